Context: an optimization exercise on an open-source flow, tuned for small area, a short achievable clock period and few clock cycles per item. The choices shown serve that exercise and are no tape-out recipe. At most, simulation tests tie the RTL to the original design; equivalence was not proved. The runs stand in the order in which they began. Some may have run side by side, so a run need not build on the results above it, and the first need not be the original design. Not every run is shown, and edits may drop behaviour that the tests do not exercise. The RTL of runs 1 to 5, 7 to 11, 20, 21 and 23 was laid out without a check of its function. Power figures rest on the tool's default switching activity, not on a simulated workload.

--- design.v ---
`default_nettype none
package cwc_pkg;
  localparam int TIME_W    = 32;   
  localparam int REG_W     = 16;   
  localparam int WIN_W     = 32;   
  localparam int FRAC_W    = 16;
  localparam int CNT_W     = 16;   
  localparam int SAV_W     = 18;   
  localparam int CFG_IDX_W = 2;
  localparam logic [REG_W-1:0] RST_TIMEOUT_LIMIT = 16'd90;
  localparam logic [REG_W-1:0] RST_INIT_WINDOW   = 16'd13;
  localparam logic [REG_W-1:0] RST_INIT_THRESH   = 16'd1000;
  localparam logic [CFG_IDX_W-1:0] REG_TIMEOUT_LIMIT = 2'd0;
  localparam logic [CFG_IDX_W-1:0] REG_INIT_WINDOW   = 2'd1;
  localparam logic [CFG_IDX_W-1:0] REG_INIT_THRESH   = 2'd2;
  localparam logic [1:0] PH_IDLE  = 2'd0;   
  localparam logic [1:0] PH_START = 2'd1;   
  localparam logic [1:0] PH_DIV   = 2'd2;   
  localparam logic [1:0] PH_OUT   = 2'd3;   
endpackage
`default_nettype wire
`default_nettype none
import cwc_pkg::*;
module cwc_recip (
  input  wire logic              clk,
  input  wire logic              start,
  input  wire logic              start_next,
  input  wire logic [WIN_W-1:0]  divisor,
  output logic      [WIN_W:0]    quotient,
  output logic                   done
);
  logic [WIN_W:0]   rem_r;     
  logic [WIN_W+1:0] q_r;       
  logic [WIN_W-1:0] above;     
  logic [WIN_W-1:0] lead;      
  logic             zero;
  logic             pow2;
  logic [WIN_W+1:0] diff;
  logic             ge;
  logic [WIN_W:0]   rem_init;
  logic [WIN_W+1:0] q_init;
  always_comb begin
    above[WIN_W-1] = 1'b0;
    for (int i = WIN_W - 2; i >= 0; i--) above[i] = above[i+1] | divisor[i+1];
    lead = divisor & ~above;
    zero = !(above[0] || divisor[0]);
    pow2 = start && (divisor == lead);
    rem_init = pow2 ? '0 : {lead, zero};
    q_init   = {1'b0, lead, zero | pow2};
    diff = {1'b0, rem_r} - {2'b00, divisor};
    ge   = !diff[WIN_W+1];
  end
  always_ff @(posedge clk) begin
    if (start || start_next) begin
      rem_r <= rem_init;
      q_r   <= q_init;
    end else begin
      rem_r <= {(ge ? diff[WIN_W-1:0] : rem_r[WIN_W-1:0]), 1'b0};
      q_r   <= {q_r[WIN_W:0], ge};
    end
  end
  assign quotient = q_r[WIN_W:0];
  assign done     = q_r[WIN_W+1];
endmodule
`default_nettype wire
`default_nettype none
import cwc_pkg::*;
module congestion_window_controller (
  input  wire logic                 clk,
  input  wire logic                 rst_n,
  input  wire logic                 in_tvalid,
  output logic                      in_tready,
  input  wire logic [63:0]          in_tdata,    
  output logic                      out_tvalid,
  input  wire logic                 out_tready,
  output logic      [15:0]          out_tdata,   
  output logic      [1:0]           out_tuser,   
  input  wire logic                 cfg_valid,
  output logic                      cfg_ready,
  input  wire logic [CFG_IDX_W-1:0] cfg_index,
  input  wire logic [REG_W-1:0]     cfg_data
);
  localparam logic [WIN_W-1:0] WIN_MAX = '1;
  logic [WIN_W-1:0] win_r;       
  logic [WIN_W-1:0] thr_r;       
  logic [SAV_W-1:0] sav_r;       
  logic [CNT_W-1:0] cnt_r;       
  logic [REG_W-1:0] lim_r;       
  logic             avoid_r;     
  logic [1:0]       ph_r;
  logic             pend_v_r;    
  logic             pend_tout_r;
  logic             cur_tout_r;  
  logic             out_v_r;
  logic [15:0]      out_win_r;
  logic             out_tout_r, out_avoid_r;
  logic             rc_start, rc_next, rc_done;
  logic [WIN_W:0]   rc_q;
  cwc_recip u_recip (
    .clk        (clk),
    .start      (rc_start),
    .start_next (rc_next),
    .divisor    (win_r),
    .quotient   (rc_q),
    .done       (rc_done)
  );
  logic [TIME_W-1:0] rtt;
  logic              tout_in;
  logic [CNT_W-1:0]  cnt_inc;
  logic [SAV_W-1:0]  cnt_x3;
  logic              sav_zero, rep_clear, halve;
  logic [WIN_W:0]    win_p2;
  logic [WIN_W+1:0]  win_sum;
  logic [WIN_W-1:0]  win_fin;
  logic              out_free, eval, fast, take;
  always_comb begin
    rtt      = in_tdata[2*TIME_W-1:TIME_W] - in_tdata[TIME_W-1:0];
    tout_in  = rtt >= TIME_W'(lim_r);
    cnt_inc  = (cnt_r != '1) ? cnt_r + 1'b1 : cnt_r;
    cnt_x3   = SAV_W'(cnt_r) + SAV_W'({cnt_r, 1'b0});
    sav_zero = (sav_r == '0);
    rep_clear = (cnt_r != '0) && (sav_r <= cnt_x3);
    halve    = pend_tout_r && sav_zero;
    win_p2   = {1'b0, win_r} + (33'd2 << FRAC_W);
    win_sum  = {2'b00, win_r} + {1'b0, rc_q};
    win_fin  = (win_sum[WIN_W+1:WIN_W] != '0) ? WIN_MAX : win_sum[WIN_W-1:0];
    out_free = !out_v_r || out_tready;
    eval     = (ph_r == PH_IDLE) && pend_v_r;
    fast     = (ph_r == PH_DIV) && rc_done && out_free && pend_v_r && avoid_r && !halve;
    take     = eval || fast;
    rc_next  = fast;
    rc_start = (ph_r == PH_START);
  end
  assign in_tready = !pend_v_r;
  always_ff @(posedge clk) begin
    if (!rst_n) begin
      win_r    <= WIN_W'(RST_INIT_WINDOW) << FRAC_W;
      thr_r    <= WIN_W'(RST_INIT_THRESH) << FRAC_W;
      sav_r    <= '0;
      cnt_r    <= '0;
      lim_r    <= RST_TIMEOUT_LIMIT;
      avoid_r  <= 1'b0;
      ph_r     <= PH_IDLE;
      pend_v_r <= 1'b0;
      out_v_r  <= 1'b0;
    end else begin
      if (in_tvalid && !pend_v_r) pend_v_r <= 1'b1;
      else if (take)              pend_v_r <= 1'b0;
      if (take && pend_tout_r) begin
        if (halve) begin
          cnt_r <= cnt_inc;
          sav_r <= SAV_W'(win_r[WIN_W-1:15]) + SAV_W'(|win_r[14:0]);
        end else if (rep_clear) begin
          cnt_r <= '0;
          sav_r <= '0;
        end else begin
          cnt_r <= cnt_inc;
        end
      end
      if (out_v_r && out_tready) out_v_r <= 1'b0;
      unique case (ph_r)
        PH_IDLE: begin
          if (eval) begin
            if (halve) begin
              avoid_r <= 1'b0;
              thr_r   <= win_r >> 1;
              win_r   <= (win_r >> 1) + (WIN_W'(3) << FRAC_W);
              ph_r    <= avoid_r ? PH_START : PH_OUT;
            end else if (pend_tout_r || avoid_r) begin
              ph_r    <= avoid_r ? PH_START : PH_OUT;
            end else if (win_r > thr_r) begin
              avoid_r <= 1'b1;
              ph_r    <= PH_START;
            end else begin
              win_r   <= win_p2[WIN_W] ? WIN_MAX : win_p2[WIN_W-1:0];
              ph_r    <= PH_OUT;
            end
          end
        end
        PH_START: ph_r <= PH_DIV;
        PH_DIV: begin
          if (rc_done) begin
            win_r <= win_fin;
            if (!out_free)  ph_r <= PH_OUT;
            else if (!fast) ph_r <= PH_IDLE;
            if (out_free) out_v_r <= 1'b1;
          end
        end
        PH_OUT: begin
          if (out_free) begin
            out_v_r <= 1'b1;
            ph_r    <= PH_IDLE;
          end
        end
        default: ph_r <= PH_IDLE;
      endcase
      if (cfg_valid) begin
        unique case (cfg_index)
          REG_TIMEOUT_LIMIT: lim_r <= cfg_data;
          REG_INIT_WINDOW:   win_r <= WIN_W'(cfg_data) << FRAC_W;
          REG_INIT_THRESH:   thr_r <= WIN_W'(cfg_data) << FRAC_W;
          default: ;
        endcase
      end
    end
  end
  always_ff @(posedge clk) begin
    if (in_tvalid && !pend_v_r) pend_tout_r <= tout_in;
    if (take) cur_tout_r <= pend_tout_r;
    if (ph_r == PH_DIV && rc_done && out_free) begin
      out_win_r   <= win_fin[WIN_W-1:FRAC_W];
      out_tout_r  <= cur_tout_r;
      out_avoid_r <= avoid_r;
    end else if (ph_r == PH_OUT && out_free) begin
      out_win_r   <= win_r[WIN_W-1:FRAC_W];
      out_tout_r  <= cur_tout_r;
      out_avoid_r <= avoid_r;
    end
  end
  assign cfg_ready  = 1'b1;
  assign out_tvalid = out_v_r;
  assign out_tdata  = out_win_r;
  assign out_tuser  = {out_tout_r, out_avoid_r};
endmodule
`default_nettype wire
--- run.sh ---
#!/bin/bash
# synth_recipe.tcl (not shown) runs the flow's synth.tcl, then flattens the netlist and writes it again
# the make line also repeats each setting of config.mk as NAME=value (left out here)
make -C /OpenROAD-flow-scripts/flow DESIGN_CONFIG=/design/flow/config.mk WORK_HOME=/design/flow/orfs CLKGATE_MAP_FILE= SYNTH_SCRIPT=/design/flow/synth_recipe.tcl finish
--- config.mk ---
export PLATFORM = sky130hd
export DESIGN_NAME = congestion_window_controller
export DESIGN_NICKNAME = congestion_window_controller
export VERILOG_FILES = /design/flow/design.v
export SDC_FILE = /design/flow/constraint.sdc
export NUM_CORES = 4
export LEC_CHECK = 0
export CAP_MARGIN = 20
export CORE_MARGIN = 2
export CORE_UTILIZATION = 40
export SLEW_MARGIN = 20
--- constraint.sdc ---
create_clock -name core_clock -period 6.0 [get_ports {clk}]
set_input_delay 1.2000 -clock core_clock [delete_from_list [all_inputs] [get_ports {clk}]]
set_output_delay 1.2000 -clock core_clock [all_outputs]
set_load 0.01 [all_outputs]
==> results.cfg, run 1 <==
[outcome]
run_status = finished clean

[final_layout]
fraction_of_final_layout_cells_sized_beyond_drive_strength_1_pct = 4.40
final_nets = 2645
antenna_cells_inserted = 0
synthToLayoutAreaGrowth_pct = 14.7
layout.cells.non_filler = 2970

[hold_path]
hold_path.class = flip-flop to flip-flop
hold_depth = 2

[floorplanning]
io_pins = 108
floorplan.rows = 76
dieWidth_um = 212
initial_core_util_pct = 40.3
dieArea_um2 = 44800
die_height_um = 212
coreArea_um2 = 42900

[routing]
post-route-drc-count = 0
routed-wl-met2_mm = 25.0
routed.top_layer = met5
detail_route_antenna_nets = 0
vias = 17053
dr.first_iter.drc_count = 1337
m1WireLength_mm = 25.8
post_drt_wl_per_cell_um = 18.7
wl_met3_mm = 3.30
average_via_count_per_standard_cell = 5.74
firstDrtPassIters = 6
totalWireLength_mm = 55.4

[critical_path]
crit_buf_inv = 3
cp_top_family = compound AO/OA/AOI/OAI gates
cp.arrival_ns = 5.50
critical_path.slowest_cell = sky130_fd_sc_hd__o311ai_0
critical_path_peak_fanout = 5
slowest_delay_ns = 0.48
endpoint_kind = flip-flop
critical_path.startpoint_type = primary input
criticalPathCategory = primary input to flip-flop
critical_path.cell_chain = clkdlybuf4s50_1 > inv_1 > ha_1 > o211ai_1 > a21oi_1 > o41ai_1 > buf_4 > o311ai_0 > a21oi_1 > o21ai_0 > xnor2_1 > ha_1 > a2111oi_0 > o2111ai_1 > nor4_1 > o2111ai_1 > nor4_1 > nand4_1 > nor3_1 > nand4_1
timing.critical_path.depth = 20
worst-r2r-cell-count = 19
cp_data_required_time_ns = 6.28

[timing]
worst-slew-pin-transition_ns = 1.01
timing.max_slew.rel_slack_pct = 32.5
rsz0062_at_grt = false
slew_violations = 0
highest_attainable_clock_frequency_mhz = 192
fin_worst_hold_slack_ns = 0.451
period_needed_ns = 5.21
hold_viol = 0
fin_skew_ns = 0.0152
finalCritPeriodShare_pct = 86.9
finalSetupTns_ns = 0
finalSetupViolCount = 0

[grt]
antenna_found_initial = 4
global_route_wire_length_before_repair_mm = 87.3
residual_overflow_from_global_routing = 0
vias_in_the_first_global_route = 16131
global_route.usage.total_pct = 24.2
maximum_number_of_pins_on_one_net_before_global_route_repair = 61

[synthesis]
mappedNetlistNets = 2589
synth_seq_area_share_pct = 25.0
synthDominantCellAreaShare_pct = 21.6
synthesis.area_um2 = 17300
ranking_of_synthesized_cells_by_area = sky130_fd_sc_hd__dfxtp_1, sky130_fd_sc_hd__ha_1, sky130_fd_sc_hd__nand2_1
ys_ff_latch = 206
synth_warnings = 2
synth-async-reset-ratio_pct = 0
synth_cells = 2309
synthFlopType = sky130_fd_sc_hd__dfxtp_1
syn-mean-instance-area_um2 = 7.48
ys_types = 83
number_of_synthesized_flops_with_an_enable_pin = 20
synthDominantAreaCellType = sky130_fd_sc_hd__dfxtp_1

[pwr]
power.leakage_nw = 8.09
vdd_drop_max_uv = 266
p_per_area_nw_per_um2 = 463

[clocking]
postCtsHoldBufs = 0
ctsResizeCount = 0
cts.root.buffer_cell = sky130_fd_sc_hd__clkbuf_16
worst_skew_pair.late_latency_ns = 0.55
cts_htree_levels = 1
cts_sinks = 206
tritoncts.num_buffers = 26
cts_setup_buffers = 0
cts_tree = done
clk_transition_reported_paths_ns = 0.07
cts_buffer_depth = 3

[placement]
io_buffers = 106
dp_hpwl_mm = 42.3
routabilityCongestion = 0.930
place.detailed.instances = 2922

[run]
max-cap-violations = 0
## cells in the mapped netlist, drive strengths merged, types with 7 or more instances
cell type / number
nor2: 180
o31ai: 17
a21oi: 200
o21a: 21
inv: 169
nor2b: 17
nor3: 40
nand4: 32
a211oi: 18
and2: 12
xor2: 28
or3: 16
nand2b: 23
a221oi: 11
nand2: 280
clkbuf: 81
or2: 7
o21ai: 194
and3: 25
o211ai: 29
o21bai: 17
ha: 189
o221ai: 9
a22oi: 7
o22ai: 57
dfxtp: 186
a31oi: 27
a21boi: 7
or4: 8
nand3: 59
xnor2: 91
mux2i: 26
buf: 25
a21o: 58
nor4: 19
edfxtp: 20
## power by group
part           switching [mW]  internal, mW
registers               0.373          1.77
logic                    3.21          2.10
clock network           0.657          1.05
## cells in the final DEF, fill, tap and decap left out, types with 29 or more instances in the layout
master / n
sky130_fd_sc_hd__a21o_1: 58
sky130_fd_sc_hd__o22ai_1: 57
sky130_fd_sc_hd__o21ai_0: 192
sky130_fd_sc_hd__xnor2_1: 91
sky130_fd_sc_hd__nor3_1: 40
sky130_fd_sc_hd__inv_1: 168
sky130_fd_sc_hd__nor2_1: 180
sky130_fd_sc_hd__nand2_1: 280
sky130_fd_sc_hd__nand3_1: 59
sky130_fd_sc_hd__ha_1: 189
sky130_fd_sc_hd__dfxtp_1: 186
sky130_fd_sc_hd__nand4_1: 32
sky130_fd_sc_hd__o211ai_1: 29
sky130_fd_sc_hd__clkdlybuf4s50_1: 105
sky130_fd_sc_hd__a21oi_1: 200
## worst paths after layout
kind / start / to / slack (ns)
min reg2reg: u_recip.q_r[3]$_DFF_P_ / u_recip.q_r[4]$_DFF_P_ / 0.45
max: in_tdata[2] / pend_tout_r$_DFFE_PP_ / 0.79
min: u_recip.q_r[3]$_DFF_P_ / u_recip.q_r[4]$_DFF_P_ / 0.45
max reg2reg: cnt_r[0]$_SDFFE_PN0P_ / sav_r[4]$_SDFFE_PN0P_ / 0.82
## per-layer routing
layer	up-vias	global-route usage, %
met4	8	5.54
met3	98	3.71
met5	-	0
met1	8003	33.7
li1	8431	-
met2	513	39.4
## tightest hold or removal path: cells and delay by family (launching register included)
family | cells | cell delay, ns
flops | 1 | 0.32
simple gates | 2 | 0.10
## cells by family (layout without fill, tap and decap cells)
group | Yosys count | count (layout) | synth area share, %
AND/OR/NAND/NOR | 743 | 743 | 20.0
AO/OA/AOI/OAI | 736 | 736 | 26.7
adder cells (fa/ha/maj) | 196 | 196 | 14.3
other | 1 | 1 | 0.0217
flip-flops | 206 | 206 | 25.0
XOR/XNOR | 119 | 119 | 6.04
buffers and inverters | 280 | 356 | 6.25
multiplexers | 28 | 28 | 1.64
## flip-flops by register name, summed over array words and instances (netlist names), 2 cells and up
name           count
ph_r               2
out_win_r         16
win_r             32
u_recip.rem_r     33
u_recip.q_r       34
thr_r             32
lim_r             16
sav_r             18
cnt_r             16
## through the flow
stage	instance area, um^2	utilization, %	setup WS [ns]	power (mW)
after floorplan	17300	-	1.09	5.97
after global placement	18900	44.0	0.391	7.31
after detailed placement	18900	44.0	0.242	7.37
after CTS	19800	46.2	0.788	9.13
after global routing	19800	46.2	0.167	9.91
final	19800	46.2	0.786	9.17
## cell type report
type	instances	area, um^2
Clock buffer	36	791
Sequential cell	206	4320
Multi-Input combinational cell	1823	11900
Timing Repair Buffer	134	1270
Inverter	174	653
Clock inverter	12	151
Tap cell	585	732
Fill cell	4357	23100
==> run 2: changes to the inputs <==
==> design.v (replaced) <==
`default_nettype none
package cwc_pkg;
  localparam int TIME_W    = 32;   
  localparam int REG_W     = 16;   
  localparam int WIN_W     = 32;   
  localparam int FRAC_W    = 16;
  localparam int CNT3_W    = 18;   
  localparam int SAV_W     = 17;   
  localparam int CFG_IDX_W = 2;
  localparam logic [REG_W-1:0] RST_TIMEOUT_LIMIT = 16'd90;
  localparam logic [REG_W-1:0] RST_INIT_WINDOW   = 16'd13;
  localparam logic [REG_W-1:0] RST_INIT_THRESH   = 16'd1000;
  localparam logic [CNT3_W-1:0] CNT3_MAX = 18'(3 * 65535);
  localparam logic [CFG_IDX_W-1:0] REG_TIMEOUT_LIMIT = 2'd0;
  localparam logic [CFG_IDX_W-1:0] REG_INIT_WINDOW   = 2'd1;
  localparam logic [CFG_IDX_W-1:0] REG_INIT_THRESH   = 2'd2;
  localparam logic [1:0] PH_IDLE  = 2'd0;   
  localparam logic [1:0] PH_START = 2'd1;   
  localparam logic [1:0] PH_DIV   = 2'd2;   
endpackage
`default_nettype wire
`default_nettype none
import cwc_pkg::*;
module cwc_recip (
  input  wire logic              clk,
  input  wire logic              start,
  input  wire logic              start_next,
  input  wire logic [WIN_W-1:0]  divisor,
  output logic      [WIN_W:0]    quotient,
  output logic                   done
);
  localparam int NP = WIN_W / 2;
  logic [WIN_W:0]   rem_r;     
  logic [WIN_W+1:0] q_r;       
  logic [NP-1:0]    above;     
  logic [NP-1:0]    pair;      
  logic [WIN_W-1:0] oh;        
  logic [WIN_W-1:0] lead_even;
  logic             zero, pow2;
  logic [WIN_W+1:0] d1, d2;
  logic             ge1, ge2;
  logic [WIN_W-1:0] r1;
  logic [WIN_W:0]   t2;
  logic [WIN_W-1:0] r2;
  always_comb begin
    above[NP-1] = 1'b0;
    for (int m = NP - 2; m >= 0; m--)
      above[m] = above[m+1] | divisor[2*m+2] | divisor[2*m+3];
    for (int m = 0; m < NP; m++) begin
      pair[m]            = (divisor[2*m] | divisor[2*m+1]) & !above[m];
      lead_even[2*m]     = divisor[2*m] & !divisor[2*m+1] & !above[m];
      lead_even[2*m+1]   = 1'b0;
      oh[2*m]            = 1'b0;
      oh[2*m+1]          = pair[m];
    end
    zero = !(above[0] | divisor[0] | divisor[1]);
    oh[WIN_W-1] = pair[NP-1] | zero;
    pow2 = !zero && (divisor == lead_even);
    d1  = {1'b0, rem_r} - {2'b00, divisor};
    ge1 = !d1[WIN_W+1];
    r1  = ge1 ? d1[WIN_W-1:0] : rem_r[WIN_W-1:0];
    t2  = {r1, 1'b0};
    d2  = {1'b0, t2} - {2'b00, divisor};
    ge2 = !d2[WIN_W+1];
    r2  = ge2 ? d2[WIN_W-1:0] : t2[WIN_W-1:0];
  end
  always_ff @(posedge clk) begin
    if (start) begin
      rem_r <= pow2 ? '0 : {1'b0, oh};
      q_r   <= zero ? '1 : {2'b00, oh[WIN_W-1:1], oh[0] | pow2};
    end else if (start_next) begin
      rem_r <= {1'b0, oh};
      q_r   <= {2'b00, oh};
    end else if (!q_r[WIN_W+1]) begin
      rem_r <= {r2, 1'b0};
      q_r   <= {q_r[WIN_W-1:0], ge1, ge2};
    end
  end
  assign quotient = q_r[WIN_W:0];
  assign done     = q_r[WIN_W+1];
endmodule
`default_nettype wire
`default_nettype none
import cwc_pkg::*;
module congestion_window_controller (
  input  wire logic                 clk,
  input  wire logic                 rst_n,
  input  wire logic                 in_tvalid,
  output logic                      in_tready,
  input  wire logic [63:0]          in_tdata,    
  output logic                      out_tvalid,
  input  wire logic                 out_tready,
  output logic      [15:0]          out_tdata,   
  output logic      [1:0]           out_tuser,   
  input  wire logic                 cfg_valid,
  output logic                      cfg_ready,
  input  wire logic [CFG_IDX_W-1:0] cfg_index,
  input  wire logic [REG_W-1:0]     cfg_data
);
  localparam logic [WIN_W-1:0] WIN_MAX = '1;
  logic [WIN_W-1:0]  win_r;       
  logic [WIN_W-1:0]  thr_r;       
  logic [SAV_W-1:0]  sav_r;       
  logic              sav_f_r;     
  logic [CNT3_W-1:0] cnt3_r;      
  logic [REG_W-1:0]  lim_r;       
  logic              avoid_r;     
  logic [1:0]        ph_r;
  logic              pend_v_r;    
  logic              pend_tout_r;
  logic              cur_tout_r;  
  logic              out_v_r;
  logic              out_tout_r;
  logic              rc_start, rc_next, rc_done;
  logic [WIN_W:0]    rc_q;
  cwc_recip u_recip (
    .clk        (clk),
    .start      (rc_start),
    .start_next (rc_next),
    .divisor    (win_r),
    .quotient   (rc_q),
    .done       (rc_done)
  );
  logic [TIME_W-1:0] rtt;
  logic              tout_in;
  logic [CNT3_W-1:0] cnt3_inc;
  logic [CNT3_W:0]   rep_diff;
  logic              sav_zero, rep_clear, halve;
  logic [WIN_W:0]    win_p2;
  logic [WIN_W+1:0]  win_sum;
  logic [WIN_W-1:0]  win_fin;
  logic              out_free, eval, finish, fast, take, recip;
  always_comb begin
    rtt      = in_tdata[2*TIME_W-1:TIME_W] - in_tdata[TIME_W-1:0];
    tout_in  = rtt >= TIME_W'(lim_r);
    cnt3_inc = (cnt3_r != CNT3_MAX) ? cnt3_r + CNT3_W'(3) : cnt3_r;
    rep_diff  = {1'b0, cnt3_r} + {1'b0, ~(CNT3_W'(sav_r))} + {{CNT3_W{1'b0}}, !sav_f_r};
    rep_clear = (cnt3_r != '0) && rep_diff[CNT3_W];
    sav_zero  = (sav_r == '0) && !sav_f_r;
    halve     = pend_tout_r && sav_zero;
    win_p2   = {1'b0, win_r} + (33'd2 << FRAC_W);
    win_sum  = {2'b00, win_r} + {1'b0, rc_q};
    win_fin  = (win_sum[WIN_W+1:WIN_W] != '0) ? WIN_MAX : win_sum[WIN_W-1:0];
    out_free = !out_v_r || out_tready;
    eval     = (ph_r == PH_IDLE) && pend_v_r && out_free;
    finish   = (ph_r == PH_DIV) && rc_done && out_free;
    fast     = finish && pend_v_r && avoid_r && !halve;
    take     = eval || fast;
    rc_next  = fast;
    rc_start = (ph_r == PH_START);
    recip    = avoid_r || (!pend_tout_r && (win_r > thr_r));
  end
  assign in_tready = !pend_v_r;
  always_ff @(posedge clk) begin
    if (!rst_n) begin
      win_r    <= WIN_W'(RST_INIT_WINDOW) << FRAC_W;
      thr_r    <= WIN_W'(RST_INIT_THRESH) << FRAC_W;
      sav_r    <= '0;
      sav_f_r  <= 1'b0;
      cnt3_r   <= '0;
      lim_r    <= RST_TIMEOUT_LIMIT;
      avoid_r  <= 1'b0;
      ph_r     <= PH_IDLE;
      pend_v_r <= 1'b0;
      out_v_r  <= 1'b0;
    end else begin
      if (in_tvalid && !pend_v_r) pend_v_r <= 1'b1;
      else if (take)              pend_v_r <= 1'b0;
      if (take && pend_tout_r) begin
        if (halve) begin
          cnt3_r  <= cnt3_inc;
          sav_r   <= win_r[WIN_W-1:15];
          sav_f_r <= |win_r[14:0];
        end else if (rep_clear) begin
          cnt3_r  <= '0;
          sav_r   <= '0;
          sav_f_r <= 1'b0;
        end else begin
          cnt3_r  <= cnt3_inc;
        end
      end
      if (out_tready) out_v_r <= 1'b0;
      unique case (ph_r)
        PH_IDLE: begin
          if (eval) begin
            if (halve) begin
              avoid_r <= 1'b0;
              thr_r   <= win_r >> 1;
              win_r   <= (win_r >> 1) + (WIN_W'(3) << FRAC_W);
            end else if (!pend_tout_r && !avoid_r) begin
              if (recip) avoid_r <= 1'b1;
              else       win_r   <= win_p2[WIN_W] ? WIN_MAX : win_p2[WIN_W-1:0];
            end
            if (recip) begin
              ph_r    <= PH_START;
            end else begin
              out_v_r <= 1'b1;
            end
          end
        end
        PH_START: ph_r <= PH_DIV;
        PH_DIV: begin
          if (finish) begin
            win_r   <= win_fin;
            out_v_r <= 1'b1;
            if (!fast) ph_r <= PH_IDLE;
          end
        end
        default: ph_r <= PH_IDLE;
      endcase
      if (cfg_valid) begin
        unique case (cfg_index)
          REG_TIMEOUT_LIMIT: lim_r <= cfg_data;
          REG_INIT_WINDOW:   win_r <= WIN_W'(cfg_data) << FRAC_W;
          REG_INIT_THRESH:   thr_r <= WIN_W'(cfg_data) << FRAC_W;
          default: ;
        endcase
      end
    end
  end
  always_ff @(posedge clk) begin
    if (in_tvalid && !pend_v_r) pend_tout_r <= tout_in;
    if (take) cur_tout_r <= pend_tout_r;
    if (eval && !recip) out_tout_r <= pend_tout_r;
    else if (finish)    out_tout_r <= cur_tout_r;
  end
  assign cfg_ready  = 1'b1;
  assign out_tvalid = out_v_r;
  assign out_tdata  = win_r[WIN_W-1:FRAC_W];
  assign out_tuser  = {out_tout_r, avoid_r};
endmodule
`default_nettype wire
==> run 2 against run 1 <==
Still clean. Count of clock-buffer cells in the layout decreased by 15. Global-route usage increased by 2.1 points. Worst setup slack got worse by 0.48 ns. Critical path type is now flip-flop to flip-flop. Critical endpoint is now u_recip.rem_r[29]$_DFFE_PP_. Largest power group unchanged.
==> results.cfg, run 2 <==
[outcome]
run_status = finished clean

[clocking]
cts_sinks = 190
postCtsHoldBufs = 0
cts_htree_levels = 4
cts_buffer_depth = 2
cts_tree = done
cts.root.buffer_cell = sky130_fd_sc_hd__clkbuf_16
tritoncts.num_buffers = 17
worst_skew_pair.late_latency_ns = 0.51
clk_transition_reported_paths_ns = 0.08

[routing]
vias = 18605
post-route-drc-count = 0
totalWireLength_mm = 63.1
post_drt_wl_per_cell_um = 20.2
dr.first_iter.drc_count = 1916
average_via_count_per_standard_cell = 5.97
detail_route_antenna_nets = 0
firstDrtPassIters = 8

[critical_path]
cp.arrival_ns = 5.95
cp_data_required_time_ns = 6.26
critical_path.startpoint_type = flip-flop
timing.reg2reg.setup_slack_ns = 0.31
endpoint_kind = flip-flop
slowest_delay_ns = 0.45
worst_r2r_endpoint = u_recip.rem_r[29]$_DFFE_PP_
critical_path_peak_fanout = 22
criticalPathCategory = flip-flop to flip-flop
worst-r2r-cell-count = 20
critical_path.slowest_cell = sky130_fd_sc_hd__a311o_1
critical_path.cell_chain = ha_1 > a21oi_1 > o2111ai_1 > a21oi_1 > o21ai_0 > a311o_1 > a31oi_4 > buf_12 > mux2_2 > ha_1 > nand3_1 > o211ai_1 > a221o_1 > o31a_1 > a211o_1 > a22o_1 > o41a_1 > xor2_1 > mux2i_1 > o2bb2ai_1
r2r-start = u_recip.rem_r[18]$_SDFFCE_PP0P_

[synthesis]
synthDominantCellAreaShare_pct = 13.4
mappedNetlistNets = 2678
number_of_synthesized_flops_with_an_enable_pin = 68
synth_seq_area_share_pct = 24.7
ys_types = 92
synthTopCellsByCount = sky130_fd_sc_hd__nand2_1, sky130_fd_sc_hd__o21ai_0, sky130_fd_sc_hd__a21oi_1
synth_cells = 2394
syn-mean-instance-area_um2 = 7.59
ranking_of_synthesized_cells_by_area = sky130_fd_sc_hd__dfxtp_1, sky130_fd_sc_hd__ha_1, sky130_fd_sc_hd__edfxtp_1
synthesis.area_um2 = 18200
synth-async-reset-ratio_pct = 0
ys_ff_latch = 190
synthFlopType = sky130_fd_sc_hd__dfxtp_1
synth_warnings = 2
yosysMostFrequentCell = sky130_fd_sc_hd__nand2_1
synthDominantAreaCellType = sky130_fd_sc_hd__dfxtp_1

[pwr]
power.internal_mw = 3.38
p_comb_share_pct = 52.6
switching_share_pct = 42.3
switching_power_mw = 2.48
clock_power_share_pct = 21.8
register_share_of_total_power_pct = 25.6
p_per_area_nw_per_um2 = 279
power.leakage_nw = 8.50
vdd_drop_max_uv = 221

[timing]
finalCritPeriodShare_pct = 94.8
slew_violations = 0
worst-slew-pin-transition_ns = 1.12
finalSetupViolCount = 0
fin_skew_ns = 0.0254
post-route-worst-setup-slack_ns = 0.309
highest_attainable_clock_frequency_mhz = 176
period_needed_ns = 5.69
timing.max_slew.rel_slack_pct = 24.9
finalSetupTns_ns = 0
hold_viol = 0

[floorplanning]
dieWidth_um = 217
die_height_um = 217
initial_core_util_pct = 40.3
coreArea_um2 = 45100
dieArea_um2 = 47200
io_pins = 108
floorplan.rows = 78

[final_layout]
most-common-layout-cells = sky130_fd_sc_hd__nand2_1, sky130_fd_sc_hd__o21ai_0, sky130_fd_sc_hd__a21oi_1
final_nets = 2789
antenna_cells_inserted = 0
regMostFlops = u_recip.q_r
final_design_area_no_fill_um2 = 21000
synthToLayoutAreaGrowth_pct = 15.3
largest_register_ffs = 34
layout_commonest_cell = sky130_fd_sc_hd__nand2_1
fraction_of_final_layout_cells_sized_beyond_drive_strength_1_pct = 7.23

[run]
max-cap-violations = 0

[placement]
dp_hpwl_mm = 48.5
io_buffers = 106
routabilityCongestion = 0.972
placement.setup.worst_slack_ns = -0.0993
placement.cell_area_um2 = 20300

[grt]
residual_overflow_from_global_routing = 0
antenna_found_initial = 1
maximum_number_of_pins_on_one_net_before_global_route_repair = 78
vias_in_the_first_global_route = 17405
global_route.usage.total_pct = 26.3
global_route_wire_length_before_repair_mm = 97.2

[hold_path]
hold_depth = 2
hold_path.class = flip-flop to flip-flop
min_from = thr_r[9]$_SDFF_PN0_
min_delay_worst_endpoint = thr_r[9]$_SDFF_PN0_
run 2: changes by cell type after synthesis, moves of 10 or more:
| cell | change |
|---|---|
| sky130_fd_sc_hd__edfxtp_1 | +48 |
| sky130_fd_sc_hd__and2_1 | +16 |
| sky130_fd_sc_hd__nand2_1 | +10 |
| sky130_fd_sc_hd__a211oi_1 | +10 |
| sky130_fd_sc_hd__buf_4 | +15 |
| sky130_fd_sc_hd__a21boi_0 | +18 |
| sky130_fd_sc_hd__a21oi_1 | +22 |
| sky130_fd_sc_hd__nor2_1 | -13 |
| sky130_fd_sc_hd__xor2_1 | +12 |
| sky130_fd_sc_hd__dfxtp_1 | -64 |
| sky130_fd_sc_hd__o21ai_0 | +43 |
| sky130_fd_sc_hd__xnor2_1 | -12 |
| sky130_fd_sc_hd__o22ai_1 | -41 |
run 2: repair_timing:
| action | in CTS | in global routing |
|---|---|---|
| hold endpoints to repair | 0 | 0 |
| endpoints found under the setup margin | 0 | 23 |
| resized for setup | 0 | 3 |
| setup buffers | 0 | 1 |
run 2: worst max path at each step:
| stage | slack (ns) | start | to |
|---|---|---|---|
| final | 0.31 | u_recip.rem_r[18]$_SDFFCE_PP0P_ | u_recip.rem_r[29]$_DFFE_PP_ |
| after global routing | -0.002 | in_tdata[0] | pend_tout_r$_DFFE_PP_ |
| after CTS | 0.32 | u_recip.rem_r[18]$_SDFFCE_PP0P_ | u_recip.rem_r[32]$_SDFFCE_PP0P_ |
| after detailed placement | -0.1 | in_tdata[0] | pend_tout_r$_DFFE_PP_ |
| after global placement | 0.002 | in_tdata[0] | pend_tout_r$_DFFE_PP_ |
| after floorplan | 0.06 | win_r[18]$_SDFF_PN1_ | u_recip.rem_r[29]$_DFFE_PP_ |
run 2: metal layers:
| layer | vias up | part of all wire (%) | track usage, % |
|---|---|---|---|
| met5 | - | 0 | 0 |
| met4 | 0 | 2.8 | 9.27 |
| met3 | 115 | 7.1 | 4.54 |
| met2 | 746 | 45 | 41.5 |
| met1 | 8809 | 45 | 36.1 |
| li1 | 8935 | - | - |
run 2: power by group through the flow:
stage	Combinational (mW)	Clock (mW)	Sequential (mW)
2_1_floorplan	2.07	0	1.54
3_3_place_gp	2.97	0	1.52
3_5_place_dp	3.01	0	1.53
4_1_cts	3.02	1.30	1.50
5_1_grt	3.38	1.34	1.50
6_report	3.08	1.28	1.50
run 2: cell families after synthesis:
logic type	after synthesis	synth area share (%)
muxes	28	1.58
xor gates and xnor gates	119	5.73
and+or+nand+nor	775	20.5
DFF	190	24.7
AOI/OAI and AO/OA	802	27.5
buffers and inverters	282	6.33
adders and majority gates	197	13.7
other	1	0.0206
run 2: final cells by class:
cell class	instances	area, um^2
clock inverter	11	133
tap	600	751
fill	4539	24100
sequential	190	4480
inverter	166	623
clock buffer	21	504
timing repair buffer	208	1860
multi-input combinational	1922	12600
run 2: critical path, delay by kind of cell, from the launching register on:
| family | cells | cell delay (ns) |
|---|---|---|
| DFF | 1 | 0.41 |
| adders and majority gates | 2 | 0.64 |
| xor gates and xnor gates | 1 | 0.15 |
| AOI/OAI and AO/OA | 13 | 3.44 |
| and+or+nand+nor | 1 | 0.10 |
| muxes | 2 | 0.49 |
| buffers and inverters | 1 | 0.20 |
run 2: stage by stage:
stage                     power [mW]  hold WS (ns)  util, %  std cells
after floorplan                 3.61         0.432        -       2394
after global placement          4.50         0.440     45.0       3085
after detailed placement        4.53         0.446     45.0       3085
after CTS                       5.82         0.456     46.4       3117
after global routing            6.22         0.472     46.5       3118
final                           5.86         0.455     46.5       3118
==> run 3: changes to the inputs <==
--- a/config.mk
+++ b/config.mk
@@ -10,2 +10,3 @@
 export CORE_UTILIZATION = 40
+export SETUP_SLACK_MARGIN = 2.0
 export SLEW_MARGIN = 20
==> run 3 against run 2 <==
Still clean on timing, DRC and antenna. Global-route usage increased by 0.91 points. Highest routed layer unchanged. Area after synthesis unchanged. Critical endpoint is now u_recip.rem_r[31]$_DFFE_PP_. Die area unchanged.
==> results.cfg, run 3 <==
[run]
max-cap-violations = 0

[synthesis]
syn-mean-instance-area_um2 = 7.59
synthDominantCellAreaShare_pct = 13.4
synthesis.area_um2 = 18200
synthFlopType = sky130_fd_sc_hd__dfxtp_1
yosysMostFrequentCell = sky130_fd_sc_hd__nand2_1
ys_types = 92
synthDominantAreaCellType = sky130_fd_sc_hd__dfxtp_1
synth_cells = 2394
number_of_synthesized_flops_with_an_enable_pin = 68
synth_warnings = 2
synth_seq_area_share_pct = 24.7
synthTopCellsByCount = sky130_fd_sc_hd__nand2_1, sky130_fd_sc_hd__o21ai_0, sky130_fd_sc_hd__a21oi_1
ranking_of_synthesized_cells_by_area = sky130_fd_sc_hd__dfxtp_1, sky130_fd_sc_hd__ha_1, sky130_fd_sc_hd__edfxtp_1
ys_ff_latch = 190
synth-async-reset-ratio_pct = 0
mappedNetlistNets = 2678

[routing]
totalWireLength_mm = 66.1
dr.first_iter.drc_count = 1804
post-route-drc-count = 0
firstDrtPassIters = 7
detail_route_antenna_nets = 0
vias = 19142
post_drt_wl_per_cell_um = 20.8
average_via_count_per_standard_cell = 6.02

[pwr]
p_per_area_nw_per_um2 = 283
vdd_drop_max_uv = 195
total_power_mw = 6.38
power.leakage_nw = 9.00

[placement]
dp_hpwl_mm = 48.5
io_buffers = 106
routabilityCongestion = 0.942
placement.setup.worst_slack_ns = 0.206

[clocking]
postCtsHoldBufs = 0
tritoncts.num_buffers = 17
cts_tree = done
clk_transition_reported_paths_ns = 0.08
cts_sinks = 190
cts.root.buffer_cell = sky130_fd_sc_hd__clkbuf_16
cts_buffer_depth = 2
cts_htree_levels = 4
worst_skew_pair.late_latency_ns = 0.51

[final_layout]
layout_commonest_cell = sky130_fd_sc_hd__nand2_1
nFillCells = 4363
largest_register_ffs = 34
synthToLayoutAreaGrowth_pct = 23.8
most-common-layout-cells = sky130_fd_sc_hd__nand2_1, sky130_fd_sc_hd__o21ai_0, sky130_fd_sc_hd__a21oi_1
final_nets = 2850
fraction_of_final_layout_cells_sized_beyond_drive_strength_1_pct = 15.7
regMostFlops = u_recip.q_r

[floorplanning]
io_pins = 108
floorplan.rows = 78
initial_core_util_pct = 40.3
dieWidth_um = 217
die_height_um = 217
dieArea_um2 = 47200
coreArea_um2 = 45100

[critical_path]
criticalPathCategory = flip-flop to flip-flop
cp_data_required_time_ns = 6.21
critical_path.startpoint_type = flip-flop
cp.arrival_ns = 5.50
critical_path_peak_fanout = 5
endpoint_kind = flip-flop
worst-r2r-cell-count = 21

[grt]
antenna_found_initial = 0
vias_in_the_first_global_route = 18020
global_route.usage.total_pct = 27.2
global_route_wire_length_before_repair_mm = 101
residual_overflow_from_global_routing = 0
maximum_number_of_pins_on_one_net_before_global_route_repair = 78

[timing]
timing.max_slew.rel_slack_pct = 31.3
hold_viol = 0
rsz0062_at_grt = true
finalCritPeriodShare_pct = 88.2
slew_violations = 0
finalSetupViolCount = 0
fin_skew_ns = 0.0212
worst-slew-pin-transition_ns = 1.03
post-route-worst-setup-slack_ns = 0.707
highest_attainable_clock_frequency_mhz = 189
period_needed_ns = 5.29
finalSetupTns_ns = 0

[hold_path]
hold_path.class = flip-flop to flip-flop
hold_depth = 2

[outcome]
run_status = finished clean
-- run 3: final timing paths --
path / startpoint / end / slack (ns)
max reg2reg: u_recip.rem_r[26]$_SDFFCE_PP0P_ / u_recip.rem_r[31]$_DFFE_PP_ / 0.71
max: u_recip.rem_r[26]$_SDFFCE_PP0P_ / u_recip.rem_r[31]$_DFFE_PP_ / 0.71
min: thr_r[12]$_SDFF_PN0_ / thr_r[12]$_SDFF_PN0_ / 0.45
min reg2reg: thr_r[12]$_SDFF_PN0_ / thr_r[12]$_SDFF_PN0_ / 0.45
-- run 3: what timing repair did --
item	CTS	global route
pin swaps	70	70
gates cloned	2	3
resized for setup	118	106
setup buffers	43	16
endpoints found under the setup margin	66	65
-- run 3: area by class of cell --
type	count	area, um^2	share of cell area, %
well taps	600	751	3.34
clock buffers	19	464	2.06
repair buffers	268	2450	10.9
clock inverters	13	163	0.723
multi-input cells	1923	13500	60.1
inverters	166	641	2.85
diodes	1	2.50	0.0111
flip-flops and latches	190	4500	20.0
-- run 3: logic make-up after synthesis --
kind of cell | after synthesis | synth area share (%)
other cells | 1 | 0.0206
xor+xnor | 119 | 5.73
mux | 28 | 1.58
buf+inv | 282 | 6.33
fa+ha+maj | 197 | 13.7
simple gates | 775 | 20.5
compound gates | 802 | 27.5
flops | 190 | 24.7
-- run 3: critical path, stage by stage, from the launching register on --
cell                       delay (ns)
sky130_fd_sc_hd__edfxtp_1        0.44
sky130_fd_sc_hd__ha_4            0.27
sky130_fd_sc_hd__a21o_1          0.18
sky130_fd_sc_hd__a22o_1          0.19
sky130_fd_sc_hd__o21ai_1         0.13
sky130_fd_sc_hd__a21oi_1         0.09
sky130_fd_sc_hd__a311o_1         0.41
sky130_fd_sc_hd__a31oi_4         0.20
sky130_fd_sc_hd__buf_12          0.16
sky130_fd_sc_hd__buf_8           0.11
sky130_fd_sc_hd__mux2i_4         0.25
sky130_fd_sc_hd__ha_4            0.24
sky130_fd_sc_hd__nand3_2         0.06
sky130_fd_sc_hd__o211ai_1        0.13
sky130_fd_sc_hd__a221o_1         0.41
sky130_fd_sc_hd__o31a_1          0.34
sky130_fd_sc_hd__a211o_1         0.32
sky130_fd_sc_hd__a22o_1          0.27
sky130_fd_sc_hd__o211ai_1        0.30
sky130_fd_sc_hd__a21oi_1         0.11
sky130_fd_sc_hd__o211ai_1        0.19
sky130_fd_sc_hd__o221ai_1        0.17
-- run 3: stage by stage --
stage	area, um^2	hold WS (ns)	utilization (%)	std cells
finish	22500	0.454	49.9	3180
CTS	21900	0.455	48.6	3159
detailed placement	20500	0.445	45.4	3082
global route	22500	0.469	49.9	3179
floorplan	18600	0.432	-	2394
global placement	20500	0.439	45.4	3081
-- run 3: report_power, final --
| part | leakage (nW) | switching, mW | internal (mW) |
|---|---|---|---|
| sequential | 1.61 | 0.0464 | 1.46 |
| clock | 0.307 | 0.633 | 0.634 |
| combinational | 7.08 | 2.06 | 1.55 |
-- run 3: per-layer routing --
metal | wire length [um] | part of all wire (%) | up-vias | GRT usage, %
met5 | 0 | 0 | - | 0
met2 | 29400 | 45 | 797 | 42.5
met1 | 29200 | 44 | 9139 | 37.1
li1 | - | - | 9060 | -
met3 | 5110 | 7.7 | 146 | 4.77
met4 | 2360 | 3.6 | 0 | 10.8
==> run 4: changes to the inputs <==
--- a/design.v
+++ b/design.v
@@ -6,4 +6,4 @@
   localparam int FRAC_W    = 16;
-  localparam int CNT3_W    = 18;   
-  localparam int SAV_W     = 17;   
+  localparam int QUO_W     = 17;   
+  localparam int REP_W     = 19;   
   localparam int CFG_IDX_W = 2;
@@ -12,3 +12,2 @@
   localparam logic [REG_W-1:0] RST_INIT_THRESH   = 16'd1000;
-  localparam logic [CNT3_W-1:0] CNT3_MAX = 18'(3 * 65535);
   localparam logic [CFG_IDX_W-1:0] REG_TIMEOUT_LIMIT = 2'd0;
@@ -27,55 +26,83 @@
   input  wire logic              start_next,
+  input  wire logic              load,
+  input  wire logic [WIN_W-1:0]  cmp_val,
   input  wire logic [WIN_W-1:0]  divisor,
-  output logic      [WIN_W:0]    quotient,
-  output logic                   done
+  output logic      [QUO_W-1:0]  quotient,
+  output logic                   done,
+  output logic                   zero,
+  output logic                   ge
 );
+  localparam int M0 = FRAC_W / 2;    
   localparam int NP = WIN_W / 2;
   logic [WIN_W:0]   rem_r;     
-  logic [WIN_W+1:0] q_r;       
-  logic [NP-1:0]    above;     
-  logic [NP-1:0]    pair;      
-  logic [WIN_W-1:0] oh;        
-  logic [WIN_W-1:0] lead_even;
-  logic             zero, pow2;
-  logic [WIN_W+1:0] d1, d2;
-  logic             ge1, ge2;
-  logic [WIN_W-1:0] r1;
-  logic [WIN_W:0]   t2;
-  logic [WIN_W-1:0] r2;
+  logic [QUO_W:0]   q_r;       
+  logic [NP-1:M0-1] above;     
+  logic [NP-1:M0]   pair;      
+  logic [NP-1:M0]   lead_even;
+  logic             low, pow2;
+  logic [WIN_W:0]   oh;        
+  logic [QUO_W:0]   mark;      
+  localparam int XW = WIN_W + 4;
+  logic [XW-1:0]    x, a1, a3, s3, k3, xo, nw1, nw2;
+  logic [WIN_W+1:0] a2;
+  logic             c1, c2, c3;
+  logic [WIN_W-1:0] rn;
   always_comb begin
     above[NP-1] = 1'b0;
-    for (int m = NP - 2; m >= 0; m--)
+    for (int m = NP - 2; m >= M0 - 1; m--)
       above[m] = above[m+1] | divisor[2*m+2] | divisor[2*m+3];
-    for (int m = 0; m < NP; m++) begin
-      pair[m]            = (divisor[2*m] | divisor[2*m+1]) & !above[m];
-      lead_even[2*m]     = divisor[2*m] & !divisor[2*m+1] & !above[m];
-      lead_even[2*m+1]   = 1'b0;
-      oh[2*m]            = 1'b0;
+    for (int m = M0; m < NP; m++) begin
+      pair[m]      = (divisor[2*m] | divisor[2*m+1]) & !above[m];
+      lead_even[m] = divisor[2*m] & !divisor[2*m+1] & !above[m];
+    end
+    zero = !above[M0-1] && (divisor[FRAC_W-1:0] == '0);
+    low  = !above[M0-1] && !zero;
+    pow2 = (divisor[FRAC_W-1:0] == '0) && (lead_even != '0) &&
+           (divisor[WIN_W-1:FRAC_W] == lead_bits(lead_even));
+    oh   = '0;
+    mark = '0;
+    for (int m = M0; m < NP; m++) begin
       oh[2*m+1]          = pair[m];
-    end
-    zero = !(above[0] | divisor[0] | divisor[1]);
-    oh[WIN_W-1] = pair[NP-1] | zero;
-    pow2 = !zero && (divisor == lead_even);
-    d1  = {1'b0, rem_r} - {2'b00, divisor};
-    ge1 = !d1[WIN_W+1];
-    r1  = ge1 ? d1[WIN_W-1:0] : rem_r[WIN_W-1:0];
-    t2  = {r1, 1'b0};
-    d2  = {1'b0, t2} - {2'b00, divisor};
-    ge2 = !d2[WIN_W+1];
-    r2  = ge2 ? d2[WIN_W-1:0] : t2[WIN_W-1:0];
-  end
+      mark[2*m+1-FRAC_W] = pair[m];
+    end
+    oh[2*M0+1]          = pair[M0] | low;
+    mark[1]             = pair[M0] | low;
+    oh[WIN_W-1]         = pair[NP-1] | zero;
+    mark[QUO_W-2]       = pair[NP-1] | zero;
+    x   = XW'({rem_r, 1'b0});
+    a1  = x - XW'(divisor);
+    a2  = {1'b0, rem_r} - {2'b00, divisor};                 
+    xo  = x | XW'(1);
+    nw1 = ~(XW'(divisor));
+    nw2 = ~(XW'({divisor, 1'b0}));
+    s3  = xo ^ nw1 ^ nw2;
+    k3  = (xo & nw1) | (xo & nw2) | (nw1 & nw2);
+    a3  = s3 + {k3[XW-2:0], 1'b1};
+    c1  = !a1[XW-1];
+    c2  = !a2[WIN_W+1];
+    c3  = !a3[XW-1];
+    rn  = c3 ? a3[WIN_W-1:0] :
+          c2 ? {a2[WIN_W-2:0], 1'b0} :
+          c1 ? a1[WIN_W-1:0] : x[WIN_W-1:0];
+  end
+  function automatic logic [WIN_W-FRAC_W-1:0] lead_bits(input logic [NP-1:M0] le);
+    lead_bits = '0;
+    for (int m = M0; m < NP; m++) lead_bits[2*m-FRAC_W] = le[m];
+  endfunction
   always_ff @(posedge clk) begin
     if (start) begin
-      rem_r <= pow2 ? '0 : {1'b0, oh};
-      q_r   <= zero ? '1 : {2'b00, oh[WIN_W-1:1], oh[0] | pow2};
+      rem_r <= pow2 ? '0 : oh;
+      q_r   <= zero ? {1'b1, {QUO_W{1'b0}}} : {mark[QUO_W:1], pow2};
     end else if (start_next) begin
-      rem_r <= {1'b0, oh};
-      q_r   <= {2'b00, oh};
-    end else if (!q_r[WIN_W+1]) begin
-      rem_r <= {r2, 1'b0};
-      q_r   <= {q_r[WIN_W-1:0], ge1, ge2};
-    end
-  end
-  assign quotient = q_r[WIN_W:0];
-  assign done     = q_r[WIN_W+1];
+      rem_r <= oh;
+      q_r   <= mark;
+    end else begin
+      if (load) rem_r <= {1'b0, cmp_val};
+      else      rem_r <= {rn, 1'b0};
+      if (!q_r[QUO_W]) q_r <= {q_r[QUO_W-2:0], c2, c3 | (c1 & !c2)};
+    end
+  end
+  assign quotient = q_r[QUO_W-1:0];
+  assign done     = q_r[QUO_W];
+  assign ge       = c2;
 endmodule
@@ -102,5 +129,4 @@
   logic [WIN_W-1:0]  thr_r;       
-  logic [SAV_W-1:0]  sav_r;       
-  logic              sav_f_r;     
-  logic [CNT3_W-1:0] cnt3_r;      
+  logic              sz_r;
+  logic [REP_W-1:0]  rep_r;
   logic [REG_W-1:0]  lim_r;       
@@ -113,4 +139,4 @@
   logic              out_tout_r;
-  logic              rc_start, rc_next, rc_done;
-  logic [WIN_W:0]    rc_q;
+  logic              rc_start, rc_next, rc_load, rc_done, rc_zero, rc_ge;
+  logic [QUO_W-1:0]  rc_q;
   cwc_recip u_recip (
@@ -119,13 +145,18 @@
     .start_next (rc_next),
+    .load       (rc_load),
+    .cmp_val    (thr_r),
     .divisor    (win_r),
     .quotient   (rc_q),
-    .done       (rc_done)
+    .done       (rc_done),
+    .zero       (rc_zero),
+    .ge         (rc_ge)
   );
-  logic [TIME_W-1:0] rtt;
+  logic              rtt_b, rtt_h0, rtt_h1;
+  logic [17:0]       rtt_e;
   logic              tout_in;
-  logic [CNT3_W-1:0] cnt3_inc;
-  logic [CNT3_W:0]   rep_diff;
-  logic              sav_zero, rep_clear, halve;
+  logic [REP_W-1:0]  rep_inc, rep_halve, rep_nk, rep_cv, rep_s, rep_k;
+  logic              rep_sat, rep_f;
+  logic              rep_clear, halve, win_gt_thr;
   logic [WIN_W:0]    win_p2;
-  logic [WIN_W+1:0]  win_sum;
+  logic [WIN_W:0]    win_sum;
   logic [WIN_W-1:0]  win_fin;
@@ -133,12 +164,23 @@
   always_comb begin
-    rtt      = in_tdata[2*TIME_W-1:TIME_W] - in_tdata[TIME_W-1:0];
-    tout_in  = rtt >= TIME_W'(lim_r);
-    cnt3_inc = (cnt3_r != CNT3_MAX) ? cnt3_r + CNT3_W'(3) : cnt3_r;
-    rep_diff  = {1'b0, cnt3_r} + {1'b0, ~(CNT3_W'(sav_r))} + {{CNT3_W{1'b0}}, !sav_f_r};
-    rep_clear = (cnt3_r != '0) && rep_diff[CNT3_W];
-    sav_zero  = (sav_r == '0) && !sav_f_r;
-    halve     = pend_tout_r && sav_zero;
+    rtt_b    = in_tdata[TIME_W+15:TIME_W] < in_tdata[15:0];
+    rtt_h0   = in_tdata[2*TIME_W-1:TIME_W+16] == in_tdata[31:16];
+    rtt_h1   = in_tdata[2*TIME_W-1:TIME_W+16] == in_tdata[31:16] + 16'd1;
+    rtt_e    = {2'b00, in_tdata[TIME_W+15:TIME_W]} + {2'b00, ~in_tdata[15:0]} +
+               {2'b00, ~lim_r} + 18'd2;
+    tout_in  = !((rtt_b ? rtt_h1 : rtt_h0) &&
+                 (rtt_b ? (rtt_e[17:16] == 2'b00) : !rtt_e[17]));
+    rep_sat   = !rep_r[REP_W-1] && rep_r[REP_W-2];
+    rep_inc   = rep_sat ? rep_r : rep_r + REP_W'(3);
+    rep_f     = |win_r[14:0];
+    rep_nk    = ~(REP_W'(win_r[WIN_W-1:15]));
+    rep_cv    = {{(REP_W-3){1'b0}}, !rep_sat && !rep_f, !rep_sat && rep_f, rep_sat ^ rep_f};
+    rep_s     = rep_r ^ rep_nk ^ rep_cv;
+    rep_k     = (rep_r & rep_nk) | (rep_r & rep_cv) | (rep_nk & rep_cv);
+    rep_halve = rep_s + {rep_k[REP_W-2:0], 1'b0};
+    rep_clear = !sz_r && !rep_r[REP_W-1];
+    halve     = pend_tout_r && sz_r;
+    win_gt_thr = !rc_ge;
     win_p2   = {1'b0, win_r} + (33'd2 << FRAC_W);
-    win_sum  = {2'b00, win_r} + {1'b0, rc_q};
-    win_fin  = (win_sum[WIN_W+1:WIN_W] != '0) ? WIN_MAX : win_sum[WIN_W-1:0];
+    win_sum  = {1'b0, win_r} + (WIN_W+1)'(rc_q);
+    win_fin  = (win_sum[WIN_W] || rc_zero) ? WIN_MAX : win_sum[WIN_W-1:0];
     out_free = !out_v_r || out_tready;
@@ -150,3 +192,4 @@
     rc_start = (ph_r == PH_START);
-    recip    = avoid_r || (!pend_tout_r && (win_r > thr_r));
+    rc_load  = (ph_r == PH_IDLE) || ((ph_r == PH_DIV) && rc_done);
+    recip    = avoid_r || (!pend_tout_r && win_gt_thr);
   end
@@ -157,5 +200,4 @@
       thr_r    <= WIN_W'(RST_INIT_THRESH) << FRAC_W;
-      sav_r    <= '0;
-      sav_f_r  <= 1'b0;
-      cnt3_r   <= '0;
+      sz_r     <= 1'b1;
+      rep_r    <= '0;
       lim_r    <= RST_TIMEOUT_LIMIT;
@@ -170,11 +212,9 @@
         if (halve) begin
-          cnt3_r  <= cnt3_inc;
-          sav_r   <= win_r[WIN_W-1:15];
-          sav_f_r <= |win_r[14:0];
+          sz_r  <= (win_r == '0);
+          rep_r <= (win_r == '0) ? rep_inc : rep_halve;
         end else if (rep_clear) begin
-          cnt3_r  <= '0;
-          sav_r   <= '0;
-          sav_f_r <= 1'b0;
+          sz_r  <= 1'b1;
+          rep_r <= '0;
         end else begin
-          cnt3_r  <= cnt3_inc;
+          rep_r <= rep_inc;
         end
--- a/config.mk
+++ b/config.mk
@@ -10,3 +10,3 @@
 export CORE_UTILIZATION = 40
-export SETUP_SLACK_MARGIN = 2.0
+export SETUP_SLACK_MARGIN = 2.5
 export SLEW_MARGIN = 20
==> run 4 against run 3 <==
Critical path depth unchanged. Die area down 2.6%. Worst hold slack better by 0.010 ns. Area after synthesis down 2.7%. Sequential power down 16%. Final cell count down 1.3%. Sequential share of layout area down 5.4 points. Combinational power up 35%.
==> results.cfg, run 4 <==
[hold_path]
min_from = lim_r[9]$_SDFFE_PN0P_
hold_path.class = flip-flop to flip-flop
hold_depth = 2
min_delay_worst_endpoint = lim_r[9]$_SDFFE_PN0P_

[final_layout]
synthToLayoutAreaGrowth_pct = 33.7
antenna_cells_inserted = 0
fraction_of_final_layout_cells_sized_beyond_drive_strength_1_pct = 24.2
layout_commonest_cell = sky130_fd_sc_hd__nand2_1
most-common-layout-cells = sky130_fd_sc_hd__nand2_1, sky130_fd_sc_hd__a21oi_1, sky130_fd_sc_hd__buf_4
final_nets = 2857
largest_register_ffs = 33
regMostFlops = u_recip.rem_r
largest_registers = u_recip.rem_r (33), thr_r (32), win_r (32)

[synthesis]
synth-xor-area-share_pct = 7.53
synth_warnings = 2
synthDominantCellAreaShare_pct = 15.7
yosysMostFrequentCell = sky130_fd_sc_hd__a21oi_1
ys_types = 84
synth_compound_area_share_pct = 29.8
synthAdderAreaFrac_pct = 19.0
synth-async-reset-ratio_pct = 0
muxShareOfSynthArea_pct = 0.637
area_share_of_and_or_nand_nor_cells_after_synthesis_pct = 18.2
ranking_of_synthesized_cells_by_area = sky130_fd_sc_hd__dfxtp_1, sky130_fd_sc_hd__ha_1, sky130_fd_sc_hd__a21oi_1
number_of_synthesized_flops_with_an_enable_pin = 20
largest_family_of_logic_cells_by_synthesized_area = compound AO/OA/AOI/OAI gates
synthTopCellsByCount = sky130_fd_sc_hd__a21oi_1, sky130_fd_sc_hd__nand2_1, sky130_fd_sc_hd__o21ai_0
synth_cells = 2305
ys_ff_latch = 159
synthesis.area_um2 = 17700
mappedNetlistNets = 2629
synthFlopType = sky130_fd_sc_hd__dfxtp_1
synthDominantAreaCellType = sky130_fd_sc_hd__dfxtp_1
syn-mean-instance-area_um2 = 7.67
synth_seq_area_share_pct = 19.1

[clocking]
cts.root.buffer_cell = sky130_fd_sc_hd__clkbuf_16
worst_skew_pair.late_latency_ns = 0.47
cts_htree_levels = 4
postCtsHoldBufs = 0
cts_tree = done
tritoncts.num_buffers = 17
cts_sinks = 159
cts_buffer_depth = 2
clk_transition_reported_paths_ns = 0.08

[critical_path]
cp_data_required_time_ns = 6.33
endpoint_kind = flip-flop
worst-r2r-cell-count = 21
criticalPathCategory = flip-flop to flip-flop
cp.arrival_ns = 4.26
r2r-start = win_r[12]$_SDFF_PN0_
timing.reg2reg.setup_slack_ns = 2.07
worst_r2r_endpoint = rep_r[13]$_SDFFE_PN0P_
critical_path_peak_fanout = 6
critical_path.startpoint_type = flip-flop

[timing]
finalSetupViolCount = 0
highest_attainable_clock_frequency_mhz = 255
finalSetupTns_ns = 0
timing.max_slew.rel_slack_pct = 17.6
post-route-worst-setup-slack_ns = 2.07
rsz0062_at_grt = true
worst-slew-pin-transition_ns = 1.23
fin_skew_ns = 0.0126
hold_viol = 0
finalCritPeriodShare_pct = 65.4
slew_violations = 0
period_needed_ns = 3.93

[routing]
firstDrtPassIters = 5
totalWireLength_mm = 71.6
post-route-drc-count = 0
detail_route_antenna_nets = 0
average_via_count_per_standard_cell = 6.21
vias = 19493
post_drt_wl_per_cell_um = 22.8
dr.first_iter.drc_count = 2046

[grt]
residual_overflow_from_global_routing = 0
vias_in_the_first_global_route = 18580
maximum_number_of_pins_on_one_net_before_global_route_repair = 44
global_route.usage.total_pct = 29.8
global_route_wire_length_before_repair_mm = 108
antenna_found_initial = 0

[pwr]
p_comb_share_pct = 67.0
p_per_area_nw_per_um2 = 308
switching_share_pct = 45.2
power.internal_mw = 4.00
switching_power_mw = 3.29
clock_power_share_pct = 15.7
power.leakage_nw = 9.22
vdd_drop_max_uv = 225
register_share_of_total_power_pct = 17.3

[placement]
routabilityCongestion = 0.983
placement.setup.worst_slack_ns = 0.941
dp_hpwl_mm = 50.6
io_buffers = 106

[run]
max-cap-violations = 0

[floorplanning]
die_height_um = 214
dieArea_um2 = 45900
io_pins = 108
dieWidth_um = 214
floorplan.rows = 77
initial_core_util_pct = 40.3
coreArea_um2 = 43900

[outcome]
run_status = finished clean
## run 4: cell count changes after synthesis, moves of 14 or more
| cell | delta |
|---|---|
| sky130_fd_sc_hd__edfxtp_1 | -48 |
| sky130_fd_sc_hd__inv_1 | -53 |
| sky130_fd_sc_hd__a21boi_0 | -23 |
| sky130_fd_sc_hd__mux2i_1 | -14 |
| sky130_fd_sc_hd__dfxtp_1 | +17 |
| sky130_fd_sc_hd__xor2_1 | +20 |
| sky130_fd_sc_hd__fa_1 | +49 |
| sky130_fd_sc_hd__o211ai_1 | +16 |
| sky130_fd_sc_hd__nand2_1 | -66 |
| sky130_fd_sc_hd__o21a_1 | +22 |
| sky130_fd_sc_hd__o21ai_0 | -41 |
## run 4: critical path, stage by stage (launching register included)
cell and delay [ns]:
sky130_fd_sc_hd__dfxtp_2 0.38, sky130_fd_sc_hd__nor4_2 0.26, sky130_fd_sc_hd__nand4_1 0.14, sky130_fd_sc_hd__buf_6 0.17, sky130_fd_sc_hd__ha_4 0.15, sky130_fd_sc_hd__fa_1 0.51, sky130_fd_sc_hd__ha_4 0.19, sky130_fd_sc_hd__fa_2 0.37
sky130_fd_sc_hd__a21oi_2 0.16, sky130_fd_sc_hd__o21bai_2 0.09, sky130_fd_sc_hd__a21oi_2 0.21, sky130_fd_sc_hd__o21ai_2 0.11, sky130_fd_sc_hd__a21o_1 0.21, sky130_fd_sc_hd__nand2_2 0.10, sky130_fd_sc_hd__buf_6 0.10, sky130_fd_sc_hd__buf_6 0.08
sky130_fd_sc_hd__buf_6 0.09, sky130_fd_sc_hd__nand2b_4 0.05, sky130_fd_sc_hd__xnor2_2 0.12, sky130_fd_sc_hd__a21oi_1 0.08, sky130_fd_sc_hd__o21ai_1 0.15, sky130_fd_sc_hd__a21oi_1 0.07
## run 4: cell type report
type | instances | area, um^2
Sequential cell | 159 | 3460
Timing Repair Buffer | 334 | 3170
Multi-Input combinational cell | 1906 | 15200
Inverter | 115 | 523
Fill cell | 4084 | 20300
Clock buffer | 17 | 425
Clock inverter | 15 | 164
Tap cell | 592 | 741
## run 4: power by group through the flow
stage	clock, mW	combinational (mW)	sequential (mW)
finish	1.14	4.89	1.26
global route	1.19	5.21	1.27
CTS	1.15	4.14	1.26
detailed placement	0	3.30	1.29
global placement	0	3.30	1.28
floorplan	0	2.44	1.24
## run 4: worst max-delay path by stage
stage                    startpoint                           end  cells past startpoint
3_5_place_dp   win_r[19]$_SDFF_PN1_  u_recip.rem_r[14]$_SDFF_PP0_                     14
6_report       win_r[12]$_SDFF_PN0_        rep_r[13]$_SDFFE_PN0P_                     21
4_1_cts         win_r[5]$_SDFF_PN0_        rep_r[17]$_SDFFE_PN0P_                     18
3_3_place_gp   win_r[19]$_SDFF_PN1_     u_recip.rem_r[29]$_DFF_P_                     14
2_1_floorplan          in_tdata[33]         pend_tout_r$_DFFE_PP_                     13
5_1_grt        win_r[12]$_SDFF_PN0_        rep_r[18]$_SDFFE_PN0P_                     20
## run 4: cell families after synthesis
| family | Yosys count |
|---|---|
| simple gates | 677 |
| buf+inv | 243 |
| flops | 159 |
| mux | 11 |
| xor+xnor | 152 |
| fa+ha+maj | 237 |
| compound gates | 825 |
| other cells | 1 |
## run 4: per-stage QoR
stage,std cells,cell area (um^2),hold slack (ns),power (mW),util (%)
5_1_grt,3138,23700,0.479,7.68,53.9
4_1_cts,3069,22100,0.462,6.55,50.4
6_report,3138,23700,0.465,7.29,53.9
3_5_place_dp,2918,19400,0.451,4.58,44.1
2_1_floorplan,2305,17800,0.432,3.69,-
3_3_place_gp,2917,19400,0.441,4.59,44.1
## run 4: timing repair
item / 4_1_cts / 5_1_grt
pin swaps: 93 / 158
setup buffers: 113 / 66
cloned: 6 / 3
gates resized for setup: 318 / 254
endpoints found under the setup margin: 109 / 117
## run 4: metal layers
layer / global-route usage (%) / vias up / routed length, um
met2: 48.8 / 900 / 33400
met5: 0 / - / 0
li1: - / 8910 / -
met3: 3.66 / 201 / 4560
met4: 14.5 / 0 / 3400
met1: 38.8 / 9482 / 30300
==> run 5: changes to the inputs <==
--- a/config.mk
+++ b/config.mk
@@ -10,3 +10,2 @@
 export CORE_UTILIZATION = 40
-export SETUP_SLACK_MARGIN = 2.5
 export SLEW_MARGIN = 20
==> run 5 against run 4 <==
Fmax fell by 23%. Die area did not move. Worst setup slack got worse by 1.2 ns. Critical endpoint is now u_recip.rem_r[14]$_SDFF_PP0_. Largest power group unchanged.
==> results.cfg, run 5 <==
[outcome]
run_status = finished clean

[routing]
totalWireLength_mm = 63.7
post_drt_wl_per_cell_um = 21.6
vias = 17837
post-route-drc-count = 0
dr.first_iter.drc_count = 1404
firstDrtPassIters = 6
wl_met3_mm = 3.30
routed-wl-met2_mm = 29.3
average_via_count_per_standard_cell = 6.05
m1WireLength_mm = 28.3
routed.top_layer = met4
detail_route_antenna_nets = 0

[synthesis]
synth-async-reset-ratio_pct = 0
syn-mean-instance-area_um2 = 7.67
synth_seq_area_share_pct = 19.1
mappedNetlistNets = 2629
ranking_of_synthesized_cells_by_area = sky130_fd_sc_hd__dfxtp_1, sky130_fd_sc_hd__ha_1, sky130_fd_sc_hd__a21oi_1
synth_warnings = 2
synthDominantAreaCellType = sky130_fd_sc_hd__dfxtp_1
yosysMostFrequentCell = sky130_fd_sc_hd__a21oi_1
synth_cells = 2305
synthesis.area_um2 = 17700
ys_types = 84
number_of_synthesized_flops_with_an_enable_pin = 20
synthFlopType = sky130_fd_sc_hd__dfxtp_1
synthTopCellsByCount = sky130_fd_sc_hd__a21oi_1, sky130_fd_sc_hd__nand2_1, sky130_fd_sc_hd__o21ai_0
ys_ff_latch = 159
synthDominantCellAreaShare_pct = 15.7

[timing]
slew_violations = 0
timing.max_slew.rel_slack_pct = 24.4
rsz0062_at_grt = false
finalSetupTns_ns = 0
highest_attainable_clock_frequency_mhz = 197
fin_skew_ns = 0.0142
worst-slew-pin-transition_ns = 1.12
finalCritPeriodShare_pct = 84.7
hold_viol = 0
period_needed_ns = 5.08
finalSetupViolCount = 0

[critical_path]
cp.arrival_ns = 5.48
crit_buf_inv = 1
critical_path_peak_fanout = 18
criticalPathCategory = flip-flop to flip-flop
cp_data_required_time_ns = 6.40
critical_path.startpoint_type = flip-flop
cp_top_family = compound AO/OA/AOI/OAI gates
endpoint_kind = flip-flop
critical_path.cell_chain = clkinv_1 > fa_1 > ha_1 > a21o_1 > a211oi_1 > o21bai_1 > a21o_1 > a31oi_1 > o31ai_2 > o21ai_1 > o21a_1 > nand3_1 > a211oi_1 > a221o_1
critical_path.slowest_cell = sky130_fd_sc_hd__nand3_1
slowest_delay_ns = 0.68

[final_layout]
largest_register_ffs = 33
layout_commonest_cell = sky130_fd_sc_hd__a21oi_1
utilization_pct = 45.2
regMostFlops = u_recip.rem_r
final_nets = 2667
fraction_of_final_layout_cells_sized_beyond_drive_strength_1_pct = 4.20
largest_registers = u_recip.rem_r (33), thr_r (32), win_r (32)
antenna_cells_inserted = 0
synthToLayoutAreaGrowth_pct = 12.1
most-common-layout-cells = sky130_fd_sc_hd__a21oi_1, sky130_fd_sc_hd__nand2_1, sky130_fd_sc_hd__o21ai_0

[pwr]
power.leakage_nw = 7.82
p_comb_share_pct = 57.6
clock_power_share_pct = 20.1
p_per_area_nw_per_um2 = 289
power.internal_mw = 3.13
vdd_drop_max_uv = 208
switching_power_mw = 2.60
register_share_of_total_power_pct = 22.2
switching_share_pct = 45.4

[clocking]
cts_htree_levels = 4
cts.root.buffer_cell = sky130_fd_sc_hd__clkbuf_16
worst_skew_pair.late_latency_ns = 0.46
cts_setup_buffers = 0
clk_transition_reported_paths_ns = 0.07
cts_tree = done
tritoncts.num_buffers = 17
cts_sinks = 159
postCtsHoldBufs = 0
cts_buffer_depth = 2
ctsResizeCount = 0

[floorplanning]
floorplan.rows = 77
die_height_um = 214
initial_core_util_pct = 40.3
dieWidth_um = 214
coreArea_um2 = 43900
dieArea_um2 = 45900
io_pins = 108

[grt]
vias_in_the_first_global_route = 17358
maximum_number_of_pins_on_one_net_before_global_route_repair = 56
residual_overflow_from_global_routing = 0
global_route_wire_length_before_repair_mm = 98.5
antenna_found_initial = 1
global_route.usage.total_pct = 27.2

[run]
max-cap-violations = 0

[placement]
routabilityCongestion = 0.988
io_buffers = 106
dp_hpwl_mm = 50.3

[hold_path]
hold_path.class = flip-flop to flip-flop
[run 5: cell counts after synthesis]
No cell type changed its count.
[run 5: worst register-to-register path: cells and delay by family, from the launching register on]
family          cells  cell delay [ns]
compound gates     10             2.47
fa+ha+maj           2             0.89
buf+inv             1             0.40
flops               1             0.59
simple gates        1             0.68
[run 5: metal layers]
| metal | up-vias | global-route usage (%) |
|---|---|---|
| met4 | 0 | 12.4 |
| met2 | 614 | 45.0 |
| met3 | 132 | 3.21 |
| met5 | - | 0 |
| li1 | 8546 | - |
| met1 | 8545 | 35.4 |
[run 5: worst paths after layout]
check	startpoint	endpoint	slack (ns)	cells past startpoint
worst max register to register	win_r[20]$_SDFF_PN0_	u_recip.rem_r[14]$_SDFF_PP0_	0.92	14
worst min register to register	thr_r[2]$_SDFF_PN0_	thr_r[2]$_SDFF_PN0_	0.45	2
worst max-delay path	win_r[20]$_SDFF_PN0_	u_recip.rem_r[14]$_SDFF_PP0_	0.92	14
worst min-delay path	thr_r[2]$_SDFF_PN0_	thr_r[2]$_SDFF_PN0_	0.45	2
[run 5: logic make-up after synthesis]
kind of cell / synth area share, %
AOI/OAI and AO/OA: 29.8
xor gates and xnor gates: 7.53
adders and majority gates: 19.0
buffers and inverters: 5.69
DFF: 19.1
muxes: 0.637
other: 0.0212
and+or+nand+nor: 18.2
[run 5: cell type report]
class                   instances  area, um^2
fillers                      4428       24100
multi-input cells            1903       13300
flip-flops and latches        159        3380
repair buffers                147        1370
well taps                     592         741
clock buffers                  19         433
inverters                     115         432
clock inverters                13         154
[run 5: through the flow]
| step | hold WS, ns | total power [mW] | setup WS (ns) | instances | instance area (um^2) |
|---|---|---|---|---|---|
| after floorplan | 0.432 | 3.65 | 2.13 | 2305 | 17700 |
| after global routing | 0.469 | 6.14 | 0.509 | 2948 | 19800 |
| after global placement | 0.440 | 4.52 | 1.15 | 2916 | 19200 |
| after CTS | 0.454 | 5.71 | 0.938 | 2948 | 19800 |
| final | 0.455 | 5.73 | 0.920 | 2948 | 19800 |
| after detailed placement | 0.444 | 4.53 | 1.03 | 2916 | 19200 |
[run 5: power by group through the flow]
stage / combinational [mW] / sequential, mW / clock [mW]
after CTS: 3.27 / 1.27 / 1.17
after global placement: 3.23 / 1.29 / 0
after global routing: 3.65 / 1.28 / 1.21
after floorplan: 2.41 / 1.24 / 0
final: 3.30 / 1.27 / 1.15
after detailed placement: 3.24 / 1.29 / 0
==> run 6: changes to the inputs <==
--- a/design.v
+++ b/design.v
@@ -18,2 +18,3 @@
   localparam logic [1:0] PH_DIV   = 2'd2;   
+  localparam logic [1:0] PH_FIX   = 2'd3;   
 endpackage
@@ -139,2 +140,3 @@
   logic              out_tout_r;
+  logic              fix_r;       
   logic              rc_start, rc_next, rc_load, rc_done, rc_zero, rc_ge;
@@ -155,9 +157,10 @@
   logic [17:0]       rtt_e;
+  logic [15:0]       rtt_cs_s, rtt_cs_k;
+  logic [18:0]       rtt_e2;
   logic              tout_in;
-  logic [REP_W-1:0]  rep_inc, rep_halve, rep_nk, rep_cv, rep_s, rep_k;
-  logic              rep_sat, rep_f;
-  logic              rep_clear, halve, win_gt_thr;
-  logic [WIN_W:0]    win_p2;
-  logic [WIN_W:0]    win_sum;
-  logic [WIN_W-1:0]  win_fin;
+  logic [REP_W-1:0]  rep_x, rep_sum;
+  logic [REP_W:0]    rep_sum2;
+  logic              rep_cin, rep_sat, rep_clear, halve, win_gt_thr;
+  logic [WIN_W:0]    win_q, win_sum;
+  logic [WIN_W-1:0]  win_sat, win_fin;
   logic              out_free, eval, finish, fast, take, recip;
@@ -167,22 +170,12 @@
     rtt_h1   = in_tdata[2*TIME_W-1:TIME_W+16] == in_tdata[31:16] + 16'd1;
-    rtt_e    = {2'b00, in_tdata[TIME_W+15:TIME_W]} + {2'b00, ~in_tdata[15:0]} +
-               {2'b00, ~lim_r} + 18'd2;
+    rtt_cs_s = in_tdata[TIME_W+15:TIME_W] ^ ~in_tdata[15:0] ^ ~lim_r;
+    rtt_cs_k = (in_tdata[TIME_W+15:TIME_W] & ~in_tdata[15:0]) |
+               (in_tdata[TIME_W+15:TIME_W] & ~lim_r) | (~in_tdata[15:0] & ~lim_r);
+    rtt_e2   = {2'b00, rtt_cs_s, 1'b1} + {1'b0, rtt_cs_k, 1'b1, 1'b1};
+    rtt_e    = rtt_e2[18:1];
     tout_in  = !((rtt_b ? rtt_h1 : rtt_h0) &&
                  (rtt_b ? (rtt_e[17:16] == 2'b00) : !rtt_e[17]));
-    rep_sat   = !rep_r[REP_W-1] && rep_r[REP_W-2];
-    rep_inc   = rep_sat ? rep_r : rep_r + REP_W'(3);
-    rep_f     = |win_r[14:0];
-    rep_nk    = ~(REP_W'(win_r[WIN_W-1:15]));
-    rep_cv    = {{(REP_W-3){1'b0}}, !rep_sat && !rep_f, !rep_sat && rep_f, rep_sat ^ rep_f};
-    rep_s     = rep_r ^ rep_nk ^ rep_cv;
-    rep_k     = (rep_r & rep_nk) | (rep_r & rep_cv) | (rep_nk & rep_cv);
-    rep_halve = rep_s + {rep_k[REP_W-2:0], 1'b0};
-    rep_clear = !sz_r && !rep_r[REP_W-1];
-    halve     = pend_tout_r && sz_r;
-    win_gt_thr = !rc_ge;
-    win_p2   = {1'b0, win_r} + (33'd2 << FRAC_W);
-    win_sum  = {1'b0, win_r} + (WIN_W+1)'(rc_q);
-    win_fin  = (win_sum[WIN_W] || rc_zero) ? WIN_MAX : win_sum[WIN_W-1:0];
     out_free = !out_v_r || out_tready;
     eval     = (ph_r == PH_IDLE) && pend_v_r && out_free;
+    halve    = pend_tout_r && sz_r;
     finish   = (ph_r == PH_DIV) && rc_done && out_free;
@@ -192,4 +185,21 @@
     rc_start = (ph_r == PH_START);
-    rc_load  = (ph_r == PH_IDLE) || ((ph_r == PH_DIV) && rc_done);
+    rc_load  = (ph_r == PH_IDLE) || (ph_r == PH_FIX) || ((ph_r == PH_DIV) && rc_done);
+    rep_sat   = !rep_r[REP_W-1] && rep_r[REP_W-2];
+    if ((ph_r == PH_IDLE) && halve) begin
+      rep_x   = ~(REP_W'(win_r[WIN_W-1:15]));
+      rep_cin = ~|win_r[14:0];
+    end else begin
+      rep_x   = (sz_r && rep_sat) ? '0 : REP_W'(3);
+      rep_cin = 1'b0;
+    end
+    rep_sum2  = {rep_r, 1'b1} + {rep_x, rep_cin};
+    rep_sum   = rep_sum2[REP_W:1];
+    rep_clear = !sz_r && !rep_r[REP_W-1];
+    win_gt_thr = !rc_ge;
     recip    = avoid_r || (!pend_tout_r && win_gt_thr);
+    win_q    = (ph_r == PH_DIV) ? (WIN_W+1)'(rc_q) :
+               (WIN_W+1)'(halve ? 3'd6 : 3'd2) << FRAC_W;
+    win_sum  = {1'b0, win_r} + win_q;
+    win_sat  = win_sum[WIN_W] ? WIN_MAX : win_sum[WIN_W-1:0];
+    win_fin  = rc_zero ? WIN_MAX : win_sat;
   end
@@ -213,3 +223,3 @@
           sz_r  <= (win_r == '0);
-          rep_r <= (win_r == '0) ? rep_inc : rep_halve;
+          rep_r <= rep_sum;
         end else if (rep_clear) begin
@@ -218,4 +228,6 @@
         end else begin
-          rep_r <= rep_inc;
+          rep_r <= rep_sum;
         end
+      end else if (ph_r == PH_FIX || (ph_r == PH_START && fix_r)) begin
+        rep_r <= rep_sum;
       end
@@ -228,12 +240,10 @@
               thr_r   <= win_r >> 1;
-              win_r   <= (win_r >> 1) + (WIN_W'(3) << FRAC_W);
+              win_r   <= win_sum[WIN_W:1];
             end else if (!pend_tout_r && !avoid_r) begin
               if (recip) avoid_r <= 1'b1;
-              else       win_r   <= win_p2[WIN_W] ? WIN_MAX : win_p2[WIN_W-1:0];
+              else       win_r   <= win_sat;
             end
-            if (recip) begin
-              ph_r    <= PH_START;
-            end else begin
-              out_v_r <= 1'b1;
-            end
+            if (recip)      ph_r <= PH_START;
+            else if (halve) ph_r <= PH_FIX;
+            if (!recip) out_v_r <= 1'b1;
           end
@@ -248,3 +258,3 @@
         end
-        default: ph_r <= PH_IDLE;
+        default: ph_r <= PH_IDLE;    
       endcase
@@ -265,2 +275,3 @@
     else if (finish)    out_tout_r <= cur_tout_r;
+    fix_r <= eval && halve;
   end
--- a/config.mk
+++ b/config.mk
@@ -10,2 +10,3 @@
 export CORE_UTILIZATION = 40
+export SETUP_SLACK_MARGIN = 2.5
 export SLEW_MARGIN = 20
==> run 6 against run 5 <==
Global-route usage grew 1.2 points. Critical path depth shrank 1. Non-clock buffer count grew 176. Synthesized cell count grew 1.7%. First-iteration DRC count grew 50%. Count of clock-buffer cells in the layout shrank 2. Wire length grew 8.7%. Fmax grew 38%. Design area grew 18%. Die area grew 1.6%.
==> results.cfg, run 6 <==
[critical_path]
worst-r2r-cell-count = 13
endpoint_kind = flip-flop
critical_path_peak_fanout = 4
criticalPathCategory = flip-flop to flip-flop
cp.arrival_ns = 4.01
critical_path.startpoint_type = flip-flop
cp_data_required_time_ns = 6.32

[timing]
finalSetupTns_ns = 0
timing.max_slew.rel_slack_pct = 43.4
fin_skew_ns = 0.0131
highest_attainable_clock_frequency_mhz = 271
period_needed_ns = 3.69
hold_viol = 0
slew_violations = 0
worst-slew-pin-transition_ns = 0.846
rsz0062_at_grt = true
fin_worst_hold_slack_ns = 0.455
post-route-worst-setup-slack_ns = 2.31
finalCritPeriodShare_pct = 61.4
finalSetupViolCount = 0

[synthesis]
synthFlopType = sky130_fd_sc_hd__dfxtp_1
synth-async-reset-ratio_pct = 0
yosysMostFrequentCell = sky130_fd_sc_hd__nand2_1
synth_cells = 2344
synthDominantCellAreaShare_pct = 15.6
synthDominantAreaCellType = sky130_fd_sc_hd__dfxtp_1
mappedNetlistNets = 2650
synth_warnings = 2
synthTopCellsByCount = sky130_fd_sc_hd__nand2_1, sky130_fd_sc_hd__a21oi_1, sky130_fd_sc_hd__ha_1
syn-mean-instance-area_um2 = 7.67
ranking_of_synthesized_cells_by_area = sky130_fd_sc_hd__dfxtp_1, sky130_fd_sc_hd__ha_1, sky130_fd_sc_hd__a21oi_1
number_of_synthesized_flops_with_an_enable_pin = 20
synth_seq_area_share_pct = 18.9
ys_ff_latch = 160
ys_types = 103
synthesis.area_um2 = 18000

[final_layout]
largest_register_ffs = 33
final_nets = 2870
layout_commonest_cell = sky130_fd_sc_hd__nand2_1
final_design_area_no_fill_um2 = 23400
most-common-layout-cells = sky130_fd_sc_hd__nand2_1, sky130_fd_sc_hd__a21oi_1, sky130_fd_sc_hd__buf_4
synthToLayoutAreaGrowth_pct = 30.2
antenna_cells_inserted = 0
regMostFlops = u_recip.rem_r
largest_registers = u_recip.rem_r (33), thr_r (32), win_r (32)
fraction_of_final_layout_cells_sized_beyond_drive_strength_1_pct = 23.4

[clocking]
cts_sinks = 160
clk_transition_reported_paths_ns = 0.07
worst_skew_pair.late_latency_ns = 0.46
tritoncts.num_buffers = 17
cts_buffer_depth = 2
cts_htree_levels = 4
cts.root.buffer_cell = sky130_fd_sc_hd__clkbuf_16
cts_tree = done

[floorplanning]
dieArea_um2 = 46700
dieWidth_um = 216
die_height_um = 216
initial_core_util_pct = 40.6
coreArea_um2 = 44300
floorplan.rows = 77
io_pins = 108

[placement]
placement.cell_area_um2 = 19700
routabilityCongestion = 1.02
placement.setup.worst_slack_ns = 1.46
dp_hpwl_mm = 49.7
io_buffers = 106

[outcome]
run_status = finished clean

[routing]
totalWireLength_mm = 69.3
post_drt_wl_per_cell_um = 21.9
firstDrtPassIters = 7
dr.first_iter.drc_count = 2102
post-route-drc-count = 0
average_via_count_per_standard_cell = 6.17
detail_route_antenna_nets = 0
vias = 19564

[hold_path]
hold_path.class = flip-flop to flip-flop
hold_depth = 2

[grt]
antenna_found_initial = 0
global_route_wire_length_before_repair_mm = 105
residual_overflow_from_global_routing = 0
global_route.usage.total_pct = 28.3
vias_in_the_first_global_route = 18872
maximum_number_of_pins_on_one_net_before_global_route_repair = 52

[run]
max-cap-violations = 0
-- run 6: layout make-up --
| type | instances | area [um^2] |
|---|---|---|
| fill | 4162 | 20900 |
| multi-input combinational | 1955 | 15200 |
| sequential | 160 | 3490 |
| timing repair buffer | 323 | 2920 |
| tap | 592 | 741 |
| inverter | 107 | 488 |
| clock buffer | 17 | 425 |
| clock inverter | 15 | 124 |
-- run 6: critical path, cell delays in order, from the launching register on --
cell and delay [ns]:
sky130_fd_sc_hd__dfxtp_4 0.37, sky130_fd_sc_hd__clkinvlp_4 0.12, sky130_fd_sc_hd__fa_2 0.58, sky130_fd_sc_hd__ha_4 0.22, sky130_fd_sc_hd__nor2b_4 0.13, sky130_fd_sc_hd__o31a_1 0.30, sky130_fd_sc_hd__o31ai_4 0.31, sky130_fd_sc_hd__a311o_1 0.33
sky130_fd_sc_hd__a31oi_4 0.15, sky130_fd_sc_hd__a211o_1 0.35, sky130_fd_sc_hd__a21oi_2 0.15, sky130_fd_sc_hd__xnor2_1 0.09, sky130_fd_sc_hd__a222oi_1 0.32, sky130_fd_sc_hd__o21ai_1 0.11
-- run 6: cell families (layout without fill, tap and decap cells) --
group           count (synthesis)  in the layout  share of synthesized area, %
compound gates                850            850                          31.5
mux                             6              6                         0.348
simple gates                  741            742                          19.7
fa+ha+maj                     219            219                          17.3
flops                         160            160                          18.9
xor+xnor                      137            137                          6.68
buf+inv                       230            462                          5.45
other cells                     1              1                        0.0209
-- run 6: final timing paths --
check,startpoint,end,slack (ns)
setup reg to reg,win_r[1]$_SDFF_PN0_,u_recip.rem_r[29]$_DFF_P_,2.31
setup / recovery,win_r[1]$_SDFF_PN0_,u_recip.rem_r[29]$_DFF_P_,2.31
hold / removal,thr_r[13]$_SDFF_PN0_,thr_r[13]$_SDFF_PN0_,0.46
hold reg to reg,thr_r[13]$_SDFF_PN0_,thr_r[13]$_SDFF_PN0_,0.46
-- run 6: repair_timing --
action | CTS | global route
setup endpoints to repair | 91 | 95
gates resized for setup | 317 | 211
cloned | 2 | 2
pin swaps | 107 | 97
endpoints found under the hold margin | 0 | 0
hold buffers | 0 | 0
setup buffers | 94 | 73
-- run 6: per-layer routing --
layer / vias to the layer above / part of all wire, % / GRT usage [%]
li1: 9097 / - / -
met4: 0 / 4.0 / 11.0
met5: - / 0 / 0
met2: 979 / 46 / 46.9
met3: 193 / 8.4 / 5.23
met1: 9295 / 41 / 36.5
-- run 6: per-stage QoR --
step	util, %	cells
2_1_floorplan	-	2344
3_3_place_gp	44.3	2965
3_5_place_dp	44.4	2966
4_1_cts	49.5	3094
5_1_grt	52.8	3169
6_report	52.8	3169
Testbench counts for the RTL of run 6, summed over its fixed seeds: cycles 72,069, items 9,378.
Power of run 6 is not shown: the default activity estimate is doubtful for this run.
==> run 7: changes to the inputs <==
==> design.v (replaced) <==
`default_nettype none
package cwc_pkg;
  localparam int TIME_W    = 32;   
  localparam int REG_W     = 16;   
  localparam int WIN_W     = 32;   
  localparam int FRAC_W    = 16;
  localparam int QUO_W     = 17;   
  localparam int REP_W     = 19;   
  localparam int CHUNK_W   = 8;    
  localparam int CFG_IDX_W = 2;
  localparam logic [REG_W-1:0] RST_TIMEOUT_LIMIT = 16'd90;
  localparam logic [REG_W-1:0] RST_INIT_WINDOW   = 16'd13;
  localparam logic [REG_W-1:0] RST_INIT_THRESH   = 16'd1000;
  localparam logic [CFG_IDX_W-1:0] REG_TIMEOUT_LIMIT = 2'd0;
  localparam logic [CFG_IDX_W-1:0] REG_INIT_WINDOW   = 2'd1;
  localparam logic [CFG_IDX_W-1:0] REG_INIT_THRESH   = 2'd2;
  localparam logic [1:0] PH_IDLE  = 2'd0;   
  localparam logic [1:0] PH_START = 2'd1;   
  localparam logic [1:0] PH_DIV   = 2'd2;   
  localparam logic [1:0] PH_ADD   = 2'd3;   
endpackage
`default_nettype wire
`default_nettype none
import cwc_pkg::*;
module cwc_recip (
  input  wire logic              clk,
  input  wire logic              start,
  input  wire logic              start_next,
  input  wire logic              load,
  input  wire logic [WIN_W:0]    load_val,
  input  wire logic [WIN_W-1:0]  divisor,
  output logic                   done,
  output logic                   zero,
  output logic                   ge,       
  output logic      [WIN_W:0]    sum       
);
  localparam int M0 = FRAC_W / 2;    
  localparam int NP = WIN_W / 2;
  localparam int XW = WIN_W + 4;
  logic [WIN_W:0]   rem_r;     
  logic [QUO_W:0]   q_r;       
  logic [NP-1:M0-1] above;     
  logic [NP-1:M0]   pair;      
  logic [NP-1:M0]   lead_even;
  logic             low, pow2;
  logic [WIN_W:0]   oh;        
  logic [QUO_W:0]   mark;      
  logic [XW-1:0]    x, a1, a3, s3, k3, xo, nw1, nw2;
  logic [WIN_W+1:0] a2;
  logic             c1, c2, c3, last;
  logic [1:0]       dig;
  logic [WIN_W-1:0] rn;
  function automatic logic [WIN_W-FRAC_W-1:0] lead_bits(input logic [NP-1:M0] le);
    lead_bits = '0;
    for (int m = M0; m < NP; m++) lead_bits[2*m-FRAC_W] = le[m];
  endfunction
  always_comb begin
    above[NP-1] = 1'b0;
    for (int m = NP - 2; m >= M0 - 1; m--)
      above[m] = above[m+1] | divisor[2*m+2] | divisor[2*m+3];
    for (int m = M0; m < NP; m++) begin
      pair[m]      = (divisor[2*m] | divisor[2*m+1]) & !above[m];
      lead_even[m] = divisor[2*m] & !divisor[2*m+1] & !above[m];
    end
    zero = !above[M0-1] && (divisor[FRAC_W-1:0] == '0);
    low  = !above[M0-1] && !zero;
    pow2 = (divisor[FRAC_W-1:0] == '0) && (lead_even != '0) &&
           (divisor[WIN_W-1:FRAC_W] == lead_bits(lead_even));
    oh   = '0;
    mark = '0;
    for (int m = M0; m < NP; m++) begin
      oh[2*m+1]          = pair[m];
      mark[2*m+1-FRAC_W] = pair[m];
    end
    oh[2*M0+1]          = pair[M0] | low;
    mark[1]             = pair[M0] | low;
    oh[WIN_W-1]         = pair[NP-1] | zero;
    mark[QUO_W-2]       = pair[NP-1] | zero;
    x   = XW'({rem_r, 1'b0});
    a1  = (x | XW'(1)) + ~(XW'(divisor));
    a2  = {1'b0, rem_r} - {2'b00, divisor};
    xo  = x | XW'(1);
    nw1 = ~(XW'(divisor));
    nw2 = ~(XW'({divisor, 1'b0}));
    s3  = xo ^ nw1 ^ nw2;
    k3  = (xo & nw1) | (xo & nw2) | (nw1 & nw2);
    a3  = s3 + {k3[XW-2:0], 1'b1};
    c1  = !a1[XW-1];
    c2  = !a2[WIN_W+1];
    c3  = !a3[XW-1];
    rn  = c3 ? a3[WIN_W-1:0] :
          c2 ? {a2[WIN_W-2:0], 1'b0} :
          c1 ? a1[WIN_W-1:0] : x[WIN_W-1:0];
    dig  = {c2, c3 | (c1 & !c2)};
    last = q_r[QUO_W-2];
  end
  always_ff @(posedge clk) begin
    if (start) begin
      rem_r <= pow2 ? '0 : oh;
      q_r   <= zero ? {1'b1, {QUO_W{1'b0}}} : {mark[QUO_W:1], pow2};
    end else if (start_next) begin
      rem_r <= oh;
      q_r   <= mark;
    end else begin
      if (load)             rem_r <= load_val;
      else if (!q_r[QUO_W]) rem_r <= last ? ~((WIN_W+1)'({q_r[QUO_W-3:0], dig})) : {rn, 1'b0};
      if (!q_r[QUO_W]) q_r <= {q_r[QUO_W-2:0], dig};
    end
  end
  assign done = q_r[QUO_W];
  assign ge   = c2;
  assign sum  = ~a2[WIN_W:0];
endmodule
`default_nettype wire
`default_nettype none
import cwc_pkg::*;
module congestion_window_controller (
  input  wire logic                 clk,
  input  wire logic                 rst_n,
  input  wire logic                 in_tvalid,
  output logic                      in_tready,
  input  wire logic [63:0]          in_tdata,    
  output logic                      out_tvalid,
  input  wire logic                 out_tready,
  output logic      [15:0]          out_tdata,   
  output logic      [1:0]           out_tuser,   
  input  wire logic                 cfg_valid,
  output logic                      cfg_ready,
  input  wire logic [CFG_IDX_W-1:0] cfg_index,
  input  wire logic [REG_W-1:0]     cfg_data
);
  localparam logic [WIN_W-1:0] WIN_MAX = '1;
  localparam int NCHUNK = TIME_W / CHUNK_W;
  logic [WIN_W-1:0]  win_r;       
  logic [WIN_W-1:0]  thr_r;       
  logic [REG_W-1:0]  lim_r;       
  logic              avoid_r;     
  logic              sz_r;
  logic [REP_W-1:0]  rep_r;
  logic [1:0]        ph_r;
  logic [$clog2(NCHUNK)-1:0] ser_cnt_r;
  logic              ser_done_r;  
  logic              ser_b1_r;    
  logic              ser_b2_r;    
  logic              cur_tout_r;  
  logic              out_v_r;
  logic              out_tout_r;
  logic              add_halve_r;  
  logic              add_go_r;     
  logic              rc_start, rc_next, rc_load, rc_done, rc_zero, rc_ge;
  logic [WIN_W:0]    rc_load_val;
  logic [WIN_W:0]    rc_sum;
  cwc_recip u_recip (
    .clk        (clk),
    .start      (rc_start),
    .start_next (rc_next),
    .load       (rc_load),
    .load_val   (rc_load_val),
    .divisor    (win_r),
    .done       (rc_done),
    .zero       (rc_zero),
    .ge         (rc_ge),
    .sum        (rc_sum)
  );
  logic [CHUNK_W-1:0] ser_a, ser_s, ser_l;
  logic [CHUNK_W:0]   ser_r, ser_d;
  logic               tout;
  logic [REP_W-1:0]   rep_x, rep_sum;
  logic [REP_W:0]     rep_sum2;
  logic               rep_cin, rep_sat, rep_clear, halve, slow, win_gt_thr;
  logic [WIN_W-1:0]   win_sat;
  logic               eval, finish, fast, take, recip, to_add;
  always_comb begin
    ser_a    = in_tdata[TIME_W + CHUNK_W*ser_cnt_r +: CHUNK_W];
    ser_s    = in_tdata[CHUNK_W*ser_cnt_r +: CHUNK_W];
    ser_l    = (32'(ser_cnt_r) < REG_W / CHUNK_W) ? lim_r[CHUNK_W*ser_cnt_r[0] +: CHUNK_W] : '0;
    ser_r    = {1'b0, ser_a} - {1'b0, ser_s} - (CHUNK_W+1)'(ser_b1_r);
    ser_d    = {1'b0, ser_r[CHUNK_W-1:0]} - {1'b0, ser_l} - (CHUNK_W+1)'(ser_b2_r);
    tout     = !ser_b2_r;
    eval     = (ph_r == PH_IDLE) && ser_done_r && !out_v_r;
    halve    = tout && sz_r;
    finish   = (ph_r == PH_DIV) && rc_done && !out_v_r;
    fast     = finish && ser_done_r && avoid_r && !halve;
    take     = eval || fast;
    win_gt_thr = !rc_ge;
    slow     = !tout && !avoid_r;
    recip    = avoid_r || (slow && win_gt_thr);
    to_add   = halve || (slow && !win_gt_thr);
    rc_start = (ph_r == PH_START);
    rc_next  = fast;
    rc_load  = (ph_r == PH_IDLE) || (ph_r == PH_ADD) || (finish && !fast);
    rc_load_val = (eval && to_add) ? ~((WIN_W+1)'(halve ? 3'd6 : 3'd2) << FRAC_W) :
                                     {1'b0, thr_r};
    win_sat  = rc_sum[WIN_W] ? WIN_MAX : rc_sum[WIN_W-1:0];
    rep_sat   = !rep_r[REP_W-1] && rep_r[REP_W-2];
    if ((ph_r == PH_IDLE) && halve) begin
      rep_x   = ~(REP_W'(win_r[WIN_W-1:15]));
      rep_cin = ~|win_r[14:0];
    end else begin
      rep_x   = (sz_r && rep_sat) ? '0 : REP_W'(3);
      rep_cin = 1'b0;
    end
    rep_sum2  = {rep_r, 1'b1} + {rep_x, rep_cin};
    rep_sum   = rep_sum2[REP_W:1];
    rep_clear = !sz_r && !rep_r[REP_W-1];
  end
  assign in_tready = take;
  always_ff @(posedge clk) begin
    if (!rst_n) begin
      win_r      <= WIN_W'(RST_INIT_WINDOW) << FRAC_W;
      thr_r      <= WIN_W'(RST_INIT_THRESH) << FRAC_W;
      sz_r       <= 1'b1;
      rep_r      <= '0;
      lim_r      <= RST_TIMEOUT_LIMIT;
      avoid_r    <= 1'b0;
      ph_r       <= PH_IDLE;
      out_v_r    <= 1'b0;
      ser_cnt_r  <= '0;
      ser_done_r <= 1'b0;
      ser_b1_r   <= 1'b0;
      ser_b2_r   <= 1'b0;
    end else begin
      if (take) begin
        ser_cnt_r  <= '0;
        ser_done_r <= 1'b0;
        ser_b1_r   <= 1'b0;
        ser_b2_r   <= 1'b0;
      end else if (in_tvalid && !ser_done_r) begin
        ser_cnt_r  <= ser_cnt_r + 1'b1;
        ser_done_r <= (32'(ser_cnt_r) == NCHUNK - 1);
        ser_b1_r   <= ser_r[CHUNK_W];
        ser_b2_r   <= ser_d[CHUNK_W];
      end
      if (take && tout) begin
        if (halve) begin
          sz_r  <= (win_r == '0);
          rep_r <= rep_sum;
        end else if (rep_clear) begin
          sz_r  <= 1'b1;
          rep_r <= '0;
        end else begin
          rep_r <= rep_sum;
        end
      end else if (ph_r == PH_ADD && add_halve_r) begin
        rep_r <= rep_sum;
      end
      if (out_tready) out_v_r <= 1'b0;
      unique case (ph_r)
        PH_IDLE: begin
          if (eval) begin
            if (halve) begin
              avoid_r <= 1'b0;
              thr_r   <= win_r >> 1;
            end else if (slow && win_gt_thr) begin
              avoid_r <= 1'b1;
            end
            if (to_add)     ph_r <= PH_ADD;
            else if (recip) ph_r <= PH_START;
            else            out_v_r <= 1'b1;
          end
        end
        PH_ADD: begin
          win_r <= add_halve_r ? rc_sum[WIN_W:1] : win_sat;
          if (add_go_r) ph_r <= PH_START;
          else begin
            ph_r    <= PH_IDLE;
            out_v_r <= 1'b1;
          end
        end
        PH_START: ph_r <= PH_DIV;
        PH_DIV: begin
          if (finish) begin
            win_r   <= rc_zero ? WIN_MAX : win_sat;
            out_v_r <= 1'b1;
            if (!fast) ph_r <= PH_IDLE;
          end
        end
        default: ph_r <= PH_IDLE;
      endcase
      if (cfg_valid) begin
        unique case (cfg_index)
          REG_TIMEOUT_LIMIT: lim_r <= cfg_data;
          REG_INIT_WINDOW:   win_r <= WIN_W'(cfg_data) << FRAC_W;
          REG_INIT_THRESH:   thr_r <= WIN_W'(cfg_data) << FRAC_W;
          default: ;
        endcase
      end
    end
  end
  always_ff @(posedge clk) begin
    if (take) cur_tout_r <= tout;
    if (eval && !to_add && !recip)             out_tout_r <= tout;
    else if (finish || (ph_r == PH_ADD && !add_go_r)) out_tout_r <= cur_tout_r;
    if (eval) begin
      add_halve_r <= halve;
      add_go_r    <= halve && avoid_r;
    end
  end
  assign cfg_ready  = 1'b1;
  assign out_tvalid = out_v_r;
  assign out_tdata  = win_r[WIN_W-1:FRAC_W];
  assign out_tuser  = {out_tout_r, avoid_r};
endmodule
`default_nettype wire
==> run 7 against run 6 <==
First-iteration DRC count shrank 17%. Critical path type is now primary input to flip-flop. Non-clock buffer count shrank 52. Highest routed layer unchanged. Register-to-register slack lost 0.33 ns. Global-route usage grew 1.0 points. Fmax shrank 8.2%. Via count shrank 12%. Worst setup slack lost 0.33 ns. Flip-flop and latch count grew 3. Clock skew shrank 0.0021 ns. Wire length shrank 7.4%. Area after synthesis shrank 8.7%. Synthesized cell count shrank 12%.
==> results.cfg, run 7 <==
[timing]
period_needed_ns = 4.01
finalSetupTns_ns = 0
timing.max_slew.rel_slack_pct = 28.7
slew_violations = 0
rsz0062_at_grt = true
highest_attainable_clock_frequency_mhz = 249
finalCritPeriodShare_pct = 66.9
worst-slew-pin-transition_ns = 1.06
fin_skew_ns = 0.0110
post-route-worst-setup-slack_ns = 1.99
finalSetupViolCount = 0
hold_viol = 0

[final_layout]
nFillCells = 3665
final_design_area_no_fill_um2 = 21500
final_nets = 2488
fraction_of_final_layout_cells_sized_beyond_drive_strength_1_pct = 24.4
layout_commonest_cell = sky130_fd_sc_hd__nand2_1
area_of_the_multi_input_gates_um2 = 13200
antenna_cells_inserted = 0
synthToLayoutAreaGrowth_pct = 31.0
largest_register_ffs = 33
layout.cells.non_filler = 2764
most-common-layout-cells = sky130_fd_sc_hd__nand2_1, sky130_fd_sc_hd__a21oi_1, sky130_fd_sc_hd__nor2_1
largest_registers = u_recip.rem_r (33), thr_r (32), win_r (32)
sequential_cell_area_um2 = 3860
regMostFlops = u_recip.rem_r

[placement]
place.detailed.instances = 2595
io_buffers = 106
dp_hpwl_mm = 45.0
placement.setup.worst_slack_ns = 1.21
routabilityCongestion = 0.972
placement.cell_area_um2 = 17900

[critical_path]
critical_path.slowest_cell = sky130_fd_sc_hd__mux4_2
critical_path.startpoint_type = primary input
crit_path_frequent_cell = sky130_fd_sc_hd__fa_2
critical_path.cell_chain = buf_6 > mux4_2 > fa_2 > fa_2 > buf_4 > xor2_1 > ha_2 > inv_2 > ha_4 > a21o_1 > a21oi_4 > nor2b_4 > o21ai_1 > nand2b_1 > a21oi_2 > xnor2_1 > a211oi_2
endpoint_kind = flip-flop
criticalPathCategory = primary input to flip-flop
worst_r2r_endpoint = u_recip.rem_r[2]$_SDFFCE_PP0P_
cp_data_required_time_ns = 6.31
r2r-start = win_r[10]$_SDFF_PN0_
cp.arrival_ns = 4.32
worst-r2r-cell-count = 18
critical_path_peak_fanout = 2
timing.reg2reg.setup_slack_ns = 1.99
slowest_delay_ns = 0.50

[clocking]
worst_skew_pair.late_latency_ns = 0.45
cts_htree_levels = 4
cts_sinks = 163
cts.root.buffer_cell = sky130_fd_sc_hd__clkbuf_16
cts_tree = done
tritoncts.num_buffers = 17
clk_transition_reported_paths_ns = 0.07
postCtsHoldBufs = 0
cts_buffer_depth = 2

[grt]
maximum_number_of_pins_on_one_net_before_global_route_repair = 50
antenna_found_initial = 0
vias_in_the_first_global_route = 16298
residual_overflow_from_global_routing = 0
global_route.usage.total_pct = 29.3
global_route_wire_length_before_repair_mm = 95.6

[pwr]
p_per_area_nw_per_um2 = 439
power.leakage_nw = 8.47
total_power_mw = 9.45
vdd_drop_max_uv = 268

[floorplanning]
die_height_um = 207
coreArea_um2 = 40600
dieArea_um2 = 42700
io_pins = 108
initial_core_util_pct = 40.4
floorplan.rows = 74
dieWidth_um = 207

[synthesis]
synthesis.area_um2 = 16400
synth-xor-area-share_pct = 5.39
area_share_of_and_or_nand_nor_cells_after_synthesis_pct = 17.3
synthTopCellsByCount = sky130_fd_sc_hd__a21oi_1, sky130_fd_sc_hd__nand2_1, sky130_fd_sc_hd__nor2_1
muxShareOfSynthArea_pct = 3.86
synthDominantCellAreaShare_pct = 13.4
largest_family_of_logic_cells_by_synthesized_area = compound AO/OA/AOI/OAI gates
ys_types = 88
synth_seq_area_share_pct = 23.1
yosysMostFrequentCell = sky130_fd_sc_hd__a21oi_1
mappedNetlistNets = 2321
synth_warnings = 2
synthFlopType = sky130_fd_sc_hd__dfxtp_1
number_of_synthesized_flops_with_an_enable_pin = 53
synth-async-reset-ratio_pct = 0
syn-mean-instance-area_um2 = 8.00
synthDominantAreaCellType = sky130_fd_sc_hd__dfxtp_1
synthAdderAreaFrac_pct = 15.5
synth_compound_area_share_pct = 28.9
synth_cells = 2052
ranking_of_synthesized_cells_by_area = sky130_fd_sc_hd__dfxtp_1, sky130_fd_sc_hd__ha_1, sky130_fd_sc_hd__edfxtp_1
ys_ff_latch = 163

[routing]
detail_route_antenna_nets = 0
totalWireLength_mm = 64.2
post_drt_wl_per_cell_um = 23.2
average_via_count_per_standard_cell = 6.23
firstDrtPassIters = 6
vias = 17220
dr.first_iter.drc_count = 1750
post-route-drc-count = 0

[outcome]
run_status = finished clean

[run]
max-cap-violations = 0

[hold_path]
min_delay_worst_endpoint = thr_r[1]$_SDFF_PN0_
hold_depth = 2
hold_path.class = flip-flop to flip-flop
min_from = thr_r[1]$_SDFF_PN0_
## run 7: cell types whose count changed in the layout (fill, tap and decap cells not counted), sizes merged, moves of 30 or more
cell	before	now
buf	226	167
xnor2	90	57
nand2	253	213
and2	49	19
dfxtp	140	110
edfxtp	20	53
## run 7: kinds of logic after synthesis
| logic type | count (synthesis) |
|---|---|
| DFF | 163 |
| adders and majority gates | 182 |
| and+or+nand+nor | 606 |
| AOI/OAI and AO/OA | 723 |
| xor gates and xnor gates | 101 |
| muxes | 43 |
| buffers and inverters | 233 |
| other | 1 |
## run 7: where the power goes
| part | total (mW) | switching, mW | internal, mW | leakage (nW) |
|---|---|---|---|---|
| sequential | 1.32 | 0.100 | 1.22 | 1.47 |
| combinational | 7.01 | 3.93 | 3.09 | 6.72 |
| clock | 1.12 | 0.500 | 0.624 | 0.280 |
## run 7: area by class of cell
type / count / share of cell area, %
sequential: 163 / 18.0
inverter: 109 / 2.14
clock buffer: 23 / 2.27
multi-input combinational: 1656 / 61.2
timing repair inverter: 1 / 0.0349
clock inverter: 9 / 0.436
tap: 532 / 3.09
timing repair buffer: 271 / 12.9
## run 7: worst max path at each step
stage	startpoint	end	slack, ns
2_1_floorplan	in_tdata[24]	ser_b2_r$_SDFFE_PP0P_	1.87
3_3_place_gp	in_tdata[8]	ser_b2_r$_SDFFE_PP0P_	1.21
3_5_place_dp	in_tdata[8]	ser_b2_r$_SDFFE_PP0P_	1.21
4_1_cts	in_tdata[24]	ser_b2_r$_SDFFE_PP0P_	1.98
5_1_grt	in_tdata[24]	ser_b2_r$_SDFFE_PP0P_	1.87
6_report	in_tdata[24]	ser_b2_r$_SDFFE_PP0P_	1.99
## run 7: repair_timing
item                       in CTS  in global routing
cloned                          6                  1
pin swaps                     127                100
hold endpoints to repair        0                  0
setup buffers                  92                 37
setup endpoints to repair     119                110
resized for setup             349                138
## run 7: worst max-delay path: cells and delay by family
family	cells	cell delay [ns]
multiplexers	1	0.50
AO/OA/AOI/OAI	5	0.69
buffers and inverters	3	0.29
AND/OR/NAND/NOR	2	0.12
adder cells (fa/ha/maj)	4	1.24
XOR/XNOR	2	0.29
## run 7: routing by layer
| metal | GRT usage, % | part of all wire (%) | vias up |
|---|---|---|---|
| li1 | - | - | 7846 |
| met1 | 40.9 | 42 | 8358 |
| met2 | 45.6 | 45 | 863 |
| met3 | 4.55 | 9.2 | 153 |
| met4 | 11.2 | 3.7 | 0 |
| met5 | 0 | 0 | - |
## run 7: stage by stage
stage	hold WS (ns)	util (%)
2_1_floorplan	0.433	-
3_3_place_gp	0.440	44.0
3_5_place_dp	0.445	44.1
4_1_cts	0.454	50.6
5_1_grt	0.470	52.9
6_report	0.451	52.9
==> run 8: changes to the inputs <==
--- a/config.mk
+++ b/config.mk
@@ -9,3 +9,4 @@
 export CORE_MARGIN = 2
-export CORE_UTILIZATION = 40
+export CORE_UTILIZATION = 60
+export GPL_TIMING_DRIVEN = 1
 export SETUP_SLACK_MARGIN = 2.5
==> run 8 against run 7 <==
First-iteration DRC count up 46%. Power down 2.2%. Design area down 1.6%. Critical path depth up 2. Sequential share of layout area up 0.33 points. Synthesized cell count unchanged. Via count up 4.3%. Sequential power about the same. Clock skew up 0.0021 ns. Count of clock-buffer cells in the layout down 6. Area after synthesis unchanged. Highest routed layer unchanged.
==> results.cfg, run 8 <==
[synthesis]
synth_warnings = 2
ys_types = 88
synth_cells = 2052
synthesis.area_um2 = 16400
synthTopCellsByCount = sky130_fd_sc_hd__a21oi_1, sky130_fd_sc_hd__nand2_1, sky130_fd_sc_hd__nor2_1
ranking_of_synthesized_cells_by_area = sky130_fd_sc_hd__dfxtp_1, sky130_fd_sc_hd__ha_1, sky130_fd_sc_hd__edfxtp_1
synth-async-reset-ratio_pct = 0
syn-mean-instance-area_um2 = 8.00
mappedNetlistNets = 2321
number_of_synthesized_flops_with_an_enable_pin = 53
synthDominantCellAreaShare_pct = 13.4
synthDominantAreaCellType = sky130_fd_sc_hd__dfxtp_1
yosysMostFrequentCell = sky130_fd_sc_hd__a21oi_1
ys_ff_latch = 163
synth_seq_area_share_pct = 23.1
synthFlopType = sky130_fd_sc_hd__dfxtp_1

[placement]
io_buffers = 106
dp_hpwl_mm = 42.6
routabilityCongestion = 1.01

[clocking]
postCtsHoldBufs = 0
cts_htree_levels = 4
tritoncts.num_buffers = 17
clk_transition_reported_paths_ns = 0.08
cts.root.buffer_cell = sky130_fd_sc_hd__clkbuf_16
cts_buffer_depth = 2
cts_sinks = 163
cts_tree = done
worst_skew_pair.late_latency_ns = 0.45

[routing]
detail_route_antenna_nets = 0
vias = 17969
firstDrtPassIters = 6
post-route-drc-count = 0
totalWireLength_mm = 62.8
post_drt_wl_per_cell_um = 24.4
dr.first_iter.drc_count = 2553
average_via_count_per_standard_cell = 6.99

[critical_path]
criticalPathCategory = primary input to flip-flop
timing.critical_path.depth = 19
cp_top_family = adder cells
crit_buf_inv = 4
endpoint_kind = flip-flop
critical_path.startpoint_type = primary input
cp.arrival_ns = 4.35
cp_data_required_time_ns = 6.31
critical_path.slowest_cell = sky130_fd_sc_hd__mux4_2
slowest_delay_ns = 0.45
critical_path_peak_fanout = 3
critical_path.cell_chain = clkdlybuf4s50_1 > mux4_2 > inv_2 > ha_4 > inv_2 > ha_4 > a21boi_2 > o21ai_2 > nand2_1 > a21oi_2 > xnor2_1 > ha_1 > inv_1 > ha_1 > o21ai_1 > nand2b_1 > a21oi_2 > xnor2_1 > a211oi_1
worst-r2r-cell-count = 16

[timing]
rsz0062_at_grt = true
finalCritPeriodShare_pct = 67.2
fin_skew_ns = 0.0131
worst-slew-pin-transition_ns = 1.04
timing.max_slew.rel_slack_pct = 30.3
highest_attainable_clock_frequency_mhz = 248
finalSetupTns_ns = 0
fin_worst_hold_slack_ns = 0.456
period_needed_ns = 4.03
hold_viol = 0
finalSetupViolCount = 0
slew_violations = 0

[grt]
antenna_found_initial = 0
global_route_wire_length_before_repair_mm = 93.4
vias_in_the_first_global_route = 16965
grt.met2_usage_pct = 67.3
grt.met3_usage_pct = 9.47
residual_overflow_from_global_routing = 0
grt_busiest_layer = met2
met1_usage_pct = 54.1
global_route.usage.total_pct = 41.8
maximum_number_of_pins_on_one_net_before_global_route_repair = 50

[pwr]
register_share_of_total_power_pct = 14.4
clock_power_share_pct = 12.4
vdd_drop_max_uv = 239
switching_share_pct = 49.6
power.internal_mw = 4.66
p_comb_share_pct = 73.1
power.leakage_nw = 8.39
switching_power_mw = 4.58
p_per_area_nw_per_um2 = 437
total_power_mw = 9.25

[floorplanning]
floorplan.rows = 60
io_pins = 108
dieArea_um2 = 28700
coreArea_um2 = 26900
initial_core_util_pct = 61.1
die_height_um = 169
dieWidth_um = 169

[final_layout]
fraction_of_final_layout_cells_sized_beyond_drive_strength_1_pct = 23.8
antenna_cells_inserted = 0
synthToLayoutAreaGrowth_pct = 28.9
most-common-layout-cells = sky130_fd_sc_hd__nand2_1, sky130_fd_sc_hd__a21oi_1, sky130_fd_sc_hd__nor2_1
regMostFlops = u_recip.rem_r
nFillCells = 1882
layout_commonest_cell = sky130_fd_sc_hd__nand2_1
final_nets = 2486
largest_register_ffs = 33
largest_registers = u_recip.rem_r (33), thr_r (32), win_r (32)

[hold_path]
hold_path.class = flip-flop to flip-flop
hold_depth = 2

[run]
max-cap-violations = 0

[outcome]
run_status = finished clean
[run 8: worst paths after layout]
kind | from | to | slack (ns)
setup / recovery | in_tdata[42] | ser_b2_r$_SDFFE_PP0P_ | 1.97
hold / removal | thr_r[5]$_SDFF_PN0_ | thr_r[5]$_SDFF_PN0_ | 0.46
hold reg to reg | thr_r[5]$_SDFF_PN0_ | thr_r[5]$_SDFF_PN0_ | 0.46
setup reg to reg | u_recip.rem_r[9]$_SDFFCE_PP0P_ | u_recip.rem_r[2]$_SDFFCE_PP0P_ | 1.97
[run 8: worst register-to-register path, stage by stage, from the launching register on]
cell,delay [ns]
sky130_fd_sc_hd__edfxtp_1,0.45
sky130_fd_sc_hd__fa_1,0.59
sky130_fd_sc_hd__ha_4,0.22
sky130_fd_sc_hd__a21o_1,0.19
sky130_fd_sc_hd__a21o_1,0.23
sky130_fd_sc_hd__nor4b_4,0.39
sky130_fd_sc_hd__o32ai_4,0.16
sky130_fd_sc_hd__o211ai_4,0.25
sky130_fd_sc_hd__a21oi_4,0.11
sky130_fd_sc_hd__a221oi_4,0.28
sky130_fd_sc_hd__buf_6,0.16
sky130_fd_sc_hd__buf_8,0.13
sky130_fd_sc_hd__buf_12,0.16
sky130_fd_sc_hd__buf_12,0.12
sky130_fd_sc_hd__o21ai_4,0.06
sky130_fd_sc_hd__a21oi_4,0.18
sky130_fd_sc_hd__a2111oi_4,0.06
[run 8: cell type report]
| class | count | area, um^2 | share of cell area [%] |
|---|---|---|---|
| inverter | 109 | 473 | 2.24 |
| tap | 341 | 427 | 2.02 |
| timing repair buffer | 270 | 2650 | 12.5 |
| clock buffer | 17 | 425 | 2.01 |
| sequential | 163 | 3870 | 18.3 |
| multi-input combinational | 1656 | 13100 | 62.1 |
| clock inverter | 15 | 181 | 0.857 |
[run 8: power groups by stage]
stage               Sequential, mW  Clock, mW  Combinational (mW)
finish                        1.33       1.15                6.76
global route                  1.34       1.19                7.06
CTS                           1.32       1.14                5.74
detailed placement            1.36          0                4.41
global placement              1.35          0                4.33
floorplan                     1.30          0                3.25
[run 8: cells by family after synthesis]
kind of cell	after synthesis	synth area share, %
other cells	1	0.0228
buf+inv	233	5.94
fa+ha+maj	182	15.5
xor+xnor	101	5.39
mux	43	3.86
compound gates	723	28.9
flops	163	23.1
simple gates	606	17.3
[run 8: metrics by stage]
stage	util [%]	area [um^2]	setup slack, ns	std cells
finish	78.7	21200	1.97	2571
detailed placement	65.8	17700	1.22	2407
CTS	75.1	20200	1.99	2537
global route	78.7	21200	1.76	2571
floorplan	-	16500	1.87	2052
global placement	65.8	17700	1.27	2407
[run 8: layer usage]
layer / routed length [um] / part of all wire, %
met4: 3380 / 5.4
met5: 0 / 0
met3: 7540 / 12
met1: 23600 / 37
met2: 28400 / 45
[run 8: timing repair]
action | 4_1_cts | 5_1_grt
gates resized for setup | 334 | 142
pin swaps | 132 | 83
cloned | 4 | 1
setup endpoints to repair | 80 | 80
setup buffers | 94 | 33
==> run 9: changes to the inputs <==
--- a/design.v
+++ b/design.v
@@ -140,3 +140,6 @@
   logic [1:0]        ph_r;
-  logic [$clog2(NCHUNK)-1:0] ser_cnt_r;
+  logic [$clog2(NCHUNK)-1:0] ser_cnt_r;    
+  logic [$clog2(NCHUNK)-1:0] ser_idx_r;    
+  logic              ser_v_r;     
+  logic [CHUNK_W-1:0] ser_rtt_r;
   logic              ser_done_r;  
@@ -165,3 +168,3 @@
   logic [CHUNK_W-1:0] ser_a, ser_s, ser_l;
-  logic [CHUNK_W:0]   ser_r, ser_d;
+  logic [CHUNK_W+1:0] ser_r, ser_d;
   logic               tout;
@@ -175,5 +178,5 @@
     ser_s    = in_tdata[CHUNK_W*ser_cnt_r +: CHUNK_W];
-    ser_l    = (32'(ser_cnt_r) < REG_W / CHUNK_W) ? lim_r[CHUNK_W*ser_cnt_r[0] +: CHUNK_W] : '0;
-    ser_r    = {1'b0, ser_a} - {1'b0, ser_s} - (CHUNK_W+1)'(ser_b1_r);
-    ser_d    = {1'b0, ser_r[CHUNK_W-1:0]} - {1'b0, ser_l} - (CHUNK_W+1)'(ser_b2_r);
+    ser_l    = (32'(ser_idx_r) < REG_W / CHUNK_W) ? lim_r[CHUNK_W*ser_idx_r[0] +: CHUNK_W] : '0;
+    ser_r    = {1'b0, ser_a, 1'b0} - {1'b0, ser_s, ser_b1_r};
+    ser_d    = {1'b0, ser_rtt_r, 1'b0} - {1'b0, ser_l, ser_b2_r};
     tout     = !ser_b2_r;
@@ -218,2 +221,3 @@
       ser_cnt_r  <= '0;
+      ser_v_r    <= 1'b0;
       ser_done_r <= 1'b0;
@@ -224,2 +228,3 @@
         ser_cnt_r  <= '0;
+        ser_v_r    <= 1'b0;
         ser_done_r <= 1'b0;
@@ -227,7 +232,14 @@
         ser_b2_r   <= 1'b0;
-      end else if (in_tvalid && !ser_done_r) begin
-        ser_cnt_r  <= ser_cnt_r + 1'b1;
-        ser_done_r <= (32'(ser_cnt_r) == NCHUNK - 1);
-        ser_b1_r   <= ser_r[CHUNK_W];
-        ser_b2_r   <= ser_d[CHUNK_W];
+      end else begin
+        if (in_tvalid && !ser_done_r && !(ser_v_r && 32'(ser_idx_r) == NCHUNK - 1)) begin
+          ser_cnt_r <= ser_cnt_r + 1'b1;
+          ser_b1_r  <= ser_r[CHUNK_W+1];
+          ser_v_r   <= 1'b1;
+        end else begin
+          ser_v_r   <= 1'b0;
+        end
+        if (ser_v_r) begin
+          ser_b2_r   <= ser_d[CHUNK_W+1];
+          ser_done_r <= (32'(ser_idx_r) == NCHUNK - 1);
+        end
       end
@@ -290,2 +302,4 @@
   always_ff @(posedge clk) begin
+    ser_rtt_r <= ser_r[CHUNK_W:1];
+    ser_idx_r <= ser_cnt_r;
     if (take) cur_tout_r <= tout;
--- a/config.mk
+++ b/config.mk
@@ -9,4 +9,3 @@
 export CORE_MARGIN = 2
-export CORE_UTILIZATION = 60
-export GPL_TIMING_DRIVEN = 1
+export CORE_UTILIZATION = 40
 export SETUP_SLACK_MARGIN = 2.5
==> run 9 against run 8 <==
Combinational power fell by 52%. Clock power about the same. Final cell count increased by 8.3%. Worst setup slack improved by 0.20 ns. Sequential share of layout area rose by 0.75 points. Still clean. Flip-flop and latch count up 11. Area after synthesis is 1.3% higher. Critical path type is now flip-flop to flip-flop. Die area up 51%. Critical path depth down 4. Register-to-register slack improved by 0.20 ns.
==> results.cfg, run 9 <==
[routing]
average_via_count_per_standard_cell = 6.19
firstDrtPassIters = 6
post_drt_wl_per_cell_um = 22.7
vias = 17245
detail_route_antenna_nets = 0
totalWireLength_mm = 63.2
dr.first_iter.drc_count = 1545
post-route-drc-count = 0

[timing]
hold_viol = 0
slew_violations = 0
fin_worst_hold_slack_ns = 0.464
timing.max_slew.rel_slack_pct = 26.6
fin_skew_ns = 0.0168
highest_attainable_clock_frequency_mhz = 260
finalCritPeriodShare_pct = 64.0
period_needed_ns = 3.84
worst-slew-pin-transition_ns = 1.10
finalSetupViolCount = 0
rsz0062_at_grt = true
finalSetupTns_ns = 0

[synthesis]
synthFlopType = sky130_fd_sc_hd__dfxtp_1
ys_ff_latch = 174
synthTopCellsByCount = sky130_fd_sc_hd__nand2_1, sky130_fd_sc_hd__a21oi_1, sky130_fd_sc_hd__ha_1
number_of_synthesized_flops_with_an_enable_pin = 53
syn-mean-instance-area_um2 = 8.05
synthDominantCellAreaShare_pct = 14.6
synth-async-reset-ratio_pct = 0
synth_warnings = 2
synthesis.area_um2 = 16600
ys_types = 92
ranking_of_synthesized_cells_by_area = sky130_fd_sc_hd__dfxtp_1, sky130_fd_sc_hd__ha_1, sky130_fd_sc_hd__edfxtp_1
yosysMostFrequentCell = sky130_fd_sc_hd__nand2_1
synth_seq_area_share_pct = 24.1
mappedNetlistNets = 2325
synthDominantAreaCellType = sky130_fd_sc_hd__dfxtp_1
synth_cells = 2067

[outcome]
run_status = finished clean

[final_layout]
most-common-layout-cells = sky130_fd_sc_hd__nand2_1, sky130_fd_sc_hd__a21oi_1, sky130_fd_sc_hd__buf_4
regMostFlops = u_recip.rem_r
largest_register_ffs = 33
fraction_of_final_layout_cells_sized_beyond_drive_strength_1_pct = 23.4
largest_registers = u_recip.rem_r (33), thr_r (32), win_r (32)
final_nets = 2498
layout_commonest_cell = sky130_fd_sc_hd__nand2_1
nFillCells = 3802
antenna_cells_inserted = 0
synthToLayoutAreaGrowth_pct = 29.6
final_design_area_no_fill_um2 = 21600

[grt]
antenna_found_initial = 0
global_route_wire_length_before_repair_mm = 95.2
vias_in_the_first_global_route = 16644
maximum_number_of_pins_on_one_net_before_global_route_repair = 51
global_route.usage.total_pct = 28.1
residual_overflow_from_global_routing = 0

[floorplanning]
dieArea_um2 = 43200
die_height_um = 208
floorplan.rows = 74
initial_core_util_pct = 40.6
dieWidth_um = 208
coreArea_um2 = 40900
io_pins = 108

[clocking]
worst_skew_pair.late_latency_ns = 0.45
cts.root.buffer_cell = sky130_fd_sc_hd__clkbuf_16
clk_transition_reported_paths_ns = 0.07
cts_sinks = 174
tritoncts.num_buffers = 17
cts_buffer_depth = 2
cts_tree = done
cts_htree_levels = 4

[placement]
io_buffers = 106
placement.cell_area_um2 = 18100
routabilityCongestion = 0.955
dp_hpwl_mm = 46.7

[critical_path]
critical_path_peak_fanout = 10
criticalPathCategory = flip-flop to flip-flop
crit_buf_inv = 4
endpoint_kind = flip-flop
cp.arrival_ns = 4.04
critical_path.cell_chain = clkinvlp_4 > buf_4 > ha_4 > a21o_1 > a21o_1 > a21oi_4 > o221a_4 > o32ai_4 > or2_4 > buf_6 > buf_6 > or4_4 > o21a_1 > a221o_1 > a31o_1
cp_top_family = compound AO/OA/AOI/OAI gates
critical_path.startpoint_type = flip-flop
slowest_delay_ns = 0.51
critical_path.slowest_cell = sky130_fd_sc_hd__or4_4
cp_data_required_time_ns = 6.21
timing.reg2reg.setup_slack_ns = 2.16

[pwr]
vdd_drop_max_uv = 151
p_per_area_nw_per_um2 = 266
power.leakage_nw = 8.39

[hold_path]
hold_path.class = flip-flop to flip-flop

[run]
max-cap-violations = 0
run 9: worst min-delay path, stage by stage (launching register included):
cell and delay, ns:
sky130_fd_sc_hd__dfxtp_1 0.31, sky130_fd_sc_hd__nand2_1 0.05, sky130_fd_sc_hd__a21oi_1 0.05
run 9: cells by family after synthesis:
group / count (synthesis) / share of synthesized area [%]
compound gates: 747 / 29.7
fa+ha+maj: 172 / 14.5
xor+xnor: 97 / 5.11
mux: 42 / 3.82
flops: 174 / 24.1
simple gates: 612 / 17.2
other cells: 1 / 0.0225
buf+inv: 222 / 5.57
run 9: layout make-up:
type | instances | area [um^2] | share of cell area [%]
multi-input combinational | 1672 | 13300 | 61.5
inverter | 102 | 425 | 1.97
sequential | 174 | 4100 | 19.0
timing repair buffer | 273 | 2520 | 11.7
tap | 532 | 666 | 3.09
clock inverter | 6 | 47.5 | 0.221
clock buffer | 26 | 531 | 2.46
run 9: timing repair:
| item | CTS | global route |
|---|---|---|
| pin swaps | 67 | 69 |
| hold buffers | 0 | 0 |
| setup buffers | 87 | 51 |
| endpoints found under the hold margin | 0 | 0 |
| gates cloned | 1 | 3 |
| setup endpoints to repair | 88 | 78 |
| gates resized for setup | 274 | 145 |
run 9: path summary, 6_finish.rpt:
path / startpoint / endpoint / depth (start not counted)
worst max-delay path: win_r[18]$_SDFF_PN1_ / u_recip.rem_r[17]$_DFFE_PP_ / 15
worst min-delay path: thr_r[14]$_SDFF_PN0_ / thr_r[14]$_SDFF_PN0_ / 2
worst max register to register: win_r[18]$_SDFF_PN1_ / u_recip.rem_r[17]$_DFFE_PP_ / 15
worst min register to register: thr_r[14]$_SDFF_PN0_ / thr_r[14]$_SDFF_PN0_ / 2
run 9: metrics by stage:
step           setup WS [ns]  cells  util [%]  total power [mW]
3_3_place_gp            1.30   2609      44.1              3.73
5_1_grt                 2.12   2785      52.7              6.00
6_report                2.16   2785      52.7              5.74
3_5_place_dp            1.38   2611      44.1              3.76
2_1_floorplan           2.51   2067         -              3.01
4_1_cts                 2.21   2731      50.0              5.35
run 9: report_power, final:
part           leakage, nW  total (mW)  switching (mW)  internal, mW
registers             1.56        1.36          0.0849          1.28
logic                 6.54        3.26            1.84          1.42
clock network        0.279        1.12           0.505         0.615
run 9: layer usage:
layer  global-route usage (%)  share of wire (%)  vias up
met5                        0                  0        -
met4                     8.07                2.4        0
met3                     5.92                9.3      105
met2                     43.8                 45      830
met1                     39.0                 43     8344
li1                         -                  -     7966
==> run 10: changes to the inputs <==
--- a/design.v
+++ b/design.v
@@ -40,10 +40,9 @@
   logic [WIN_W:0]   rem_r;     
-  logic [QUO_W:0]   q_r;       
+  logic [QUO_W+1:0] q_r;       
   logic [NP-1:M0-1] above;     
   logic [NP-1:M0]   pair;      
-  logic [NP-1:M0]   lead_even;
-  logic             low, pow2;
+  logic             low;
   logic [WIN_W:0]   oh;        
-  logic [QUO_W:0]   mark;      
-  logic [XW-1:0]    x, a1, a3, s3, k3, xo, nw1, nw2;
+  logic [QUO_W+1:0] mark;      
+  logic [XW-1:0]    x, a1, a3, w3, w3_r;
   logic [WIN_W+1:0] a2;
@@ -52,6 +51,2 @@
   logic [WIN_W-1:0] rn;
-  function automatic logic [WIN_W-FRAC_W-1:0] lead_bits(input logic [NP-1:M0] le);
-    lead_bits = '0;
-    for (int m = M0; m < NP; m++) lead_bits[2*m-FRAC_W] = le[m];
-  endfunction
   always_comb begin
@@ -60,20 +55,16 @@
       above[m] = above[m+1] | divisor[2*m+2] | divisor[2*m+3];
-    for (int m = M0; m < NP; m++) begin
-      pair[m]      = (divisor[2*m] | divisor[2*m+1]) & !above[m];
-      lead_even[m] = divisor[2*m] & !divisor[2*m+1] & !above[m];
-    end
+    for (int m = M0; m < NP; m++)
+      pair[m] = (divisor[2*m] | divisor[2*m+1]) & !above[m];
     zero = !above[M0-1] && (divisor[FRAC_W-1:0] == '0);
     low  = !above[M0-1] && !zero;
-    pow2 = (divisor[FRAC_W-1:0] == '0) && (lead_even != '0) &&
-           (divisor[WIN_W-1:FRAC_W] == lead_bits(lead_even));
     oh   = '0;
-    mark = '0;
     for (int m = M0; m < NP; m++) begin
-      oh[2*m+1]          = pair[m];
-      mark[2*m+1-FRAC_W] = pair[m];
+      oh[2*m+1] = oh[2*m+1] | (divisor[2*m+1] & !above[m]);
+      oh[2*m-1] = oh[2*m-1] | (divisor[2*m] & !divisor[2*m+1] & !above[m]);
     end
-    oh[2*M0+1]          = pair[M0] | low;
-    mark[1]             = pair[M0] | low;
-    oh[WIN_W-1]         = pair[NP-1] | zero;
-    mark[QUO_W-2]       = pair[NP-1] | zero;
+    oh[2*M0-1]  = oh[2*M0-1] | low;
+    oh[WIN_W-1] = oh[WIN_W-1] | zero;
+    mark = '0;
+    for (int j = 2*M0 - 1; j < WIN_W; j += 2) mark[j-(2*M0-1)] = oh[j];
+    w3  = XW'(divisor) + XW'({divisor, 1'b0});
     x   = XW'({rem_r, 1'b0});
@@ -81,8 +72,3 @@
     a2  = {1'b0, rem_r} - {2'b00, divisor};
-    xo  = x | XW'(1);
-    nw1 = ~(XW'(divisor));
-    nw2 = ~(XW'({divisor, 1'b0}));
-    s3  = xo ^ nw1 ^ nw2;
-    k3  = (xo & nw1) | (xo & nw2) | (nw1 & nw2);
-    a3  = s3 + {k3[XW-2:0], 1'b1};
+    a3  = x - w3_r;
     c1  = !a1[XW-1];
@@ -94,8 +80,9 @@
     dig  = {c2, c3 | (c1 & !c2)};
-    last = q_r[QUO_W-2];
+    last = q_r[QUO_W-1];
   end
   always_ff @(posedge clk) begin
+    w3_r <= (start || start_next) ? {1'b0, {(XW-1){1'b1}}} : w3;
     if (start) begin
-      rem_r <= pow2 ? '0 : oh;
-      q_r   <= zero ? {1'b1, {QUO_W{1'b0}}} : {mark[QUO_W:1], pow2};
+      rem_r <= oh;
+      q_r   <= zero ? {1'b1, {(QUO_W+1){1'b0}}} : mark;
     end else if (start_next) begin
@@ -105,7 +92,7 @@
       if (load)             rem_r <= load_val;
-      else if (!q_r[QUO_W]) rem_r <= last ? ~((WIN_W+1)'({q_r[QUO_W-3:0], dig})) : {rn, 1'b0};
-      if (!q_r[QUO_W]) q_r <= {q_r[QUO_W-2:0], dig};
+      else if (!q_r[QUO_W+1]) rem_r <= last ? ~((WIN_W+1)'({q_r[QUO_W-2:0], dig})) : {rn, 1'b0};
+      if (!q_r[QUO_W+1]) q_r <= {q_r[QUO_W-1:0], dig};
     end
   end
-  assign done = q_r[QUO_W];
+  assign done = q_r[QUO_W+1];
   assign ge   = c2;
==> run 10 against run 9 <==
Global-route usage up 1.7 points. Synthesized cell count up 14%. Worst setup slack better by 0.32 ns. Power down 1.6%. Design area up 3.5%. Flip-flop and latch count up 36. Final cell count up 11%. Worst hold slack worse by 0.0041 ns. Critical endpoint is now win_r[28]$_SDFF_PN0_. Largest power group unchanged. Highest routed layer unchanged.
==> results.cfg, run 10 <==
[final_layout]
antenna_cells_inserted = 0
layout.cells.non_filler = 3105
fraction_of_final_layout_cells_sized_beyond_drive_strength_1_pct = 15.3
regMostFlops = u_recip.w3_r
most-common-layout-cells = sky130_fd_sc_hd__nand2_1, sky130_fd_sc_hd__a21oi_1, sky130_fd_sc_hd__nor2_1
utilization_pct = 49.2
layout_commonest_cell = sky130_fd_sc_hd__nand2_1
final_nets = 2769
final_design_area_no_fill_um2 = 22300
largest_registers = u_recip.w3_r (35), u_recip.rem_r (33)
synthToLayoutAreaGrowth_pct = 21.9
largest_register_ffs = 35

[placement]
io_buffers = 106
placement.setup.worst_slack_ns = 1.38
routabilityCongestion = 0.990
dp_hpwl_mm = 55.7
placement.cell_area_um2 = 19900
place.detailed.instances = 2979

[timing]
post-route-worst-setup-slack_ns = 2.49
fin_worst_hold_slack_ns = 0.459
rsz0062_at_grt = true
worst-slew-pin-transition_ns = 1.18
fin_skew_ns = 0.0275
timing.max_slew.rel_slack_pct = 21.1
hold_viol = 0
finalSetupViolCount = 0
highest_attainable_clock_frequency_mhz = 285
finalSetupTns_ns = 0
finalCritPeriodShare_pct = 58.6
period_needed_ns = 3.51
slew_violations = 0

[routing]
post_drt_wl_per_cell_um = 23.7
average_via_count_per_standard_cell = 6.20
firstDrtPassIters = 6
vias = 19241
dr.first_iter.drc_count = 2228
post-route-drc-count = 0
detail_route_antenna_nets = 0
totalWireLength_mm = 73.4

[floorplanning]
io_pins = 108
dieArea_um2 = 47500
initial_core_util_pct = 40.4
dieWidth_um = 218
floorplan.rows = 78
coreArea_um2 = 45300
die_height_um = 218

[grt]
vias_in_the_first_global_route = 17891
maximum_number_of_pins_on_one_net_before_global_route_repair = 50
global_route_wire_length_before_repair_mm = 109
global_route.usage.total_pct = 29.8
antenna_found_initial = 0
residual_overflow_from_global_routing = 0

[critical_path]
critical_path_peak_fanout = 3
cp_data_required_time_ns = 6.45
cp.arrival_ns = 3.96
critical_path.cell_chain = inv_4 > ha_4 > inv_2 > fa_2 > a21o_1 > a22o_1 > o31ai_4 > o22ai_4 > buf_4 > a211oi_2 > o21ai_0 > xnor2_2 > buf_4 > a2bb2oi_2 > o221a_1
critical_path.startpoint_type = flip-flop
endpoint_kind = flip-flop
criticalPathCategory = flip-flop to flip-flop
crit_path_frequent_cell = sky130_fd_sc_hd__buf_4
crit_buf_inv = 4
cp_top_family = compound AO/OA/AOI/OAI gates
critical_path.slowest_cell = sky130_fd_sc_hd__dfxtp_4
slowest_delay_ns = 0.36

[synthesis]
synth_warnings = 2
synth_cells = 2349
synth-async-reset-ratio_pct = 0
mappedNetlistNets = 2634
syn-mean-instance-area_um2 = 7.79
synth_seq_area_share_pct = 24.6
yosysMostFrequentCell = sky130_fd_sc_hd__nand2_1
ys_types = 99
ys_ff_latch = 210
synthDominantAreaCellType = sky130_fd_sc_hd__dfxtp_1
ranking_of_synthesized_cells_by_area = sky130_fd_sc_hd__dfxtp_1, sky130_fd_sc_hd__ha_1, sky130_fd_sc_hd__a21oi_1
number_of_synthesized_flops_with_an_enable_pin = 30
synthFlopType = sky130_fd_sc_hd__dfxtp_1
synthTopCellsByCount = sky130_fd_sc_hd__nand2_1, sky130_fd_sc_hd__a21oi_1, sky130_fd_sc_hd__nor2_1
synthesis.area_um2 = 18300
synthDominantCellAreaShare_pct = 19.7

[pwr]
clock_power_share_pct = 27.1
power.leakage_nw = 9.05
switching_power_mw = 2.27
vdd_drop_max_uv = 186
switching_share_pct = 40.1
p_comb_share_pct = 44.6
register_share_of_total_power_pct = 28.3
p_per_area_nw_per_um2 = 254
power.internal_mw = 3.39
total_power_mw = 5.65

[clocking]
postCtsHoldBufs = 0
worst_skew_pair.late_latency_ns = 0.57
cts_tree = done
cts_htree_levels = 1
cts_buffer_depth = 3
tritoncts.num_buffers = 27
cts_sinks = 210
clk_transition_reported_paths_ns = 0.06
cts.root.buffer_cell = sky130_fd_sc_hd__clkbuf_16

[run]
max-cap-violations = 0

[hold_path]
hold_path.class = flip-flop to flip-flop

[outcome]
run_status = finished clean
==> run 10: layer usage <==
layer	part of all wire (%)	global-route usage, %	vias up
met3	10	5.06	159
met2	44	46.2	1027
met4	3.6	9.48	0
met1	43	41.9	9203
met5	0	0	-
li1	-	-	8852
==> run 10: cell families (layout without fill, tap and decap cells) <==
group	count (synthesis)	count (layout)	synth area share [%]
flops	210	210	24.6
xor+xnor	127	128	6.12
mux	32	32	2.85
other cells	1	1	0.0205
compound gates	816	816	28.8
fa+ha+maj	198	198	13.8
buf+inv	238	392	5.55
simple gates	727	728	18.2
==> run 10: power groups by stage <==
stage	Sequential, mW	Combinational [mW]	Clock (mW)
after detailed placement	1.62	2.04	0
after floorplan	1.58	1.43	0
final	1.60	2.52	1.53
after CTS	1.60	2.33	1.54
after global routing	1.60	2.68	1.60
after global placement	1.62	2.03	0
==> run 10: worst paths after layout <==
kind,from,to,slack (ns),cells after the start
setup / recovery,u_recip.rem_r[0]$_SDFFE_PP0P_,win_r[28]$_SDFF_PN0_,2.49,15
hold / removal,lim_r[11]$_SDFFE_PN0P_,lim_r[11]$_SDFFE_PN0P_,0.46,2
setup reg to reg,u_recip.rem_r[0]$_SDFFE_PP0P_,win_r[28]$_SDFF_PN0_,2.49,15
hold reg to reg,lim_r[11]$_SDFFE_PN0P_,lim_r[11]$_SDFFE_PN0P_,0.46,2
==> run 10: area by class of cell <==
| class | instances | area [um^2] |
|---|---|---|
| tap | 600 | 751 |
| clock inverter | 17 | 100 |
| timing repair buffer | 216 | 2020 |
| inverter | 126 | 503 |
| multi-input combinational | 1903 | 13700 |
| sequential | 210 | 4570 |
| fill | 4464 | 23000 |
| clock buffer | 33 | 708 |
==> run 10: timing repair <==
item,4_1_cts,5_1_grt
gates resized for setup,134,128
setup buffers,39,34
pin swaps,22,55
setup endpoints to repair,101,79
cloned,3,0
==> run 10: worst reg2reg max path: stages, from the launching register on <==
cell                        delay, ns
sky130_fd_sc_hd__dfxtp_4         0.36
sky130_fd_sc_hd__inv_4           0.07
sky130_fd_sc_hd__ha_4            0.13
sky130_fd_sc_hd__inv_2           0.03
sky130_fd_sc_hd__fa_2            0.36
sky130_fd_sc_hd__a21o_1          0.22
sky130_fd_sc_hd__a22o_1          0.23
sky130_fd_sc_hd__o31ai_4         0.35
sky130_fd_sc_hd__o22ai_4         0.17
sky130_fd_sc_hd__buf_4           0.16
sky130_fd_sc_hd__a211oi_2        0.35
sky130_fd_sc_hd__o21ai_0         0.21
sky130_fd_sc_hd__xnor2_2         0.19
sky130_fd_sc_hd__buf_4           0.17
sky130_fd_sc_hd__a2bb2oi_2       0.16
sky130_fd_sc_hd__o221a_1         0.26
==> run 11: changes to the inputs <==
==> design.v: back to that of run 9 <==
--- a/config.mk
+++ b/config.mk
@@ -10,3 +10,3 @@
 export CORE_UTILIZATION = 40
-export SETUP_SLACK_MARGIN = 2.5
+export SETUP_SLACK_MARGIN = 3.5
 export SLEW_MARGIN = 20
==> run 11 against run 10 <==
Non-clock buffer count grew 162. Design area grew 4.4%. Utilization is 7.6 points higher. Critical endpoint is now u_recip.rem_r[31]$_DFFE_PP_. Fmax fell by 5.9%. Highest routed layer unchanged. Synthesized cell count down 12%. Critical path type unchanged. Power increased by 11%.
==> results.cfg, run 11 <==
[outcome]
run_status = finished clean

[critical_path]
endpoint_kind = flip-flop
timing.reg2reg.setup_slack_ns = 2.27
slowest_delay_ns = 0.51
critical_path_peak_fanout = 3
cp.arrival_ns = 3.91
worst-r2r-cell-count = 12
worst_r2r_endpoint = u_recip.rem_r[31]$_DFFE_PP_
cp_data_required_time_ns = 6.17
crit_buf_inv = 0
criticalPathCategory = flip-flop to flip-flop
critical_path.startpoint_type = flip-flop
critical_path.cell_chain = fa_1 > ha_4 > nand2_1 > o21bai_4 > a311o_1 > a2111o_1 > a41oi_2 > a41o_1 > o22ai_2 > xnor2_2 > o221ai_1 > a22oi_1
timing.critical_path.depth = 12
r2r-start = u_recip.rem_r[2]$_SDFFCE_PP0P_
critical_path.slowest_cell = sky130_fd_sc_hd__fa_1
cp_top_family = compound AO/OA/AOI/OAI gates

[routing]
average_via_count_per_standard_cell = 6.19
firstDrtPassIters = 6
totalWireLength_mm = 68.0
post-route-drc-count = 0
detail_route_antenna_nets = 0
dr.first_iter.drc_count = 1609
post_drt_wl_per_cell_um = 23.5
vias = 17900

[clocking]
cts_tree = done
worst_skew_pair.late_latency_ns = 0.45
cts_buffer_depth = 2
clk_transition_reported_paths_ns = 0.07
cts.root.buffer_cell = sky130_fd_sc_hd__clkbuf_16
cts_htree_levels = 4
cts_sinks = 174
tritoncts.num_buffers = 17

[synthesis]
ranking_of_synthesized_cells_by_area = sky130_fd_sc_hd__dfxtp_1, sky130_fd_sc_hd__ha_1, sky130_fd_sc_hd__edfxtp_1
synth_cells = 2067
number_of_synthesized_flops_with_an_enable_pin = 53
syn-mean-instance-area_um2 = 8.05
largest_family_of_logic_cells_by_synthesized_area = compound AO/OA/AOI/OAI gates
synth-async-reset-ratio_pct = 0
synth_compound_area_share_pct = 29.7
yosysMostFrequentCell = sky130_fd_sc_hd__nand2_1
mappedNetlistNets = 2325
ys_types = 92
synthFlopType = sky130_fd_sc_hd__dfxtp_1
synth_seq_area_share_pct = 24.1
synthesis.area_um2 = 16600
area_share_of_and_or_nand_nor_cells_after_synthesis_pct = 17.2
synthTopCellsByCount = sky130_fd_sc_hd__nand2_1, sky130_fd_sc_hd__a21oi_1, sky130_fd_sc_hd__ha_1
ys_ff_latch = 174
synth-xor-area-share_pct = 5.11
synthDominantCellAreaShare_pct = 14.6
muxShareOfSynthArea_pct = 3.82
synthDominantAreaCellType = sky130_fd_sc_hd__dfxtp_1
synth_warnings = 2
synthAdderAreaFrac_pct = 14.5

[pwr]
power.leakage_nw = 9.30
p_per_area_nw_per_um2 = 270
vdd_drop_max_uv = 155
total_power_mw = 6.28

[timing]
highest_attainable_clock_frequency_mhz = 268
fin_skew_ns = 0.0172
finalCritPeriodShare_pct = 62.2
rsz0062_at_grt = true
slew_violations = 0
hold_viol = 0
finalSetupTns_ns = 0
finalSetupViolCount = 0
timing.max_slew.rel_slack_pct = 34.8
worst-slew-pin-transition_ns = 0.975
period_needed_ns = 3.73

[run]
max-cap-violations = 0

[placement]
place.detailed.instances = 2606
dp_hpwl_mm = 47.8
io_buffers = 106
routabilityCongestion = 0.990
placement.cell_area_um2 = 18700

[floorplanning]
coreArea_um2 = 40900
initial_core_util_pct = 40.6
dieWidth_um = 208
io_pins = 108
floorplan.rows = 74
die_height_um = 208
dieArea_um2 = 43200

[final_layout]
fraction_of_final_layout_cells_sized_beyond_drive_strength_1_pct = 32.1
antenna_cells_inserted = 0
synthToLayoutAreaGrowth_pct = 39.9
largest_registers = u_recip.rem_r (33), thr_r (32), win_r (32)
final_design_area_no_fill_um2 = 23300
most-common-layout-cells = sky130_fd_sc_hd__nand2_1, sky130_fd_sc_hd__buf_4, sky130_fd_sc_hd__a21oi_1
layout_commonest_cell = sky130_fd_sc_hd__nand2_1
regMostFlops = u_recip.rem_r
final_nets = 2606
largest_register_ffs = 33
layout.cells.non_filler = 2893

[grt]
global_route.usage.total_pct = 30.0
antenna_found_initial = 0
maximum_number_of_pins_on_one_net_before_global_route_repair = 64
residual_overflow_from_global_routing = 0
vias_in_the_first_global_route = 17281
global_route_wire_length_before_repair_mm = 101

[hold_path]
min_delay_worst_endpoint = thr_r[7]$_SDFF_PN0_
min_from = thr_r[7]$_SDFF_PN0_
hold_path.class = flip-flop to flip-flop
hold_depth = 2
-- run 11: cell count changes after synthesis, sizes merged, moves of 16 or more --
cell	previous run	this run
dfxtp	180	121
ha	192	137
inv	125	102
fa	6	34
nor2	196	128
a21oi	232	203
a31oi	18	34
o21ai	209	145
xor2	52	32
clkbuf	71	87
edfxtp	30	53
nand2	267	242
-- run 11: worst max-delay path by stage --
stage	from	endpoint
floorplan	in_tdata[24]	ser_b1_r$_SDFFE_PP0P_
global placement	win_r[16]$_SDFF_PN1_	u_recip.rem_r[3]$_SDFFCE_PP0P_
detailed placement	win_r[23]$_SDFF_PN0_	u_recip.rem_r[4]$_SDFFCE_PP0P_
CTS	u_recip.rem_r[1]$_SDFFCE_PP0P_	u_recip.rem_r[31]$_DFFE_PP_
global route	u_recip.rem_r[4]$_SDFFCE_PP0P_	u_recip.rem_r[17]$_DFFE_PP_
finish	u_recip.rem_r[2]$_SDFFCE_PP0P_	u_recip.rem_r[31]$_DFFE_PP_
-- run 11: layout make-up --
type                       instances  area (um^2)
multi-input combinational       1675        14000
inverter                         102          438
fill                            3687        17700
sequential                       174         4120
clock buffer                      20          457
tap                              532          666
clock inverter                    12         81.3
timing repair buffer             378         3530
-- run 11: kinds of logic after synthesis --
kind of cell | after synthesis
compound gates | 747
xor+xnor | 97
fa+ha+maj | 172
buf+inv | 222
flops | 174
mux | 42
other cells | 1
simple gates | 612
-- run 11: per-stage QoR --
stage	hold WS, ns	utilization [%]	worst slack, ns
detailed placement	0.450	45.6	1.63
global route	0.475	56.9	2.20
CTS	0.461	53.9	2.30
global placement	0.445	45.6	1.59
finish	0.460	56.9	2.27
floorplan	0.329	-	2.66
-- run 11: power breakdown --
part | switching, mW | total, mW | leakage [nW] | internal [mW]
Combinational | 2.08 | 3.84 | 7.46 | 1.77
Sequential | 0.0865 | 1.36 | 1.57 | 1.27
Clock | 0.519 | 1.07 | 0.277 | 0.556
Total | 2.68 | 6.28 | 9.30 | 3.60
-- run 11: worst register-to-register path, delay by kind of cell, from the launching register on --
family                     cells  cell delay (ns)
adders and majority gates      2             0.80
AOI/OAI and AO/OA              8             1.95
xor gates and xnor gates       1             0.17
and+or+nand+nor                1             0.08
DFF                            1             0.46
-- run 11: routing by layer --
layer,global-route usage (%),wire length (um),vias up
met5,0,0,-
met2,48.7,31000,896
met3,4.48,5750,161
met4,11.4,2720,0
met1,40.3,28500,8654
li1,-,-,8189
-- run 11: repair_timing --
item,4_1_cts,5_1_grt
setup buffers,186,62
gates resized for setup,395,171
setup endpoints to repair,186,153
hold buffers,0,0
pin swaps,118,98
cloned,7,0
==> run 12: changes to the inputs <==
--- a/design.v
+++ b/design.v
@@ -40,10 +40,9 @@
   logic [WIN_W:0]   rem_r;     
-  logic [QUO_W:0]   q_r;       
+  logic [QUO_W+1:0] q_r;       
   logic [NP-1:M0-1] above;     
   logic [NP-1:M0]   pair;      
-  logic [NP-1:M0]   lead_even;
-  logic             low, pow2;
+  logic             low, big;
   logic [WIN_W:0]   oh;        
-  logic [QUO_W:0]   mark;      
-  logic [XW-1:0]    x, a1, a3, s3, k3, xo, nw1, nw2;
+  logic [QUO_W+1:0] mark;      
+  logic [XW-1:0]    x, a1, a3, w3, w3_r;
   logic [WIN_W+1:0] a2;
@@ -52,6 +51,2 @@
   logic [WIN_W-1:0] rn;
-  function automatic logic [WIN_W-FRAC_W-1:0] lead_bits(input logic [NP-1:M0] le);
-    lead_bits = '0;
-    for (int m = M0; m < NP; m++) lead_bits[2*m-FRAC_W] = le[m];
-  endfunction
   always_comb begin
@@ -60,20 +55,17 @@
       above[m] = above[m+1] | divisor[2*m+2] | divisor[2*m+3];
-    for (int m = M0; m < NP; m++) begin
-      pair[m]      = (divisor[2*m] | divisor[2*m+1]) & !above[m];
-      lead_even[m] = divisor[2*m] & !divisor[2*m+1] & !above[m];
-    end
+    for (int m = M0; m < NP; m++)
+      pair[m] = (divisor[2*m] | divisor[2*m+1]) & !above[m];
     zero = !above[M0-1] && (divisor[FRAC_W-1:0] == '0);
     low  = !above[M0-1] && !zero;
-    pow2 = (divisor[FRAC_W-1:0] == '0) && (lead_even != '0) &&
-           (divisor[WIN_W-1:FRAC_W] == lead_bits(lead_even));
     oh   = '0;
-    mark = '0;
     for (int m = M0; m < NP; m++) begin
-      oh[2*m+1]          = pair[m];
-      mark[2*m+1-FRAC_W] = pair[m];
+      big       = divisor[2*m-1] | (divisor[2*m-2] & divisor[2*m-3]);
+      oh[2*m+1] = oh[2*m+1] | ((divisor[2*m+1] | (divisor[2*m] & big)) & !above[m]);
+      oh[2*m-1] = oh[2*m-1] | (divisor[2*m] & !divisor[2*m+1] & !big & !above[m]);
     end
-    oh[2*M0+1]          = pair[M0] | low;
-    mark[1]             = pair[M0] | low;
-    oh[WIN_W-1]         = pair[NP-1] | zero;
-    mark[QUO_W-2]       = pair[NP-1] | zero;
+    oh[2*M0-1]  = oh[2*M0-1] | low;
+    oh[WIN_W-1] = oh[WIN_W-1] | zero;
+    mark = '0;
+    for (int j = 2*M0 - 1; j < WIN_W; j += 2) mark[j-(2*M0-1)] = oh[j];
+    w3  = XW'(divisor) + XW'({divisor, 1'b0});
     x   = XW'({rem_r, 1'b0});
@@ -81,8 +73,3 @@
     a2  = {1'b0, rem_r} - {2'b00, divisor};
-    xo  = x | XW'(1);
-    nw1 = ~(XW'(divisor));
-    nw2 = ~(XW'({divisor, 1'b0}));
-    s3  = xo ^ nw1 ^ nw2;
-    k3  = (xo & nw1) | (xo & nw2) | (nw1 & nw2);
-    a3  = s3 + {k3[XW-2:0], 1'b1};
+    a3  = x - w3_r;
     c1  = !a1[XW-1];
@@ -94,8 +81,9 @@
     dig  = {c2, c3 | (c1 & !c2)};
-    last = q_r[QUO_W-2];
+    last = q_r[QUO_W-1];
   end
   always_ff @(posedge clk) begin
+    w3_r <= (start || start_next) ? {1'b0, {(XW-1){1'b1}}} : w3;
     if (start) begin
-      rem_r <= pow2 ? '0 : oh;
-      q_r   <= zero ? {1'b1, {QUO_W{1'b0}}} : {mark[QUO_W:1], pow2};
+      rem_r <= oh;
+      q_r   <= zero ? {1'b1, {(QUO_W+1){1'b0}}} : mark;
     end else if (start_next) begin
@@ -105,7 +93,7 @@
       if (load)             rem_r <= load_val;
-      else if (!q_r[QUO_W]) rem_r <= last ? ~((WIN_W+1)'({q_r[QUO_W-3:0], dig})) : {rn, 1'b0};
-      if (!q_r[QUO_W]) q_r <= {q_r[QUO_W-2:0], dig};
+      else if (!q_r[QUO_W+1]) rem_r <= last ? ~((WIN_W+1)'({q_r[QUO_W-2:0], dig})) : {rn, 1'b0};
+      if (!q_r[QUO_W+1]) q_r <= {q_r[QUO_W-1:0], dig};
     end
   end
-  assign done = q_r[QUO_W];
+  assign done = q_r[QUO_W+1];
   assign ge   = c2;
@@ -173,3 +161,4 @@
   logic               rep_cin, rep_sat, rep_clear, halve, slow, win_gt_thr;
-  logic [WIN_W-1:0]   win_sat;
+  logic [WIN_W-1:0]   win_sum_sat, win_other, win_d;
+  logic               win_sel_sum;
   logic               eval, finish, fast, take, recip, to_add;
@@ -194,5 +183,11 @@
     rc_load  = (ph_r == PH_IDLE) || (ph_r == PH_ADD) || (finish && !fast);
-    rc_load_val = (eval && to_add) ? ~((WIN_W+1)'(halve ? 3'd6 : 3'd2) << FRAC_W) :
+    rc_load_val = (eval && to_add) ? ~((WIN_W+1)'(halve ? 2'd3 : 2'd2) << FRAC_W) :
                                      {1'b0, thr_r};
-    win_sat  = rc_sum[WIN_W] ? WIN_MAX : rc_sum[WIN_W-1:0];
+    win_sel_sum = finish || (ph_r == PH_ADD);
+    win_sum_sat = rc_sum[WIN_W-1:0] |
+                  {WIN_W{rc_sum[WIN_W] || (rc_zero && (ph_r == PH_DIV))}};
+    if (cfg_valid && cfg_index == REG_INIT_WINDOW) win_other = WIN_W'(cfg_data) << FRAC_W;
+    else if (eval && halve)                        win_other = win_r >> 1;
+    else                                           win_other = win_r;
+    win_d = win_sel_sum ? win_sum_sat : win_other;
     rep_sat   = !rep_r[REP_W-1] && rep_r[REP_W-2];
@@ -212,3 +207,2 @@
     if (!rst_n) begin
-      win_r      <= WIN_W'(RST_INIT_WINDOW) << FRAC_W;
       thr_r      <= WIN_W'(RST_INIT_THRESH) << FRAC_W;
@@ -274,3 +268,2 @@
         PH_ADD: begin
-          win_r <= add_halve_r ? rc_sum[WIN_W:1] : win_sat;
           if (add_go_r) ph_r <= PH_START;
@@ -284,3 +277,2 @@
           if (finish) begin
-            win_r   <= rc_zero ? WIN_MAX : win_sat;
             out_v_r <= 1'b1;
@@ -294,3 +286,2 @@
           REG_TIMEOUT_LIMIT: lim_r <= cfg_data;
-          REG_INIT_WINDOW:   win_r <= WIN_W'(cfg_data) << FRAC_W;
           REG_INIT_THRESH:   thr_r <= WIN_W'(cfg_data) << FRAC_W;
@@ -301,2 +292,6 @@
   end
+  always_ff @(posedge clk) begin
+    if (!rst_n) win_r <= WIN_W'(RST_INIT_WINDOW) << FRAC_W;
+    else        win_r <= win_d;
+  end
   always_ff @(posedge clk) begin
--- a/config.mk
+++ b/config.mk
@@ -10,3 +10,3 @@
 export CORE_UTILIZATION = 40
-export SETUP_SLACK_MARGIN = 3.5
+export SETUP_SLACK_MARGIN = 2.5
 export SLEW_MARGIN = 20
==> run 12 against run 11 <==
Non-clock buffer count decreased by 114. Clock skew increased by 0.0061 ns. Critical path depth up 3.
==> results.cfg, run 12 <==
[final_layout]
final_design_area_no_fill_um2 = 23200
largest_registers = u_recip.w3_r (35), u_recip.rem_r (33)
regMostFlops = u_recip.w3_r
final_nets = 2804
most-common-layout-cells = sky130_fd_sc_hd__nand2_1, sky130_fd_sc_hd__a21oi_1, sky130_fd_sc_hd__nor2_1
utilization_pct = 51.3
fraction_of_final_layout_cells_sized_beyond_drive_strength_1_pct = 20.2
synthToLayoutAreaGrowth_pct = 27.1
largest_register_ffs = 35
layout_commonest_cell = sky130_fd_sc_hd__nand2_1

[synthesis]
ranking_of_synthesized_cells_by_area = sky130_fd_sc_hd__dfxtp_1, sky130_fd_sc_hd__ha_1, sky130_fd_sc_hd__a21oi_1
synth_seq_area_share_pct = 24.7
synthTopCellsByCount = sky130_fd_sc_hd__nand2_1, sky130_fd_sc_hd__a21oi_1, sky130_fd_sc_hd__nor2_1
synth_cells = 2346
synthFlopType = sky130_fd_sc_hd__dfxtp_1
mappedNetlistNets = 2630
ys_ff_latch = 210
synthDominantCellAreaShare_pct = 19.8
synth_warnings = 2
syn-mean-instance-area_um2 = 7.77
synth-async-reset-ratio_pct = 0
number_of_synthesized_flops_with_an_enable_pin = 30
yosysMostFrequentCell = sky130_fd_sc_hd__nand2_1
synthDominantAreaCellType = sky130_fd_sc_hd__dfxtp_1
synthesis.area_um2 = 18200
ys_types = 94

[clocking]
worst_skew_pair.late_latency_ns = 0.56
tritoncts.num_buffers = 26
cts.root.buffer_cell = sky130_fd_sc_hd__clkbuf_16
cts_tree = done
postCtsHoldBufs = 0
cts_buffer_depth = 3
clk_transition_reported_paths_ns = 0.06
cts_htree_levels = 1
cts_sinks = 210

[grt]
global_route_wire_length_before_repair_mm = 107
grt.met3_usage_pct = 6.99
antenna_found_initial = 2
vias_in_the_first_global_route = 18033
global_route.usage.total_pct = 29.6
residual_overflow_from_global_routing = 0
grt_busiest_layer = met2
maximum_number_of_pins_on_one_net_before_global_route_repair = 60
grt.met2_usage_pct = 46.6
met1_usage_pct = 39.5

[timing]
timing.max_slew.rel_slack_pct = 28.4
finalSetupViolCount = 0
fin_worst_hold_slack_ns = 0.457
hold_viol = 0
worst-slew-pin-transition_ns = 1.07
finalSetupTns_ns = 0
highest_attainable_clock_frequency_mhz = 282
slew_violations = 0
period_needed_ns = 3.54
rsz0062_at_grt = true
finalCritPeriodShare_pct = 59.0
fin_skew_ns = 0.0233

[routing]
average_via_count_per_standard_cell = 6.07
post_drt_wl_per_cell_um = 23.4
dr.first_iter.drc_count = 1656
detail_route_antenna_nets = 0
totalWireLength_mm = 73.6
firstDrtPassIters = 6
vias = 19072
post-route-drc-count = 0

[critical_path]
slowest_delay_ns = 0.42
critical_path.cell_chain = inv_4 > ha_4 > inv_2 > fa_2 > a211oi_4 > o21ai_2 > and3_4 > a221o_1 > a31oi_4 > a31oi_2 > a21oi_2 > mux2i_1 > and3b_4 > buf_6 > a21oi_1
critical_path.startpoint_type = flip-flop
cp_data_required_time_ns = 6.41
worst_r2r_endpoint = win_r[15]$_SDFFE_PN0P_
cp.arrival_ns = 3.95
timing.reg2reg.setup_slack_ns = 2.46
critical_path.slowest_cell = sky130_fd_sc_hd__a221o_1
critical_path_peak_fanout = 16
worst-r2r-cell-count = 15
criticalPathCategory = flip-flop to flip-flop
endpoint_kind = flip-flop
r2r-start = u_recip.rem_r[0]$_SDFFE_PP0P_

[outcome]
run_status = finished clean

[run]
max-cap-violations = 0

[placement]
routabilityCongestion = 0.975
dp_hpwl_mm = 53.9
placement.cell_area_um2 = 19700
io_buffers = 106

[hold_path]
min_from = lim_r[10]$_SDFFE_PN0P_
hold_depth = 2
hold_path.class = flip-flop to flip-flop
min_delay_worst_endpoint = lim_r[10]$_SDFFE_PN0P_

[floorplanning]
initial_core_util_pct = 40.3
coreArea_um2 = 45200
dieWidth_um = 217
floorplan.rows = 78
die_height_um = 217
dieArea_um2 = 47300
io_pins = 108
[run 12: changes by cell type after synthesis, sizes merged, moves of 15 or more]
cell and change:
nor2 +71, dfxtp +59, ha +54, inv +35, o21ai +35, a21oi +33, fa -28, nand2 +25
edfxtp -23, a31oi +16, buf +15, xor2 +15
[run 12: logic make-up after synthesis]
logic type	after synthesis	synth area share, %
AOI/OAI and AO/OA	805	28.7
and+or+nand+nor	717	17.9
buffers and inverters	260	6.07
DFF	210	24.7
adders and majority gates	197	13.8
xor gates and xnor gates	120	5.77
muxes	36	3.08
other	1	0.0206
[run 12: how the worst max path moves through the flow]
stage,slack [ns],end,depth (start not counted),start
finish,2.46,win_r[15]$_SDFFE_PN0P_,15,u_recip.rem_r[0]$_SDFFE_PP0P_
global route,2.31,u_recip.rem_r[15]$_DFFE_PP_,15,win_r[1]$_SDFFE_PN0P_
detailed placement,1.04,rep_r[17]$_SDFFE_PN0P_,19,ser_b2_r$_SDFFE_PP0P_
global placement,1.04,rep_r[18]$_SDFFE_PN0P_,19,ser_b2_r$_SDFFE_PP0P_
floorplan,2.48,rep_r[18]$_SDFFE_PN0P_,19,ser_b2_r$_SDFFE_PP0P_
CTS,2.44,win_r[18]$_SDFFE_PN1P_,15,u_recip.rem_r[0]$_SDFFE_PP0P_
[run 12: what timing repair did]
item,CTS,global route
setup endpoints to repair,101,80
endpoints found under the hold margin,0,0
cloned,4,3
gates resized for setup,241,163
pin swaps,48,94
setup buffers,68,62
[run 12: area by class of cell]
type,count,area [um^2]
diodes,4,10.0
clock buffers,31,712
clock inverters,15,140
fillers,4322,22000
inverters,138,592
multi-input cells,1880,13900
flip-flops and latches,210,4620
well taps,600,751
repair buffers,264,2440
[run 12: stage by stage]
step / std cells / setup slack (ns)
after global routing: 3139 / 2.31
after detailed placement: 2955 / 1.04
after global placement: 2955 / 1.04
after floorplan: 2346 / 2.48
after CTS: 3073 / 2.44
final: 3142 / 2.46
[run 12: routing by layer]
layer	share of wire [%]	wire [um]
met1	42	31100
met2	44	32600
met3	9.6	7080
met4	3.8	2790
met5	0	0
[run 12: worst max-delay path, delay by kind of cell (launching register included)]
family / cells / cell delay, ns
AOI/OAI and AO/OA: 7 / 1.48
and+or+nand+nor: 2 / 0.59
adders and majority gates: 2 / 0.53
DFF: 1 / 0.37
buffers and inverters: 3 / 0.33
muxes: 1 / 0.09
Testbench counts for the RTL of run 12, summed over its fixed seeds: cycles 75,373, items 9,378.
Power of run 12 is not shown: the default activity estimate is doubtful for this run.
==> run 13: changes to the inputs <==
--- a/config.mk
+++ b/config.mk
@@ -10,3 +10,3 @@
 export CORE_UTILIZATION = 40
-export SETUP_SLACK_MARGIN = 2.5
+export SETUP_SLACK_MARGIN = 3.0
 export SLEW_MARGIN = 20
==> run 13 against run 12 <==
Area after synthesis stayed put. Wire length is 2.7% higher. Global-route usage is 0.59 points higher. Via count is 2.2% higher. Die area stayed put. Final cell count is 1.6% higher. Worst setup slack worse by 0.12 ns. Clock skew is 0.0031 ns higher. Fmax is 3.2% lower. Utilization is 2.4 points higher. Register-to-register slack worse by 0.12 ns.
==> results.cfg, run 13 <==
[outcome]
run_status = finished clean

[clocking]
tritoncts.num_buffers = 26
cts.root.buffer_cell = sky130_fd_sc_hd__clkbuf_16
cts_htree_levels = 1
cts_sinks = 210
worst_skew_pair.late_latency_ns = 0.56
cts_tree = done
clk_transition_reported_paths_ns = 0.07
cts_buffer_depth = 3

[critical_path]
critical_path.startpoint_type = flip-flop
critical_path_peak_fanout = 8
timing.reg2reg.setup_slack_ns = 2.34
worst-r2r-cell-count = 16
cp_data_required_time_ns = 6.48
criticalPathCategory = flip-flop to flip-flop
r2r-start = u_recip.rem_r[0]$_SDFFE_PP0P_
cp.arrival_ns = 4.14
worst_r2r_endpoint = win_r[3]$_SDFFE_PN0P_
endpoint_kind = flip-flop

[timing]
finalSetupViolCount = 0
slew_violations = 0
rsz0062_at_grt = true
timing.max_slew.rel_slack_pct = 31.4
finalCritPeriodShare_pct = 60.9
period_needed_ns = 3.66
worst-slew-pin-transition_ns = 1.02
highest_attainable_clock_frequency_mhz = 274
finalSetupTns_ns = 0
fin_skew_ns = 0.0264
hold_viol = 0

[grt]
maximum_number_of_pins_on_one_net_before_global_route_repair = 59
grt.met2_usage_pct = 48.2
grt_busiest_layer = met2
grt.met3_usage_pct = 6.00
residual_overflow_from_global_routing = 0
global_route.usage.total_pct = 30.2
vias_in_the_first_global_route = 18333
antenna_found_initial = 3
met1_usage_pct = 40.6
global_route_wire_length_before_repair_mm = 110

[synthesis]
synthDominantCellAreaShare_pct = 19.8
mappedNetlistNets = 2630
synthesis.area_um2 = 18200
yosysMostFrequentCell = sky130_fd_sc_hd__nand2_1
synthFlopType = sky130_fd_sc_hd__dfxtp_1
synth_cells = 2346
synthTopCellsByCount = sky130_fd_sc_hd__nand2_1, sky130_fd_sc_hd__a21oi_1, sky130_fd_sc_hd__nor2_1
number_of_synthesized_flops_with_an_enable_pin = 30
syn-mean-instance-area_um2 = 7.77
ranking_of_synthesized_cells_by_area = sky130_fd_sc_hd__dfxtp_1, sky130_fd_sc_hd__ha_1, sky130_fd_sc_hd__a21oi_1
synthDominantAreaCellType = sky130_fd_sc_hd__dfxtp_1
synth-async-reset-ratio_pct = 0
ys_ff_latch = 210
ys_types = 94
synth_seq_area_share_pct = 24.7
synth_warnings = 2

[floorplanning]
dieWidth_um = 217
initial_core_util_pct = 40.3
dieArea_um2 = 47300
io_pins = 108
coreArea_um2 = 45200
die_height_um = 217
floorplan.rows = 78

[final_layout]
largest_registers = u_recip.w3_r (35), u_recip.rem_r (33)
antenna_cells_inserted = 0
regMostFlops = u_recip.w3_r
layout_commonest_cell = sky130_fd_sc_hd__nand2_1
final_nets = 2856
final_design_area_no_fill_um2 = 24300
synthToLayoutAreaGrowth_pct = 33.2
fraction_of_final_layout_cells_sized_beyond_drive_strength_1_pct = 25.6
most-common-layout-cells = sky130_fd_sc_hd__nand2_1, sky130_fd_sc_hd__a21oi_1, sky130_fd_sc_hd__nor2_1
largest_register_ffs = 35
layout.cells.non_filler = 3191
nFillCells = 4161

[hold_path]
min_delay_worst_endpoint = lim_r[13]$_SDFFE_PN0P_
hold_path.class = flip-flop to flip-flop
min_from = lim_r[13]$_SDFFE_PN0P_
hold_depth = 2

[placement]
routabilityCongestion = 1.01
place.detailed.instances = 2950
placement.cell_area_um2 = 19800
io_buffers = 106
dp_hpwl_mm = 54.0

[routing]
vias = 19486
dr.first_iter.drc_count = 1939
totalWireLength_mm = 75.5
post_drt_wl_per_cell_um = 23.7
firstDrtPassIters = 5
detail_route_antenna_nets = 0
post-route-drc-count = 0
average_via_count_per_standard_cell = 6.11

[run]
max-cap-violations = 0
run 13: cell types whose count changed in the layout (fill, tap and decap cells not counted), sizes merged:
cell / delta
a2111o: -1
a31o: +6
buf: +53
bufinv: -2
clkbuf: +12
clkdlybuf4s15: +4
clkdlybuf4s50: -16
clkinv: -1
clkinvlp: -6
diode: -4
dlygate4sd2: +8
dlymetal6s2s: -9
inv: +5
run 13: cells by family after synthesis:
logic type	after synthesis	share of synthesized area (%)
DFF	210	24.7
muxes	36	3.08
adders and majority gates	197	13.8
AOI/OAI and AO/OA	805	28.7
and+or+nand+nor	717	17.9
xor gates and xnor gates	120	5.77
other	1	0.0206
buffers and inverters	260	6.07
run 13: layout make-up:
class                   count  area [um^2]  area share (%)
clock inverters            11         58.8           0.242
multi-input cells        1885        14600            60.2
repair buffers            311         2900            11.9
flip-flops and latches    210         4640            19.1
clock buffers              36          719            2.96
well taps                 600          751            3.09
inverters                 138          589            2.43
run 13: layer usage:
| metal | share of wire (%) | vias up |
|---|---|---|
| met4 | 4.4 | 0 |
| met3 | 9.5 | 181 |
| met2 | 45 | 1002 |
| li1 | - | 8977 |
| met5 | 0 | - |
| met1 | 42 | 9326 |
run 13: how the worst max path moves through the flow:
| stage | endpoint | cells after the start | start | slack, ns |
|---|---|---|---|---|
| after floorplan | win_r[16]$_SDFFE_PN1P_ | 17 | u_recip.rem_r[0]$_SDFFE_PP0P_ | 2.72 |
| after global placement | u_recip.rem_r[27]$_DFFE_PP_ | 12 | win_r[16]$_SDFFE_PN1P_ | 1.65 |
| after detailed placement | u_recip.rem_r[24]$_SDFFE_PP0P_ | 12 | win_r[16]$_SDFFE_PN1P_ | 1.63 |
| after CTS | win_r[18]$_SDFFE_PN1P_ | 16 | u_recip.rem_r[0]$_SDFFE_PP0P_ | 2.35 |
| after global routing | win_r[21]$_SDFFE_PN0P_ | 16 | u_recip.rem_r[0]$_SDFFE_PP0P_ | 2.23 |
| final | win_r[3]$_SDFFE_PN0P_ | 16 | u_recip.rem_r[0]$_SDFFE_PP0P_ | 2.34 |
run 13: worst max-delay path, cell delays in order, from the launching register on:
cell                        delay [ns]
sky130_fd_sc_hd__dfxtp_4          0.36
sky130_fd_sc_hd__inv_4            0.06
sky130_fd_sc_hd__ha_4             0.12
sky130_fd_sc_hd__inv_2            0.03
sky130_fd_sc_hd__fa_2             0.36
sky130_fd_sc_hd__a211oi_4         0.24
sky130_fd_sc_hd__o21ai_2          0.11
sky130_fd_sc_hd__and3_4           0.21
sky130_fd_sc_hd__a221o_2          0.45
sky130_fd_sc_hd__a31oi_4          0.22
sky130_fd_sc_hd__a31oi_4          0.12
sky130_fd_sc_hd__a21oi_2          0.20
sky130_fd_sc_hd__mux2i_2          0.31
sky130_fd_sc_hd__and3b_2          0.31
sky130_fd_sc_hd__buf_12           0.16
sky130_fd_sc_hd__clkbuf_16        0.17
sky130_fd_sc_hd__a21oi_2          0.13
run 13: repair_timing:
action	in CTS	in global routing
pin swaps	141	123
cloned	10	4
hold buffers	0	0
endpoints found under the setup margin	104	96
resized for setup	388	172
setup buffers	118	62
run 13: stage by stage:
stage	utilization [%]	worst slack, ns	hold slack, ns
finish	53.7	2.34	0.454
global route	53.7	2.23	0.483
CTS	51.0	2.35	0.457
detailed placement	43.9	1.63	0.449
global placement	43.9	1.65	0.443
floorplan	-	2.72	0.329
Power of run 13 is not shown: the default activity estimate is doubtful for this run.
==> run 14: changes to the inputs <==
--- a/design.v
+++ b/design.v
@@ -43,3 +43,3 @@
   logic [NP-1:M0]   pair;      
-  logic             low, big;
+  logic             low;
   logic [WIN_W:0]   oh;        
@@ -61,5 +61,4 @@
     for (int m = M0; m < NP; m++) begin
-      big       = divisor[2*m-1] | (divisor[2*m-2] & divisor[2*m-3]);
-      oh[2*m+1] = oh[2*m+1] | ((divisor[2*m+1] | (divisor[2*m] & big)) & !above[m]);
-      oh[2*m-1] = oh[2*m-1] | (divisor[2*m] & !divisor[2*m+1] & !big & !above[m]);
+      oh[2*m+1] = oh[2*m+1] | (divisor[2*m+1] & !above[m]);
+      oh[2*m-1] = oh[2*m-1] | (divisor[2*m] & !divisor[2*m+1] & !above[m]);
     end
--- a/config.mk
+++ b/config.mk
@@ -10,3 +10,3 @@
 export CORE_UTILIZATION = 40
-export SETUP_SLACK_MARGIN = 3.0
+export SETUP_SLACK_MARGIN = 2.5
 export SLEW_MARGIN = 20
==> run 14 against run 13 <==
Area after synthesis increased by 0.84%. Non-clock buffer count decreased by 120. Flip-flop and latch count unchanged. Die area increased by 0.82%. Wire length decreased by 6.2%. Register-to-register slack improved by 0.17 ns. Critical path depth decreased by 1. Final cell count decreased by 5.2%. Highest routed layer unchanged.
==> results.cfg, run 14 <==
[final_layout]
utilization_pct = 48.6
synthToLayoutAreaGrowth_pct = 20.0
largest_registers = u_recip.w3_r (35), u_recip.rem_r (33)
nFillCells = 4397
antenna_cells_inserted = 0
fraction_of_final_layout_cells_sized_beyond_drive_strength_1_pct = 15.2
layout_commonest_cell = sky130_fd_sc_hd__nand2_1
final_nets = 2690
area_of_the_multi_input_gates_um2 = 13500
sequential_cell_area_um2 = 4560
most-common-layout-cells = sky130_fd_sc_hd__nand2_1, sky130_fd_sc_hd__a21oi_1, sky130_fd_sc_hd__ha_1
largest_register_ffs = 35
regMostFlops = u_recip.w3_r

[critical_path]
endpoint_kind = flip-flop
critical_path.startpoint_type = flip-flop
cp_data_required_time_ns = 6.42
cp.arrival_ns = 3.90
criticalPathCategory = flip-flop to flip-flop
critical_path_peak_fanout = 12

[floorplanning]
initial_core_util_pct = 40.5
dieArea_um2 = 47700
floorplan.rows = 78
coreArea_um2 = 45400
die_height_um = 218
io_pins = 108
dieWidth_um = 218

[grt]
residual_overflow_from_global_routing = 0
global_route_wire_length_before_repair_mm = 106
maximum_number_of_pins_on_one_net_before_global_route_repair = 57
antenna_found_initial = 0
vias_in_the_first_global_route = 17962
global_route.usage.total_pct = 28.8

[timing]
timing.max_slew.rel_slack_pct = 26.4
slew_violations = 0
fin_worst_hold_slack_ns = 0.462
fin_skew_ns = 0.0315
period_needed_ns = 3.48
finalSetupTns_ns = 0
rsz0062_at_grt = true
hold_viol = 0
worst-slew-pin-transition_ns = 1.09
finalCritPeriodShare_pct = 58.0
highest_attainable_clock_frequency_mhz = 287
finalSetupViolCount = 0

[clocking]
tritoncts.num_buffers = 26
clk_transition_reported_paths_ns = 0.06
cts_buffer_depth = 3
cts.root.buffer_cell = sky130_fd_sc_hd__clkbuf_16
postCtsHoldBufs = 0
cts_sinks = 210
worst_skew_pair.late_latency_ns = 0.58
cts_htree_levels = 1
cts_tree = done

[synthesis]
number_of_synthesized_flops_with_an_enable_pin = 30
synth-async-reset-ratio_pct = 0
synthDominantCellAreaShare_pct = 19.6
synthDominantAreaCellType = sky130_fd_sc_hd__dfxtp_1
ys_ff_latch = 210
synthesis.area_um2 = 18400
syn-mean-instance-area_um2 = 8.00
synthFlopType = sky130_fd_sc_hd__dfxtp_1
synthTopCellsByCount = sky130_fd_sc_hd__nand2_1, sky130_fd_sc_hd__a21oi_1, sky130_fd_sc_hd__ha_1
mappedNetlistNets = 2581
synth_cells = 2297
synth_warnings = 2
synth_seq_area_share_pct = 24.5
ys_types = 106
yosysMostFrequentCell = sky130_fd_sc_hd__nand2_1
ranking_of_synthesized_cells_by_area = sky130_fd_sc_hd__dfxtp_1, sky130_fd_sc_hd__ha_1, sky130_fd_sc_hd__a21oi_1

[placement]
io_buffers = 106
dp_hpwl_mm = 53.3
routabilityCongestion = 0.955

[outcome]
run_status = finished clean

[routing]
post_drt_wl_per_cell_um = 23.4
vias = 18758
average_via_count_per_standard_cell = 6.20
firstDrtPassIters = 6
totalWireLength_mm = 70.8
dr.first_iter.drc_count = 1746
post-route-drc-count = 0
detail_route_antenna_nets = 0

[run]
max-cap-violations = 0

[hold_path]
hold_path.class = flip-flop to flip-flop
## run 14: changes by cell type after synthesis, moves of 12 or more
cell,change
sky130_fd_sc_hd__a31oi_1,-19
sky130_fd_sc_hd__a21o_1,+12
sky130_fd_sc_hd__nor2_1,-55
sky130_fd_sc_hd__nand2b_1,+12
sky130_fd_sc_hd__a21oi_1,-21
sky130_fd_sc_hd__o21ai_0,-25
sky130_fd_sc_hd__nand3_1,+12
## run 14: through the flow
step           setup slack (ns)  area, um^2  instances
3_3_place_gp               1.39       19800       2912
6_report                   2.52       22100       3026
2_1_floorplan              2.54       18400       2297
3_5_place_dp               1.39       19800       2912
5_1_grt                    2.41       22100       3026
4_1_cts                    2.42       21300       2988
## run 14: worst max-delay path, cell delays in order (launching register included)
cell and delay (ns):
sky130_fd_sc_hd__dfxtp_4 0.40, sky130_fd_sc_hd__clkinvlp_4 0.20, sky130_fd_sc_hd__ha_4 0.35, sky130_fd_sc_hd__and4_1 0.26, sky130_fd_sc_hd__nand3_1 0.13, sky130_fd_sc_hd__nor3_2 0.25, sky130_fd_sc_hd__and4bb_2 0.31, sky130_fd_sc_hd__a211oi_4 0.07
sky130_fd_sc_hd__buf_4 0.18, sky130_fd_sc_hd__buf_4 0.16, sky130_fd_sc_hd__o211ai_4 0.25, sky130_fd_sc_hd__buf_12 0.18, sky130_fd_sc_hd__nor3_2 0.05, sky130_fd_sc_hd__nor3_2 0.28, sky130_fd_sc_hd__o31ai_1 0.11, sky130_fd_sc_hd__a21oi_1 0.14
## run 14: cell families (layout without fill, tap and decap cells)
| group | count (synthesis) | in the layout | share of synthesized area [%] |
|---|---|---|---|
| muxes | 32 | 32 | 2.83 |
| AOI/OAI and AO/OA | 784 | 787 | 29.0 |
| and+or+nand+nor | 706 | 706 | 18.0 |
| buffers and inverters | 242 | 368 | 6.00 |
| DFF | 210 | 210 | 24.5 |
| xor gates and xnor gates | 125 | 125 | 5.96 |
| other | 1 | 1 | 0.0204 |
| adders and majority gates | 197 | 197 | 13.7 |
## run 14: timing repair
item	in CTS	in global routing
gates cloned	2	2
setup buffers	26	36
setup endpoints to repair	127	78
pin swaps	17	36
resized for setup	86	126
endpoints found under the hold margin	0	0
## run 14: layer usage
| layer | vias up | share of wire, % | routed length (um) | GRT usage [%] |
|---|---|---|---|---|
| met5 | - | 0 | 0 | 0 |
| met4 | 0 | 4.6 | 3230 | 12.0 |
| met3 | 190 | 11 | 7590 | 6.22 |
| met2 | 1016 | 43 | 30500 | 44.3 |
| met1 | 8916 | 42 | 29500 | 38.9 |
| li1 | 8636 | - | - | - |
## run 14: path summary, 6_finish.rpt
path                          start  cells past startpoint  slack [ns]                     endpoint
max          win_r[19]$_SDFFE_PN1P_                     15        2.52  u_recip.rem_r[31]$_DFFE_PP_
min           lim_r[2]$_SDFFE_PN0P_                      2        0.46        lim_r[2]$_SDFFE_PN0P_
max reg2reg  win_r[19]$_SDFFE_PN1P_                     15        2.52  u_recip.rem_r[31]$_DFFE_PP_
min reg2reg   lim_r[2]$_SDFFE_PN0P_                      2        0.46        lim_r[2]$_SDFFE_PN0P_
## run 14: layout make-up
cell class	count	share of cell area [%]
repair buffers	191	8.03
well taps	600	3.40
multi-input cells	1848	61.4
clock inverters	10	0.618
inverters	129	2.33
clock buffers	38	3.57
flip-flops and latches	210	20.7
Testbench counts for the RTL of run 14, summed over its fixed seeds: cycles 76,194, items 9,378.
Power of run 14 is not shown: the default activity estimate is doubtful for this run.
==> run 15: changes to the inputs <==
--- a/design.v
+++ b/design.v
@@ -43,3 +43,3 @@
   logic [NP-1:M0]   pair;      
-  logic             low;
+  logic             low, big;
   logic [WIN_W:0]   oh;        
@@ -61,4 +61,5 @@
     for (int m = M0; m < NP; m++) begin
-      oh[2*m+1] = oh[2*m+1] | (divisor[2*m+1] & !above[m]);
-      oh[2*m-1] = oh[2*m-1] | (divisor[2*m] & !divisor[2*m+1] & !above[m]);
+      big       = divisor[2*m-1] | (divisor[2*m-2] & divisor[2*m-3]);
+      oh[2*m+1] = oh[2*m+1] | ((divisor[2*m+1] | (divisor[2*m] & big)) & !above[m]);
+      oh[2*m-1] = oh[2*m-1] | (divisor[2*m] & !divisor[2*m+1] & !big & !above[m]);
     end
==> flow/run.sh (new file) <==
#!/bin/bash
# The standard layout (standard.sh, unchanged synthesis and steps), with the ports
# buffered by a plain buffer (sky130_fd_sc_hd__buf_2) instead of the delay cell buffer_ports
# picks by itself. Every tool's output goes to standard.log here; ORFS's own step logs are under
# orfs/logs/.
set -euo pipefail
export BUFFER_PORTS_ARGS="-buffer_cell sky130_fd_sc_hd__buf_2"
bash standard.sh > standard.log 2>&1
==> standard.sh (new file) <==
#!/bin/bash
# synth_recipe.tcl (not shown) runs the flow's synth.tcl, then flattens the netlist and writes it again
# the make line also repeats each setting of config.mk as NAME=value (left out here)
make -C /OpenROAD-flow-scripts/flow DESIGN_CONFIG=/design/flow/config.mk WORK_HOME=/design/flow/orfs CLKGATE_MAP_FILE= SYNTH_SCRIPT=/design/flow/synth_recipe.tcl "${@:-finish}"
removed: run.sh
==> run 15 against run 14 <==
Count of clock-buffer cells in the layout is 3 higher. Wire length down 1.1%. Clock skew decreased by 0.0086 ns. First-iteration DRC count down 1.9%. Synthesized cell count is 2.1% higher. Non-clock buffer count rose by 56. Worst setup slack lost 0.084 ns. Fmax decreased by 2.3%. Design area grew 2.0%. Critical path depth down 1. Flip-flop and latch count did not move. Final cell count rose by 3.2%. Highest routed layer unchanged.
==> results.cfg, run 15 <==
[critical_path]
endpoint_kind = flip-flop
cp_top_family = compound AO/OA/AOI/OAI gates
critical_path.startpoint_type = flip-flop
crit_buf_inv = 3
timing.reg2reg.setup_slack_ns = 2.43
slowest_delay_ns = 0.49
critical_path_peak_fanout = 7
criticalPathCategory = flip-flop to flip-flop
cp.arrival_ns = 3.94
cp_data_required_time_ns = 6.38
critical_path.cell_chain = buf_6 > ha_4 > nor2b_4 > o31a_1 > o31a_4 > a2111oi_4 > o21ai_4 > a31oi_4 > buf_4 > buf_6 > a21oi_2 > o21ai_2 > o21ai_1 > a211oi_2
crit_path_frequent_cell = sky130_fd_sc_hd__buf_6
critical_path.slowest_cell = sky130_fd_sc_hd__a2111oi_4

[synthesis]
synthTopCellsByCount = sky130_fd_sc_hd__nand2_1, sky130_fd_sc_hd__a21oi_1, sky130_fd_sc_hd__nor2_1
synth-xor-area-share_pct = 5.77
number_of_synthesized_flops_with_an_enable_pin = 30
synthDominantCellAreaShare_pct = 19.8
synth_seq_area_share_pct = 24.7
synthesis.area_um2 = 18200
synth_warnings = 2
largest_family_of_logic_cells_by_synthesized_area = compound AO/OA/AOI/OAI gates
synth_compound_area_share_pct = 28.7
ys_ff_latch = 210
synthDominantAreaCellType = sky130_fd_sc_hd__dfxtp_1
synth_cells = 2346
synth-async-reset-ratio_pct = 0
area_share_of_and_or_nand_nor_cells_after_synthesis_pct = 17.9
synthFlopType = sky130_fd_sc_hd__dfxtp_1
yosysMostFrequentCell = sky130_fd_sc_hd__nand2_1
ys_types = 94
syn-mean-instance-area_um2 = 7.77
muxShareOfSynthArea_pct = 3.08
synthAdderAreaFrac_pct = 13.8
ranking_of_synthesized_cells_by_area = sky130_fd_sc_hd__dfxtp_1, sky130_fd_sc_hd__ha_1, sky130_fd_sc_hd__a21oi_1
mappedNetlistNets = 2630

[routing]
totalWireLength_mm = 70.0
post-route-drc-count = 0
firstDrtPassIters = 5
average_via_count_per_standard_cell = 6.10
detail_route_antenna_nets = 0
dr.first_iter.drc_count = 1713
vias = 19041
post_drt_wl_per_cell_um = 22.4

[grt]
global_route_wire_length_before_repair_mm = 102
global_route.usage.total_pct = 27.9
maximum_number_of_pins_on_one_net_before_global_route_repair = 61
antenna_found_initial = 0
residual_overflow_from_global_routing = 0
vias_in_the_first_global_route = 17474

[hold_path]
hold_path.class = flip-flop to flip-flop

[placement]
placement.cell_area_um2 = 19100
io_buffers = 106
place.detailed.instances = 2951
dp_hpwl_mm = 51.4
routabilityCongestion = 1.01

[clocking]
cts_sinks = 210
cts_buffer_depth = 3
cts_htree_levels = 1
clk_transition_reported_paths_ns = 0.07
cts.root.buffer_cell = sky130_fd_sc_hd__clkbuf_16
tritoncts.num_buffers = 26
cts_tree = done
postCtsHoldBufs = 0
worst_skew_pair.late_latency_ns = 0.56

[final_layout]
final_design_area_no_fill_um2 = 22500
layout_commonest_cell = sky130_fd_sc_hd__nand2_1
synthToLayoutAreaGrowth_pct = 23.4
layout.cells.non_filler = 3124
largest_registers = u_recip.w3_r (35), u_recip.rem_r (33)
fraction_of_final_layout_cells_sized_beyond_drive_strength_1_pct = 23.8
regMostFlops = u_recip.w3_r
final_nets = 2789
most-common-layout-cells = sky130_fd_sc_hd__nand2_1, sky130_fd_sc_hd__a21oi_1, sky130_fd_sc_hd__nor2_1
utilization_pct = 49.8
antenna_cells_inserted = 0
largest_register_ffs = 35

[timing]
fin_skew_ns = 0.0229
slew_violations = 0
worst-slew-pin-transition_ns = 1.13
hold_viol = 0
highest_attainable_clock_frequency_mhz = 280
finalSetupViolCount = 0
timing.max_slew.rel_slack_pct = 22.8
finalCritPeriodShare_pct = 59.4
period_needed_ns = 3.57
rsz0062_at_grt = true
finalSetupTns_ns = 0

[floorplanning]
coreArea_um2 = 45200
io_pins = 108
initial_core_util_pct = 40.3
floorplan.rows = 78
die_height_um = 217
dieWidth_um = 217
dieArea_um2 = 47300

[outcome]
run_status = finished clean

[run]
max-cap-violations = 0
-- run 15: changes by cell type in the layout (fill, tap and decap cells not counted), sizes merged, moves of 11 or more --
cell,before,now
clkdlybuf4s50,104,0
a21o,78,63
o22ai,20,9
a31oi,30,50
o21ai,152,180
a21oi,214,236
buf,85,244
nand2b,32,20
nor2,144,199
-- run 15: metrics by stage --
stage	setup slack, ns	hold WS (ns)
after floorplan	2.48	0.329
after global placement	1.40	0.442
after detailed placement	1.46	0.447
after CTS	2.46	0.455
after global routing	2.26	0.467
final	2.43	0.458
-- run 15: final timing paths --
check / depth (start not counted) / startpoint / to
max: 14 / u_recip.rem_r[0]$_SDFFE_PP0P_ / u_recip.rem_r[25]$_DFFE_PP_
max reg2reg: 14 / u_recip.rem_r[0]$_SDFFE_PP0P_ / u_recip.rem_r[25]$_DFFE_PP_
min reg2reg: 2 / lim_r[8]$_SDFFE_PN0P_ / lim_r[8]$_SDFFE_PN0P_
min: 2 / lim_r[8]$_SDFFE_PN0P_ / lim_r[8]$_SDFFE_PN0P_
-- run 15: per-layer routing --
| layer | vias to the layer above | part of all wire, % | wire length [um] | GRT usage (%) |
|---|---|---|---|---|
| li1 | 8855 | - | - | - |
| met1 | 9112 | 42 | 29500 | 38.0 |
| met2 | 931 | 45 | 31400 | 44.4 |
| met3 | 143 | 9.4 | 6570 | 4.76 |
| met4 | 0 | 3.8 | 2630 | 9.77 |
| met5 | - | 0 | 0 | 0 |
-- run 15: layout make-up --
cell class | instances | area (um^2)
clock buffers | 41 | 820
clock inverters | 6 | 56.3
fillers | 4286 | 22700
inverters | 138 | 597
multi-input cells | 1882 | 13800
flip-flops and latches | 210 | 4640
well taps | 600 | 751
repair buffers | 247 | 1810
-- run 15: cells by family after synthesis --
group / count (synthesis)
AO/OA/AOI/OAI: 805
other: 1
AND/OR/NAND/NOR: 717
buffers and inverters: 260
flip-flops: 210
multiplexers: 36
adder cells (fa/ha/maj): 197
XOR/XNOR: 120
-- run 15: tightest hold or removal path: cells and delay by family (launching register included) --
family	cells	cell delay, ns
DFF	1	0.31
and+or+nand+nor	1	0.05
AOI/OAI and AO/OA	1	0.05
-- run 15: repair_timing --
| item | CTS | global route |
|---|---|---|
| cloned | 5 | 4 |
| setup endpoints to repair | 92 | 83 |
| pin swaps | 48 | 101 |
| gates resized for setup | 209 | 176 |
| setup buffers | 63 | 54 |
Testbench counts for the RTL of run 15, summed over its fixed seeds: cycles 75,373, items 9,378.
Power of run 15 is not shown: the default activity estimate is doubtful for this run.
==> run 16: changes to the inputs <==
--- a/design.v
+++ b/design.v
@@ -43,3 +43,3 @@
   logic [NP-1:M0]   pair;      
-  logic             low, big;
+  logic             low;
   logic [WIN_W:0]   oh;        
@@ -61,5 +61,4 @@
     for (int m = M0; m < NP; m++) begin
-      big       = divisor[2*m-1] | (divisor[2*m-2] & divisor[2*m-3]);
-      oh[2*m+1] = oh[2*m+1] | ((divisor[2*m+1] | (divisor[2*m] & big)) & !above[m]);
-      oh[2*m-1] = oh[2*m-1] | (divisor[2*m] & !divisor[2*m+1] & !big & !above[m]);
+      oh[2*m+1] = oh[2*m+1] | (divisor[2*m+1] & !above[m]);
+      oh[2*m-1] = oh[2*m-1] | (divisor[2*m] & !divisor[2*m+1] & !above[m]);
     end
==> run 16 against run 15 <==
Wire length decreased by 2.4%. Worst setup slack gained 0.095 ns. Register-to-register slack gained 0.095 ns. Worst hold slack improved by 0.0063 ns. Die area is 0.82% higher. Via count decreased by 3.3%. Critical path depth decreased by 1. Final cell count fell by 3.6%. First-iteration DRC count is 1.5% lower. Sequential share of layout area is 0.82 points higher. Area after synthesis rose by 0.84%.
==> results.cfg, run 16 <==
[clocking]
cts_tree = done
cts_buffer_depth = 3
tritoncts.num_buffers = 27
cts_htree_levels = 1
clk_transition_reported_paths_ns = 0.06
cts.root.buffer_cell = sky130_fd_sc_hd__clkbuf_16
cts_sinks = 210
worst_skew_pair.late_latency_ns = 0.59

[synthesis]
synthDominantAreaCellType = sky130_fd_sc_hd__dfxtp_1
synth-async-reset-ratio_pct = 0
synthFlopType = sky130_fd_sc_hd__dfxtp_1
yosysMostFrequentCell = sky130_fd_sc_hd__nand2_1
synthesis.area_um2 = 18400
synth-xor-area-share_pct = 5.96
synth_seq_area_share_pct = 24.5
number_of_synthesized_flops_with_an_enable_pin = 30
synthTopCellsByCount = sky130_fd_sc_hd__nand2_1, sky130_fd_sc_hd__a21oi_1, sky130_fd_sc_hd__ha_1
muxShareOfSynthArea_pct = 2.83
ranking_of_synthesized_cells_by_area = sky130_fd_sc_hd__dfxtp_1, sky130_fd_sc_hd__ha_1, sky130_fd_sc_hd__a21oi_1
synth_warnings = 2
syn-mean-instance-area_um2 = 8.00
mappedNetlistNets = 2581
ys_types = 106
synthAdderAreaFrac_pct = 13.7
synth_compound_area_share_pct = 29.0
area_share_of_and_or_nand_nor_cells_after_synthesis_pct = 18.0
ys_ff_latch = 210
largest_family_of_logic_cells_by_synthesized_area = compound AO/OA/AOI/OAI gates
synthDominantCellAreaShare_pct = 19.6
synth_cells = 2297

[floorplanning]
initial_core_util_pct = 40.5
io_pins = 108
floorplan.rows = 78
die_height_um = 218
dieWidth_um = 218
coreArea_um2 = 45400
dieArea_um2 = 47700

[timing]
finalSetupTns_ns = 0
timing.max_slew.rel_slack_pct = 28.2
slew_violations = 0
period_needed_ns = 3.47
worst-slew-pin-transition_ns = 1.08
hold_viol = 0
highest_attainable_clock_frequency_mhz = 288
finalSetupViolCount = 0
rsz0062_at_grt = true
fin_skew_ns = 0.0369
finalCritPeriodShare_pct = 57.8

[final_layout]
largest_registers = u_recip.w3_r (35), u_recip.rem_r (33)
fraction_of_final_layout_cells_sized_beyond_drive_strength_1_pct = 17.2
nFillCells = 4527
layout.cells.non_filler = 3010
final_design_area_no_fill_um2 = 21300
most-common-layout-cells = sky130_fd_sc_hd__nand2_1, sky130_fd_sc_hd__a21oi_1, sky130_fd_sc_hd__ha_1
antenna_cells_inserted = 0
regMostFlops = u_recip.w3_r
largest_register_ffs = 35
final_nets = 2673
layout_commonest_cell = sky130_fd_sc_hd__nand2_1
synthToLayoutAreaGrowth_pct = 15.6

[critical_path]
crit_startpoint = win_r[24]$_SDFFE_PN0P_
cp_data_required_time_ns = 6.45
criticalPathCategory = flip-flop to flip-flop
worst-r2r-cell-count = 13
timing.reg2reg.setup_slack_ns = 2.53
r2r-start = win_r[24]$_SDFFE_PN0P_
endpoint_kind = flip-flop
cp.arrival_ns = 3.92
worst_r2r_endpoint = u_recip.rem_r[3]$_SDFFE_PP0P_
critical_path.startpoint_type = flip-flop
critical_path_peak_fanout = 12
timing.critical_path.to = u_recip.rem_r[3]$_SDFFE_PP0P_

[placement]
routabilityCongestion = 0.964
placement.cell_area_um2 = 19200
dp_hpwl_mm = 52.1
io_buffers = 106
place.detailed.instances = 2914

[grt]
global_route.usage.total_pct = 27.8
vias_in_the_first_global_route = 17537
residual_overflow_from_global_routing = 0
antenna_found_initial = 2
global_route_wire_length_before_repair_mm = 103
maximum_number_of_pins_on_one_net_before_global_route_repair = 70

[routing]
routed.top_layer = met4
dr.first_iter.drc_count = 1687
m1WireLength_mm = 29.2
firstDrtPassIters = 6
totalWireLength_mm = 68.3
post-route-drc-count = 0
post_drt_wl_per_cell_um = 22.7
routed-wl-met2_mm = 30.2
vias = 18420
wl_met3_mm = 6.26
average_via_count_per_standard_cell = 6.12
detail_route_antenna_nets = 0

[hold_path]
hold_depth = 2
hold_path.class = flip-flop to flip-flop

[outcome]
run_status = finished clean

[run]
max-cap-violations = 0
## run 16: cell count changes in the layout (fill, tap and decap cells not counted), moves of 19 or more
cell                      delta
sky130_fd_sc_hd__nor2_1     -53
sky130_fd_sc_hd__buf_4      -58
sky130_fd_sc_hd__a31oi_1    -19
sky130_fd_sc_hd__ha_1       +20
sky130_fd_sc_hd__dfxtp_1    +28
sky130_fd_sc_hd__a21oi_2    -31
sky130_fd_sc_hd__ha_4       -19
## run 16: kinds of logic after synthesis
group                    Yosys count
AO/OA/AOI/OAI                    784
AND/OR/NAND/NOR                  706
buffers and inverters            242
flip-flops                       210
adder cells (fa/ha/maj)          197
XOR/XNOR                         125
multiplexers                      32
other                              1
## run 16: final cells by class
cell class	count	area [um^2]	area share [%]
repair buffers	174	1160	5.48
clock inverters	13	151	0.712
inverters	129	503	2.37
well taps	600	751	3.53
flip-flops and latches	210	4560	21.4
multi-input cells	1847	13300	62.7
clock buffers	37	795	3.74
## run 16: worst min-delay path by stage
stage | from | to | slack, ns
3_5_place_dp | lim_r[4]$_SDFFE_PN1P_ | lim_r[4]$_SDFFE_PN1P_ | 0.46
4_1_cts | lim_r[5]$_SDFFE_PN0P_ | lim_r[5]$_SDFFE_PN0P_ | 0.47
3_3_place_gp | lim_r[3]$_SDFFE_PN1P_ | lim_r[3]$_SDFFE_PN1P_ | 0.45
6_report | lim_r[0]$_SDFFE_PN0P_ | lim_r[0]$_SDFFE_PN0P_ | 0.46
5_1_grt | lim_r[4]$_SDFFE_PN1P_ | lim_r[4]$_SDFFE_PN1P_ | 0.49
2_1_floorplan | ser_cnt_r[0]$_SDFFE_PP0P_ | ser_idx_r[0]$_DFF_P_ | 0.33
## run 16: worst max-delay path: stages, from the launching register on
cell and delay (ns):
sky130_fd_sc_hd__dfxtp_2 0.46, sky130_fd_sc_hd__clkinvlp_4 0.17, sky130_fd_sc_hd__ha_1 0.37, sky130_fd_sc_hd__and3_2 0.25, sky130_fd_sc_hd__and3_1 0.20, sky130_fd_sc_hd__a22oi_2 0.22, sky130_fd_sc_hd__a211oi_2 0.14, sky130_fd_sc_hd__a211oi_4 0.30
sky130_fd_sc_hd__buf_12 0.19, sky130_fd_sc_hd__o211ai_4 0.14, sky130_fd_sc_hd__buf_12 0.22, sky130_fd_sc_hd__o21ai_0 0.19, sky130_fd_sc_hd__o221ai_1 0.19, sky130_fd_sc_hd__o221a_2 0.27
## run 16: layer usage
layer | GRT usage [%] | up-vias
li1 | - | 8594
met1 | 38.0 | 8832
met2 | 44.5 | 847
met3 | 4.73 | 147
met4 | 9.00 | 0
met5 | 0 | -
## run 16: through the flow
stage / setup slack [ns] / util [%] / hold WS, ns
CTS: 2.50 / 45.4 / 0.467
floorplan: 2.54 / - / 0.329
global route: 2.40 / 46.8 / 0.490
global placement: 1.93 / 42.4 / 0.450
detailed placement: 1.81 / 42.4 / 0.457
finish: 2.53 / 46.8 / 0.464
## run 16: timing repair
item,4_1_cts,5_1_grt
setup buffers,17,24
endpoints found under the setup margin,86,95
hold buffers,0,0
resized for setup,60,98
cloned,2,3
pin swaps,9,15
Testbench counts for the RTL of run 16, summed over its fixed seeds: cycles 76,194, items 9,378.
Power of run 16 is not shown: the default activity estimate is doubtful for this run.
==> run 17: changes to the inputs <==
--- a/config.mk
+++ b/config.mk
@@ -10,3 +10,3 @@
 export CORE_UTILIZATION = 40
-export SETUP_SLACK_MARGIN = 2.5
+export SETUP_SLACK_MARGIN = 2.0
 export SLEW_MARGIN = 20
==> run 17 against run 16 <==
Still clean on timing, DRC and antenna. Final cell count shrank 1.3%. Area after synthesis is the same. Flip-flop and latch count is the same. First-iteration DRC count grew 3.7%. Sequential share of layout area grew 0.79 points. Worst setup slack lost 0.43 ns. Worst hold slack lost 0.0020 ns. Non-clock buffer count shrank 38. Utilization shrank 2.1 points. Count of clock-buffer cells in the layout grew 1.
==> results.cfg, run 17 <==
[final_layout]
largest_register_ffs = 35
layout_commonest_cell = sky130_fd_sc_hd__nand2_1
regMostFlops = u_recip.w3_r
antenna_cells_inserted = 0
final_nets = 2635
final_design_area_no_fill_um2 = 20300
fraction_of_final_layout_cells_sized_beyond_drive_strength_1_pct = 12.1
utilization_pct = 44.7
most-common-layout-cells = sky130_fd_sc_hd__nand2_1, sky130_fd_sc_hd__a21oi_1, sky130_fd_sc_hd__ha_1
largest_registers = u_recip.w3_r (35), u_recip.rem_r (33)
synthToLayoutAreaGrowth_pct = 10.4

[clocking]
cts_tree = done
worst_skew_pair.late_latency_ns = 0.59
postCtsHoldBufs = 0
cts_buffer_depth = 3
clk_transition_reported_paths_ns = 0.06
cts_sinks = 210
cts.root.buffer_cell = sky130_fd_sc_hd__clkbuf_16
tritoncts.num_buffers = 27
cts_htree_levels = 1

[synthesis]
syn-mean-instance-area_um2 = 8.00
ranking_of_synthesized_cells_by_area = sky130_fd_sc_hd__dfxtp_1, sky130_fd_sc_hd__ha_1, sky130_fd_sc_hd__a21oi_1
synth-async-reset-ratio_pct = 0
mappedNetlistNets = 2581
synthesis.area_um2 = 18400
ys_ff_latch = 210
synth_warnings = 2
synthDominantAreaCellType = sky130_fd_sc_hd__dfxtp_1
synth_seq_area_share_pct = 24.5
ys_types = 106
number_of_synthesized_flops_with_an_enable_pin = 30
synthFlopType = sky130_fd_sc_hd__dfxtp_1
synthTopCellsByCount = sky130_fd_sc_hd__nand2_1, sky130_fd_sc_hd__a21oi_1, sky130_fd_sc_hd__ha_1
synth_cells = 2297
synthDominantCellAreaShare_pct = 19.6
yosysMostFrequentCell = sky130_fd_sc_hd__nand2_1

[floorplanning]
initial_core_util_pct = 40.5
io_pins = 108
dieWidth_um = 218
coreArea_um2 = 45400
floorplan.rows = 78
die_height_um = 218
dieArea_um2 = 47700

[outcome]
run_status = finished clean

[critical_path]
cp_top_family = simple AND/OR/NAND/NOR gates
endpoint_kind = flip-flop
cp_data_required_time_ns = 6.21
criticalPathCategory = flip-flop to flip-flop
worst_r2r_endpoint = u_recip.rem_r[15]$_DFFE_PP_
r2r-start = ph_r[0]$_SDFFE_PN0P_
crit_buf_inv = 2
slowest_delay_ns = 0.69
critical_path.startpoint_type = flip-flop
critical_path_peak_fanout = 15
cp.arrival_ns = 4.10
critical_path.slowest_cell = sky130_fd_sc_hd__nand2_1
timing.reg2reg.setup_slack_ns = 2.10
critical_path.cell_chain = inv_1 > ha_1 > nand3b_1 > o21a_1 > nand2_1 > nor2_1 > inv_1
worst-r2r-cell-count = 7
crit_path_frequent_cell = sky130_fd_sc_hd__inv_1

[timing]
rsz0062_at_grt = true
slew_violations = 0
finalCritPeriodShare_pct = 64.9
finalSetupTns_ns = 0
hold_viol = 0
highest_attainable_clock_frequency_mhz = 257
post-route-worst-setup-slack_ns = 2.10
worst-slew-pin-transition_ns = 1.03
fin_skew_ns = 0.0386
finalSetupViolCount = 0
period_needed_ns = 3.90
timing.max_slew.rel_slack_pct = 30.7

[hold_path]
hold_path.class = flip-flop to flip-flop
min_from = lim_r[2]$_SDFFE_PN0P_
min_delay_worst_endpoint = lim_r[2]$_SDFFE_PN0P_
hold_depth = 2

[grt]
global_route_wire_length_before_repair_mm = 103
vias_in_the_first_global_route = 17372
maximum_number_of_pins_on_one_net_before_global_route_repair = 43
global_route.usage.total_pct = 28.0
antenna_found_initial = 3
residual_overflow_from_global_routing = 0

[routing]
detail_route_antenna_nets = 0
vias = 18178
totalWireLength_mm = 68.1
firstDrtPassIters = 6
dr.first_iter.drc_count = 1750
average_via_count_per_standard_cell = 6.12
post_drt_wl_per_cell_um = 22.9
post-route-drc-count = 0

[placement]
dp_hpwl_mm = 52.6
io_buffers = 106
placement.setup.worst_slack_ns = 1.64
placement.cell_area_um2 = 19200
routabilityCongestion = 0.995

[run]
max-cap-violations = 0
[run 17: cells by family after synthesis]
logic type	count (synthesis)	share of synthesized area [%]
simple gates	706	18.0
buf+inv	242	6.00
xor+xnor	125	5.96
mux	32	2.83
flops	210	24.5
compound gates	784	29.0
other cells	1	0.0204
fa+ha+maj	197	13.7
[run 17: cell type report]
class                   count  area [um^2]
fillers                  4549        25100
multi-input cells        1847        12900
flip-flops and latches    210         4510
clock buffers              38          811
repair buffers            136          781
well taps                 600          751
inverters                 129          484
clock inverters            11         86.3
[run 17: metrics by stage]
stage	hold WS (ns)	instances
after floorplan	0.329	2297
after global placement	0.448	2911
after detailed placement	0.455	2911
after CTS	0.466	2960
after global routing	0.489	2971
final	0.462	2971
[run 17: worst min-delay path: cells and delay by family, from the launching register on]
kind / cells / cell delay (ns)
AOI/OAI and AO/OA: 1 / 0.06
DFF: 1 / 0.31
and+or+nand+nor: 1 / 0.04
[run 17: what timing repair did]
| action | 4_1_cts | 5_1_grt |
|---|---|---|
| setup buffers | 0 | 9 |
| pin swaps | 0 | 4 |
| cloned | 0 | 2 |
| gates resized for setup | 3 | 18 |
| endpoints found under the setup margin | 20 | 39 |
[run 17: worst max-delay path by stage]
stage | end | start | slack (ns) | cells past startpoint
2_1_floorplan | ser_b1_r$_SDFFE_PP0P_ | ser_cnt_r[0]$_SDFFE_PP0P_ | 2.48 | 13
3_3_place_gp | rep_r[18]$_SDFFE_PN0P_ | ph_r[0]$_SDFFE_PN0P_ | 1.76 | 17
3_5_place_dp | rep_r[18]$_SDFFE_PN0P_ | ph_r[0]$_SDFFE_PN0P_ | 1.64 | 17
4_1_cts | rep_r[18]$_SDFFE_PN0P_ | ph_r[0]$_SDFFE_PN0P_ | 1.94 | 17
5_1_grt | u_recip.rem_r[32]$_SDFFE_PP0P_ | win_r[22]$_SDFFE_PN0P_ | 1.96 | 12
6_report | u_recip.rem_r[15]$_DFFE_PP_ | ph_r[0]$_SDFFE_PN0P_ | 2.10 | 7
[run 17: routing by layer]
layer,up-vias,track usage (%),routed length [um]
met4,2,9.18,2370
li1,8519,-,-
met2,878,44.0,29700
met3,120,4.72,6500
met5,-,0,12
met1,8659,38.8,29600
Power of run 17 is not shown: the default activity estimate is doubtful for this run.
==> run 18: changes to the inputs <==
--- a/config.mk
+++ b/config.mk
@@ -10,3 +10,5 @@
 export CORE_UTILIZATION = 40
-export SETUP_SLACK_MARGIN = 2.0
+export CTS_BUF_LIST = sky130_fd_sc_hd__clkbuf_4 sky130_fd_sc_hd__clkbuf_8
+export CTS_CLUSTER_SIZE = 20
+export SETUP_SLACK_MARGIN = 2.5
 export SLEW_MARGIN = 20
==> run 18 against run 17 <==
Worst setup slack gained 0.41 ns. Highest routed layer is now met4. Global-route usage grew 0.20 points. Clock skew grew 0.0021 ns. Still clean on timing, DRC and antenna.
==> results.cfg, run 18 <==
[floorplanning]
dieWidth_um = 218
die_height_um = 218
floorplan.rows = 78
initial_core_util_pct = 40.5
dieArea_um2 = 47700
io_pins = 108
coreArea_um2 = 45400

[synthesis]
synth_seq_area_share_pct = 24.5
ys_types = 106
synthTopCellsByCount = sky130_fd_sc_hd__nand2_1, sky130_fd_sc_hd__a21oi_1, sky130_fd_sc_hd__ha_1
synthesis.area_um2 = 18400
ranking_of_synthesized_cells_by_area = sky130_fd_sc_hd__dfxtp_1, sky130_fd_sc_hd__ha_1, sky130_fd_sc_hd__a21oi_1
synthFlopType = sky130_fd_sc_hd__dfxtp_1
syn-mean-instance-area_um2 = 8.00
synth-async-reset-ratio_pct = 0
synthDominantCellAreaShare_pct = 19.6
synthDominantAreaCellType = sky130_fd_sc_hd__dfxtp_1
mappedNetlistNets = 2581
synth_warnings = 2
yosysMostFrequentCell = sky130_fd_sc_hd__nand2_1
synth_cells = 2297
ys_ff_latch = 210
number_of_synthesized_flops_with_an_enable_pin = 30

[final_layout]
largest_register_ffs = 35
fraction_of_final_layout_cells_sized_beyond_drive_strength_1_pct = 18.8
regMostFlops = u_recip.w3_r
final_nets = 2692
most-common-layout-cells = sky130_fd_sc_hd__nand2_1, sky130_fd_sc_hd__a21oi_1, sky130_fd_sc_hd__ha_1
synthToLayoutAreaGrowth_pct = 16.0
final_design_area_no_fill_um2 = 21300
antenna_cells_inserted = 0
largest_registers = u_recip.w3_r (35), u_recip.rem_r (33)
layout_commonest_cell = sky130_fd_sc_hd__nand2_1

[critical_path]
cp_data_required_time_ns = 6.56
critical_path.slowest_cell = sky130_fd_sc_hd__dfxtp_1
cp.arrival_ns = 4.04
endpoint_kind = flip-flop
critical_path_peak_fanout = 20
timing.reg2reg.setup_slack_ns = 2.52
crit_buf_inv = 2
slowest_delay_ns = 0.56
critical_path.cell_chain = ha_1 > and3_2 > and3_1 > a22oi_2 > a211oi_2 > a211oi_4 > buf_12 > buf_8 > o21ai_0 > nor4b_1 > a2111oi_2 > o32ai_1
r2r-start = u_recip.rem_r[22]$_SDFFE_PP0P_
worst_r2r_endpoint = u_recip.rem_r[32]$_SDFFE_PP0P_
criticalPathCategory = flip-flop to flip-flop
worst-r2r-cell-count = 12
critical_path.startpoint_type = flip-flop
cp_top_family = compound AO/OA/AOI/OAI gates

[placement]
io_buffers = 106
routabilityCongestion = 0.964
placement.cell_area_um2 = 19200
dp_hpwl_mm = 52.1

[timing]
finalSetupTns_ns = 0
fin_skew_ns = 0.0407
highest_attainable_clock_frequency_mhz = 287
hold_viol = 0
timing.max_slew.rel_slack_pct = 28.0
finalCritPeriodShare_pct = 58.1
rsz0062_at_grt = true
period_needed_ns = 3.48
finalSetupViolCount = 0
slew_violations = 0
worst-slew-pin-transition_ns = 1.08

[grt]
global_route.usage.total_pct = 28.2
antenna_found_initial = 1
maximum_number_of_pins_on_one_net_before_global_route_repair = 70
residual_overflow_from_global_routing = 0
vias_in_the_first_global_route = 17654
global_route_wire_length_before_repair_mm = 103

[hold_path]
min_from = lim_r[0]$_SDFFE_PN0P_
min_delay_worst_endpoint = lim_r[0]$_SDFFE_PN0P_
hold_path.class = flip-flop to flip-flop
hold_depth = 2

[clocking]
clk_transition_reported_paths_ns = 0.08
cts_buffer_depth = 3
cts.root.buffer_cell = sky130_fd_sc_hd__clkbuf_8
cts_sinks = 210
postCtsHoldBufs = 0
tritoncts.num_buffers = 43
cts_tree = done
cts_htree_levels = 2
worst_skew_pair.late_latency_ns = 0.65

[routing]
post-route-drc-count = 0
totalWireLength_mm = 69.1
post_drt_wl_per_cell_um = 22.7
vias = 18541
detail_route_antenna_nets = 0
dr.first_iter.drc_count = 1725
average_via_count_per_standard_cell = 6.10
firstDrtPassIters = 7

[outcome]
run_status = finished clean

[run]
max-cap-violations = 0
[run 18: cell counts after synthesis]
No cell type changed its count.
[run 18: tightest hold or removal path, delay by kind of cell, from the launching register on]
family           cells  cell delay [ns]
flip-flops           1             0.31
AO/OA/AOI/OAI        1             0.06
AND/OR/NAND/NOR      1             0.04
[run 18: worst max path at each step]
stage,to,start,slack [ns],depth (start not counted)
6_report,u_recip.rem_r[32]$_SDFFE_PP0P_,u_recip.rem_r[22]$_SDFFE_PP0P_,2.52,12
4_1_cts,rep_r[14]$_SDFFE_PN0P_,ph_r[0]$_SDFFE_PN0P_,2.50,15
3_3_place_gp,rep_r[18]$_SDFFE_PN0P_,ph_r[0]$_SDFFE_PN0P_,1.93,17
5_1_grt,rep_r[17]$_SDFFE_PN0P_,ph_r[0]$_SDFFE_PN0P_,2.33,18
2_1_floorplan,ser_b1_r$_SDFFE_PP0P_,in_tdata[56],2.54,12
3_5_place_dp,rep_r[18]$_SDFFE_PN0P_,ph_r[0]$_SDFFE_PN0P_,1.81,17
[run 18: final cells by class]
| type | count | area, um^2 |
|---|---|---|
| Clock buffer | 62 | 803 |
| Clock inverter | 16 | 171 |
| Fill cell | 4532 | 24100 |
| Inverter | 129 | 503 |
| Multi-Input combinational cell | 1847 | 13300 |
| Sequential cell | 210 | 4560 |
| Tap cell | 600 | 751 |
| Timing Repair Buffer | 177 | 1200 |
[run 18: routing by layer]
layer	vias to the layer above	track usage [%]	part of all wire, %
met5	-	0	0
li1	8647	-	-
met4	0	9.91	4.1
met2	854	44.6	44
met3	153	4.83	9.0
met1	8887	38.5	43
[run 18: cells by family (layout without fill, tap and decap cells)]
family	count (synthesis)	after routing	synth area share, %
buffers and inverters	242	384	6.00
and+or+nand+nor	706	706	18.0
AOI/OAI and AO/OA	784	786	29.0
DFF	210	210	24.5
other	1	1	0.0204
adders and majority gates	197	197	13.7
muxes	32	32	2.83
xor gates and xnor gates	125	125	5.96
[run 18: repair_timing]
action / CTS / global route
cloned: 2 / 4
resized for setup: 67 / 101
setup endpoints to repair: 95 / 95
pin swaps: 10 / 18
setup buffers: 19 / 24
[run 18: per-stage QoR]
stage / std cells / setup WS [ns] / utilization (%) / hold WS (ns)
3_5_place_dp: 2914 / 1.81 / 42.4 / 0.457
4_1_cts: 3013 / 2.50 / 45.5 / 0.466
6_report: 3041 / 2.52 / 47.0 / 0.464
5_1_grt: 3041 / 2.33 / 47.0 / 0.490
2_1_floorplan: 2297 / 2.54 / - / 0.329
3_3_place_gp: 2914 / 1.93 / 42.4 / 0.450
Power of run 18 is not shown: the default activity estimate is doubtful for this run.
==> run 19: changes to the inputs <==
--- a/config.mk
+++ b/config.mk
@@ -12,3 +12,3 @@
 export CTS_CLUSTER_SIZE = 20
-export SETUP_SLACK_MARGIN = 2.5
+export SETUP_SLACK_MARGIN = 2.75
 export SLEW_MARGIN = 20
==> run 19 against run 18 <==
Area after synthesis did not move. Via count rose by 2.2%. Register-to-register slack improved by 0.16 ns. Non-clock buffer count rose by 71. Flip-flop and latch count did not move. Count of clock-buffer cells in the layout fell by 2. Clock skew fell by 0.0036 ns. Sequential share of layout area fell by 1.3 points. Die area did not move. Synthesized cell count did not move. Final cell count rose by 2.3%. Utilization rose by 3.7 points. Critical endpoint is now u_recip.rem_r[25]$_DFFE_PP_.
==> results.cfg, run 19 <==
[outcome]
run_status = finished clean

[timing]
worst-slew-pin-transition_ns = 1.13
slew_violations = 0
finalSetupViolCount = 0
timing.max_slew.rel_slack_pct = 23.9
finalSetupTns_ns = 0
period_needed_ns = 3.32
rsz0062_at_grt = true
hold_viol = 0
highest_attainable_clock_frequency_mhz = 301
finalCritPeriodShare_pct = 55.4
fin_skew_ns = 0.0372

[floorplanning]
dieWidth_um = 218
coreArea_um2 = 45400
dieArea_um2 = 47700
die_height_um = 218
io_pins = 108
floorplan.rows = 78
initial_core_util_pct = 40.5

[routing]
detail_route_antenna_nets = 0
dr.first_iter.drc_count = 1840
post_drt_wl_per_cell_um = 22.9
post-route-drc-count = 0
average_via_count_per_standard_cell = 6.09
vias = 18947
wl_met3_mm = 7.39
routed.top_layer = met5
m1WireLength_mm = 29.4
totalWireLength_mm = 71.4
routed-wl-met2_mm = 31.8
firstDrtPassIters = 7

[final_layout]
sequential_cell_area_um2 = 4630
final_nets = 2761
largest_registers = u_recip.w3_r (35), u_recip.rem_r (33)
largest_register_ffs = 35
nFillCells = 4252
synthToLayoutAreaGrowth_pct = 25.1
regMostFlops = u_recip.w3_r
layout_commonest_cell = sky130_fd_sc_hd__nand2_1
area_of_the_multi_input_gates_um2 = 14200
fraction_of_final_layout_cells_sized_beyond_drive_strength_1_pct = 26.8
most-common-layout-cells = sky130_fd_sc_hd__nand2_1, sky130_fd_sc_hd__a21oi_1, sky130_fd_sc_hd__ha_1

[clocking]
cts_buffer_depth = 3
tritoncts.num_buffers = 42
clk_transition_reported_paths_ns = 0.06
cts_tree = done
postCtsHoldBufs = 0
cts_sinks = 210
cts_htree_levels = 2
cts.root.buffer_cell = sky130_fd_sc_hd__clkbuf_8
worst_skew_pair.late_latency_ns = 0.63

[synthesis]
ys_ff_latch = 210
ys_types = 106
yosysMostFrequentCell = sky130_fd_sc_hd__nand2_1
synthFlopType = sky130_fd_sc_hd__dfxtp_1
synthTopCellsByCount = sky130_fd_sc_hd__nand2_1, sky130_fd_sc_hd__a21oi_1, sky130_fd_sc_hd__ha_1
synthDominantCellAreaShare_pct = 19.6
synthesis.area_um2 = 18400
mappedNetlistNets = 2581
synth_warnings = 2
synth-async-reset-ratio_pct = 0
synth_cells = 2297
number_of_synthesized_flops_with_an_enable_pin = 30
synthDominantAreaCellType = sky130_fd_sc_hd__dfxtp_1
synth_seq_area_share_pct = 24.5
ranking_of_synthesized_cells_by_area = sky130_fd_sc_hd__dfxtp_1, sky130_fd_sc_hd__ha_1, sky130_fd_sc_hd__a21oi_1
syn-mean-instance-area_um2 = 8.00

[grt]
global_route_wire_length_before_repair_mm = 106
maximum_number_of_pins_on_one_net_before_global_route_repair = 46
vias_in_the_first_global_route = 18078
global_route.usage.total_pct = 28.9
residual_overflow_from_global_routing = 0
antenna_found_initial = 3

[critical_path]
critical_path.cell_chain = clkinvlp_4 > buf_4 > ha_1 > and3_1 > nand2_1 > o21ai_0 > nand3_1 > o21a_4 > buf_4 > buf_4 > o211ai_1 > o21ai_0 > mux2i_1 > o41ai_2
critical_path.startpoint_type = flip-flop
crit_path_frequent_cell = sky130_fd_sc_hd__buf_4
slowest_delay_ns = 0.41
cp.arrival_ns = 3.69
criticalPathCategory = flip-flop to flip-flop
endpoint_kind = flip-flop
critical_path.slowest_cell = sky130_fd_sc_hd__dfxtp_4
critical_path_peak_fanout = 7
cp_data_required_time_ns = 6.37

[placement]
dp_hpwl_mm = 51.9
routabilityCongestion = 0.967
io_buffers = 106

[run]
max-cap-violations = 0

[hold_path]
hold_path.class = flip-flop to flip-flop
==> run 19: repair_timing <==
action	in CTS	in global routing
gates cloned	5	2
pin swaps	33	85
endpoints found under the setup margin	110	103
resized for setup	201	206
setup buffers	50	62
==> run 19: path summary, 6_finish.rpt <==
kind / startpoint / to / cells after the start / slack [ns]
worst max-delay path: win_r[25]$_SDFFE_PN0P_ / u_recip.rem_r[25]$_DFFE_PP_ / 14 / 2.68
worst min-delay path: lim_r[15]$_SDFFE_PN0P_ / lim_r[15]$_SDFFE_PN0P_ / 2 / 0.47
worst max register to register: win_r[25]$_SDFFE_PN0P_ / u_recip.rem_r[25]$_DFFE_PP_ / 14 / 2.68
worst min register to register: lim_r[15]$_SDFFE_PN0P_ / lim_r[15]$_SDFFE_PN0P_ / 2 / 0.47
==> run 19: area by class of cell <==
type / instances / area share [%]
clock inverter: 14 / 0.854
inverter: 129 / 2.34
tap: 600 / 3.26
antenna: 3 / 0.0326
multi-input combinational: 1846 / 61.9
sequential: 210 / 20.1
timing repair buffer: 248 / 8.11
clock buffer: 60 / 3.37
==> run 19: per-stage QoR <==
stage / util (%) / std cells / cell area, um^2 / setup WS [ns] / hold slack, ns
after floorplan: - / 2297 / 18400 / 2.65 / 0.329
after global placement: 42.4 / 2914 / 19200 / 1.85 / 0.449
after detailed placement: 42.4 / 2914 / 19200 / 1.77 / 0.460
after CTS: 47.6 / 3043 / 21600 / 2.60 / 0.468
after global routing: 50.7 / 3107 / 23000 / 2.59 / 0.493
final: 50.7 / 3110 / 23000 / 2.68 / 0.466
==> run 19: kinds of logic (layout without fill, tap and decap cells) <==
family                   Yosys count  after routing  share of synthesized area (%)
XOR/XNOR                         125            125                           5.96
buffers and inverters            242            451                           6.00
AO/OA/AOI/OAI                    784            785                           29.0
other                              1              4                         0.0204
AND/OR/NAND/NOR                  706            706                           18.0
multiplexers                      32             32                           2.83
adder cells (fa/ha/maj)          197            197                           13.7
flip-flops                       210            210                           24.5
==> run 19: critical path: cells and delay by family (launching register included) <==
| kind | cells | cell delay (ns) |
|---|---|---|
| AND/OR/NAND/NOR | 3 | 0.47 |
| flip-flops | 1 | 0.41 |
| AO/OA/AOI/OAI | 5 | 0.85 |
| buffers and inverters | 4 | 0.68 |
| adder cells (fa/ha/maj) | 1 | 0.39 |
| multiplexers | 1 | 0.29 |
==> run 19: metal layers <==
| metal | track usage, % | vias to the layer above |
|---|---|---|
| met5 | 0 | - |
| met4 | 10.9 | 2 |
| li1 | - | 8787 |
| met3 | 6.17 | 197 |
| met2 | 45.9 | 992 |
| met1 | 38.3 | 8969 |
Power of run 19 is not shown: the default activity estimate is doubtful for this run.
==> run 20: changes to the inputs <==
--- a/design.v
+++ b/design.v
@@ -38,3 +38,3 @@
   localparam int NP = WIN_W / 2;
-  localparam int XW = WIN_W + 4;
+  localparam int XW = WIN_W + 3;
   logic [WIN_W:0]   rem_r;     
@@ -43,3 +43,3 @@
   logic [NP-1:M0]   pair;      
-  logic             low;
+  logic             low, big;
   logic [WIN_W:0]   oh;        
@@ -61,4 +61,5 @@
     for (int m = M0; m < NP; m++) begin
-      oh[2*m+1] = oh[2*m+1] | (divisor[2*m+1] & !above[m]);
-      oh[2*m-1] = oh[2*m-1] | (divisor[2*m] & !divisor[2*m+1] & !above[m]);
+      big       = divisor[2*m-1] | (divisor[2*m-2] & divisor[2*m-3]);
+      oh[2*m+1] = oh[2*m+1] | ((divisor[2*m+1] | (divisor[2*m] & big)) & !above[m]);
+      oh[2*m-1] = oh[2*m-1] | (divisor[2*m] & !divisor[2*m+1] & !big & !above[m]);
     end
--- a/config.mk
+++ b/config.mk
@@ -10,4 +10,2 @@
 export CORE_UTILIZATION = 40
-export CTS_BUF_LIST = sky130_fd_sc_hd__clkbuf_4 sky130_fd_sc_hd__clkbuf_8
-export CTS_CLUSTER_SIZE = 20
 export SETUP_SLACK_MARGIN = 2.75
==> run 20 against run 19 <==
Worst setup slack got worse by 0.33 ns. Wire length decreased by 1.8%. Critical path depth unchanged. Highest routed layer unchanged.
==> results.cfg, run 20 <==
[timing]
timing.max_slew.rel_slack_pct = 18.4
rsz0062_at_grt = true
fin_skew_ns = 0.0129
finalSetupViolCount = 0
hold_viol = 0
finalSetupTns_ns = 0
slew_violations = 0
finalCritPeriodShare_pct = 60.9
period_needed_ns = 3.66
highest_attainable_clock_frequency_mhz = 274
worst-slew-pin-transition_ns = 1.22

[floorplanning]
io_pins = 108
floorplan.rows = 78
initial_core_util_pct = 40.3
dieWidth_um = 217
coreArea_um2 = 45100
die_height_um = 217
dieArea_um2 = 47100

[critical_path]
critical_path.startpoint_type = flip-flop
cp_data_required_time_ns = 6.27
crit_buf_inv = 3
critical_path.slowest_cell = sky130_fd_sc_hd__a2111oi_4
critical_path.cell_chain = clkinvlp_4 > ha_4 > a21o_1 > a21o_1 > a2111oi_4 > inv_1 > a311o_1 > o21ai_4 > buf_6 > o21ai_4 > mux2i_2 > a211oi_2 > o31ai_1 > o221ai_1
slowest_delay_ns = 0.43
criticalPathCategory = flip-flop to flip-flop
critical_path_peak_fanout = 3
cp_top_family = compound AO/OA/AOI/OAI gates
cp.arrival_ns = 3.93
endpoint_kind = flip-flop
worst-r2r-cell-count = 14
timing.critical_path.depth = 14

[placement]
io_buffers = 106
dp_hpwl_mm = 50.4
routabilityCongestion = 1.01

[routing]
average_via_count_per_standard_cell = 6.02
post_drt_wl_per_cell_um = 22.6
dr.first_iter.drc_count = 1806
vias = 18704
firstDrtPassIters = 7
detail_route_antenna_nets = 0
post-route-drc-count = 0
totalWireLength_mm = 70.1

[final_layout]
largest_register_ffs = 34
layout_commonest_cell = sky130_fd_sc_hd__nand2_1
synthToLayoutAreaGrowth_pct = 27.5
fraction_of_final_layout_cells_sized_beyond_drive_strength_1_pct = 27.4
regMostFlops = u_recip.w3_r
nFillCells = 4263
most-common-layout-cells = sky130_fd_sc_hd__nand2_1, sky130_fd_sc_hd__a21oi_1, sky130_fd_sc_hd__nor2_1
final_nets = 2769
largest_registers = u_recip.w3_r (34), u_recip.rem_r (33)

[synthesis]
mappedNetlistNets = 2592
synth-async-reset-ratio_pct = 0
ys_ff_latch = 209
synth_seq_area_share_pct = 24.7
synthesis.area_um2 = 18200
ranking_of_synthesized_cells_by_area = sky130_fd_sc_hd__dfxtp_1, sky130_fd_sc_hd__ha_1, sky130_fd_sc_hd__a21oi_1
synthDominantCellAreaShare_pct = 19.7
yosysMostFrequentCell = sky130_fd_sc_hd__nand2_1
synthFlopType = sky130_fd_sc_hd__dfxtp_1
number_of_synthesized_flops_with_an_enable_pin = 30
synth_warnings = 2
synthDominantAreaCellType = sky130_fd_sc_hd__dfxtp_1
ys_types = 88
synth_cells = 2308
synthTopCellsByCount = sky130_fd_sc_hd__nand2_1, sky130_fd_sc_hd__a21oi_1, sky130_fd_sc_hd__ha_1
syn-mean-instance-area_um2 = 7.87

[clocking]
cts_sinks = 209
worst_skew_pair.late_latency_ns = 0.57
tritoncts.num_buffers = 26
cts_htree_levels = 1
cts.root.buffer_cell = sky130_fd_sc_hd__clkbuf_16
postCtsHoldBufs = 0
clk_transition_reported_paths_ns = 0.06
cts_buffer_depth = 3
cts_tree = done

[hold_path]
hold_path.class = flip-flop to flip-flop
hold_depth = 2

[grt]
global_route.usage.total_pct = 28.8
residual_overflow_from_global_routing = 0
maximum_number_of_pins_on_one_net_before_global_route_repair = 59
antenna_found_initial = 2
global_route_wire_length_before_repair_mm = 105
vias_in_the_first_global_route = 17857

[run]
max-cap-violations = 0

[outcome]
run_status = finished clean
==> run 20: changes by cell type in the layout (fill, tap and decap cells not counted), moves of 12 or more <==
cell / previous run / this run
sky130_fd_sc_hd__o22ai_1: 20 / 8
sky130_fd_sc_hd__o21ai_1: 20 / 36
sky130_fd_sc_hd__nor2_1: 133 / 149
sky130_fd_sc_hd__clkbuf_8: 52 / 3
sky130_fd_sc_hd__clkbuf_16: 1 / 30
sky130_fd_sc_hd__a21oi_2: 18 / 32
sky130_fd_sc_hd__buf_6: 8 / 29
==> run 20: routing by layer <==
| metal | track usage (%) | vias up | share of wire (%) |
|---|---|---|---|
| met5 | 0 | - | 0.019 |
| met4 | 10.5 | 2 | 4.3 |
| met3 | 6.14 | 170 | 9.9 |
| met2 | 45.9 | 910 | 44 |
| met1 | 38.4 | 8912 | 42 |
| li1 | - | 8710 | - |
==> run 20: worst min-delay path, cell delays in order (launching register included) <==
cell and delay (ns):
sky130_fd_sc_hd__dfxtp_1 0.31, sky130_fd_sc_hd__nand2_1 0.05, sky130_fd_sc_hd__a21oi_1 0.05
==> run 20: final cells by class <==
class,count,area (um^2),share of cell area (%)
sequential,209,4630,20.0
tap,600,751,3.24
antenna,2,5.00,0.0216
multi-input combinational,1844,14300,61.7
clock inverter,13,109,0.470
clock buffer,34,732,3.16
timing repair buffer,268,2070,8.92
inverter,136,581,2.51
==> run 20: final timing paths <==
kind	slack, ns	from	to
worst max-delay path	2.34	win_r[27]$_SDFFE_PN0P_	u_recip.rem_r[17]$_DFFE_PP_
worst max register to register	2.34	win_r[27]$_SDFFE_PN0P_	u_recip.rem_r[17]$_DFFE_PP_
worst min-delay path	0.46	thr_r[13]$_SDFF_PN0_	thr_r[13]$_SDFF_PN0_
worst min register to register	0.46	thr_r[13]$_SDFF_PN0_	thr_r[13]$_SDFF_PN0_
==> run 20: kinds of logic (layout without fill, tap and decap cells) <==
| kind of cell | Yosys count | after routing | synth area share [%] |
|---|---|---|---|
| buffers and inverters | 257 | 451 | 6.03 |
| other | 1 | 3 | 0.0206 |
| AOI/OAI and AO/OA | 775 | 777 | 28.2 |
| and+or+nand+nor | 701 | 701 | 17.7 |
| muxes | 41 | 41 | 3.38 |
| xor gates and xnor gates | 127 | 127 | 6.12 |
| adders and majority gates | 197 | 197 | 13.8 |
| DFF | 209 | 209 | 24.7 |
==> run 20: timing repair <==
| action | in CTS | in global routing |
|---|---|---|
| pin swaps | 105 | 105 |
| setup buffers | 89 | 43 |
| endpoints found under the setup margin | 112 | 96 |
| resized for setup | 299 | 169 |
| gates cloned | 5 | 3 |
==> run 20: per-stage QoR <==
stage	std cells	hold WS (ns)	util (%)	setup WS [ns]	area, um^2
2_1_floorplan	2308	0.329	-	2.72	18300
3_3_place_gp	2917	0.440	42.6	1.54	19200
3_5_place_dp	2917	0.450	42.6	1.44	19200
4_1_cts	3058	0.458	48.9	2.42	22000
5_1_grt	3104	0.483	51.3	2.33	23200
6_report	3106	0.459	51.4	2.34	23200
Power of run 20 is not shown: the default activity estimate is doubtful for this run.
==> run 21: changes to the inputs <==
--- a/config.mk
+++ b/config.mk
@@ -10,3 +10,3 @@
 export CORE_UTILIZATION = 40
-export SETUP_SLACK_MARGIN = 2.75
+export SETUP_SLACK_MARGIN = 2.5
 export SLEW_MARGIN = 20
==> run 21 against run 20 <==
Synthesized cell count is the same. Wire length grew 1.7%. Global-route usage about the same. Worst setup slack improved by 0.0044 ns. Count of clock-buffer cells in the layout unchanged. Area after synthesis unchanged. Fmax increased by 0.12%. Flip-flop and latch count unchanged. Highest routed layer is now met4.
==> results.cfg, run 21 <==
[outcome]
run_status = finished clean

[routing]
dr.first_iter.drc_count = 1797
totalWireLength_mm = 71.3
post_drt_wl_per_cell_um = 23.0
average_via_count_per_standard_cell = 6.06
firstDrtPassIters = 5
detail_route_antenna_nets = 0
post-route-drc-count = 0
vias = 18781

[final_layout]
most-common-layout-cells = sky130_fd_sc_hd__nand2_1, sky130_fd_sc_hd__a21oi_1, sky130_fd_sc_hd__ha_1
sequential_cell_area_um2 = 4620
antenna_cells_inserted = 0
layout.cells.non_filler = 3101
synthToLayoutAreaGrowth_pct = 25.5
area_of_the_multi_input_gates_um2 = 14000
layout_commonest_cell = sky130_fd_sc_hd__nand2_1
utilization_pct = 50.5
fraction_of_final_layout_cells_sized_beyond_drive_strength_1_pct = 25.9
final_nets = 2766
nFillCells = 4239
largest_registers = u_recip.w3_r (34), u_recip.rem_r (33)
regMostFlops = u_recip.w3_r
largest_register_ffs = 34

[clocking]
cts.root.buffer_cell = sky130_fd_sc_hd__clkbuf_16
cts_tree = done
worst_skew_pair.late_latency_ns = 0.56
postCtsHoldBufs = 0
clk_transition_reported_paths_ns = 0.07
cts_sinks = 209
tritoncts.num_buffers = 26
cts_htree_levels = 1
cts_buffer_depth = 3

[critical_path]
critical_path_peak_fanout = 5
r2r-start = u_recip.rem_r[25]$_DFFE_PP_
cp_data_required_time_ns = 6.39
criticalPathCategory = flip-flop to flip-flop
endpoint_kind = flip-flop
timing.reg2reg.setup_slack_ns = 2.35
critical_path.startpoint_type = flip-flop
worst-r2r-cell-count = 14
worst_r2r_endpoint = u_recip.rem_r[15]$_DFFE_PP_
cp.arrival_ns = 4.04

[placement]
io_buffers = 106
place.detailed.instances = 2916
dp_hpwl_mm = 52.2
routabilityCongestion = 0.978

[synthesis]
mappedNetlistNets = 2592
ys_types = 88
synthFlopType = sky130_fd_sc_hd__dfxtp_1
synth-async-reset-ratio_pct = 0
synthesis.area_um2 = 18200
number_of_synthesized_flops_with_an_enable_pin = 30
synthDominantCellAreaShare_pct = 19.7
yosysMostFrequentCell = sky130_fd_sc_hd__nand2_1
syn-mean-instance-area_um2 = 7.87
synth_cells = 2308
synthTopCellsByCount = sky130_fd_sc_hd__nand2_1, sky130_fd_sc_hd__a21oi_1, sky130_fd_sc_hd__ha_1
ys_ff_latch = 209
synth_warnings = 2
synth_seq_area_share_pct = 24.7
ranking_of_synthesized_cells_by_area = sky130_fd_sc_hd__dfxtp_1, sky130_fd_sc_hd__ha_1, sky130_fd_sc_hd__a21oi_1
synthDominantAreaCellType = sky130_fd_sc_hd__dfxtp_1

[timing]
finalCritPeriodShare_pct = 60.9
hold_viol = 0
rsz0062_at_grt = true
period_needed_ns = 3.65
highest_attainable_clock_frequency_mhz = 274
finalSetupViolCount = 0
timing.max_slew.rel_slack_pct = 12.2
fin_skew_ns = 0.0212
slew_violations = 0
worst-slew-pin-transition_ns = 1.31
finalSetupTns_ns = 0

[floorplanning]
io_pins = 108
dieWidth_um = 217
dieArea_um2 = 47100
floorplan.rows = 78
initial_core_util_pct = 40.3
die_height_um = 217
coreArea_um2 = 45100

[run]
max-cap-violations = 0

[hold_path]
min_from = thr_r[15]$_SDFF_PN0_
min_delay_worst_endpoint = thr_r[15]$_SDFF_PN0_
hold_path.class = flip-flop to flip-flop
hold_depth = 2

[grt]
vias_in_the_first_global_route = 17451
antenna_found_initial = 2
global_route.usage.total_pct = 28.8
maximum_number_of_pins_on_one_net_before_global_route_repair = 79
residual_overflow_from_global_routing = 0
global_route_wire_length_before_repair_mm = 104
[run 21: worst max-delay path: stages (launching register included)]
cell,delay (ns)
sky130_fd_sc_hd__edfxtp_1,0.50
sky130_fd_sc_hd__ha_2,0.24
sky130_fd_sc_hd__a21o_1,0.17
sky130_fd_sc_hd__a21o_1,0.20
sky130_fd_sc_hd__a2111oi_4,0.33
sky130_fd_sc_hd__buf_4,0.19
sky130_fd_sc_hd__inv_2,0.04
sky130_fd_sc_hd__a311o_1,0.35
sky130_fd_sc_hd__o21ai_4,0.23
sky130_fd_sc_hd__o21ai_4,0.09
sky130_fd_sc_hd__buf_12,0.19
sky130_fd_sc_hd__mux2i_4,0.19
sky130_fd_sc_hd__a2111oi_4,0.40
sky130_fd_sc_hd__o41ai_2,0.11
sky130_fd_sc_hd__o21ai_2,0.22
[run 21: metrics by stage]
step	hold slack [ns]	setup WS, ns	instance area, um^2
3_5_place_dp	0.444	0.848	19100
5_1_grt	0.482	2.31	22800
2_1_floorplan	0.329	2.51	18200
4_1_cts	0.453	2.39	21500
6_report	0.454	2.35	22800
3_3_place_gp	0.443	0.543	19100
[run 21: how the worst max path moves through the flow]
| stage | start | endpoint | cells past startpoint |
|---|---|---|---|
| after CTS | u_recip.rem_r[0]$_SDFFE_PP0P_ | win_r[19]$_SDFFE_PN1P_ | 17 |
| after floorplan | win_r[26]$_SDFFE_PN0P_ | u_recip.rem_r[29]$_DFFE_PP_ | 16 |
| final | u_recip.rem_r[25]$_DFFE_PP_ | u_recip.rem_r[15]$_DFFE_PP_ | 14 |
| after global placement | win_r[23]$_SDFFE_PN0P_ | u_recip.rem_r[15]$_DFFE_PP_ | 14 |
| after detailed placement | win_r[23]$_SDFFE_PN0P_ | u_recip.rem_r[15]$_DFFE_PP_ | 14 |
| after global routing | u_recip.rem_r[25]$_DFFE_PP_ | u_recip.rem_r[15]$_DFFE_PP_ | 14 |
[run 21: area by class of cell]
class	count	area share [%]
tap	600	3.29
sequential	209	20.3
timing repair buffer	267	8.73
clock buffer	34	3.17
inverter	136	2.48
clock inverter	13	0.598
multi-input combinational	1842	61.4
[run 21: cell families (layout without fill, tap and decap cells)]
logic type	after synthesis	count (layout)	synth area share [%]
fa+ha+maj	197	197	13.8
other cells	1	1	0.0206
simple gates	701	701	17.7
flops	209	209	24.7
xor+xnor	127	127	6.12
compound gates	775	775	28.2
buf+inv	257	450	6.03
mux	41	41	3.38
[run 21: what timing repair did]
action	CTS	global route
setup endpoints to repair	93	83
pin swaps	58	102
cloned	3	1
resized for setup	224	193
setup buffers	82	52
[run 21: layer usage]
metal  vias up  track usage (%)  routed length, um
met5         -                0                  0
met2       987             45.4              31300
met4         0             10.3               2930
li1       8694                -                  -
met3       168             3.90               6230
met1      8932             40.0              30800
Power of run 21 is not shown: the default activity estimate is doubtful for this run.
==> run 22: changes to the inputs <==
--- a/design.v
+++ b/design.v
@@ -38,3 +38,3 @@
   localparam int NP = WIN_W / 2;
-  localparam int XW = WIN_W + 3;
+  localparam int XW = WIN_W + 4;
   logic [WIN_W:0]   rem_r;     
@@ -43,3 +43,3 @@
   logic [NP-1:M0]   pair;      
-  logic             low, big;
+  logic             low;
   logic [WIN_W:0]   oh;        
@@ -61,5 +61,4 @@
     for (int m = M0; m < NP; m++) begin
-      big       = divisor[2*m-1] | (divisor[2*m-2] & divisor[2*m-3]);
-      oh[2*m+1] = oh[2*m+1] | ((divisor[2*m+1] | (divisor[2*m] & big)) & !above[m]);
-      oh[2*m-1] = oh[2*m-1] | (divisor[2*m] & !divisor[2*m+1] & !big & !above[m]);
+      oh[2*m+1] = oh[2*m+1] | (divisor[2*m+1] & !above[m]);
+      oh[2*m-1] = oh[2*m-1] | (divisor[2*m] & !divisor[2*m+1] & !above[m]);
     end
--- a/config.mk
+++ b/config.mk
@@ -10,3 +10,3 @@
 export CORE_UTILIZATION = 40
-export SETUP_SLACK_MARGIN = 2.5
+export SETUP_SLACK_MARGIN = 2.75
 export SLEW_MARGIN = 20
==> run 22 against run 21 <==
Worst hold slack gained 0.014 ns. Utilization fell by 0.92 points. Design area shrank 1.2%. Non-clock buffer count decreased by 38. Count of clock-buffer cells in the layout grew 4. Critical path depth is 1 lower. Die area grew 1.2%. First-iteration DRC count is 16% higher. Fmax grew 12%. Area after synthesis rose by 1.2%. Highest routed layer is now met5.
==> results.cfg, run 22 <==
[outcome]
run_status = finished clean

[synthesis]
ys_ff_latch = 210
synth_warnings = 2
yosysMostFrequentCell = sky130_fd_sc_hd__nand2_1
syn-mean-instance-area_um2 = 8.00
synthDominantCellAreaShare_pct = 19.6
number_of_synthesized_flops_with_an_enable_pin = 30
mappedNetlistNets = 2581
synth-async-reset-ratio_pct = 0
synthFlopType = sky130_fd_sc_hd__dfxtp_1
ys_types = 106
synth_seq_area_share_pct = 24.5
synth_cells = 2297
ranking_of_synthesized_cells_by_area = sky130_fd_sc_hd__dfxtp_1, sky130_fd_sc_hd__ha_1, sky130_fd_sc_hd__a21oi_1
synthDominantAreaCellType = sky130_fd_sc_hd__dfxtp_1
synthTopCellsByCount = sky130_fd_sc_hd__nand2_1, sky130_fd_sc_hd__a21oi_1, sky130_fd_sc_hd__ha_1
synthesis.area_um2 = 18400

[final_layout]
largest_register_ffs = 35
final_nets = 2726
antenna_cells_inserted = 0
synthToLayoutAreaGrowth_pct = 22.5
regMostFlops = u_recip.w3_r
most-common-layout-cells = sky130_fd_sc_hd__nand2_1, sky130_fd_sc_hd__a21oi_1, sky130_fd_sc_hd__ha_1
largest_registers = u_recip.w3_r (35), u_recip.rem_r (33)
fraction_of_final_layout_cells_sized_beyond_drive_strength_1_pct = 24.2
layout_commonest_cell = sky130_fd_sc_hd__nand2_1

[clocking]
tritoncts.num_buffers = 26
worst_skew_pair.late_latency_ns = 0.56
cts_htree_levels = 1
clk_transition_reported_paths_ns = 0.06
cts_buffer_depth = 3
cts.root.buffer_cell = sky130_fd_sc_hd__clkbuf_16
cts_sinks = 210
cts_tree = done

[timing]
finalCritPeriodShare_pct = 54.4
finalSetupViolCount = 0
finalSetupTns_ns = 0
fin_worst_hold_slack_ns = 0.468
fin_skew_ns = 0.0141
timing.max_slew.rel_slack_pct = 23.4
hold_viol = 0
highest_attainable_clock_frequency_mhz = 306
period_needed_ns = 3.27
slew_violations = 0
rsz0062_at_grt = true
worst-slew-pin-transition_ns = 1.14

[grt]
vias_in_the_first_global_route = 17946
global_route_wire_length_before_repair_mm = 105
maximum_number_of_pins_on_one_net_before_global_route_repair = 46
global_route.usage.total_pct = 28.4
antenna_found_initial = 3
residual_overflow_from_global_routing = 0

[critical_path]
critical_path.startpoint_type = flip-flop
cp_data_required_time_ns = 6.47
endpoint_kind = flip-flop
critical_path.slowest_cell = sky130_fd_sc_hd__nor4b_2
critical_path_peak_fanout = 7
slowest_delay_ns = 0.42
crit_buf_inv = 3
critical_path.cell_chain = clkinvlp_4 > ha_1 > and4_1 > and3_1 > a22oi_2 > a211oi_2 > a211oi_4 > buf_12 > buf_4 > o21ai_0 > nor4b_2 > a2111oi_4 > o32ai_1
cp_top_family = compound AO/OA/AOI/OAI gates
cp.arrival_ns = 3.73
criticalPathCategory = flip-flop to flip-flop

[routing]
post_drt_wl_per_cell_um = 23.0
vias = 18738
dr.first_iter.drc_count = 2088
average_via_count_per_standard_cell = 6.12
firstDrtPassIters = 6
post-route-drc-count = 0
totalWireLength_mm = 70.4
detail_route_antenna_nets = 0

[hold_path]
hold_path.class = flip-flop to flip-flop

[floorplanning]
io_pins = 108
die_height_um = 218
dieArea_um2 = 47700
dieWidth_um = 218
initial_core_util_pct = 40.5
coreArea_um2 = 45400
floorplan.rows = 78

[run]
max-cap-violations = 0

[placement]
io_buffers = 106
dp_hpwl_mm = 51.9
routabilityCongestion = 0.967
==> run 22: cell count changes after synthesis, sizes merged, moves of 7 or more <==
cell / delta
o21ai: -22
nor2: -13
o22ai: +12
nor2b: -9
a2111oi: -8
a221oi: +8
buf: -8
nand3: +8
inv: -7
mux2i: -7
==> run 22: layer usage <==
metal  part of all wire [%]  wire [um]  vias to the layer above  GRT usage, %
met5                  0.026         18                        -             0
met4                    3.9       2720                        2          9.86
met3                    9.0       6310                      174          4.36
met2                     45      31500                      945          46.1
met1                     42      29800                     8908          38.2
li1                       -          -                     8709             -
==> run 22: tightest hold or removal path: stages (launching register included) <==
cell,delay [ns]
sky130_fd_sc_hd__dfxtp_1,0.31
sky130_fd_sc_hd__nand2_1,0.05
sky130_fd_sc_hd__a21boi_0,0.06
==> run 22: final cells by class <==
cell class / count / area [um^2]
Multi-Input combinational cell: 1846 / 14000
Sequential cell: 210 / 4610
Clock buffer: 38 / 790
Timing Repair Buffer: 229 / 1700
Inverter: 129 / 531
Tap cell: 600 / 751
Fill cell: 4298 / 22900
Clock inverter: 10 / 126
==> run 22: cell families (layout without fill, tap and decap cells) <==
group / after synthesis / in the layout / synth area share (%)
compound gates: 784 / 785 / 29.0
buf+inv: 242 / 406 / 6.00
mux: 32 / 32 / 2.83
flops: 210 / 210 / 24.5
fa+ha+maj: 197 / 197 / 13.7
simple gates: 706 / 706 / 18.0
other cells: 1 / 1 / 0.0204
xor+xnor: 125 / 125 / 5.96
==> run 22: final timing paths <==
check,from,endpoint,slack (ns),cells after the start
worst min register to register,lim_r[15]$_SDFFE_PN0P_,lim_r[15]$_SDFFE_PN0P_,0.47,2
worst min-delay path,lim_r[15]$_SDFFE_PN0P_,lim_r[15]$_SDFFE_PN0P_,0.47,2
worst max register to register,win_r[25]$_SDFFE_PN0P_,u_recip.rem_r[32]$_SDFFE_PP0P_,2.73,13
worst max-delay path,win_r[25]$_SDFFE_PN0P_,u_recip.rem_r[32]$_SDFFE_PP0P_,2.73,13
==> run 22: metrics by stage <==
stage | utilization, % | cells | cell area [um^2] | worst slack [ns]
6_report | 49.6 | 3062 | 22500 | 2.73
5_1_grt | 49.6 | 3062 | 22500 | 2.61
4_1_cts | 47.6 | 3023 | 21600 | 2.67
3_5_place_dp | 42.4 | 2914 | 19200 | 1.77
3_3_place_gp | 42.4 | 2914 | 19200 | 1.85
2_1_floorplan | - | 2297 | 18400 | 2.65
==> run 22: repair_timing <==
action	CTS	global route
gates resized for setup	194	144
pin swaps	39	55
endpoints found under the setup margin	108	105
hold buffers	0	0
setup buffers	56	39
gates cloned	5	0
Testbench counts for the RTL of run 22, summed over its fixed seeds: cycles 76,194, items 9,378.
Power of run 22 is not shown: the default activity estimate is doubtful for this run.
==> run 23: changes to the inputs <==
--- a/design.v
+++ b/design.v
@@ -128,5 +128,2 @@
   logic [$clog2(NCHUNK)-1:0] ser_cnt_r;    
-  logic [$clog2(NCHUNK)-1:0] ser_idx_r;    
-  logic              ser_v_r;     
-  logic [CHUNK_W-1:0] ser_rtt_r;
   logic              ser_done_r;  
@@ -166,5 +163,5 @@
     ser_s    = in_tdata[CHUNK_W*ser_cnt_r +: CHUNK_W];
-    ser_l    = (32'(ser_idx_r) < REG_W / CHUNK_W) ? lim_r[CHUNK_W*ser_idx_r[0] +: CHUNK_W] : '0;
+    ser_l    = (32'(ser_cnt_r) < REG_W / CHUNK_W) ? lim_r[CHUNK_W*ser_cnt_r[0] +: CHUNK_W] : '0;
     ser_r    = {1'b0, ser_a, 1'b0} - {1'b0, ser_s, ser_b1_r};
-    ser_d    = {1'b0, ser_rtt_r, 1'b0} - {1'b0, ser_l, ser_b2_r};
+    ser_d    = {1'b0, ser_r[CHUNK_W:1], 1'b0} - {1'b0, ser_l, ser_b2_r};
     tout     = !ser_b2_r;
@@ -214,3 +211,2 @@
       ser_cnt_r  <= '0;
-      ser_v_r    <= 1'b0;
       ser_done_r <= 1'b0;
@@ -221,3 +217,2 @@
         ser_cnt_r  <= '0;
-        ser_v_r    <= 1'b0;
         ser_done_r <= 1'b0;
@@ -225,14 +220,7 @@
         ser_b2_r   <= 1'b0;
-      end else begin
-        if (in_tvalid && !ser_done_r && !(ser_v_r && 32'(ser_idx_r) == NCHUNK - 1)) begin
-          ser_cnt_r <= ser_cnt_r + 1'b1;
-          ser_b1_r  <= ser_r[CHUNK_W+1];
-          ser_v_r   <= 1'b1;
-        end else begin
-          ser_v_r   <= 1'b0;
-        end
-        if (ser_v_r) begin
-          ser_b2_r   <= ser_d[CHUNK_W+1];
-          ser_done_r <= (32'(ser_idx_r) == NCHUNK - 1);
-        end
+      end else if (in_tvalid && !ser_done_r) begin
+        ser_cnt_r  <= ser_cnt_r + 1'b1;
+        ser_done_r <= (32'(ser_cnt_r) == NCHUNK - 1);
+        ser_b1_r   <= ser_r[CHUNK_W+1];
+        ser_b2_r   <= ser_d[CHUNK_W+1];
       end
@@ -296,4 +284,2 @@
   always_ff @(posedge clk) begin
-    ser_rtt_r <= ser_r[CHUNK_W:1];
-    ser_idx_r <= ser_cnt_r;
     if (take) cur_tout_r <= tout;
--- a/config.mk
+++ b/config.mk
@@ -10,3 +10,3 @@
 export CORE_UTILIZATION = 40
-export SETUP_SLACK_MARGIN = 2.75
+export SETUP_SLACK_MARGIN = 2.5
 export SLEW_MARGIN = 20
==> run 23 against run 22 <==
Die area shrank 1.5%. Via count up 0.58%. Critical path type unchanged. Wire length rose by 1.3%. Worst setup slack worse by 0.40 ns. Worst hold slack lost 0.0083 ns. Global-route usage increased by 0.92 points. Non-clock buffer count fell by 40. Critical path depth unchanged. Fmax shrank 11%. Area after synthesis shrank 1.6%.
==> results.cfg, run 23 <==
[outcome]
run_status = finished clean

[critical_path]
criticalPathCategory = flip-flop to flip-flop
endpoint_kind = flip-flop
worst-r2r-cell-count = 13
cp_top_family = compound AO/OA/AOI/OAI gates
critical_path.slowest_cell = sky130_fd_sc_hd__dfxtp_2
critical_path_peak_fanout = 20
crit_buf_inv = 3
cp_data_required_time_ns = 6.23
critical_path.cell_chain = inv_1 > ha_1 > nand2_1 > o21ai_0 > o41ai_2 > buf_4 > nand3_1 > o221ai_2 > nor2_1 > buf_4 > o311ai_1 > o31a_1 > o21ai_0
cp.arrival_ns = 3.90
critical_path.startpoint_type = flip-flop
slowest_delay_ns = 0.53
timing.critical_path.depth = 13

[final_layout]
area_of_the_multi_input_gates_um2 = 13500
regMostFlops = u_recip.w3_r
nFillCells = 4360
largest_register_ffs = 35
most-common-layout-cells = sky130_fd_sc_hd__nand2_1, sky130_fd_sc_hd__a21oi_1, sky130_fd_sc_hd__o21ai_0
largest_registers = u_recip.w3_r (35), u_recip.rem_r (33)
final_nets = 2707
fraction_of_final_layout_cells_sized_beyond_drive_strength_1_pct = 18.2
layout_commonest_cell = sky130_fd_sc_hd__nand2_1
sequential_cell_area_um2 = 4370
antenna_cells_inserted = 0
synthToLayoutAreaGrowth_pct = 15.9

[floorplanning]
die_height_um = 217
io_pins = 108
coreArea_um2 = 44400
floorplan.rows = 77
initial_core_util_pct = 40.7
dieWidth_um = 217
dieArea_um2 = 46900

[grt]
antenna_found_initial = 2
global_route.usage.total_pct = 29.3
global_route_wire_length_before_repair_mm = 106
maximum_number_of_pins_on_one_net_before_global_route_repair = 93
residual_overflow_from_global_routing = 0
vias_in_the_first_global_route = 17325

[clocking]
cts.root.buffer_cell = sky130_fd_sc_hd__clkbuf_16
cts_buffer_depth = 2
cts_tree = done
clk_transition_reported_paths_ns = 0.08
postCtsHoldBufs = 0
worst_skew_pair.late_latency_ns = 0.49
tritoncts.num_buffers = 17
cts_sinks = 199
cts_htree_levels = 4

[timing]
finalCritPeriodShare_pct = 61.2
worst-slew-pin-transition_ns = 1.10
highest_attainable_clock_frequency_mhz = 272
slew_violations = 0
finalSetupTns_ns = 0
finalSetupViolCount = 0
period_needed_ns = 3.67
timing.max_slew.rel_slack_pct = 26.2
fin_skew_ns = 0.0195
hold_viol = 0
rsz0062_at_grt = true

[routing]
firstDrtPassIters = 6
average_via_count_per_standard_cell = 6.23
post_drt_wl_per_cell_um = 23.6
post-route-drc-count = 0
dr.first_iter.drc_count = 2454
detail_route_antenna_nets = 0
vias = 18847
totalWireLength_mm = 71.3

[synthesis]
ys_types = 88
synthFlopType = sky130_fd_sc_hd__dfxtp_1
synth_cells = 2338
synthDominantAreaCellType = sky130_fd_sc_hd__dfxtp_1
ys_ff_latch = 199
syn-mean-instance-area_um2 = 7.74
synthDominantCellAreaShare_pct = 18.7
yosysMostFrequentCell = sky130_fd_sc_hd__nand2_1
mappedNetlistNets = 2623
synth_warnings = 2
synth-async-reset-ratio_pct = 0
number_of_synthesized_flops_with_an_enable_pin = 30
synthesis.area_um2 = 18100
synthTopCellsByCount = sky130_fd_sc_hd__nand2_1, sky130_fd_sc_hd__a21oi_1, sky130_fd_sc_hd__ha_1
ranking_of_synthesized_cells_by_area = sky130_fd_sc_hd__dfxtp_1, sky130_fd_sc_hd__ha_1, sky130_fd_sc_hd__nand2_1
synth_seq_area_share_pct = 23.7

[placement]
routabilityCongestion = 1.00
io_buffers = 106
dp_hpwl_mm = 53.7

[hold_path]
hold_path.class = flip-flop to flip-flop
hold_depth = 2

[run]
max-cap-violations = 0
[run 23: changes by cell type in the layout (fill, tap and decap cells not counted), sizes merged, moves of 8 or more]
cell,delta
buf,-40
o21ai,+40
a21o,-16
a31oi,+16
clkbuf,-15
inv,+14
dfxtp,-11
clkinvlp,-10
nand2,+10
o21a,-9
o22ai,-8
o31ai,-8
o32ai,+8
[run 23: worst register-to-register path: stages (launching register included)]
cell	delay (ns)
sky130_fd_sc_hd__dfxtp_2	0.53
sky130_fd_sc_hd__inv_1	0.21
sky130_fd_sc_hd__ha_1	0.40
sky130_fd_sc_hd__nand2_1	0.16
sky130_fd_sc_hd__o21ai_0	0.16
sky130_fd_sc_hd__o41ai_2	0.33
sky130_fd_sc_hd__buf_4	0.19
sky130_fd_sc_hd__nand3_1	0.10
sky130_fd_sc_hd__o221ai_2	0.26
sky130_fd_sc_hd__nor2_1	0.07
sky130_fd_sc_hd__buf_4	0.27
sky130_fd_sc_hd__o311ai_1	0.34
sky130_fd_sc_hd__o31a_1	0.30
sky130_fd_sc_hd__o21ai_0	0.11
[run 23: layer usage]
layer | vias to the layer above | wire (um) | GRT usage, %
li1 | 8715 | - | -
met1 | 9108 | 31700 | 42.6
met2 | 900 | 29900 | 43.4
met3 | 122 | 7720 | 6.23
met4 | 2 | 1920 | 8.40
met5 | - | 11 | 0
[run 23: repair_timing]
action | in CTS | in global routing
gates cloned | 2 | 3
pin swaps | 21 | 43
setup buffers | 26 | 23
endpoints found under the setup margin | 96 | 65
gates resized for setup | 93 | 126
[run 23: metrics by stage]
stage	instance area, um^2	instances	setup slack [ns]	hold slack, ns	util (%)
floorplan	18100	2338	2.12	0.433	-
global placement	19100	2941	1.81	0.443	43.0
detailed placement	19100	2941	1.79	0.445	43.0
CTS	20200	3001	2.37	0.455	45.6
global route	21000	3027	2.12	0.486	47.2
finish	21000	3027	2.33	0.460	47.2
[run 23: worst paths after layout]
check	endpoint	startpoint	slack [ns]
hold / removal	thr_r[0]$_SDFF_PN0_	thr_r[0]$_SDFF_PN0_	0.46
setup reg to reg	u_recip.rem_r[15]$_DFFE_PP_	win_r[28]$_SDFFE_PN0P_	2.33
hold reg to reg	thr_r[0]$_SDFF_PN0_	thr_r[0]$_SDFF_PN0_	0.46
setup / recovery	u_recip.rem_r[15]$_DFFE_PP_	win_r[28]$_SDFFE_PN0P_	2.33
[run 23: final cells by class]
class                           count  area share (%)
Sequential cell                   199            20.8
Inverter                          130            2.39
Timing Repair Buffer              189            5.98
Clock buffer                       22            2.37
Multi-Input combinational cell   1885            64.5
Tap cell                          592            3.53
Clock inverter                     10           0.382
[run 23: cell families (layout without fill, tap and decap cells)]
| group | Yosys count | count (layout) | share of synthesized area (%) |
|---|---|---|---|
| other cells | 1 | 1 | 0.0207 |
| fa+ha+maj | 198 | 198 | 13.9 |
| compound gates | 797 | 797 | 28.6 |
| simple gates | 730 | 732 | 18.9 |
| mux | 34 | 34 | 2.99 |
| buf+inv | 256 | 351 | 5.83 |
| flops | 199 | 199 | 23.7 |
| xor+xnor | 123 | 123 | 5.95 |
Power of run 23 is not shown: the default activity estimate is doubtful for this run.
==> run 24: changes to the inputs <==
--- a/design.v
+++ b/design.v
@@ -128,2 +128,5 @@
   logic [$clog2(NCHUNK)-1:0] ser_cnt_r;    
+  logic [$clog2(NCHUNK)-1:0] ser_idx_r;    
+  logic              ser_v_r;     
+  logic [CHUNK_W-1:0] ser_rtt_r;
   logic              ser_done_r;  
@@ -163,5 +166,5 @@
     ser_s    = in_tdata[CHUNK_W*ser_cnt_r +: CHUNK_W];
-    ser_l    = (32'(ser_cnt_r) < REG_W / CHUNK_W) ? lim_r[CHUNK_W*ser_cnt_r[0] +: CHUNK_W] : '0;
+    ser_l    = (32'(ser_idx_r) < REG_W / CHUNK_W) ? lim_r[CHUNK_W*ser_idx_r[0] +: CHUNK_W] : '0;
     ser_r    = {1'b0, ser_a, 1'b0} - {1'b0, ser_s, ser_b1_r};
-    ser_d    = {1'b0, ser_r[CHUNK_W:1], 1'b0} - {1'b0, ser_l, ser_b2_r};
+    ser_d    = {1'b0, ser_rtt_r, 1'b0} - {1'b0, ser_l, ser_b2_r};
     tout     = !ser_b2_r;
@@ -211,2 +214,3 @@
       ser_cnt_r  <= '0;
+      ser_v_r    <= 1'b0;
       ser_done_r <= 1'b0;
@@ -217,2 +221,3 @@
         ser_cnt_r  <= '0;
+        ser_v_r    <= 1'b0;
         ser_done_r <= 1'b0;
@@ -220,7 +225,14 @@
         ser_b2_r   <= 1'b0;
-      end else if (in_tvalid && !ser_done_r) begin
-        ser_cnt_r  <= ser_cnt_r + 1'b1;
-        ser_done_r <= (32'(ser_cnt_r) == NCHUNK - 1);
-        ser_b1_r   <= ser_r[CHUNK_W+1];
-        ser_b2_r   <= ser_d[CHUNK_W+1];
+      end else begin
+        if (in_tvalid && !ser_done_r && !(ser_v_r && 32'(ser_idx_r) == NCHUNK - 1)) begin
+          ser_cnt_r <= ser_cnt_r + 1'b1;
+          ser_b1_r  <= ser_r[CHUNK_W+1];
+          ser_v_r   <= 1'b1;
+        end else begin
+          ser_v_r   <= 1'b0;
+        end
+        if (ser_v_r) begin
+          ser_b2_r   <= ser_d[CHUNK_W+1];
+          ser_done_r <= (32'(ser_idx_r) == NCHUNK - 1);
+        end
       end
@@ -284,2 +296,4 @@
   always_ff @(posedge clk) begin
+    ser_rtt_r <= ser_r[CHUNK_W:1];
+    ser_idx_r <= ser_cnt_r;
     if (take) cur_tout_r <= tout;
--- a/config.mk
+++ b/config.mk
@@ -10,3 +10,3 @@
 export CORE_UTILIZATION = 40
-export SETUP_SLACK_MARGIN = 2.5
+export SETUP_SLACK_MARGIN = 3.0
 export SLEW_MARGIN = 20
==> run 24 against run 23 <==
Global-route usage up 1.7 points. First-iteration DRC count fell by 9.3%. Sequential share of layout area shrank 2.6 points. Die area grew 1.6%. Synthesized cell count is 1.8% lower. Still clean. Flip-flop and latch count up 11. Critical path type unchanged. Area after synthesis rose by 1.6%. Wire length is 11% higher. Worst hold slack better by 0.0051 ns. Register-to-register slack improved by 0.47 ns. Fmax up 15%. Critical path depth rose by 5.
==> results.cfg, run 24 <==
[critical_path]
cp.arrival_ns = 3.71
critical_path_peak_fanout = 4
critical_path.startpoint_type = flip-flop
cp_data_required_time_ns = 6.51
criticalPathCategory = flip-flop to flip-flop
endpoint_kind = flip-flop

[final_layout]
largest_register_ffs = 35
fraction_of_final_layout_cells_sized_beyond_drive_strength_1_pct = 36.8
sequential_cell_area_um2 = 4650
most-common-layout-cells = sky130_fd_sc_hd__nand2_1, sky130_fd_sc_hd__buf_4, sky130_fd_sc_hd__a21oi_1
synthToLayoutAreaGrowth_pct = 39.1
utilization_pct = 56.3
antenna_cells_inserted = 0
nFillCells = 3974
layout_commonest_cell = sky130_fd_sc_hd__nand2_1
final_nets = 2907
regMostFlops = u_recip.w3_r
largest_registers = u_recip.w3_r (35), u_recip.rem_r (33)
area_of_the_multi_input_gates_um2 = 15400

[outcome]
run_status = finished clean

[synthesis]
synth_cells = 2297
synthDominantAreaCellType = sky130_fd_sc_hd__dfxtp_1
synthDominantCellAreaShare_pct = 19.6
ys_types = 106
ranking_of_synthesized_cells_by_area = sky130_fd_sc_hd__dfxtp_1, sky130_fd_sc_hd__ha_1, sky130_fd_sc_hd__a21oi_1
ys_ff_latch = 210
synth_warnings = 2
mappedNetlistNets = 2581
syn-mean-instance-area_um2 = 8.00
yosysMostFrequentCell = sky130_fd_sc_hd__nand2_1
number_of_synthesized_flops_with_an_enable_pin = 30
synthFlopType = sky130_fd_sc_hd__dfxtp_1
synthTopCellsByCount = sky130_fd_sc_hd__nand2_1, sky130_fd_sc_hd__a21oi_1, sky130_fd_sc_hd__ha_1
synthesis.area_um2 = 18400
synth-async-reset-ratio_pct = 0
synth_seq_area_share_pct = 24.5

[floorplanning]
initial_core_util_pct = 40.5
dieArea_um2 = 47700
die_height_um = 218
floorplan.rows = 78
coreArea_um2 = 45400
dieWidth_um = 218
io_pins = 108

[clocking]
cts_buffer_depth = 3
cts_tree = done
tritoncts.num_buffers = 27
clk_transition_reported_paths_ns = 0.06
cts.root.buffer_cell = sky130_fd_sc_hd__clkbuf_16
cts_sinks = 210
worst_skew_pair.late_latency_ns = 0.58
cts_htree_levels = 1

[run]
max-cap-violations = 0

[timing]
finalSetupTns_ns = 0
post-route-worst-setup-slack_ns = 2.80
timing.max_slew.rel_slack_pct = 25.3
period_needed_ns = 3.20
hold_viol = 0
fin_worst_hold_slack_ns = 0.465
fin_skew_ns = 0.0194
finalSetupViolCount = 0
rsz0062_at_grt = true
finalCritPeriodShare_pct = 53.3
slew_violations = 0
highest_attainable_clock_frequency_mhz = 312
worst-slew-pin-transition_ns = 1.12

[placement]
placement.setup.worst_slack_ns = 1.80
dp_hpwl_mm = 54.2
routabilityCongestion = 0.968
io_buffers = 106

[hold_path]
hold_path.class = flip-flop to flip-flop

[routing]
firstDrtPassIters = 9
dr.first_iter.drc_count = 2227
vias = 20188
detail_route_antenna_nets = 0
post-route-drc-count = 0
post_drt_wl_per_cell_um = 24.5
totalWireLength_mm = 79.5
average_via_count_per_standard_cell = 6.22

[grt]
global_route.usage.total_pct = 31.0
maximum_number_of_pins_on_one_net_before_global_route_repair = 74
residual_overflow_from_global_routing = 0
antenna_found_initial = 2
global_route_wire_length_before_repair_mm = 114
vias_in_the_first_global_route = 18956
-- run 24: layer usage --
layer	GRT usage [%]	wire length, um
met5	0	0
met4	11.6	3790
met3	5.98	8500
met2	49.7	35300
met1	41.1	31900
-- run 24: worst max-delay path: stages (launching register included) --
cell                         delay (ns)
sky130_fd_sc_hd__dfxtp_4           0.36
sky130_fd_sc_hd__inv_4             0.04
sky130_fd_sc_hd__ha_4              0.17
sky130_fd_sc_hd__nand2_4           0.10
sky130_fd_sc_hd__clkinvlp_4        0.20
sky130_fd_sc_hd__buf_6             0.18
sky130_fd_sc_hd__a21oi_4           0.22
sky130_fd_sc_hd__inv_2             0.07
sky130_fd_sc_hd__fa_2              0.39
sky130_fd_sc_hd__nor2b_1           0.12
sky130_fd_sc_hd__o21ai_1           0.09
sky130_fd_sc_hd__a21o_1            0.24
sky130_fd_sc_hd__a31oi_4           0.24
sky130_fd_sc_hd__o31ai_4           0.10
sky130_fd_sc_hd__o21ai_2           0.17
sky130_fd_sc_hd__nand2b_1          0.12
sky130_fd_sc_hd__o21ai_1           0.07
sky130_fd_sc_hd__xor2_1            0.14
sky130_fd_sc_hd__o21ai_1           0.13
-- run 24: final timing paths --
kind                                             from                endpoint  slack (ns)  cells after the start
worst min register to register  lim_r[0]$_SDFFE_PN0P_   lim_r[0]$_SDFFE_PN0P_        0.46                      2
worst min-delay path            lim_r[0]$_SDFFE_PN0P_   lim_r[0]$_SDFFE_PN0P_        0.46                      2
worst max register to register   ph_r[1]$_SDFFE_PN0P_  rep_r[17]$_SDFFE_PN0P_        2.80                     18
worst max-delay path             ph_r[1]$_SDFFE_PN0P_  rep_r[17]$_SDFFE_PN0P_        2.80                     18
-- run 24: what timing repair did --
action                                  4_1_cts  5_1_grt
gates resized for setup                     363      315
cloned                                       10        5
hold buffers                                  0        0
endpoints found under the setup margin      144      112
pin swaps                                   103      192
setup buffers                               142      128
-- run 24: area by class of cell --
type | count | area share [%]
tap | 600 | 2.94
multi-input combinational | 1853 | 60.2
clock buffer | 38 | 3.12
clock inverter | 12 | 0.455
sequential | 210 | 18.2
inverter | 129 | 2.17
timing repair buffer | 402 | 13.0
-- run 24: logic make-up (layout without fill, tap and decap cells) --
kind of cell    after synthesis  after routing  synth area share, %
mux                          32             32                 2.83
buf+inv                     242            581                 6.00
other cells                   1              1               0.0204
simple gates                706            710                 18.0
flops                       210            210                 24.5
xor+xnor                    125            125                 5.96
compound gates              784            788                 29.0
fa+ha+maj                   197            197                 13.7
-- run 24: stage by stage --
stage	cell area, um^2	instances
after floorplan	18500	2297
final	25600	3244
after global routing	25600	3244
after global placement	19300	2909
after CTS	23200	3111
after detailed placement	19300	2909
Testbench counts for the RTL of run 24, summed over its fixed seeds: cycles 76,194, items 9,378.
Power of run 24 is not shown: the default activity estimate is doubtful for this run.
==> run 25: changes to the inputs <==
==> flow/run.sh (replaced) <==
#!/bin/bash
# The standard layout (standard.sh, unchanged synthesis and steps), with the ports
# buffered by a plain buffer (sky130_fd_sc_hd__buf_1) instead of the delay cell buffer_ports
# picks by itself. Every tool's output goes to standard.log here; ORFS's own step logs are under
# orfs/logs/.
set -euo pipefail
export BUFFER_PORTS_ARGS="-buffer_cell sky130_fd_sc_hd__buf_1"
bash standard.sh > standard.log 2>&1
--- a/config.mk
+++ b/config.mk
@@ -10,3 +10,3 @@
 export CORE_UTILIZATION = 40
-export SETUP_SLACK_MARGIN = 3.0
+export SETUP_SLACK_MARGIN = 2.75
 export SLEW_MARGIN = 20
==> run 25 against run 24 <==
Global-route usage decreased by 2.7 points. Utilization shrank 6.9 points. Synthesized cell count stayed put. Flip-flop and latch count did not move. Critical path type unchanged. First-iteration DRC count down 5.0%. Worst hold slack worse by 0.00062 ns. Final cell count decreased by 5.1%. Register-to-register slack got worse by 0.14 ns. Largest cell class unchanged. Area after synthesis unchanged.
==> results.cfg, run 25 <==
[outcome]
run_status = finished clean

[grt]
residual_overflow_from_global_routing = 0
grt_busiest_layer = met2
global_route_wire_length_before_repair_mm = 105
grt.met2_usage_pct = 45.2
antenna_found_initial = 0
grt.met3_usage_pct = 4.51
met1_usage_pct = 38.9
maximum_number_of_pins_on_one_net_before_global_route_repair = 77
global_route.usage.total_pct = 28.3
vias_in_the_first_global_route = 17737

[routing]
post-route-drc-count = 0
dr.first_iter.drc_count = 2115
firstDrtPassIters = 8
detail_route_antenna_nets = 0
post_drt_wl_per_cell_um = 22.9
average_via_count_per_standard_cell = 6.16
totalWireLength_mm = 70.6
vias = 18959

[run]
max-cap-violations = 0

[timing]
hold_viol = 0
highest_attainable_clock_frequency_mhz = 299
post-route-worst-setup-slack_ns = 2.66
finalSetupViolCount = 0
period_needed_ns = 3.34
finalSetupTns_ns = 0
rsz0062_at_grt = true
slew_violations = 0
finalCritPeriodShare_pct = 55.7
worst-slew-pin-transition_ns = 1.12
timing.max_slew.rel_slack_pct = 25.3
fin_skew_ns = 0.0381

[final_layout]
layout.cells.non_filler = 3078
utilization_pct = 49.4
most-common-layout-cells = sky130_fd_sc_hd__nand2_1, sky130_fd_sc_hd__a21oi_1, sky130_fd_sc_hd__ha_1
antenna_cells_inserted = 0
largest_register_ffs = 35
synthToLayoutAreaGrowth_pct = 22.0
largest_registers = u_recip.w3_r (35), u_recip.rem_r (33)
fraction_of_final_layout_cells_sized_beyond_drive_strength_1_pct = 20.3
nFillCells = 4318
regMostFlops = u_recip.w3_r
final_nets = 2741
layout_commonest_cell = sky130_fd_sc_hd__nand2_1

[synthesis]
synth-async-reset-ratio_pct = 0
ys_ff_latch = 210
syn-mean-instance-area_um2 = 8.00
synth_warnings = 2
ys_types = 106
yosysMostFrequentCell = sky130_fd_sc_hd__nand2_1
synth_seq_area_share_pct = 24.5
synthDominantCellAreaShare_pct = 19.6
synthFlopType = sky130_fd_sc_hd__dfxtp_1
ranking_of_synthesized_cells_by_area = sky130_fd_sc_hd__dfxtp_1, sky130_fd_sc_hd__ha_1, sky130_fd_sc_hd__a21oi_1
mappedNetlistNets = 2581
synth_cells = 2297
synthTopCellsByCount = sky130_fd_sc_hd__nand2_1, sky130_fd_sc_hd__a21oi_1, sky130_fd_sc_hd__ha_1
number_of_synthesized_flops_with_an_enable_pin = 30
synthesis.area_um2 = 18400
synthDominantAreaCellType = sky130_fd_sc_hd__dfxtp_1

[critical_path]
criticalPathCategory = flip-flop to flip-flop
endpoint_kind = flip-flop
cp_data_required_time_ns = 6.50
cp.arrival_ns = 3.85
critical_path.startpoint_type = flip-flop
critical_path_peak_fanout = 7

[floorplanning]
dieWidth_um = 218
io_pins = 108
dieArea_um2 = 47700
coreArea_um2 = 45400
initial_core_util_pct = 40.5
floorplan.rows = 78
die_height_um = 218

[clocking]
cts_buffer_depth = 3
cts_sinks = 210
worst_skew_pair.late_latency_ns = 0.58
clk_transition_reported_paths_ns = 0.06
tritoncts.num_buffers = 27
cts_tree = done
cts.root.buffer_cell = sky130_fd_sc_hd__clkbuf_16
cts_htree_levels = 1
postCtsHoldBufs = 0

[placement]
dp_hpwl_mm = 51.6
place.detailed.instances = 2913
placement.setup.worst_slack_ns = 1.74
io_buffers = 106
routabilityCongestion = 0.969

[hold_path]
hold_path.class = flip-flop to flip-flop
run 25: cell type report:
| type | instances | area (um^2) | area share [%] |
|---|---|---|---|
| sequential | 210 | 4620 | 20.6 |
| inverter | 129 | 533 | 2.38 |
| multi-input combinational | 1849 | 14000 | 62.5 |
| tap | 600 | 751 | 3.35 |
| timing repair buffer | 240 | 1600 | 7.15 |
| clock buffer | 38 | 790 | 3.52 |
| clock inverter | 12 | 114 | 0.508 |
run 25: worst max-delay path, stage by stage (launching register included):
cell and delay, ns:
sky130_fd_sc_hd__dfxtp_4 0.36, sky130_fd_sc_hd__inv_4 0.07, sky130_fd_sc_hd__ha_2 0.18, sky130_fd_sc_hd__inv_1 0.06, sky130_fd_sc_hd__fa_2 0.37, sky130_fd_sc_hd__a21o_4 0.23
sky130_fd_sc_hd__a32oi_4 0.21, sky130_fd_sc_hd__a21oi_4 0.12, sky130_fd_sc_hd__a211oi_4 0.33, sky130_fd_sc_hd__o221ai_2 0.16, sky130_fd_sc_hd__a21o_1 0.23, sky130_fd_sc_hd__buf_6 0.14
sky130_fd_sc_hd__o311a_4 0.40, sky130_fd_sc_hd__buf_6 0.16, sky130_fd_sc_hd__buf_4 0.14, sky130_fd_sc_hd__a21oi_1 0.12
run 25: what timing repair did:
item | in CTS | in global routing
setup buffers | 35 | 74
setup endpoints to repair | 106 | 106
endpoints found under the hold margin | 0 | 0
gates resized for setup | 136 | 216
pin swaps | 37 | 73
gates cloned | 5 | 1
run 25: per-stage QoR:
stage | hold slack (ns) | cell area, um^2
3_5_place_dp | 0.457 | 19100
2_1_floorplan | 0.329 | 18400
6_report | 0.464 | 22400
3_3_place_gp | 0.448 | 19100
4_1_cts | 0.468 | 21000
5_1_grt | 0.489 | 22400
run 25: kinds of logic (layout without fill, tap and decap cells):
family                     after synthesis  count (layout)  share of synthesized area [%]
other                                    1               1                         0.0204
adders and majority gates              197             197                           13.7
DFF                                    210             210                           24.5
AOI/OAI and AO/OA                      784             788                           29.0
muxes                                   32              32                           2.83
xor gates and xnor gates               125             125                           5.96
and+or+nand+nor                        706             706                           18.0
buffers and inverters                  242             419                           6.00
run 25: final timing paths:
kind / cells after the start / slack (ns) / endpoint / start
setup / recovery: 15 / 2.66 / win_r[13]$_SDFFE_PN0P_ / u_recip.rem_r[0]$_SDFFE_PP0P_
hold / removal: 2 / 0.46 / lim_r[2]$_SDFFE_PN0P_ / lim_r[2]$_SDFFE_PN0P_
setup reg to reg: 15 / 2.66 / win_r[13]$_SDFFE_PN0P_ / u_recip.rem_r[0]$_SDFFE_PP0P_
hold reg to reg: 2 / 0.46 / lim_r[2]$_SDFFE_PN0P_ / lim_r[2]$_SDFFE_PN0P_
run 25: metal layers:
| metal | up-vias | part of all wire (%) | wire length [um] |
|---|---|---|---|
| met1 | 9090 | 42 | 29400 |
| met2 | 968 | 45 | 31500 |
| met3 | 165 | 10 | 7230 |
| met5 | - | 0 | 0 |
| li1 | 8736 | - | - |
| met4 | 0 | 3.5 | 2470 |
Power of run 25 is not shown: the default activity estimate is doubtful for this run.

[re-timing with driven ports]
The flow's constraints put no driver on any port. The routed layouts listed below were extracted and timed again, unchanged, in two steps.
Step 1, drivers: a clkbuf_16 drives clk and a buf_2 each remaining input, both assumed.
Step 2 moves the port delays by t, midway between the first and last clock arrival at a register: inputs arrive t later, outputs are due t later. That takes back most of the time a late clock gives input paths.
Three values: no drivers, after step 1, after step 2; two values: the first two.
run | shift t [ns] | setup WS [ns] | clock arrival spread, ns | worst slew at a driven data input, ns
run 1 | 0.595 | 0.786 / 0.816 / 0.221 | 0.015 / 0.015 | 0.08
run 2 | 0.551 | 0.309 / 0.309 / -0.161 | 0.026 / 0.025 | 0.08
run 3 | 0.550 | 0.707 / 0.707 / 0.625 | 0.023 / 0.022 | 0.07
run 4 | 0.516 | 2.074 / 2.074 / 2.054 | 0.013 / 0.014 | 0.07
run 5 | 0.510 | 0.920 / 0.920 / 0.920 | 0.016 / 0.015 | 0.06
run 6 | 0.504 | 2.314 / 2.314 / 2.050 | 0.013 / 0.013 | 0.05
run 7 | 0.496 | 1.987 / 1.988 / 1.512 | 0.011 / 0.012 | 0.07
run 8 | 0.491 | 1.966 / 1.973 / 1.492 | 0.013 / 0.013 | 0.05
run 9 | 0.495 | 2.161 / 2.161 / 2.097 | 0.019 / 0.019 | 0.05
run 10 | 0.604 | 2.485 / 2.485 / 2.043 | 0.028 / 0.028 | 0.06
run 11 | 0.493 | 2.266 / 2.266 / 2.266 | 0.017 / 0.018 | 0.05
run 12 | 0.603 | 2.460 / 2.460 / 2.128 | 0.023 / 0.023 | 0.07
run 13 | 0.601 | 2.345 / 2.345 / 2.345 | 0.027 / 0.026 | 0.07
run 14 | 0.625 | 2.518 / 2.518 / 2.040 | 0.032 / 0.032 | 0.05
run 15 | 0.603 | 2.435 / 2.435 / 2.201 | 0.023 / 0.023 | 0.06
run 16 | 0.625 | 2.530 / 2.495 / 2.258 | 0.037 / 0.037 | 0.04
run 17 | 0.622 | 2.105 / 2.105 / 2.067 | 0.038 / 0.038 | 0.05
run 18 | 0.683 | 2.516 / 2.516 / 2.204 | 0.041 / 0.041 | 0.04
run 19 | 0.659 | 2.677 / 2.677 / 2.330 | 0.038 / 0.037 | 0.04
run 20 | 0.616 | 2.344 / 2.344 / 2.344 | 0.013 / 0.012 | 0.03
run 21 | 0.612 | 2.348 / 2.348 / 2.199 | 0.022 / 0.022 | 0.06
run 22 | 0.615 | 2.735 / 2.735 / 2.355 | 0.014 / 0.014 | 0.04
run 23 | 0.535 | 2.330 / 2.330 / 1.841 | 0.020 / 0.020 | 0.04
run 24 | 0.633 | 2.799 / 2.799 / 2.382 | 0.023 / 0.023 | 0.06
run 25 | 0.622 | 2.657 / 2.657 / 2.282 | 0.038 / 0.038 | 0.05
Met with ideal ports but missed after step 2: setup timing in run 2. For run 1, which loses most, drivers alone change the setup slack by +0.030 ns; drivers and shift together by -0.565 ns.
